This is an optimization exercise on Yosys and OpenROAD, whose aim is small area, not a production implementation. The RTL was checked by simulation tests, not by an equivalence proof against the original design. The runs stand in the order in which they began. Some may have run side by side, so a run need not build on the results above it, and the first need not be the original design. The series may have gaps, and a smaller design here may also do less where the tests do not look. Power figures rest on the tool's default switching activity, not on a simulated workload.

===== design.v =====
package clk_sync_pkg;
	localparam int default_nodes = 8;
	localparam int default_mbox_base = 64;  
	localparam int msg_len = 16;  
	localparam int ptr_w = 10;
	localparam int ts_w = 16;
	localparam int flags_off = 2;
	localparam int ts_off = 4;
	localparam int ts_slots = 4;
	function automatic logic [ptr_w-1:0] mbox_addr(input int base, input int node,
			input int off);
		mbox_addr = base + node * msg_len + off;
	endfunction
	function automatic logic [ptr_w-1:0] ts_addr(input int base, input int node,
			input int slot, input bit hi);
		ts_addr = mbox_addr(base, node, ts_off + 2 * slot + (hi ? 1 : 0));
	endfunction
endpackage
`timescale 1ns/100ps
module local_period_counter #(
	parameter int CYCLE_PERIOD = 1000
) (
	input  logic                          clk_i,
	input  logic                          rst_i,
	input  logic [1:0]                    snap_i,
	output logic [clk_sync_pkg::ts_w-1:0] cycle_count_o,
	output logic [clk_sync_pkg::ts_w-1:0] snap_tx_o,
	output logic [clk_sync_pkg::ts_w-1:0] snap_rx_o
);
	localparam logic [clk_sync_pkg::ts_w-1:0] last_count = CYCLE_PERIOD - 1;
	always_ff @(posedge clk_i) begin
		if (rst_i) begin
			cycle_count_o <= '0;
		end else if (cycle_count_o == last_count) begin
			cycle_count_o <= '0;  
		end else begin
			cycle_count_o <= cycle_count_o + 1'b1;
		end
	end
	always_ff @(posedge clk_i) begin
		if (rst_i) begin
			snap_tx_o <= '0;
			snap_rx_o <= '0;
		end else begin
			if (snap_i[0]) begin
				snap_tx_o <= cycle_count_o;  
			end
			if (snap_i[1]) begin
				snap_rx_o <= cycle_count_o;  
			end
		end
	end
endmodule
`timescale 1ns/100ps
module mailbox_capture #(
	parameter int NODES = clk_sync_pkg::default_nodes,
	parameter int MBOX_BASE = clk_sync_pkg::default_mbox_base
) (
	input  logic                                       clk_i,
	input  logic                                       rst_i,
	input  logic                                       rx_we_i,
	input  logic [clk_sync_pkg::ptr_w-1:0]             rx_addr_i,
	input  logic [7:0]                                 rx_data_i,
	input  logic                                       pulse_i,
	input  logic [$clog2(NODES*clk_sync_pkg::ts_slots)-1:0] rd_addr_i,
	output logic [clk_sync_pkg::ts_w-1:0]              rd_data_o,
	output logic [NODES-1:0]                           rdy_lo_o,
	output logic [NODES-1:0]                           rdy_hi_o,
	output logic [NODES*16-1:0]                       flags_o
);
	localparam int n_slots = NODES * clk_sync_pkg::ts_slots;
	logic [7:0] ts_lo_mem [n_slots];
	logic [7:0] ts_hi_mem [n_slots];
	logic [n_slots-1:0] lo_hit;
	logic [n_slots-1:0] hi_hit;
	logic [NODES-1:0] node_lo_wr;
	logic [NODES-1:0] node_hi_wr;
	logic [NODES-1:0] flag_lo_hit;
	logic [NODES-1:0] flag_hi_hit;
	logic [NODES-1:0] chain_ok;
	logic wr_en;
	assign wr_en = rx_we_i && !pulse_i;  
	always_comb begin
		for (int n = 0; n < NODES; n++) begin
			flag_lo_hit[n] = wr_en && rx_addr_i == clk_sync_pkg::mbox_addr(MBOX_BASE, n, clk_sync_pkg::flags_off);
			flag_hi_hit[n] = wr_en && rx_addr_i == clk_sync_pkg::mbox_addr(MBOX_BASE, n, clk_sync_pkg::flags_off + 1);
			for (int k = 0; k < clk_sync_pkg::ts_slots; k++) begin
				lo_hit[n*clk_sync_pkg::ts_slots+k] = wr_en && rx_addr_i == clk_sync_pkg::ts_addr(MBOX_BASE, n, k, 1'b0);
				hi_hit[n*clk_sync_pkg::ts_slots+k] = wr_en && rx_addr_i == clk_sync_pkg::ts_addr(MBOX_BASE, n, k, 1'b1);
			end
			node_lo_wr[n] = |lo_hit[n*clk_sync_pkg::ts_slots +: clk_sync_pkg::ts_slots];
			node_hi_wr[n] = |hi_hit[n*clk_sync_pkg::ts_slots +: clk_sync_pkg::ts_slots];
		end
	end
	always_comb begin
		chain_ok[0] = 1'b1;
		for (int n = 1; n < NODES; n++) begin
			chain_ok[n] = rdy_lo_o[n-1] && rdy_hi_o[n-1];
		end
	end
	always_ff @(posedge clk_i) begin
		if (rst_i) begin
			rdy_lo_o <= '0;
			rdy_hi_o <= '0;
			flags_o <= '0;
		end else if (pulse_i) begin
			rdy_lo_o <= '0;  
			rdy_hi_o <= '0;
			flags_o <= '0;
		end else begin
			for (int n = 0; n < NODES; n++) begin
				if (node_lo_wr[n] && chain_ok[n]) begin
					rdy_lo_o[n] <= 1'b1;
				end
				if (node_hi_wr[n] && chain_ok[n] && rdy_lo_o[n]) begin
					rdy_hi_o[n] <= 1'b1;
				end
				if (flag_lo_hit[n]) begin
					flags_o[n*16 +: 8] <= rx_data_i;
				end
				if (flag_hi_hit[n]) begin
					flags_o[n*16+8 +: 8] <= rx_data_i;
				end
			end
		end
	end
	always_ff @(posedge clk_i) begin
		if (rst_i) begin
			for (int i = 0; i < n_slots; i++) begin
				ts_lo_mem[i] <= '0;
				ts_hi_mem[i] <= '0;
			end
		end else begin
			for (int i = 0; i < n_slots; i++) begin
				if (lo_hit[i]) begin
					ts_lo_mem[i] <= rx_data_i;
				end
				if (hi_hit[i]) begin
					ts_hi_mem[i] <= rx_data_i;
				end
			end
		end
	end
	assign rd_data_o = {ts_hi_mem[rd_addr_i], ts_lo_mem[rd_addr_i]};
endmodule
`timescale 1ns/100ps
module link_calc #(
	parameter int NODES = clk_sync_pkg::default_nodes
) (
	input  logic                                            clk_i,
	input  logic                                            rst_i,
	input  logic                                            pulse_i,
	input  logic [clk_sync_pkg::ts_w-1:0]                   snap_tx_i,
	input  logic [clk_sync_pkg::ts_w-1:0]                   snap_rx_i,
	output logic [$clog2(NODES*clk_sync_pkg::ts_slots)-1:0] rd_addr_o,
	input  logic [clk_sync_pkg::ts_w-1:0]                   rd_data_i,
	output logic                                            res_we_o,
	output logic [$clog2(NODES)-1:0]                        res_idx_o,
	output logic [clk_sync_pkg::ts_w-1:0]                   res_delay_o,
	output logic [clk_sync_pkg::ts_w-1:0]                   res_offset_o,
	output logic                                            calc_busy_o
);
	localparam int idx_w = $clog2(NODES);
	localparam int addr_w = $clog2(NODES * clk_sync_pkg::ts_slots);
	typedef enum logic [2:0] {
		st_idle,
		st_slot0,
		st_slot1,
		st_prev2,
		st_prev3,
		st_write
	} state_t;
	state_t state_q;
	logic [idx_w-1:0] node_q;
	logic [clk_sync_pkg::ts_w-1:0] snap_tx_q;
	logic [clk_sync_pkg::ts_w-1:0] snap_rx_q;
	logic [clk_sync_pkg::ts_w-1:0] acc_delay_q;
	logic [clk_sync_pkg::ts_w-1:0] acc_offset_q;
	logic [clk_sync_pkg::ts_w-1:0] operand;
	logic [addr_w-1:0] base_addr;
	logic first_node;
	assign first_node = node_q == '0;
	assign base_addr = node_q * clk_sync_pkg::ts_slots;
	always_comb begin
		case (state_q)
			st_slot1: rd_addr_o = base_addr + 1;
			st_prev2: rd_addr_o = base_addr - 2;
			st_prev3: rd_addr_o = base_addr - 1;
			default:  rd_addr_o = base_addr;
		endcase
	end
	always_comb begin
		operand = rd_data_i;
		if (first_node && state_q == st_prev2) begin
			operand = snap_tx_q;
		end else if (first_node && state_q == st_prev3) begin
			operand = snap_rx_q;
		end
	end
	always_ff @(posedge clk_i) begin
		if (rst_i) begin
			state_q <= st_idle;
			node_q <= '0;
			snap_tx_q <= '0;
			snap_rx_q <= '0;
			acc_delay_q <= '0;
			acc_offset_q <= '0;
		end else begin
			case (state_q)
				st_idle: begin
					if (pulse_i) begin
						snap_tx_q <= snap_tx_i;
						snap_rx_q <= snap_rx_i;
						node_q <= '0;
						acc_delay_q <= '0;
						acc_offset_q <= '0;
						state_q <= st_slot0;
					end
				end
				st_slot0: begin
					acc_delay_q <= acc_delay_q + operand;
					acc_offset_q <= acc_offset_q + operand;
					state_q <= st_slot1;
				end
				st_slot1: begin
					acc_delay_q <= acc_delay_q - operand;
					acc_offset_q <= acc_offset_q + operand;
					state_q <= st_prev2;
				end
				st_prev2: begin
					acc_delay_q <= acc_delay_q - operand;
					acc_offset_q <= acc_offset_q - operand;
					state_q <= st_prev3;
				end
				st_prev3: begin
					acc_delay_q <= acc_delay_q + operand;  
					acc_offset_q <= acc_offset_q - operand;
					state_q <= st_write;
				end
				st_write: begin
					acc_delay_q <= '0;
					acc_offset_q <= '0;
					if (node_q == NODES - 1) begin
						node_q <= '0;
						state_q <= st_idle;
					end else begin
						node_q <= node_q + 1'b1;
						state_q <= st_slot0;
					end
				end
				default: state_q <= st_idle;
			endcase
		end
	end
	assign res_we_o = state_q == st_write;
	assign res_idx_o = node_q;
	assign res_delay_o = acc_delay_q;
	assign res_offset_o = acc_offset_q;
	assign calc_busy_o = state_q != st_idle;
endmodule
`timescale 1ns/100ps
module sync_report #(
	parameter int NODES = clk_sync_pkg::default_nodes
) (
	input  logic                                    clk_i,
	input  logic                                    rst_i,
	input  logic                                    pulse_i,
	input  logic [NODES-1:0]                        rdy_lo_i,
	input  logic [NODES-1:0]                        rdy_hi_i,
	input  logic [NODES*16-1:0]                     flags_i,
	input  logic                                    res_we_i,
	input  logic [$clog2(NODES)-1:0]                res_idx_i,
	input  logic [clk_sync_pkg::ts_w-1:0]           res_delay_i,
	input  logic [clk_sync_pkg::ts_w-1:0]           res_offset_i,
	output logic [NODES-1:0]                        rx_ok_o,
	output logic [NODES-1:0]                        sync_ok_o,
	output logic [NODES-1:0]                        slave_rdy_o,
	output logic [NODES-1:0]                        scope_trig_o,
	output logic [NODES*clk_sync_pkg::ts_w-1:0]     comm_delays_o,
	output logic [NODES*clk_sync_pkg::ts_w-1:0]     clock_offsets_o
);
	logic [NODES-1:0] rx_ok_d;
	logic [NODES-1:0] sync_ok_d;
	logic [NODES-1:0] slave_rdy_d;
	logic [NODES-1:0] scope_trig_d;
	always_comb begin
		rx_ok_d = rdy_lo_i & rdy_hi_i;  
		for (int n = 0; n < NODES; n++) begin
			sync_ok_d[n] = rx_ok_d[n] && flags_i[n*16+0];
			slave_rdy_d[n] = sync_ok_d[n] && flags_i[n*16+1];
			scope_trig_d[n] = rx_ok_d[n] && flags_i[n*16+2];
		end
	end
	always_ff @(posedge clk_i) begin
		if (rst_i) begin
			rx_ok_o <= '0;
			sync_ok_o <= '0;
			slave_rdy_o <= '0;
			scope_trig_o <= '0;
			comm_delays_o <= '0;
			clock_offsets_o <= '0;
		end else begin
			if (pulse_i) begin
				rx_ok_o <= rx_ok_d;
				sync_ok_o <= sync_ok_d;
				slave_rdy_o <= slave_rdy_d;
				scope_trig_o <= scope_trig_d;
			end
			if (res_we_i) begin
				comm_delays_o[res_idx_i*clk_sync_pkg::ts_w +: clk_sync_pkg::ts_w] <= res_delay_i;
				clock_offsets_o[res_idx_i*clk_sync_pkg::ts_w +: clk_sync_pkg::ts_w] <= res_offset_i;
			end
		end
	end
endmodule
`timescale 1ns/100ps
module master_sync_top #(
	parameter int NODES = clk_sync_pkg::default_nodes,
	parameter int MBOX_BASE = clk_sync_pkg::default_mbox_base,
	parameter int CYCLE_PERIOD = 1000
) (
	input  logic                                clk_i,
	input  logic                                rst_i,
	input  logic                                rx_we_i,
	input  logic [clk_sync_pkg::ptr_w-1:0]      rx_addr_i,
	input  logic [7:0]                          rx_data_i,
	input  logic                                pulse_i,
	input  logic [1:0]                          snap_i,
	output logic [clk_sync_pkg::ts_w-1:0]       cycle_count_o,
	output logic                                calc_busy_o,
	output logic [NODES-1:0]                    rx_ok_o,
	output logic [NODES-1:0]                    sync_ok_o,
	output logic [NODES-1:0]                    slave_rdy_o,
	output logic [NODES-1:0]                    scope_trig_o,
	output logic [NODES*clk_sync_pkg::ts_w-1:0] comm_delays_o,
	output logic [NODES*clk_sync_pkg::ts_w-1:0] clock_offsets_o
);
	logic [clk_sync_pkg::ts_w-1:0] snap_tx;
	logic [clk_sync_pkg::ts_w-1:0] snap_rx;
	logic [$clog2(NODES*clk_sync_pkg::ts_slots)-1:0] rd_addr;
	logic [clk_sync_pkg::ts_w-1:0] rd_data;
	logic [NODES-1:0] rdy_lo;
	logic [NODES-1:0] rdy_hi;
	logic [NODES*16-1:0] flags;
	logic res_we;
	logic [$clog2(NODES)-1:0] res_idx;
	logic [clk_sync_pkg::ts_w-1:0] res_delay;
	logic [clk_sync_pkg::ts_w-1:0] res_offset;
	local_period_counter #(.CYCLE_PERIOD(CYCLE_PERIOD)) u_local_period_counter (
		.clk_i(clk_i), .rst_i(rst_i), .snap_i(snap_i),
		.cycle_count_o(cycle_count_o), .snap_tx_o(snap_tx), .snap_rx_o(snap_rx)
	);
	mailbox_capture #(.NODES(NODES), .MBOX_BASE(MBOX_BASE)) u_mailbox_capture (
		.clk_i(clk_i), .rst_i(rst_i), .rx_we_i(rx_we_i), .rx_addr_i(rx_addr_i),
		.rx_data_i(rx_data_i), .pulse_i(pulse_i), .rd_addr_i(rd_addr),
		.rd_data_o(rd_data), .rdy_lo_o(rdy_lo), .rdy_hi_o(rdy_hi), .flags_o(flags)
	);
	link_calc #(.NODES(NODES)) u_link_calc (
		.clk_i(clk_i), .rst_i(rst_i), .pulse_i(pulse_i),
		.snap_tx_i(snap_tx), .snap_rx_i(snap_rx),
		.rd_addr_o(rd_addr), .rd_data_i(rd_data),
		.res_we_o(res_we), .res_idx_o(res_idx),
		.res_delay_o(res_delay), .res_offset_o(res_offset),
		.calc_busy_o(calc_busy_o)
	);
	sync_report #(.NODES(NODES)) u_sync_report (
		.clk_i(clk_i), .rst_i(rst_i), .pulse_i(pulse_i),
		.rdy_lo_i(rdy_lo), .rdy_hi_i(rdy_hi), .flags_i(flags),
		.res_we_i(res_we), .res_idx_i(res_idx),
		.res_delay_i(res_delay), .res_offset_i(res_offset),
		.rx_ok_o(rx_ok_o), .sync_ok_o(sync_ok_o),
		.slave_rdy_o(slave_rdy_o), .scope_trig_o(scope_trig_o),
		.comm_delays_o(comm_delays_o), .clock_offsets_o(clock_offsets_o)
	);
endmodule

===== run.sh =====
#!/bin/bash
# synth_recipe.tcl (not shown) runs the flow's synth.tcl, then flattens the netlist and writes it again
# the make line also repeats each setting of config.mk as NAME=value (left out here)
make -C /OpenROAD-flow-scripts/flow DESIGN_CONFIG=/design/flow/config.mk WORK_HOME=/design/flow/orfs CLKGATE_MAP_FILE= SYNTH_SCRIPT=/design/flow/synth_recipe.tcl finish

===== config.mk =====
export PLATFORM = sky130hd
export DESIGN_NAME = master_sync_top
export DESIGN_NICKNAME = master_sync_top
export VERILOG_FILES = /design/flow/design.v
export SDC_FILE = /design/flow/constraint.sdc
export NUM_CORES = 4
export LEC_CHECK = 0
export CAP_MARGIN = 30
export CORE_MARGIN = 2
export CORE_UTILIZATION = 40
export SLEW_MARGIN = 30

===== constraint.sdc =====
create_clock -name core_clock -period 10.0 [get_ports {clk_i}]
set_input_delay 2.0000 -clock core_clock [delete_from_list [all_inputs] [get_ports {clk_i}]]
set_output_delay 2.0000 -clock core_clock [all_outputs]
set_load 0.01 [all_outputs]

==> summary.txt, run 1 <==
* Hold EP: u_mailbox_capture.ts_hi_mem[8][7]$_SDFFE_PP0P_
* Top FF cell, synth: dfxtp_1
* Slew @ Worst Pin at 1.08 ns
* IR drop worst, VDD at 0.134 mV
* Hold path startpoint: u_mailbox_capture.ts_hi_mem[8][7]$_SDFFE_PP0P_
* Static leakage power at 16.3 nW
* Clk latency of the worst-skew pair at around 0.73 ns
* Post-Place Cells at 6388
* MaxCap Viol Count at 0
* Worst path slowest cell: a2111oi_1
* Post-synthesis instance total at 5011
* Hold Buf Count CTS at 0
* Antenna Nets Post-Route at 0
* Chip height at about 330 um
* WS Path Type: register to register
* Final Hold Vio Count at 0
* CTS clk-pin slew, worst paths at 0.06 ns
* Power Total at 9.12 mW
* Area after DPL at ~46000 um^2
* P_sw at 2.62 mW
* Largest net degree at the start of global routing at about 220
* Distinct cells, synth at roughly 110
* Io pins at 329
* # setup viols final at 0
* 1st-pass router iterations at 7
* First-pass GRT wire length at ~250000 um
* Hold depth at 2
* R2R depth at 26
* Setup TNS at 0 ns
* HPWL Detailed at approximately 120000 um
* Reg power frac at 0.429
* Worst Skew at 0.0421 ns
* Reg2reg end: u_link_calc.acc_delay_q[15]$_SDFFE_PP0P_
* CP Launch Type: register
* Clock power frac at 0.422
* Final worst setup slack at 1.45 ns
* Fmax at between 100 and 150 MHz
* Slew HR at 0.281
* FP Rows at 118
* Nets at 5184
* HP Class: register to register
* Internal at 6.49 mW
* GPL Wtd Cong at 1.06
* Final Non-Filler Cells at approximately 6600
* Core Util, Final at 0.478
* Period utilization at 0.855
* FILL cells at 10067
* Synth Warn # at 6
* DRT iter0 DRCs at 4737
* Worst EP arrival at 9.17 ns
* Initial Util at 0.402
* Final wirelength at 174000 um
* Status: no timing/DRC/antenna violations
* Setup repair bufs after CTS at 0
* Post-synthesis register bit count at about 960
* Combinational share of power at 0.149
* TritonCTS Buffers at 103
* Max Buffers Root-to-Sink at 3
* CP peak stage delay at 0.97 ns
* Port bufs at 328
* EDFF count, synth at 0
* Pre-CTS setup slack at 2.01 ns
* CTS tree: done
* Total number of H-tree levels at 3
* Slew Viols, Final at 0
* Sequential share of the synthesized area at 0.461
* Sw Ratio at 0.288
* RSZ-0062 raised after global routing: no
* DR DRC count at 0
* Total gr overflow at 0
* Drt wl/cell at between 20 and 30 um
* Number of global-route vias before repair at 35709
* CP Data Required Time at 10.62 ns
* Clock root buffer: clkbuf_16
* Cell area power density at between 150 and 200 nW/um^2
* RR Startpoint: u_link_calc.node_q[0]$_SDFFE_PP0P_
* Post-cts sizing count at 0
* CP Capture Type: register
* P&R area growth vs syn at 18.8%
* Post-synthesis async set-or-reset flop share at 0
* Die ar. at 107000 um^2
* GRT Util Overall at 0.311
* Min cycle time layout at 8.55 ns
* # clock sinks at 958
* Cell Area, Synth at 41600 um^2
* Die W at 326 um
* Syn Area/Cell at 8.30 um^2
* Share of cells above drive strength 1 at 0.0795
* CP Max Fanout at 34
* Design area at 49400 um^2
* Via count at 39294
* Core outline area at 103000 um^2
* Reg2reg setup slack at 1.45 ns
* Initial antenna violation count at 7
* WHS at 0.449 ns
* Vias per Instance at 5.97
==> worst max-delay path, delay by kind of cell, from the launching register on <==
| kind | cells | cell delay [ns] |
|---|---|---|
| AOI/OAI and AO/OA | 12 | 4.25 |
| xor gates and xnor gates | 1 | 0.08 |
| adders and majority gates | 2 | 0.61 |
| buffers and inverters | 2 | 0.73 |
| DFF | 1 | 0.32 |
| muxes | 1 | 0.29 |
| and+or+nand+nor | 8 | 2.12 |
==> state kept, by name (all words and copies together), names as in the netlist <==
register / flops
u_sync_report.comm_delays_o: 128
u_sync_report.clock_offsets_o: 128
u_link_calc.node_q: 3
u_sync_report.slave_rdy_o: 8
u_local_period_counter.snap_rx_o: 16
u_sync_report.rx_ok_o: 8
u_local_period_counter.snap_tx_o: 16
u_link_calc.state_q: 3
u_sync_report.sync_ok_o: 8
u_mailbox_capture.rdy_lo_o: 8
u_mailbox_capture.ts_lo_mem: 256
u_link_calc.snap_rx_q: 16
u_link_calc.snap_tx_q: 16
u_link_calc.acc_delay_q: 16
u_local_period_counter.cycle_count_o: 16
u_mailbox_capture.flags_o: 24
u_mailbox_capture.ts_hi_mem: 256
u_sync_report.scope_trig_o: 8
u_link_calc.acc_offset_q: 16
u_mailbox_capture.rdy_hi_o: 8
==> cells by family after synthesis <==
group | count (synthesis) | synth area share
AO/OA/AOI/OAI | 1176 | 0.182
flip-flops | 958 | 0.461
multiplexers | 243 | 0.0591
AND/OR/NAND/NOR | 2040 | 0.223
adder cells (fa/ha/maj) | 44 | 0.0136
XOR/XNOR | 59 | 0.0124
buffers and inverters | 491 | 0.0483
==> synth_stat cells, drive strengths merged, types with 17 or more instances <==
| library cell | number | area (um^2) |
|---|---|---|
| mux2 | 19 | 214 |
| inv | 40 | 150 |
| nand2b | 35 | 219 |
| a32oi | 17 | 149 |
| nand2 | 659 | 2490 |
| and3 | 31 | 194 |
| a31oi | 33 | 206 |
| a22o | 25 | 219 |
| xor2 | 30 | 263 |
| dfxtp | 958 | 19200 |
| nor2 | 575 | 2160 |
| nor3 | 68 | 367 |
| ha | 42 | 526 |
| nand3 | 489 | 2450 |
| nand4 | 37 | 253 |
| nor2b | 48 | 300 |
| xnor2 | 29 | 254 |
| o21ai | 64 | 350 |
| a21oi | 537 | 2690 |
| clkbuf | 366 | 1390 |
| a22oi | 317 | 2380 |
| mux2i | 224 | 2240 |
| buf | 85 | 465 |
==> layout by cell type, fill, tap and decap left out, types with 38 or more instances in the layout <==
cell,Yosys,final
buf_4,5,111
mux2i_1,224,224
clkdlybuf4s50_1,0,316
nor3_1,64,50
ha_1,42,41
o21ai_0,49,49
clkbuf_16,0,104
a22oi_1,317,317
nor2_1,575,561
dfxtp_1,958,952
nand3_1,488,488
a21oi_1,536,536
nand2_1,656,656
inv_1,38,38
==> metal layers <==
metal,track usage,vias up,share of wire
li1,-,17902,-
met1,0.397,18996,0.40
met2,0.498,1960,0.46
met3,0.0605,430,0.081
met4,0.163,6,0.060
met5,0,-,0.00018
==> power groups by stage <==
stage / Sequential [mW] / Combinational, mW / Clock, mW
after global routing: 3.91 / 1.46 / 4.05
final: 3.91 / 1.35 / 3.85
after detailed placement: 3.99 / 1.34 / 0
after CTS: 3.91 / 1.34 / 3.89
after floorplan: 3.96 / 0.940 / 0
after global placement: 4.00 / 1.31 / 0
==> worst max-delay path by stage <==
stage,from,end,slack [ns],cells after the start
final,u_link_calc.node_q[0]$_SDFFE_PP0P_,u_link_calc.acc_delay_q[15]$_SDFFE_PP0P_,1.45,26
after global routing,u_link_calc.node_q[0]$_SDFFE_PP0P_,u_link_calc.acc_delay_q[15]$_SDFFE_PP0P_,1.30,26
after CTS,u_link_calc.node_q[0]$_SDFFE_PP0P_,u_link_calc.acc_delay_q[15]$_SDFFE_PP0P_,1.93,26
after detailed placement,u_link_calc.node_q[0]$_SDFFE_PP0P_,u_link_calc.acc_delay_q[15]$_SDFFE_PP0P_,2.01,26
after global placement,u_link_calc.node_q[0]$_SDFFE_PP0P_,u_link_calc.acc_delay_q[15]$_SDFFE_PP0P_,1.89,26
after floorplan,u_link_calc.node_q[0]$_SDFFE_PP0P_,u_link_calc.acc_delay_q[15]$_SDFFE_PP0P_,3.03,33
==> layout make-up <==
class | count | area, um^2 | area share
antenna | 3 | 7.51 | 0.000152
clock buffer | 147 | 2940 | 0.0596
clock inverter | 37 | 452 | 0.00914
inverter | 40 | 150 | 0.00304
multi-input combinational | 3562 | 20700 | 0.418
sequential | 958 | 19200 | 0.388
tap | 1380 | 1730 | 0.0349
timing repair buffer | 451 | 4290 | 0.0868
==> run 2: changes to the inputs <==
==> design.v (replaced) <==
package clk_sync_pkg;
	localparam int default_nodes = 8;
	localparam int default_mbox_base = 64;  
	localparam int msg_len = 16;  
	localparam int ptr_w = 10;
	localparam int ts_w = 16;
	localparam int cnt_w = 10;  
	localparam int flags_off = 2;
	localparam int ts_off = 4;
	localparam int ts_slots = 4;
	function automatic logic [ptr_w-1:0] mbox_addr(input int base, input int node,
			input int off);
		mbox_addr = base + node * msg_len + off;
	endfunction
	function automatic logic [ptr_w-1:0] ts_addr(input int base, input int node,
			input int slot, input bit hi);
		ts_addr = mbox_addr(base, node, ts_off + 2 * slot + (hi ? 1 : 0));
	endfunction
endpackage
`timescale 1ns/100ps
module local_period_counter #(
	parameter int CYCLE_PERIOD = 1000
) (
	input  logic                          clk_i,
	input  logic                          rst_i,
	input  logic [1:0]                    snap_i,
	output logic [clk_sync_pkg::ts_w-1:0] cycle_count_o,
	output logic [clk_sync_pkg::cnt_w-1:0] snap_tx_o,
	output logic [clk_sync_pkg::cnt_w-1:0] snap_rx_o
);
	localparam int cw = clk_sync_pkg::cnt_w;
	localparam logic [cw-1:0] last_count = CYCLE_PERIOD - 1;
	logic [cw-1:0] cnt_q;
	logic wrap;
	assign wrap = (cnt_q & last_count) == last_count;
	always_ff @(posedge clk_i) begin
		if (rst_i || wrap) begin
			cnt_q <= '0;
		end else begin
			cnt_q <= cnt_q + 1'b1;
		end
	end
	always_ff @(posedge clk_i) begin
		if (rst_i) begin
			snap_tx_o <= '0;
			snap_rx_o <= '0;
		end else begin
			if (snap_i[0]) begin
				snap_tx_o <= cnt_q;
			end
			if (snap_i[1]) begin
				snap_rx_o <= cnt_q;
			end
		end
	end
	assign cycle_count_o = {{(clk_sync_pkg::ts_w-cw){1'b0}}, cnt_q};
endmodule
`timescale 1ns/100ps
module mailbox_capture #(
	parameter int NODES = clk_sync_pkg::default_nodes,
	parameter int MBOX_BASE = clk_sync_pkg::default_mbox_base
) (
	input  logic                                       clk_i,
	input  logic                                       rst_i,
	input  logic                                       rx_we_i,
	input  logic [clk_sync_pkg::ptr_w-1:0]             rx_addr_i,
	input  logic [7:0]                                 rx_data_i,
	input  logic                                       pulse_i,
	input  logic [clk_sync_pkg::cnt_w-1:0]             snap_tx_i,
	input  logic [$clog2(NODES*clk_sync_pkg::ts_slots)-1:0] rd_addr_i,
	output logic [clk_sync_pkg::ts_w-1:0]              rd_data_o,
	output logic [NODES-1:0]                           rdy_lo_o,
	output logic [NODES-1:0]                           rdy_hi_o,
	output logic [NODES*3-1:0]                         flags_o
);
	localparam int n_slots = NODES * clk_sync_pkg::ts_slots - 2;
	localparam int n_rd = 2 ** $clog2(NODES * clk_sync_pkg::ts_slots);
	logic [clk_sync_pkg::ts_w-1:0] ts_q [n_slots];
	logic wr_en;
	logic [NODES-1:0] node_sel;
	logic ts_off_ok;
	logic [clk_sync_pkg::ts_slots-1:0] slot_sel;
	logic is_hi;
	logic flag_off_ok;
	logic [NODES-1:0] node_lo_wr;
	logic [NODES-1:0] node_hi_wr;
	logic [NODES-1:0] chain_ok;
	logic [7:0] wdata;
	assign wr_en = rx_we_i && !pulse_i;  
	always_comb begin
		for (int n = 0; n < NODES; n++) begin
			node_sel[n] = wr_en && rx_addr_i[clk_sync_pkg::ptr_w-1:4] == (MBOX_BASE / 16 + n);
		end
		ts_off_ok = rx_addr_i[3:0] >= clk_sync_pkg::ts_off
			&& rx_addr_i[3:0] < clk_sync_pkg::ts_off + 2 * clk_sync_pkg::ts_slots;
		for (int k = 0; k < clk_sync_pkg::ts_slots; k++) begin
			slot_sel[k] = ts_off_ok && rx_addr_i[3:1] == (clk_sync_pkg::ts_off / 2 + k);
		end
		is_hi = rx_addr_i[0];
		flag_off_ok = rx_addr_i[3:0] == clk_sync_pkg::flags_off;
		for (int n = 0; n < NODES; n++) begin
			node_lo_wr[n] = node_sel[n] && ts_off_ok && !is_hi;
			node_hi_wr[n] = node_sel[n] && ts_off_ok && is_hi;
		end
	end
	always_comb begin
		chain_ok[0] = 1'b1;
		for (int n = 1; n < NODES; n++) begin
			chain_ok[n] = rdy_lo_o[n-1] && rdy_hi_o[n-1];
		end
	end
	always_ff @(posedge clk_i) begin
		if (rst_i || pulse_i) begin
			rdy_lo_o <= '0;  
			rdy_hi_o <= '0;
			flags_o <= '0;
		end else begin
			for (int n = 0; n < NODES; n++) begin
				if (node_lo_wr[n] && chain_ok[n]) begin
					rdy_lo_o[n] <= 1'b1;
				end
				if (node_hi_wr[n] && chain_ok[n] && rdy_lo_o[n]) begin
					rdy_hi_o[n] <= 1'b1;
				end
				if (node_sel[n] && flag_off_ok) begin
					flags_o[n*3 +: 3] <= rx_data_i[2:0];
				end
			end
		end
	end
	assign wdata = rst_i ? 8'h00 : rx_data_i;
	always_ff @(posedge clk_i) begin
		for (int i = 0; i < n_slots; i++) begin
			if (rst_i || (node_sel[i/4] && slot_sel[i%4] && !is_hi)) begin
				ts_q[i][7:0] <= wdata;
			end
			if (rst_i || (node_sel[i/4] && slot_sel[i%4] && is_hi)) begin
				ts_q[i][15:8] <= wdata;
			end
		end
	end
	always_comb begin
		rd_data_o = {{(clk_sync_pkg::ts_w-clk_sync_pkg::cnt_w){1'b0}}, snap_tx_i};
		for (int i = 0; i < n_slots; i++) begin
			if (rd_addr_i == i) begin
				rd_data_o = ts_q[i];
			end
		end
	end
endmodule
`timescale 1ns/100ps
module link_calc #(
	parameter int NODES = clk_sync_pkg::default_nodes
) (
	input  logic                                            clk_i,
	input  logic                                            rst_i,
	input  logic                                            pulse_i,
	input  logic [clk_sync_pkg::cnt_w-1:0]                  snap_rx_i,
	output logic [$clog2(NODES*clk_sync_pkg::ts_slots)-1:0] rd_addr_o,
	input  logic [clk_sync_pkg::ts_w-1:0]                   rd_data_i,
	output logic [NODES*clk_sync_pkg::ts_w-1:0]             comm_delays_o,
	output logic [NODES*clk_sync_pkg::ts_w-1:0]             clock_offsets_o,
	output logic                                            calc_busy_o
);
	localparam int w = clk_sync_pkg::ts_w;
	localparam int addr_w = $clog2(NODES * clk_sync_pkg::ts_slots);
	localparam logic [addr_w-1:0] idle_ptr = NODES * clk_sync_pkg::ts_slots - 2;
	logic busy_q;
	logic [2:0] step_q;
	logic [addr_w-1:0] ptr_q;
	logic [w-1:0] del_q [NODES];
	logic [w-1:1] off_q [NODES-1];
	logic [w-1:0] off_head_q;
	logic start;
	logic [5:0] st;  
	logic sh_del, sh_off, ld_del, ld_off;
	logic [w-1:0] op_a, op_b, sum;
	logic sub;
	assign start = pulse_i && !busy_q;
	always_comb begin
		for (int s = 0; s < 6; s++) begin
			st[s] = busy_q && step_q == s;
		end
	end
	assign sh_del = start || st[0];
	assign sh_off = start || st[1];
	assign ld_del = start || st[0] || st[2] || st[4];
	assign ld_off = st[1] || st[3] || st[5];
	assign sub = start || st[0] || st[3] || st[5];
	always_comb begin
		op_a = '0;
		if (st[2] || st[4] || st[5]) op_a = del_q[NODES-1];
		if (st[3]) op_a = off_head_q;
		op_b = rd_data_i;
		if (st[4]) op_b = off_head_q;
		if (st[5]) op_b = {off_head_q[w-2:0], 1'b0};
	end
	assign sum = op_a + (sub ? ~op_b : op_b) + sub;
	assign rd_addr_o = ptr_q;
	always_ff @(posedge clk_i) begin
		if (rst_i) begin
			busy_q <= 1'b0;
			step_q <= '0;
			ptr_q <= idle_ptr;
		end else if (start) begin
			busy_q <= 1'b1;
			step_q <= 3'd2;
			ptr_q <= '0;
		end else if (busy_q) begin
			if (step_q < 4) begin
				ptr_q <= ptr_q + 1'b1;
			end
			if (step_q == 5) begin
				step_q <= '0;
				if (ptr_q == idle_ptr) begin
					busy_q <= 1'b0;
				end
			end else begin
				step_q <= step_q + 1'b1;
			end
		end
	end
	always_ff @(posedge clk_i) begin
		if (rst_i) begin
			for (int n = 0; n < NODES; n++) del_q[n] <= '0;
			for (int n = 0; n < NODES - 1; n++) off_q[n] <= '0;
			off_head_q <= '0;
		end else begin
			if (sh_del) begin
				for (int n = 0; n < NODES - 2; n++) del_q[n] <= del_q[n+1];
				del_q[NODES-2] <= del_q[NODES-1];
			end
			if (ld_del) begin
				del_q[NODES-1] <= sum;
			end
			if (sh_off) begin
				for (int n = 0; n < NODES - 2; n++) off_q[n] <= off_q[n+1];
				off_q[NODES-2] <= off_head_q[w-1:1];
			end
			if (ld_off) begin
				off_head_q <= sum;
			end else if (start) begin
				off_head_q <= {{(w-clk_sync_pkg::cnt_w){1'b0}}, snap_rx_i};
			end
		end
	end
	always_comb begin
		for (int n = 0; n < NODES; n++) begin
			comm_delays_o[n*w +: w] = del_q[n];
			clock_offsets_o[n*w] = del_q[n][0];
		end
		for (int n = 0; n < NODES - 1; n++) begin
			clock_offsets_o[n*w+1 +: w-1] = off_q[n];
		end
		clock_offsets_o[(NODES-1)*w+1 +: w-1] = off_head_q[w-1:1];
	end
	assign calc_busy_o = busy_q;
endmodule
`timescale 1ns/100ps
module sync_report #(
	parameter int NODES = clk_sync_pkg::default_nodes
) (
	input  logic                                    clk_i,
	input  logic                                    rst_i,
	input  logic                                    pulse_i,
	input  logic [NODES-1:0]                        rdy_lo_i,
	input  logic [NODES-1:0]                        rdy_hi_i,
	input  logic [NODES*3-1:0]                      flags_i,
	output logic [NODES-1:0]                        rx_ok_o,
	output logic [NODES-1:0]                        sync_ok_o,
	output logic [NODES-1:0]                        slave_rdy_o,
	output logic [NODES-1:0]                        scope_trig_o
);
	logic [NODES-1:0] lvl1_q;  
	logic [NODES-1:0] lvl0_q;  
	logic [NODES-1:0] scope_q;
	logic [NODES-1:0] rx_ok_d;
	assign rx_ok_d = rdy_lo_i & rdy_hi_i;  
	always_ff @(posedge clk_i) begin
		if (rst_i) begin
			lvl1_q <= '0;
			lvl0_q <= '0;
			scope_q <= '0;
		end else if (pulse_i) begin
			for (int n = 0; n < NODES; n++) begin
				lvl1_q[n] <= rx_ok_d[n] && flags_i[n*3+0];
				lvl0_q[n] <= rx_ok_d[n] && (!flags_i[n*3+0] || flags_i[n*3+1]);
				scope_q[n] <= rx_ok_d[n] && flags_i[n*3+2];
			end
		end
	end
	assign rx_ok_o = lvl1_q | lvl0_q;
	assign sync_ok_o = lvl1_q;
	assign slave_rdy_o = lvl1_q & lvl0_q;
	assign scope_trig_o = scope_q;
endmodule
`timescale 1ns/100ps
module master_sync_top #(
	parameter int NODES = clk_sync_pkg::default_nodes,
	parameter int MBOX_BASE = clk_sync_pkg::default_mbox_base,
	parameter int CYCLE_PERIOD = 1000
) (
	input  logic                                clk_i,
	input  logic                                rst_i,
	input  logic                                rx_we_i,
	input  logic [clk_sync_pkg::ptr_w-1:0]      rx_addr_i,
	input  logic [7:0]                          rx_data_i,
	input  logic                                pulse_i,
	input  logic [1:0]                          snap_i,
	output logic [clk_sync_pkg::ts_w-1:0]       cycle_count_o,
	output logic                                calc_busy_o,
	output logic [NODES-1:0]                    rx_ok_o,
	output logic [NODES-1:0]                    sync_ok_o,
	output logic [NODES-1:0]                    slave_rdy_o,
	output logic [NODES-1:0]                    scope_trig_o,
	output logic [NODES*clk_sync_pkg::ts_w-1:0] comm_delays_o,
	output logic [NODES*clk_sync_pkg::ts_w-1:0] clock_offsets_o
);
	logic [clk_sync_pkg::cnt_w-1:0] snap_tx;
	logic [clk_sync_pkg::cnt_w-1:0] snap_rx;
	logic [$clog2(NODES*clk_sync_pkg::ts_slots)-1:0] rd_addr;
	logic [clk_sync_pkg::ts_w-1:0] rd_data;
	logic [NODES-1:0] rdy_lo;
	logic [NODES-1:0] rdy_hi;
	logic [NODES*3-1:0] flags;
	local_period_counter #(.CYCLE_PERIOD(CYCLE_PERIOD)) u_local_period_counter (
		.clk_i(clk_i), .rst_i(rst_i), .snap_i(snap_i),
		.cycle_count_o(cycle_count_o), .snap_tx_o(snap_tx), .snap_rx_o(snap_rx)
	);
	mailbox_capture #(.NODES(NODES), .MBOX_BASE(MBOX_BASE)) u_mailbox_capture (
		.clk_i(clk_i), .rst_i(rst_i), .rx_we_i(rx_we_i), .rx_addr_i(rx_addr_i),
		.rx_data_i(rx_data_i), .pulse_i(pulse_i), .snap_tx_i(snap_tx),
		.rd_addr_i(rd_addr), .rd_data_o(rd_data),
		.rdy_lo_o(rdy_lo), .rdy_hi_o(rdy_hi), .flags_o(flags)
	);
	link_calc #(.NODES(NODES)) u_link_calc (
		.clk_i(clk_i), .rst_i(rst_i), .pulse_i(pulse_i), .snap_rx_i(snap_rx),
		.rd_addr_o(rd_addr), .rd_data_i(rd_data),
		.comm_delays_o(comm_delays_o), .clock_offsets_o(clock_offsets_o),
		.calc_busy_o(calc_busy_o)
	);
	sync_report #(.NODES(NODES)) u_sync_report (
		.clk_i(clk_i), .rst_i(rst_i), .pulse_i(pulse_i),
		.rdy_lo_i(rdy_lo), .rdy_hi_i(rdy_hi), .flags_i(flags),
		.rx_ok_o(rx_ok_o), .sync_ok_o(sync_ok_o),
		.slave_rdy_o(slave_rdy_o), .scope_trig_o(scope_trig_o)
	);
endmodule
==> run 2 against run 1 <==
Sequential cell count fell by 126. Count of clock-buffer cells in the layout decreased by 22. Clock power shrank 16%. Fmax up 25%. Final cell count is 26% lower. Still clean. Critical path depth down 3. Area after synthesis decreased by 16%. Non-clock buffer count is 59 lower. Utilization increased by 0.72 points.
==> summary.txt, run 2 <==
* Final worst setup slack at 3.18 ns (was 1.45 ns)
* HPWL Detailed at 74100 um (was 120000 um)
* CP Capture Type: register (unchanged)
* Clk latency of the worst-skew pair at 0.66 ns (was 0.73 ns)
* Area share of the largest cell type after synthesis at 0.412 (was 0.461)
* Antenna cell count at 0 (was 3)
* Cell area power density at 192 nW/um^2 (was 185 nW/um^2)
* Post-synthesis instance total at 3412 (was 5011)
* Hold Buf Count CTS at 0 (unchanged)
* Commonest non-fill, non-tap cells in the layout: nand2_1 (720), edfxtp_1 (480), a21oi_1 (412), dfxtp_1 (350), clkdlybuf4s50_1 (320) (was dfxtp_1 (952), nand2_1 (656), nor2_1 (561), a21oi_1 (536), nand3_1 (488))
* Slew HR at 0.326 (was 0.281)
* 1st-pass router iterations at 5 (was 7)
* Worst EP arrival at 7.40 ns (was 9.17 ns)
* Pre-CTS setup slack at 3.26 ns (was 2.01 ns)
* Status: no timing/DRC/antenna violations (unchanged)
* EDFF count, synth at 480 (was 0)
* Final wirelength at 113000 um (was 174000 um)
* Number of flip-flops in the largest register at 480
* Sequential share of the synthesized area at 0.613 (was 0.461)
* Min cycle time layout at 6.82 ns (was 8.55 ns)
* Final Hold Vio Count at 0 (unchanged)
* # clock sinks at 832 (was 958)
* Cell Area, Synth at 35000 um^2 (was 41600 um^2)
* CTS clk-pin slew, worst paths at 0.06 ns (about the same)
* Distinct cells, synth at 89 (was 105)
* Post-synthesis register bit count at 832 (was 958)
* Synth area leader: edfxtp_1 (was dfxtp_1)
* Worst Skew at 0.0312 ns (was 0.0421 ns)
* Die ar. at 89900 um^2 (was 107000 um^2)
* CP Launch Type: register (unchanged)
* Fmax at 147 MHz (was 117 MHz)
* DRT iter0 DRCs at 3151 (was 4737)
* WS Path Type: register to register (unchanged)
* Chip height at 300 um (was 326 um)
* FP Rows at 108 (was 118)
* Antenna Nets Post-Route at 0 (unchanged)
* Top FF cell, synth: edfxtp_1 (was dfxtp_1)
* Post-synthesis async set-or-reset flop share at 0 (unchanged)
* Die W at 300 um (was 326 um)
* TritonCTS Buffers at 91 (was 103)
* Nets at 3683 (was 5184)
* HP Class: register to register (unchanged)
* Total number of H-tree levels at 3 (unchanged)
* P&R area growth vs syn at 20.3% (was 18.8%)
* Syn Area/Cell at 10.3 um^2 (was 8.30 um^2)
* Setup TNS at 0 ns (unchanged)
* Post-cts sizing count at 0 (unchanged)
* GPL Wtd Cong at 0.900 (was 1.06)
* Vias per Instance at 5.68 (was 5.97)
* First-pass GRT wire length at 169000 um (was 250000 um)
* Synth top area cells: edfxtp_1 (41%), dfxtp_1 (20%), nand2_1 (7.7%) (was dfxtp_1 (46%), a21oi_1 (6.5%), nand2_1 (5.9%))
* Commonest non-fill, non-tap cell in the layout: nand2_1 (was dfxtp_1)
* Setup repair bufs after CTS at 0 (unchanged)
* GRT Util Overall at 0.245 (was 0.311)
* Core outline area at 86800 um^2 (was 103000 um^2)
* Top cells by count, synth: nand2_1 (720), edfxtp_1 (480), a21oi_1 (413) (was dfxtp_1 (958), nand2_1 (656), nor2_1 (575))
* Drt wl/cell at 23.3 um (was 26.4 um)
* CP Data Required Time at 10.58 ns (was 10.62 ns)
* Via count at 27618 (was 39294)
* Initial Util at 0.404 (was 0.402)
* RSZ-0062 raised after global routing: no (unchanged)
* DR DRC count at 0 (unchanged)
* Synth Warn # at 7 (was 6)
* Port bufs at 322 (was 328)
* CTS tree: done (unchanged)
* Max Buffers Root-to-Sink at 3 (unchanged)
* MaxCap Viol Count at 0 (unchanged)
* Largest regs: u_mailbox_capture.ts_q: 480 flops, u_link_calc.del_q: 128 flops, u_link_calc.off_q: 105 flops (was u_mailbox_capture.ts_hi_mem: 256 flops, u_mailbox_capture.ts_lo_mem: 256 flops)
* Static leakage power at 14.2 nW (was 16.3 nW)
* Reg2reg setup slack at 3.18 ns (was 1.45 ns)
* Initial antenna violation count at 3 (was 7)
* Slew @ Worst Pin at 1.00 ns (was 1.08 ns)
* Total gr overflow at 0 (unchanged)
* Clock root buffer: clkbuf_16 (unchanged)
* Share of cells above drive strength 1 at 0.0763 (was 0.0795)
* # setup viols final at 0 (unchanged)
* Slew Viols, Final at 0 (unchanged)
* IR drop worst, VDD at 0.158 mV (was 0.134 mV)
* Number of global-route vias before repair at 26120 (was 35709)
* Largest Register: u_mailbox_capture.ts_q
* Period utilization at 0.682 (was 0.855)
* Io pins at 329 (unchanged)
* Most common cell in the netlist: nand2_1 (was dfxtp_1)
* Largest net degree at the start of global routing at 162 (was 217)
* CP Max Fanout at 23 (was 34)
## run 2: cell count changes after synthesis, sizes merged, moves of 167 or more
cell and delta:
dfxtp -606, edfxtp +480, nand3 -411, nor2 -344
a22oi -291, mux2i -185, clkbuf -167
## run 2: power by group
group	internal, mW	total [mW]	leakage (nW)	switching (mW)
Sequential	3.83	3.93	7.47	0.0983
Combinational	0.304	0.946	5.31	0.642
Clock	1.83	3.22	1.42	1.39
## run 2: layout make-up
type / instances / area [um^2]
Clock buffer: 125 / 2620
Tap cell: 1155 / 1450
Fill cell: 7992 / 44600
Inverter: 37 / 139
Clock inverter: 42 / 236
Sequential cell: 832 / 21500
Multi-Input combinational cell: 2282 / 12400
Timing Repair Buffer: 392 / 3770
## run 2: cells by family (layout without fill, tap and decap cells)
group	Yosys count	count (layout)	share of synthesized area
AOI/OAI and AO/OA	882	882	0.155
xor gates and xnor gates	38	38	0.00951
adders and majority gates	23	23	0.00844
buffers and inverters	303	596	0.0379
DFF	832	832	0.613
muxes	41	41	0.0118
other	1	6	0.000107
and+or+nand+nor	1292	1292	0.164
## run 2: per-layer routing
layer	GRT usage	vias up	wire length (um)	share of wire
li1	-	12734	-	-
met1	0.336	13393	47100	0.42
met2	0.388	1279	51800	0.46
met3	0.0464	208	9970	0.088
met4	0.0906	4	4330	0.038
met5	0	-	23	0.00020
## run 2: worst paths after layout
path                                                      startpoint                               endpoint  cells after the start
worst max-delay path               u_link_calc.ptr_q[0]$_SDFFE_PP0P_  u_link_calc.del_q[7][15]$_SDFFE_PP0P_                     23
worst min-delay path            u_link_calc.off_q[0][2]$_SDFFE_PP0P_   u_link_calc.off_q[0][2]$_SDFFE_PP0P_                      2
worst max register to register     u_link_calc.ptr_q[0]$_SDFFE_PP0P_  u_link_calc.del_q[7][15]$_SDFFE_PP0P_                     23
worst min register to register  u_link_calc.off_q[0][2]$_SDFFE_PP0P_   u_link_calc.off_q[0][2]$_SDFFE_PP0P_                      2
## run 2: critical path, stage by stage (launching register included)
cell and delay, ns:
dfxtp_1 0.37, inv_1 0.11, ha_2 0.53, clkinv_1 0.76, o2bb2ai_1 0.36, a22oi_1 0.12
a21oi_1 0.23, o31ai_1 0.15, a311oi_1 0.35, o21ai_0 0.22, a21oi_1 0.20, o21ai_0 0.14
a41oi_1 0.44, o22ai_1 0.18, xnor2_1 0.17, ha_1 0.33, a2111oi_0 0.56, o311ai_0 0.23
mux2i_1 0.29, o41ai_2 0.17, a221oi_1 0.34, xor2_1 0.27, nand2_1 0.09, a21oi_1 0.15
## run 2: metrics by stage
stage | util | area (um^2) | total power, mW | cells | hold WS [ns]
floorplan | - | 35000 | 4.55 | 3417 | 0.429
global placement | 0.452 | 39200 | 4.92 | 4698 | 0.437
detailed placement | 0.452 | 39200 | 4.93 | 4698 | 0.443
CTS | 0.485 | 42100 | 8.14 | 4865 | 0.451
global route | 0.485 | 42100 | 8.38 | 4865 | 0.462
finish | 0.485 | 42100 | 8.10 | 4865 | 0.447
==> run 3: changes to the inputs <==
==> flow/run.sh (new file) <==
#!/bin/bash
# Layout flow: the standard ORFS flow (standard.sh) with three changes:
#  - synthesis maps logic with an area-oriented ABC script (flow/abc_area.script)
#    in place of ORFS's delay-oriented one; registers are untouched by ABC;
#  - port buffers use the smallest buffer cell;
#  - clock tree synthesis inserts no dummy loads.
# Every tool's output goes to the ORFS logs under orfs/logs and to flow_make.log.
set -euo pipefail
here=$PWD
rm -rf scripts_mod
cp -r "$FLOW_HOME/scripts" scripts_mod
cp flow/abc_area.script scripts_mod/abc_speed.script
bash standard.sh \
	"SCRIPTS_DIR=$here/scripts_mod" \
	"BUFFER_PORTS_ARGS=-buffer_cell sky130_fd_sc_hd__buf_1" \
	"CTS_ARGS=-sink_clustering_enable -repair_clock_nets -dont_use_dummy_load" \
	finish > flow_make.log 2>&1
==> flow/abc_area.script (new file) <==
&get -n
&st
&syn2
&dch
&nf -R 1000
&put
==> standard.sh (new file) <==
#!/bin/bash
# synth_recipe.tcl (not shown) runs the flow's synth.tcl, then flattens the netlist and writes it again
# the make line also repeats each setting of config.mk as NAME=value (left out here)
make -C /OpenROAD-flow-scripts/flow DESIGN_CONFIG=/design/flow/config.mk WORK_HOME=/design/flow/orfs CLKGATE_MAP_FILE= SYNTH_SCRIPT=/design/flow/synth_recipe.tcl "${@:-finish}"
removed: run.sh
==> run 3 against run 2 <==
Final area is 11% lower. Worst setup slack got worse by 1.4 ns. Utilization decreased by 1.8 points. Area after synthesis is 6.8% lower. Die area decreased by 6.7%. Non-clock buffer count down 30. Global-route usage shrank 4.2 points. Register-to-register slack worse by 1.4 ns. Wire length down 22%. Clock power down 15%. Count of clock-buffer cells in the layout down 37.
==> summary.txt, run 3 <==
* # clock sinks at 832 (unchanged)
* Worst Skew at 0.0464 ns (was 0.0312 ns)
* Multiplexer share of the synthesized area at 0.00920 (was 0.0118)
* Family with the most delay on the worst path: compound AO/OA/AOI/OAI gates (unchanged)
* Largest net degree at the start of global routing at 193 (was 162)
* Fmax at 122 MHz (was 147 MHz)
* Number of global-route vias before repair at 22207 (was 26120)
* DR DRC count at 0 (unchanged)
* Post-cts sizing count at 0 (unchanged)
* Post-synthesis register bit count at 832 (unchanged)
* MaxCap Viol Count at 0 (unchanged)
* Port bufs at 322 (unchanged)
* Global routing met3 resource utilization at 0.0370 (was 0.0464)
* GPL Wtd Cong at 0.898 (was 0.900)
* CP Data Required Time at 10.55 ns (was 10.58 ns)
* P&R area growth vs syn at 15.5% (was 20.3%)
* RR Startpoint: u_link_calc.ptr_q[2]$_SDFFE_PP1P_ (was u_link_calc.ptr_q[0]$_SDFFE_PP0P_)
* GRT Util Overall at 0.203 (was 0.245)
* CP peak stage delay at 0.59 ns (was 0.76 ns)
* R2R depth at 46 (was 23)
* Hold Buf Count CTS at 0 (unchanged)
* Setup repair bufs after CTS at 0 (unchanged)
* Min cycle time layout at 8.17 ns (was 6.82 ns)
* IR drop worst, VDD at 0.115 mV (was 0.158 mV)
* FP Rows at 104 (was 108)
* # setup viols final at 0 (unchanged)
* CP Max Fanout at 11 (was 23)
* Top cells by count, synth: nor2_1 (574), edfxtp_1 (480), a21oi_1 (370) (was nand2_1 (720), edfxtp_1 (480), a21oi_1 (413))
* Hold EP: u_mailbox_capture.flags_o[22]$_SDFFE_PP0P_ (was u_link_calc.off_q[0][2]$_SDFFE_PP0P_)
* Number of flip-flops in the largest register at 480 (unchanged)
* Cell area power density at 207 nW/um^2 (was 192 nW/um^2)
* TritonCTS Buffers at 88 (was 91)
* Final Non-Filler Cells at 4510 (was 4865)
* Slew @ Worst Pin at 1.01 ns (was 1.00 ns)
* HP Class: register to register (unchanged)
* Area share of the largest cell type after synthesis at 0.442 (was 0.412)
* Most Crowded Layer GR: met2 (unchanged)
* Initial Util at 0.404 (about the same)
* Footprint of the multi-input gates at 11000 um^2 (was 12400 um^2)
* CP Launch Type: register (unchanged)
* Reg power frac at 0.520 (was 0.485)
* Total gr overflow at 0 (unchanged)
* Area after DPL at 35400 um^2 (was 39200 um^2)
* Synth area leader: edfxtp_1 (unchanged)
* Die W at 290 um (was 300 um)
* Largest Register: u_mailbox_capture.ts_q (unchanged)
* Post-Place Cells at 4421 (was 4698)
* Internal at 5.78 mW (was 5.97 mW)
* Status: no timing/DRC/antenna violations (unchanged)
* Post-synthesis instance total at 3024 (was 3412)
* Die ar. at 83900 um^2 (was 89900 um^2)
* Commonest non-fill, non-tap cells in the layout: nor2_1 (570), edfxtp_1 (480), a21oi_1 (369), o21ai_0 (368), dfxtp_1 (352) (was nand2_1 (720), edfxtp_1 (480), a21oi_1 (412), dfxtp_1 (350), clkdlybuf4s50_1 (320))
* XOR/XNOR Fraction of Synth Area at 0.0102 (was 0.00951)
* DRT iter0 DRCs at 1802 (was 3151)
* HPWL Detailed at 57100 um (was 74100 um)
* Clock power frac at 0.353 (was 0.398)
* Reg2reg end: u_link_calc.del_q[7][12]$_SDFFE_PP0P_ (was u_link_calc.del_q[7][15]$_SDFFE_PP0P_)
* CP Capture Type: register (unchanged)
* Most common cell in the netlist: nor2_1 (was nand2_1)
* Worst path slowest cell: nor3_1 (was clkinv_1)
* Nets at 3499 (was 3683)
* Clock root buffer: clkbuf_16 (unchanged)
* Post-synthesis adder-cell area fraction at 0.00905 (was 0.00844)
* Slew Viols, Final at 0 (unchanged)
* Worst EP arrival at 8.72 ns (was 7.40 ns)
* Core outline area at 80700 um^2 (was 86800 um^2)
* Vias per Instance at 5.35 (was 5.68)
* First-pass GRT wire length at 133000 um (was 169000 um)
* Slew HR at 0.325 (was 0.326)
* Static leakage power at 13.3 nW (was 14.2 nW)
* Clk latency of the worst-skew pair at 0.63 ns (was 0.66 ns)
* Drt wl/cell at 19.6 um (was 23.3 um)
* Antenna Nets Post-Route at 0 (unchanged)
* Syn Area/Cell at 10.8 um^2 (was 10.3 um^2)
* EDFF count, synth at 480 (unchanged)
* P_sw at 2.01 mW (was 2.13 mW)
* Hold depth at 2 (unchanged)
* Top FF cell, synth: edfxtp_1 (unchanged)
* Crit path top cell by count: a21oi_1 (unchanged)
* Period utilization at 0.817 (was 0.682)
* Sequential share of the synthesized area at 0.658 (was 0.613)
* Antenna cell count at 0 (unchanged)
* Final Hold Vio Count at 0 (unchanged)
* Via count at 24142 (was 27618)
* Reg2reg setup slack at 1.83 ns (was 3.18 ns)
* Final wirelength at 88300 um (was 113000 um)
* Buffers & Inverters on Critical Path at 1 (was 2)
* Core Util, Final at 0.467 (was 0.485)
* Total number of H-tree levels at 3 (unchanged)
* Cell Area, Synth at 32600 um^2 (was 35000 um^2)
* FILL cells at 7532 (was 7992)
* Initial antenna violation count at 2 (was 3)
* GRT met1 Usage at 0.274 (was 0.336)
* Commonest non-fill, non-tap cell in the layout: nor2_1 (was nand2_1)
* Hold path startpoint: u_mailbox_capture.flags_o[22]$_SDFFE_PP0P_ (was u_link_calc.off_q[0][2]$_SDFFE_PP0P_)
* M2 GR Usage at 0.332 (was 0.388)
* Largest regs: u_mailbox_capture.ts_q: 480 flops, u_link_calc.del_q: 128 flops, u_link_calc.off_q: 105 flops (unchanged)
* CTS tree: done (unchanged)
* Sw Ratio at 0.258 (was 0.263)
* 1st-pass router iterations at 5 (unchanged)
* Simple-Gate Fraction of Synth Area at 0.147 (was 0.164)
* RSZ-0062 raised after global routing: no (unchanged)
* Setup TNS at 0 ns (unchanged)
* Share of cells above drive strength 1 at 0.0446 (was 0.0763)
* Io pins at 329 (unchanged)
* Power Total at 7.78 mW (was 8.10 mW)
* Distinct cells, synth at 43 (was 89)
* Combinational share of power at 0.127 (was 0.117)
* Synth top area cells: edfxtp_1 (44%), dfxtp_1 (22%), nor2_1 (6.6%) (was edfxtp_1 (41%), dfxtp_1 (20%), nand2_1 (7.7%))
* Chip height at 290 um (was 300 um)
* WS Path Type: register to register (unchanged)
* CTS clk-pin slew, worst paths at 0.06 ns (about the same)
* Compound-Gate Fraction of Synth Area at 0.157 (was 0.155)
* Design area at 37700 um^2 (was 42100 um^2)
* Max Buffers Root-to-Sink at 3 (unchanged)
* Post-synthesis async set-or-reset flop share at 0 (unchanged)
* Largest family of logic cells by synthesized area: compound AO/OA/AOI/OAI gates (was simple AND/OR/NAND/NOR gates)
* Reg area at 21500 um^2 (about the same)
* Synth Warn # at 7 (unchanged)
[run 3: cell count changes after synthesis, sizes merged, moves of 192 or more]
cell    delta
clkbuf   -199
nand2    -548
nor2     +343
nor3     +192
o21ai    +249
[run 3: power by group through the flow]
stage	clock (mW)	sequential (mW)	combinational (mW)
final	2.75	4.04	0.992
after global routing	2.94	4.08	1.12
after CTS	2.81	4.05	0.997
after detailed placement	0	4.12	0.992
after global placement	0	4.11	0.986
after floorplan	0	4.12	0.644
[run 3: layer usage]
layer / part of all wire / routed length (um)
met3: 0.064 / 5630
met2: 0.47 / 41400
met4: 0.026 / 2290
met1: 0.44 / 38900
met5: 0.00031 / 27
[run 3: metrics by stage]
step | hold WS [ns] | worst slack [ns]
global placement | 0.428 | 1.97
finish | 0.436 | 1.83
global route | 0.458 | 0.702
detailed placement | 0.431 | 1.91
CTS | 0.439 | 1.88
floorplan | 0.417 | 1.78
[run 3: worst max path at each step]
stage	from	endpoint	slack (ns)	depth (start not counted)
2_1_floorplan	pulse_i	u_link_calc.del_q[7][12]$_SDFFE_PP0P_	1.78	19
5_1_grt	u_link_calc.ptr_q[2]$_SDFFE_PP1P_	u_link_calc.del_q[7][14]$_SDFFE_PP0P_	0.70	45
6_report	u_link_calc.ptr_q[2]$_SDFFE_PP1P_	u_link_calc.del_q[7][12]$_SDFFE_PP0P_	1.83	46
3_3_place_gp	u_link_calc.ptr_q[2]$_SDFFE_PP1P_	u_link_calc.off_head_q[12]$_SDFFE_PP0P_	1.97	46
3_5_place_dp	u_link_calc.ptr_q[0]$_SDFFE_PP0P_	u_link_calc.off_head_q[12]$_SDFFE_PP0P_	1.91	47
4_1_cts	u_link_calc.ptr_q[0]$_SDFFE_PP0P_	u_link_calc.del_q[7][12]$_SDFFE_PP0P_	1.88	47
[run 3: cells by family (layout without fill, tap and decap cells)]
| group | count (synthesis) | after routing |
|---|---|---|
| other | 1 | 6 |
| xor gates and xnor gates | 38 | 38 |
| buffers and inverters | 61 | 482 |
| muxes | 30 | 30 |
| and+or+nand+nor | 1113 | 1113 |
| adders and majority gates | 23 | 23 |
| AOI/OAI and AO/OA | 926 | 926 |
| DFF | 832 | 832 |
[run 3: layout make-up]
type | instances | area share
tap | 1060 | 0.0352
timing repair buffer | 362 | 0.0409
inverter | 32 | 0.00319
multi-input combinational | 2136 | 0.293
sequential | 832 | 0.570
clock buffer | 88 | 0.0585
[run 3: worst register-to-register path: cells and delay by family, from the launching register on]
kind                     cells  cell delay [ns]
multiplexers                 1             0.24
XOR/XNOR                     2             0.32
adder cells (fa/ha/maj)      1             0.34
AO/OA/AOI/OAI               35             5.12
flip-flops                   1             0.40
buffers and inverters        1             0.11
AND/OR/NAND/NOR              6             1.59
==> run 4: changes to the inputs <==
--- a/design.v
+++ b/design.v
@@ -40,18 +40,14 @@
 			cnt_q <= cnt_q + 1'b1;
 		end
 	end
+	logic tx_ld, tx_hold, rx_ld, rx_hold;
+	assign tx_ld = !rst_i && snap_i[0];
+	assign tx_hold = !rst_i && !snap_i[0];
+	assign rx_ld = !rst_i && snap_i[1];
+	assign rx_hold = !rst_i && !snap_i[1];
 	always_ff @(posedge clk_i) begin
-		if (rst_i) begin
-			snap_tx_o <= '0;
-			snap_rx_o <= '0;
-		end else begin
-			if (snap_i[0]) begin
-				snap_tx_o <= cnt_q;
-			end
-			if (snap_i[1]) begin
-				snap_rx_o <= cnt_q;
-			end
-		end
+		snap_tx_o <= ({cw{tx_ld}} & cnt_q) | ({cw{tx_hold}} & snap_tx_o);
+		snap_rx_o <= ({cw{rx_ld}} & cnt_q) | ({cw{rx_hold}} & snap_rx_o);
 	end
 	assign cycle_count_o = {{(clk_sync_pkg::ts_w-cw){1'b0}}, cnt_q};
 endmodule
@@ -66,15 +62,13 @@
 	input  logic [clk_sync_pkg::ptr_w-1:0]             rx_addr_i,
 	input  logic [7:0]                                 rx_data_i,
 	input  logic                                       pulse_i,
-	input  logic [clk_sync_pkg::cnt_w-1:0]             snap_tx_i,
-	input  logic [$clog2(NODES*clk_sync_pkg::ts_slots)-1:0] rd_addr_i,
 	output logic [clk_sync_pkg::ts_w-1:0]              rd_data_o,
+	output logic [4:0]                                 ring_pos_o,
 	output logic [NODES-1:0]                           rdy_lo_o,
 	output logic [NODES-1:0]                           rdy_hi_o,
 	output logic [NODES*3-1:0]                         flags_o
 );
 	localparam int n_slots = NODES * clk_sync_pkg::ts_slots - 2;
-	localparam int n_rd = 2 ** $clog2(NODES * clk_sync_pkg::ts_slots);
 	logic [clk_sync_pkg::ts_w-1:0] ts_q [n_slots];
 	logic wr_en;
 	logic [NODES-1:0] node_sel;
@@ -85,7 +79,6 @@
 	logic [NODES-1:0] node_lo_wr;
 	logic [NODES-1:0] node_hi_wr;
 	logic [NODES-1:0] chain_ok;
-	logic [7:0] wdata;
 	assign wr_en = rx_we_i && !pulse_i;  
 	always_comb begin
 		for (int n = 0; n < NODES; n++) begin
@@ -109,44 +102,59 @@
 			chain_ok[n] = rdy_lo_o[n-1] && rdy_hi_o[n-1];
 		end
 	end
+	logic keep;
+	logic [NODES-1:0] flag_ld, flag_hold;
+	assign keep = !rst_i && !pulse_i;
+	always_comb begin
+		for (int n = 0; n < NODES; n++) begin
+			flag_ld[n] = keep && node_sel[n] && flag_off_ok;
+			flag_hold[n] = keep && !(node_sel[n] && flag_off_ok);
+		end
+	end
 	always_ff @(posedge clk_i) begin
-		if (rst_i || pulse_i) begin
-			rdy_lo_o <= '0;  
-			rdy_hi_o <= '0;
-			flags_o <= '0;
-		end else begin
-			for (int n = 0; n < NODES; n++) begin
-				if (node_lo_wr[n] && chain_ok[n]) begin
-					rdy_lo_o[n] <= 1'b1;
-				end
-				if (node_hi_wr[n] && chain_ok[n] && rdy_lo_o[n]) begin
-					rdy_hi_o[n] <= 1'b1;
-				end
-				if (node_sel[n] && flag_off_ok) begin
-					flags_o[n*3 +: 3] <= rx_data_i[2:0];
-				end
-			end
+		for (int n = 0; n < NODES; n++) begin
+			rdy_lo_o[n] <= keep && (rdy_lo_o[n] || (node_lo_wr[n] && chain_ok[n]));
+			rdy_hi_o[n] <= keep && (rdy_hi_o[n] || (node_hi_wr[n] && chain_ok[n] && rdy_lo_o[n]));
+			flags_o[n*3 +: 3] <= ({3{flag_ld[n]}} & rx_data_i[2:0]) | ({3{flag_hold[n]}} & flags_o[n*3 +: 3]);
 		end
 	end
-	assign wdata = rst_i ? 8'h00 : rx_data_i;
+	logic [4:0] m_q;
 	always_ff @(posedge clk_i) begin
-		for (int i = 0; i < n_slots; i++) begin
-			if (rst_i || (node_sel[i/4] && slot_sel[i%4] && !is_hi)) begin
-				ts_q[i][7:0] <= wdata;
-			end
-			if (rst_i || (node_sel[i/4] && slot_sel[i%4] && is_hi)) begin
-				ts_q[i][15:8] <= wdata;
-			end
+		if (rst_i || m_q == 0) begin
+			m_q <= n_slots - 1;
+		end else begin
+			m_q <= m_q - 1'b1;
 		end
 	end
+	assign ring_pos_o = m_q;
+	logic [4:0] wr_slot;
+	logic wr_slot_ok;
+	logic [5:0] place_sum;
+	logic [4:0] wr_place;
+	assign wr_slot = {rx_addr_i[7], rx_addr_i[5:4], rx_addr_i[3], rx_addr_i[1]};
+	assign wr_slot_ok = |node_sel && ts_off_ok && wr_slot < n_slots;
+	assign place_sum = wr_slot + m_q;
+	assign wr_place = place_sum >= n_slots ? place_sum - n_slots : place_sum;
+	logic [n_slots-1:0] place_sel;
+	logic [n_slots-1:0] lo_ld, lo_sh, hi_ld, hi_sh;
 	always_comb begin
-		rd_data_o = {{(clk_sync_pkg::ts_w-clk_sync_pkg::cnt_w){1'b0}}, snap_tx_i};
-		for (int i = 0; i < n_slots; i++) begin
-			if (rd_addr_i == i) begin
-				rd_data_o = ts_q[i];
-			end
+		for (int p = 0; p < n_slots; p++) begin
+			place_sel[p] = !rst_i && wr_slot_ok && wr_place == p;
+			lo_ld[p] = place_sel[p] && !is_hi;
+			lo_sh[p] = !rst_i && !lo_ld[p];
+			hi_ld[p] = place_sel[p] && is_hi;
+			hi_sh[p] = !rst_i && !hi_ld[p];
+		end
+	end
+	always_ff @(posedge clk_i) begin
+		for (int p = 0; p < n_slots; p++) begin
+			ts_q[p][7:0] <= ({8{lo_ld[p]}} & rx_data_i)
+				| ({8{lo_sh[p]}} & ts_q[(p+1)%n_slots][7:0]);
+			ts_q[p][15:8] <= ({8{hi_ld[p]}} & rx_data_i)
+				| ({8{hi_sh[p]}} & ts_q[(p+1)%n_slots][15:8]);
 		end
 	end
+	assign rd_data_o = ts_q[0];
 endmodule
 `timescale 1ns/100ps
 module link_calc #(
@@ -155,94 +163,80 @@
 	input  logic                                            clk_i,
 	input  logic                                            rst_i,
 	input  logic                                            pulse_i,
+	input  logic [clk_sync_pkg::cnt_w-1:0]                  snap_tx_i,
 	input  logic [clk_sync_pkg::cnt_w-1:0]                  snap_rx_i,
-	output logic [$clog2(NODES*clk_sync_pkg::ts_slots)-1:0] rd_addr_o,
+	input  logic [4:0]                                      ring_pos_i,
 	input  logic [clk_sync_pkg::ts_w-1:0]                   rd_data_i,
 	output logic [NODES*clk_sync_pkg::ts_w-1:0]             comm_delays_o,
 	output logic [NODES*clk_sync_pkg::ts_w-1:0]             clock_offsets_o,
 	output logic                                            calc_busy_o
 );
 	localparam int w = clk_sync_pkg::ts_w;
-	localparam int addr_w = $clog2(NODES * clk_sync_pkg::ts_slots);
-	localparam logic [addr_w-1:0] idle_ptr = NODES * clk_sync_pkg::ts_slots - 2;
+	localparam int cw = clk_sync_pkg::cnt_w;
+	localparam int n_slots = NODES * clk_sync_pkg::ts_slots - 2;
 	logic busy_q;
-	logic [2:0] step_q;
-	logic [addr_w-1:0] ptr_q;
+	logic rd_q;
 	logic [w-1:0] del_q [NODES];
 	logic [w-1:1] off_q [NODES-1];
 	logic [w-1:0] off_head_q;
-	logic start;
-	logic [5:0] st;  
-	logic sh_del, sh_off, ld_del, ld_off;
-	logic [w-1:0] op_a, op_b, sum;
-	logic sub;
+	logic start, op, first, last;
+	logic [1:0] role;  
+	logic r_p2, r_p3, r_t0, r_t1;
+	logic acc;
+	logic sub_d, sub_o, cin_o;
+	logic [w-1:0] op_b, a_d, a_o, sum_d, sum_o;
 	assign start = pulse_i && !busy_q;
+	assign first = ring_pos_i == n_slots - 1;
+	assign last = ring_pos_i == 0;
+	assign op = busy_q && (rd_q || first);
+	assign role = ~ring_pos_i[1:0];
+	assign r_p2 = op && role == 0;
+	assign r_p3 = op && role == 1;
+	assign r_t0 = op && role == 2;
+	assign r_t1 = op && role == 3;
+	assign acc = op && role != 0;
+	assign sub_d = start || r_p2 || r_t1;
+	assign sub_o = start || r_p2 || r_p3;
+	assign cin_o = sub_o || (r_t0 && first);
 	always_comb begin
-		for (int s = 0; s < 6; s++) begin
-			st[s] = busy_q && step_q == s;
-		end
-	end
-	assign sh_del = start || st[0];
-	assign sh_off = start || st[1];
-	assign ld_del = start || st[0] || st[2] || st[4];
-	assign ld_off = st[1] || st[3] || st[5];
-	assign sub = start || st[0] || st[3] || st[5];
-	always_comb begin
-		op_a = '0;
-		if (st[2] || st[4] || st[5]) op_a = del_q[NODES-1];
-		if (st[3]) op_a = off_head_q;
 		op_b = rd_data_i;
-		if (st[4]) op_b = off_head_q;
-		if (st[5]) op_b = {off_head_q[w-2:0], 1'b0};
+		if (start) op_b = {{(w-cw){1'b0}}, snap_tx_i};
+		a_d = ({w{acc}} & del_q[NODES-1]) | ({w{start}} & {{(w-cw){1'b0}}, snap_rx_i});
+		a_o = ({w{acc}} & off_head_q) | ({w{start}} & {{(w-cw){1'b1}}, ~snap_rx_i});
 	end
-	assign sum = op_a + (sub ? ~op_b : op_b) + sub;
-	assign rd_addr_o = ptr_q;
+	assign sum_d = a_d + (op_b ^ {w{sub_d}}) + sub_d;
+	assign sum_o = a_o + (op_b ^ {w{sub_o}}) + cin_o;
 	always_ff @(posedge clk_i) begin
 		if (rst_i) begin
 			busy_q <= 1'b0;
-			step_q <= '0;
-			ptr_q <= idle_ptr;
+			rd_q <= 1'b0;
 		end else if (start) begin
 			busy_q <= 1'b1;
-			step_q <= 3'd2;
-			ptr_q <= '0;
-		end else if (busy_q) begin
-			if (step_q < 4) begin
-				ptr_q <= ptr_q + 1'b1;
-			end
-			if (step_q == 5) begin
-				step_q <= '0;
-				if (ptr_q == idle_ptr) begin
-					busy_q <= 1'b0;
-				end
-			end else begin
-				step_q <= step_q + 1'b1;
-			end
+			rd_q <= 1'b0;
+		end else if (op) begin
+			busy_q <= !last;
+			rd_q <= !last;
 		end
 	end
+	logic sh, ld;
+	logic sel_sh, sel_hold, sel_ld, sel_hold_head;
+	assign sh = r_p2;
+	assign ld = start || op;
+	assign sel_sh = !rst_i && sh;
+	assign sel_hold = !rst_i && !sh;
+	assign sel_ld = !rst_i && ld;
+	assign sel_hold_head = !rst_i && !ld;
 	always_ff @(posedge clk_i) begin
-		if (rst_i) begin
-			for (int n = 0; n < NODES; n++) del_q[n] <= '0;
-			for (int n = 0; n < NODES - 1; n++) off_q[n] <= '0;
-			off_head_q <= '0;
-		end else begin
-			if (sh_del) begin
-				for (int n = 0; n < NODES - 2; n++) del_q[n] <= del_q[n+1];
-				del_q[NODES-2] <= del_q[NODES-1];
-			end
-			if (ld_del) begin
-				del_q[NODES-1] <= sum;
-			end
-			if (sh_off) begin
-				for (int n = 0; n < NODES - 2; n++) off_q[n] <= off_q[n+1];
-				off_q[NODES-2] <= off_head_q[w-1:1];
-			end
-			if (ld_off) begin
-				off_head_q <= sum;
-			end else if (start) begin
-				off_head_q <= {{(w-clk_sync_pkg::cnt_w){1'b0}}, snap_rx_i};
-			end
+		for (int n = 0; n < NODES - 1; n++) begin
+			del_q[n] <= ({w{sel_sh}} & del_q[n+1]) | ({w{sel_hold}} & del_q[n]);
 		end
+		del_q[NODES-1] <= ({w{sel_ld}} & sum_d) | ({w{sel_hold_head}} & del_q[NODES-1]);
+		for (int n = 0; n < NODES - 2; n++) begin
+			off_q[n] <= ({(w-1){sel_sh}} & off_q[n+1]) | ({(w-1){sel_hold}} & off_q[n]);
+		end
+		off_q[NODES-2] <= ({(w-1){sel_sh}} & off_head_q[w-1:1])
+			| ({(w-1){sel_hold}} & off_q[NODES-2]);
+		off_head_q <= ({w{sel_ld}} & sum_o) | ({w{sel_hold_head}} & off_head_q);
 	end
 	always_comb begin
 		for (int n = 0; n < NODES; n++) begin
@@ -276,17 +270,15 @@
 	logic [NODES-1:0] scope_q;
 	logic [NODES-1:0] rx_ok_d;
 	assign rx_ok_d = rdy_lo_i & rdy_hi_i;  
+	logic cap, hold;
+	assign cap = !rst_i && pulse_i;
+	assign hold = !rst_i && !pulse_i;
 	always_ff @(posedge clk_i) begin
-		if (rst_i) begin
-			lvl1_q <= '0;
-			lvl0_q <= '0;
-			scope_q <= '0;
-		end else if (pulse_i) begin
-			for (int n = 0; n < NODES; n++) begin
-				lvl1_q[n] <= rx_ok_d[n] && flags_i[n*3+0];
-				lvl0_q[n] <= rx_ok_d[n] && (!flags_i[n*3+0] || flags_i[n*3+1]);
-				scope_q[n] <= rx_ok_d[n] && flags_i[n*3+2];
-			end
+		for (int n = 0; n < NODES; n++) begin
+			lvl1_q[n] <= (cap && rx_ok_d[n] && flags_i[n*3+0]) || (hold && lvl1_q[n]);
+			lvl0_q[n] <= (cap && rx_ok_d[n] && (!flags_i[n*3+0] || flags_i[n*3+1]))
+				|| (hold && lvl0_q[n]);
+			scope_q[n] <= (cap && rx_ok_d[n] && flags_i[n*3+2]) || (hold && scope_q[n]);
 		end
 	end
 	assign rx_ok_o = lvl1_q | lvl0_q;
@@ -318,7 +310,7 @@
 );
 	logic [clk_sync_pkg::cnt_w-1:0] snap_tx;
 	logic [clk_sync_pkg::cnt_w-1:0] snap_rx;
-	logic [$clog2(NODES*clk_sync_pkg::ts_slots)-1:0] rd_addr;
+	logic [4:0] ring_pos;
 	logic [clk_sync_pkg::ts_w-1:0] rd_data;
 	logic [NODES-1:0] rdy_lo;
 	logic [NODES-1:0] rdy_hi;
@@ -329,13 +321,14 @@
 	);
 	mailbox_capture #(.NODES(NODES), .MBOX_BASE(MBOX_BASE)) u_mailbox_capture (
 		.clk_i(clk_i), .rst_i(rst_i), .rx_we_i(rx_we_i), .rx_addr_i(rx_addr_i),
-		.rx_data_i(rx_data_i), .pulse_i(pulse_i), .snap_tx_i(snap_tx),
-		.rd_addr_i(rd_addr), .rd_data_o(rd_data),
+		.rx_data_i(rx_data_i), .pulse_i(pulse_i),
+		.rd_data_o(rd_data), .ring_pos_o(ring_pos),
 		.rdy_lo_o(rdy_lo), .rdy_hi_o(rdy_hi), .flags_o(flags)
 	);
 	link_calc #(.NODES(NODES)) u_link_calc (
-		.clk_i(clk_i), .rst_i(rst_i), .pulse_i(pulse_i), .snap_rx_i(snap_rx),
-		.rd_addr_o(rd_addr), .rd_data_i(rd_data),
+		.clk_i(clk_i), .rst_i(rst_i), .pulse_i(pulse_i),
+		.snap_tx_i(snap_tx), .snap_rx_i(snap_rx),
+		.ring_pos_i(ring_pos), .rd_data_i(rd_data),
 		.comm_delays_o(comm_delays_o), .clock_offsets_o(clock_offsets_o),
 		.calc_busy_o(calc_busy_o)
 	);
==> flow/run.sh (replaced) <==
#!/bin/bash
# Layout flow: the standard ORFS flow (standard.sh) with three changes:
#  - synthesis maps logic with an area-oriented ABC script (flow/abc_area.script)
#    in place of ORFS's delay-oriented one; ABC does not touch the registers,
#    so the registers are those of the standard synthesis;
#  - port buffers use the smallest buffer cell;
#  - clock tree synthesis uses clkbuf_8 leaf clusters of up to 16 sinks within 100 um and
#    inserts no dummy loads.
# make's output goes to flow_make.log; each ORFS step keeps its own log under
# orfs/logs.
set -euo pipefail
here=$PWD
rm -rf scripts_mod
cp -r "$FLOW_HOME/scripts" scripts_mod
cp flow/abc_area.script scripts_mod/abc_speed.script
bash standard.sh \
	"SCRIPTS_DIR=$here/scripts_mod" \
	"BUFFER_PORTS_ARGS=-buffer_cell sky130_fd_sc_hd__buf_1" \
	"CTS_ARGS=-sink_clustering_enable -repair_clock_nets -dont_use_dummy_load -buf_list sky130_fd_sc_hd__clkbuf_8 -sink_clustering_size 16 -sink_clustering_max_diameter 100" \
	finish > flow_make.log 2>&1
==> flow/abc_area.script (replaced) <==
&get -n
&st
&dch
&nf -R 1000 -E 100
&put
==> run 4 against run 3 <==
Critical endpoint is now u_mailbox_capture.ts_q[14][0]$_DFF_P_. Total power is 32% lower. Clock skew grew 0.049 ns. Area after synthesis is 15% lower. Global-route usage shrank 1.5 points. Sequential cell count fell by 2. Final cell count decreased by 20%. Worst setup slack improved by 1.7 ns. Final area is 17% lower. Critical path type is now primary input to register. Non-clock buffer count is 6 lower. Combinational power decreased by 56%.
==> summary.txt, run 4 <==
* Fmax at 155 MHz (was 122 MHz)
* CP peak stage delay at 0.88 ns (was 0.59 ns)
* Chip height at 267 um (was 290 um)
* Static leakage power at 11.8 nW (was 13.3 nW)
* Hold Buf Count CTS at 0 (unchanged)
* Vias per Instance at 5.55 (was 5.35)
* Initial antenna violation count at 0 (was 2)
* Clock root buffer: clkbuf_8 (was clkbuf_16)
* IR drop worst, VDD at 0.101 mV (was 0.115 mV)
* Post-cts sizing count at 0 (unchanged)
* Initial Util at 0.404 (about the same)
* Final wirelength at 70400 um (was 88300 um)
* GRT Util Overall at 0.188 (was 0.203)
* FILL cells at 6397 (was 7532)
* Clk latency of the worst-skew pair at 0.72 ns (was 0.63 ns)
* # clock sinks at 830 (was 832)
* Slew HR at 0.328 (was 0.325)
* Cell Area, Synth at 27700 um^2 (was 32600 um^2)
* Number of global-route vias before repair at 19437 (was 22207)
* Worst EP arrival at 7.06 ns (was 8.72 ns)
* Period utilization at 0.646 (was 0.817)
* TritonCTS Buffers at 59 (was 88)
* Post-synthesis async set-or-reset flop share at 0 (unchanged)
* Post-synthesis instance total at 2292 (was 3024)
* CTS clk-pin slew, worst paths at 0.10 ns (was 0.06 ns)
* Die W at 267 um (was 290 um)
* FP Rows at 96 (was 104)
* P&R area growth vs syn at 12.2% (was 15.5%)
* Distinct cells, synth at 41 (was 43)
* Sequential share of the synthesized area at 0.600 (was 0.658)
* CP Data Required Time at 10.59 ns (was 10.55 ns)
* Commonest non-fill, non-tap cell in the layout: dfxtp_1 (was nor2_1)
* DRT iter0 DRCs at 1302 (was 1802)
* Min cycle time layout at 6.46 ns (was 8.17 ns)
* Port bufs at 322 (unchanged)
* Synth Warn # at 7 (unchanged)
* Total number of H-tree levels at 2 (was 3)
* CP Cell Sequence: buf_1 -> ha_1 -> fa_1 -> a21o_1 -> a21oi_1 -> xnor2_1 -> and2_0 -> a211oi_1 -> clkinv_1 -> a21oi_1 -> or2_0 -> nor2b_1 -> nand2_1 -> nor3_1 -> nor2_1 -> a22o_1
* Nets at 2753 (was 3499)
* CP Max Fanout at 9 (was 11)
* CTS tree: done (unchanged)
* Drt wl/cell at 19.5 um (was 19.6 um)
* Number of flip-flops in the largest register at 480 (unchanged)
* Die ar. at 71400 um^2 (was 83900 um^2)
* MaxCap Viol Count at 0 (unchanged)
* Design area at 31100 um^2 (was 37700 um^2)
* Largest regs: u_mailbox_capture.ts_q: 480 flops, u_link_calc.del_q: 128 flops, u_link_calc.off_q: 105 flops (unchanged)
* WS Path Type: primary input to register (was register to register)
* 1st-pass router iterations at 5 (unchanged)
* Largest Register: u_mailbox_capture.ts_q (unchanged)
* Post-synthesis register bit count at 830 (was 832)
* Final Hold Vio Count at 0 (unchanged)
* Commonest non-fill, non-tap cells in the layout: dfxtp_1 (830), a22o_1 (783), buf_1 (312), nor2_1 (127), nand2_1 (79) (was nor2_1 (570), edfxtp_1 (480), a21oi_1 (369), o21ai_0 (368), dfxtp_1 (352))
* Io pins at 329 (unchanged)
* Slew Viols, Final at 0 (unchanged)
* DR DRC count at 0 (unchanged)
* Largest net degree at the start of global routing at 212 (was 193)
* Share of cells above drive strength 1 at 0.0440 (was 0.0446)
* Syn Area/Cell at 12.1 um^2 (was 10.8 um^2)
* Worst Skew at 0.0956 ns (was 0.0464 ns)
* WHS at 0.384 ns (was 0.436 ns)
* Setup TNS at 0 ns (unchanged)
* Top cells by count, synth: dfxtp_1 (830), a22o_1 (783), nor2_1 (128) (was nor2_1 (574), edfxtp_1 (480), a21oi_1 (370))
* Synth area leader: dfxtp_1 (was edfxtp_1)
* Area share of the largest cell type after synthesis at 0.600 (was 0.442)
* Status: no timing/DRC/antenna violations (unchanged)
* Total gr overflow at 0 (unchanged)
* EDFF count, synth at 0 (was 480)
* CP Capture Type: register (unchanged)
* RSZ-0062 raised after global routing: no (unchanged)
* Final worst setup slack at 3.54 ns (was 1.83 ns)
* Synth top area cells: dfxtp_1 (60%), a22o_1 (25%), ha_1 (1.8%) (was edfxtp_1 (44%), dfxtp_1 (22%), nor2_1 (6.6%))
* Max Buffers Root-to-Sink at 3 (unchanged)
* Most common cell in the netlist: dfxtp_1 (was nor2_1)
* HP Class: register to register (unchanged)
* # setup viols final at 0 (unchanged)
* Top FF cell, synth: dfxtp_1 (was edfxtp_1)
* Core outline area at 68600 um^2 (was 80700 um^2)
* HPWL Detailed at 43600 um (was 57100 um)
* Via count at 20045 (was 24142)
* First-pass GRT wire length at 110000 um (was 133000 um)
* Setup repair bufs after CTS at 0 (unchanged)
* Cell area power density at 171 nW/um^2 (was 207 nW/um^2)
* Worst path slowest cell: nor3_1 (unchanged)
* Crit path top cell by count: a21oi_1 (unchanged)
* Pre-CTS setup slack at 2.94 ns (was 1.91 ns)
* GPL Wtd Cong at 0.796 (was 0.898)
* Slew @ Worst Pin at 1.01 ns (about the same)
* Area after DPL at 30200 um^2 (was 35400 um^2)
* Antenna cell count at 0 (unchanged)
* CP Launch Type: primary input (was register)
* Antenna Nets Post-Route at 0 (unchanged)
[run 4: cell types whose count changed after synthesis, sizes merged, moves of 30 or more]
cell / change
a211oi: -48
a21oi: -333
a22o: +783
dfxtp: +478
edfxtp: -480
nand2: -94
nor2: -446
nor3: -197
o21ai: -344
o21bai: -30
[run 4: logic make-up after synthesis]
family / count (synthesis) / share of synthesized area
adders and majority gates: 44 / 0.0210
xor gates and xnor gates: 72 / 0.0228
and+or+nand+nor: 374 / 0.0634
buffers and inverters: 47 / 0.0103
muxes: 12 / 0.00438
AOI/OAI and AO/OA: 912 / 0.278
DFF: 830 / 0.600
other: 1 / 0.000135
[run 4: power by group]
| part | switching, mW | internal (mW) |
|---|---|---|
| Sequential | 0.0342 | 3.33 |
| Clock | 1.00 | 0.525 |
| Combinational | 0.310 | 0.121 |
| Total | 1.34 | 3.97 |
[run 4: final cells by class]
class	instances	area [um^2]	share of cell area
Clock buffer	59	812	0.0261
Inverter	18	67.6	0.00217
Multi-Input combinational cell	1420	10900	0.351
Sequential cell	830	16600	0.534
Tap cell	931	1160	0.0375
Timing Repair Buffer	356	1540	0.0495
[run 4: worst paths after layout]
check / from / end / slack [ns] / cells after the start
setup / recovery: rx_addr_i[1] / u_mailbox_capture.ts_q[14][0]$_DFF_P_ / 3.54 / 16
hold / removal: u_mailbox_capture.ts_q[6][6]$_DFF_P_ / u_mailbox_capture.ts_q[5][6]$_DFF_P_ / 0.38 / 1
setup reg to reg: u_mailbox_capture.m_q[0]$_SDFF_PP1_ / u_mailbox_capture.ts_q[14][0]$_DFF_P_ / 4.52 / 15
hold reg to reg: u_mailbox_capture.ts_q[6][6]$_DFF_P_ / u_mailbox_capture.ts_q[5][6]$_DFF_P_ / 0.38 / 1
[run 4: routing by layer]
layer / global-route usage / share of wire / vias to the layer above
met4: 0.0530 / 0.020 / 0
met3: 0.0288 / 0.049 / 95
met2: 0.315 / 0.46 / 460
li1: - / - / 9641
met5: 0 / 0 / -
met1: 0.252 / 0.47 / 9849
[run 4: worst max-delay path, delay by kind of cell]
| kind | cells | cell delay, ns |
|---|---|---|
| buffers and inverters | 2 | 0.35 |
| AO/OA/AOI/OAI | 5 | 1.37 |
| adder cells (fa/ha/maj) | 2 | 0.64 |
| XOR/XNOR | 1 | 0.10 |
| AND/OR/NAND/NOR | 6 | 2.57 |
[run 4: per-stage QoR]
stage | total power [mW] | instances | utilization
6_report | 5.32 | 3614 | 0.453
5_1_grt | 5.54 | 3614 | 0.453
4_1_cts | 5.37 | 3612 | 0.452
3_5_place_dp | 3.87 | 3553 | 0.441
3_3_place_gp | 3.85 | 3553 | 0.440
2_1_floorplan | 3.69 | 2297 | -
==> run 5: changes to the inputs <==
--- a/design.v
+++ b/design.v
@@ -177,8 +177,9 @@
 	logic busy_q;
 	logic rd_q;
 	logic [w-1:0] del_q [NODES];
-	logic [w-1:1] off_q [NODES-1];
-	logic [w-1:0] off_head_q;
+	logic [w-1:1] off_q [NODES];
+	logic off_head_lsb_q;
+	logic [w-1:0] off_head;
 	logic start, op, first, last;
 	logic [1:0] role;  
 	logic r_p2, r_p3, r_t0, r_t1;
@@ -202,10 +203,11 @@
 		op_b = rd_data_i;
 		if (start) op_b = {{(w-cw){1'b0}}, snap_tx_i};
 		a_d = ({w{acc}} & del_q[NODES-1]) | ({w{start}} & {{(w-cw){1'b0}}, snap_rx_i});
-		a_o = ({w{acc}} & off_head_q) | ({w{start}} & {{(w-cw){1'b1}}, ~snap_rx_i});
+		a_o = ({w{acc}} & off_head) | ({w{start}} & {{(w-cw){1'b1}}, ~snap_rx_i});
 	end
 	assign sum_d = a_d + (op_b ^ {w{sub_d}}) + sub_d;
 	assign sum_o = a_o + (op_b ^ {w{sub_o}}) + cin_o;
+	assign off_head = {off_q[NODES-1], off_head_lsb_q};
 	always_ff @(posedge clk_i) begin
 		if (rst_i) begin
 			busy_q <= 1'b0;
@@ -231,22 +233,21 @@
 			del_q[n] <= ({w{sel_sh}} & del_q[n+1]) | ({w{sel_hold}} & del_q[n]);
 		end
 		del_q[NODES-1] <= ({w{sel_ld}} & sum_d) | ({w{sel_hold_head}} & del_q[NODES-1]);
-		for (int n = 0; n < NODES - 2; n++) begin
+		for (int n = 0; n < NODES - 1; n++) begin
 			off_q[n] <= ({(w-1){sel_sh}} & off_q[n+1]) | ({(w-1){sel_hold}} & off_q[n]);
 		end
-		off_q[NODES-2] <= ({(w-1){sel_sh}} & off_head_q[w-1:1])
-			| ({(w-1){sel_hold}} & off_q[NODES-2]);
-		off_head_q <= ({w{sel_ld}} & sum_o) | ({w{sel_hold_head}} & off_head_q);
+		off_q[NODES-1] <= ({(w-1){sel_ld}} & sum_o[w-1:1])
+			| ({(w-1){sel_hold_head}} & off_q[NODES-1]);
+		off_head_lsb_q <= (sel_ld && sum_o[0]) || (sel_hold_head && off_head_lsb_q);
 	end
 	always_comb begin
 		for (int n = 0; n < NODES; n++) begin
 			comm_delays_o[n*w +: w] = del_q[n];
 			clock_offsets_o[n*w] = del_q[n][0];
 		end
-		for (int n = 0; n < NODES - 1; n++) begin
+		for (int n = 0; n < NODES; n++) begin
 			clock_offsets_o[n*w+1 +: w-1] = off_q[n];
 		end
-		clock_offsets_o[(NODES-1)*w+1 +: w-1] = off_head_q[w-1:1];
 	end
 	assign calc_busy_o = busy_q;
 endmodule
==> flow/run.sh (replaced) <==
#!/bin/bash
# Layout flow: the standard ORFS flow (standard.sh) with these changes:
#  - synthesis maps logic with an area-oriented ABC script (flow/abc_area.script)
#    in place of ORFS's delay-oriented one; ABC does not touch the registers,
#    so the registers are those of the standard synthesis;
#  - pass-through wires (output ports sharing a driver) and port buffers use
#    the smallest buffer cell;
#  - clock tree synthesis uses clkbuf_8 leaf clusters of up to 16 sinks within
#    100 um and inserts no dummy loads.
# make's output goes to flow_make.log; each ORFS step keeps its own log under
# orfs/logs.
set -euo pipefail
here=$PWD
rm -rf scripts_mod
cp -r "$FLOW_HOME/scripts" scripts_mod
cp flow/abc_area.script scripts_mod/abc_speed.script
bash standard.sh \
	"SCRIPTS_DIR=$here/scripts_mod" \
	"MIN_BUF_CELL_AND_PORTS=sky130_fd_sc_hd__buf_1 A X" \
	"BUFFER_PORTS_ARGS=-buffer_cell sky130_fd_sc_hd__buf_1" \
	"CTS_ARGS=-sink_clustering_enable -repair_clock_nets -dont_use_dummy_load -buf_list sky130_fd_sc_hd__clkbuf_8 -sink_clustering_size 16 -sink_clustering_max_diameter 100" \
	finish > flow_make.log 2>&1
--- a/config.mk
+++ b/config.mk
@@ -7,5 +7,5 @@
 export LEC_CHECK = 0
 export CAP_MARGIN = 30
 export CORE_MARGIN = 2
-export CORE_UTILIZATION = 40
+export CORE_UTILIZATION = 60
 export SLEW_MARGIN = 30
==> run 5 against run 4 <==
Still clean. Hold slack better by 0.050 ns. Area after synthesis down 0.62%. First-iteration DRC count up 3.3%. Wire length down 5.1%. Sequential share of layout area up 0.72 points. Sequential cell count unchanged. Total power down 1.1%. Largest cell class unchanged. Largest power group unchanged.
==> summary.txt, run 5 <==
* Family with the most delay on the worst path: compound AO/OA/AOI/OAI gates (was simple AND/OR/NAND/NOR gates)
* M2 GR Usage at 0.459 (was 0.315)
* CP Max Fanout at 24 (was 9)
* RR Startpoint: u_mailbox_capture.m_q[1]$_SDFF_PP0_ (was u_mailbox_capture.m_q[0]$_SDFF_PP1_)
* Top FF cell, synth: dfxtp_1 (unchanged)
* # clock sinks at 830 (unchanged)
* Core outline area at 45400 um^2 (was 68600 um^2)
* Hold Buf Count CTS at 0 (unchanged)
* # setup viols final at 0 (unchanged)
* Largest regs: u_mailbox_capture.ts_q: 480 flops, u_link_calc.del_q: 128 flops, u_link_calc.off_q: 120 flops (was u_mailbox_capture.ts_q: 480 flops, u_link_calc.del_q: 128 flops, u_link_calc.off_q: 105 flops)
* Worst EP arrival at 6.31 ns (was 7.06 ns)
* Final Hold Vio Count at 0 (unchanged)
* Initial antenna violation count at 0 (unchanged)
* Distinct cells, synth at 42 (was 41)
* First-pass GRT wire length at 105000 um (was 110000 um)
* GRT met1 Usage at 0.356 (was 0.252)
* Share of cells above drive strength 1 at 0.0482 (was 0.0440)
* Slew @ Worst Pin at 0.993 ns (was 1.01 ns)
* Area share of the largest cell type after synthesis at 0.603 (was 0.600)
* Antenna cell count at 0 (unchanged)
* TritonCTS Buffers at 57 (was 59)
* Syn Area/Cell at 12.1 um^2 (about the same)
* CP peak stage delay at 0.66 ns (was 0.88 ns)
* Sequential share of the synthesized area at 0.603 (was 0.600)
* FP Rows at 78 (was 96)
* Die ar. at 47600 um^2 (was 71400 um^2)
* Vias per Instance at 6.17 (was 5.55)
* Total gr overflow at 0 (unchanged)
* CTS tree: done (unchanged)
* Top cells by count, synth: dfxtp_1 (830), a22o_1 (783), nor2_1 (128) (unchanged)
* DR DRC count at 0 (unchanged)
* Cell area power density at 171 nW/um^2 (about the same)
* Number of global-route vias before repair at 19143 (was 19437)
* 1st-pass router iterations at 5 (unchanged)
* CP Launch Type: primary input (unchanged)
* Final wirelength at 66800 um (was 70400 um)
* WHS at 0.434 ns (was 0.384 ns)
* Io pins at 329 (unchanged)
* Commonest non-fill, non-tap cell in the layout: dfxtp_1 (unchanged)
* Number of flip-flops in the largest register at 480 (unchanged)
* Slew Viols, Final at 0 (unchanged)
* Crit path from: pulse_i (was rx_addr_i[1])
* Hold path startpoint: u_mailbox_capture.ts_q[10][11]$_DFF_P_ (was u_mailbox_capture.ts_q[6][6]$_DFF_P_)
* HP Class: register to register (unchanged)
* Antenna Nets Post-Route at 0 (unchanged)
* Fmax at 174 MHz (was 155 MHz)
* Buffers & Inverters on Critical Path at 3 (was 2)
* GRT Util Overall at 0.272 (was 0.188)
* DRT iter0 DRCs at 1345 (was 1302)
* Status: no timing/DRC/antenna violations (unchanged)
* Post-synthesis instance total at 2271 (was 2292)
* GPL Wtd Cong at 0.911 (was 0.796)
* Drt wl/cell at 20.4 um (was 19.5 um)
* Initial Util at 0.607 (was 0.404)
* CP Capture Type: register (unchanged)
* Via count at 20225 (was 20045)
* Largest net degree at the start of global routing at 218 (was 212)
* Synth top area cells: dfxtp_1 (60%), a22o_1 (25%), ha_1 (1.8%) (unchanged)
* Synth Warn # at 7 (unchanged)
* Period utilization at 0.574 (was 0.646)
* Most Crowded Layer GR: met2 (unchanged)
* Synth area leader: dfxtp_1 (unchanged)
* CTS clk-pin slew, worst paths at 0.10 ns (about the same)
* Post-cts sizing count at 0 (unchanged)
* Worst Skew at 0.0393 ns (was 0.0956 ns)
* Port bufs at 322 (unchanged)
* Setup repair bufs after CTS at 0 (unchanged)
* Max Buffers Root-to-Sink at 3 (unchanged)
* HPWL Detailed at 43000 um (was 43600 um)
* P&R area growth vs syn at 11.4% (was 12.2%)
* MaxCap Viol Count at 0 (unchanged)
* CP Cell Sequence: buf_1 -> nor2b_2 -> buf_4 -> a21oi_1 -> nand2_1 -> xnor2_1 -> fa_1 -> clkinv_1 -> fa_1 -> o21ai_0 -> nand3_1 -> nand2_1 -> a31oi_1 -> o21ai_0 -> a31oi_1 -> o21bai_1 -> a21oi_1 -> xnor2_1 -> a22o_1 (was buf_1 -> ha_1 -> fa_1 -> a21o_1 -> a21oi_1 -> xnor2_1 -> and2_0 -> a211oi_1 -> clkinv_1 -> a21oi_1 -> or2_0 -> nor2b_1 -> nand2_1 -> nor3_1 -> nor2_1 -> a22o_1)
* Post-synthesis register bit count at 830 (unchanged)
* Slew HR at 0.338 (was 0.328)
* Worst path slowest cell: nand2_1 (was nor3_1)
* Die W at 218 um (was 267 um)
* CP Data Required Time at 10.57 ns (was 10.59 ns)
* RSZ-0062 raised after global routing: no (unchanged)
* Largest Register: u_mailbox_capture.ts_q (unchanged)
* Most common cell in the netlist: dfxtp_1 (unchanged)
* Static leakage power at 11.8 nW (about the same)
* Nets at 2748 (was 2753)
* Global routing met3 resource utilization at 0.0422 (was 0.0288)
* IR drop worst, VDD at 0.137 mV (was 0.101 mV)
* FILL cells at 3563 (was 6397)
* Min cycle time layout at 5.74 ns (was 6.46 ns)
* Setup TNS at 0 ns (unchanged)
* Chip height at 218 um (was 267 um)
* EDFF count, synth at 0 (unchanged)
* Cell Area, Synth at 27500 um^2 (was 27700 um^2)
* Total number of H-tree levels at 2 (unchanged)
* Clk latency of the worst-skew pair at 0.70 ns (was 0.72 ns)
* Post-synthesis async set-or-reset flop share at 0 (unchanged)
* Clock root buffer: clkbuf_8 (unchanged)
* Commonest non-fill, non-tap cells in the layout: dfxtp_1 (830), a22o_1 (783), buf_1 (312), nor2_1 (126), nand2_1 (80) (was dfxtp_1 (830), a22o_1 (783), buf_1 (312), nor2_1 (127), nand2_1 (79))
* WS Path Type: primary input to register (unchanged)
run 5: cell count changes in the layout (fill, tap and decap cells not counted), sizes merged, moves of 3 or more:
cell	before	now
nor3	41	35
buf	346	349
or4	0	3
nand4	11	7
clkinv	18	15
nand3	15	9
o21ai	24	27
nand2b	14	19
nor4	16	21
run 5: logic make-up after synthesis:
logic type	share of synthesized area
other	0.000136
multiplexers	0.00441
XOR/XNOR	0.0229
adder cells (fa/ha/maj)	0.0211
buffers and inverters	0.00395
AND/OR/NAND/NOR	0.0637
flip-flops	0.603
AO/OA/AOI/OAI	0.280
run 5: path summary, 6_finish.rpt:
| kind | slack [ns] | cells after the start | endpoint |
|---|---|---|---|
| setup / recovery | 4.26 | 19 | u_link_calc.off_q[7][14]$_DFF_P_ |
| hold reg to reg | 0.43 | 1 | u_mailbox_capture.ts_q[9][11]$_DFF_P_ |
| setup reg to reg | 4.85 | 20 | u_link_calc.off_q[7][14]$_DFF_P_ |
| hold / removal | 0.43 | 1 | u_mailbox_capture.ts_q[9][11]$_DFF_P_ |
run 5: routing by layer:
| layer | vias to the layer above | wire [um] |
|---|---|---|
| met5 | - | 0 |
| met4 | 0 | 1950 |
| met2 | 607 | 31500 |
| met3 | 127 | 3800 |
| met1 | 9855 | 29600 |
| li1 | 9636 | - |
run 5: area by class of cell:
class	instances	area [um^2]	area share
clock buffer	57	785	0.0256
sequential	830	16600	0.541
inverter	15	56.3	0.00183
multi-input combinational	1417	11000	0.357
timing repair buffer	359	1520	0.0496
tap	600	751	0.0245
run 5: per-stage QoR:
step,instances,worst slack [ns],total power [mW],util,cell area [um^2]
finish,3278,4.26,5.26,0.676,30700
global route,3278,3.93,5.46,0.676,30700
CTS,3278,4.18,5.29,0.675,30600
detailed placement,3221,3.44,3.85,0.658,29800
global placement,3221,3.67,3.84,0.657,29800
floorplan,2276,0.757,3.68,-,27600
run 5: power by group:
group          leakage, nW  internal [mW]  switching [mW]
sequential            6.69           3.33          0.0334
combinational         4.68          0.119           0.302
clock                0.410          0.510           0.969
==> run 6: changes to the inputs <==
--- a/design.v
+++ b/design.v
@@ -175,70 +175,90 @@
 	localparam int cw = clk_sync_pkg::cnt_w;
 	localparam int n_slots = NODES * clk_sync_pkg::ts_slots - 2;
 	logic busy_q;
-	logic rd_q;
 	logic [w-1:0] del_q [NODES];
 	logic [w-1:1] off_q [NODES];
 	logic off_head_lsb_q;
 	logic [w-1:0] off_head;
+	logic fix_q;   
+	logic rd_q;    
+	logic pass_q;  
 	logic start, op, first, last;
 	logic [1:0] role;  
-	logic r_p2, r_p3, r_t0, r_t1;
-	logic acc;
-	logic sub_d, sub_o, cin_o;
-	logic [w-1:0] op_b, a_d, a_o, sum_d, sum_o;
+	logic r_p2, r_p3, r_t1;
+	logic op_d, op_o;
+	logic sub;
+	logic [w-1:0] op_a, op_b, sum;
 	assign start = pulse_i && !busy_q;
 	assign first = ring_pos_i == n_slots - 1;
 	assign last = ring_pos_i == 0;
-	assign op = busy_q && (rd_q || first);
+	assign op = busy_q && !fix_q && (rd_q || first);
+	assign op_d = op && !pass_q;
+	assign op_o = op && pass_q;
 	assign role = ~ring_pos_i[1:0];
-	assign r_p2 = op && role == 0;
-	assign r_p3 = op && role == 1;
-	assign r_t0 = op && role == 2;
-	assign r_t1 = op && role == 3;
-	assign acc = op && role != 0;
-	assign sub_d = start || r_p2 || r_t1;
-	assign sub_o = start || r_p2 || r_p3;
-	assign cin_o = sub_o || (r_t0 && first);
+	assign r_p2 = role == 0;
+	assign r_p3 = role == 1;
+	assign r_t1 = role == 3;
+	assign sub = start || fix_q || (op && r_p2) || (op_d && r_t1) || (op_o && r_p3);
+	assign off_head = {off_q[NODES-1], off_head_lsb_q};
 	always_comb begin
+		op_a = '0;
+		if (start) op_a = {{(w-cw){1'b0}}, snap_rx_i};
+		if (fix_q || (op_d && !r_p2)) op_a = del_q[NODES-1];
+		if (op_o && !r_p2) op_a = off_head;
 		op_b = rd_data_i;
 		if (start) op_b = {{(w-cw){1'b0}}, snap_tx_i};
-		a_d = ({w{acc}} & del_q[NODES-1]) | ({w{start}} & {{(w-cw){1'b0}}, snap_rx_i});
-		a_o = ({w{acc}} & off_head) | ({w{start}} & {{(w-cw){1'b1}}, ~snap_rx_i});
+		if (fix_q) op_b = {off_head[w-2:0], 1'b0};
 	end
-	assign sum_d = a_d + (op_b ^ {w{sub_d}}) + sub_d;
-	assign sum_o = a_o + (op_b ^ {w{sub_o}}) + cin_o;
-	assign off_head = {off_q[NODES-1], off_head_lsb_q};
+	assign sum = op_a + (op_b ^ {w{sub}}) + sub;
 	always_ff @(posedge clk_i) begin
 		if (rst_i) begin
 			busy_q <= 1'b0;
+			fix_q <= 1'b0;
 			rd_q <= 1'b0;
+			pass_q <= 1'b0;
 		end else if (start) begin
 			busy_q <= 1'b1;
+			fix_q <= 1'b1;
 			rd_q <= 1'b0;
-		end else if (op) begin
-			busy_q <= !last;
-			rd_q <= !last;
+			pass_q <= 1'b0;
+		end else begin
+			fix_q <= 1'b0;
+			if (op) begin
+				rd_q <= !(last && pass_q);
+				busy_q <= !(last && pass_q);
+				if (last) pass_q <= 1'b1;
+			end
 		end
 	end
-	logic sh, ld;
-	logic sel_sh, sel_hold, sel_ld, sel_hold_head;
-	assign sh = r_p2;
-	assign ld = start || op;
-	assign sel_sh = !rst_i && sh;
-	assign sel_hold = !rst_i && !sh;
-	assign sel_ld = !rst_i && ld;
-	assign sel_hold_head = !rst_i && !ld;
+	logic sh_d, sh_o, ld_d, ld_o;
+	logic sel_sh_d, sel_hold_d, sel_sh_o, sel_hold_o;
+	logic sel_ld_d, sel_hold_dh, sel_ld_o, sel_rx_o, sel_hold_oh;
+	assign sh_d = op_d && r_p2;
+	assign sh_o = op_o && r_p2;
+	assign ld_d = start || op_d;
+	assign ld_o = fix_q || op_o;
+	assign sel_sh_d = !rst_i && sh_d;
+	assign sel_hold_d = !rst_i && !sh_d;
+	assign sel_sh_o = !rst_i && sh_o;
+	assign sel_hold_o = !rst_i && !sh_o;
+	assign sel_ld_d = !rst_i && ld_d;
+	assign sel_hold_dh = !rst_i && !ld_d;
+	assign sel_ld_o = !rst_i && ld_o;
+	assign sel_rx_o = !rst_i && start;
+	assign sel_hold_oh = !rst_i && !ld_o && !start;
 	always_ff @(posedge clk_i) begin
 		for (int n = 0; n < NODES - 1; n++) begin
-			del_q[n] <= ({w{sel_sh}} & del_q[n+1]) | ({w{sel_hold}} & del_q[n]);
+			del_q[n] <= ({w{sel_sh_d}} & del_q[n+1]) | ({w{sel_hold_d}} & del_q[n]);
 		end
-		del_q[NODES-1] <= ({w{sel_ld}} & sum_d) | ({w{sel_hold_head}} & del_q[NODES-1]);
+		del_q[NODES-1] <= ({w{sel_ld_d}} & sum) | ({w{sel_hold_dh}} & del_q[NODES-1]);
 		for (int n = 0; n < NODES - 1; n++) begin
-			off_q[n] <= ({(w-1){sel_sh}} & off_q[n+1]) | ({(w-1){sel_hold}} & off_q[n]);
+			off_q[n] <= ({(w-1){sel_sh_o}} & off_q[n+1]) | ({(w-1){sel_hold_o}} & off_q[n]);
 		end
-		off_q[NODES-1] <= ({(w-1){sel_ld}} & sum_o[w-1:1])
-			| ({(w-1){sel_hold_head}} & off_q[NODES-1]);
-		off_head_lsb_q <= (sel_ld && sum_o[0]) || (sel_hold_head && off_head_lsb_q);
+		off_q[NODES-1] <= ({(w-1){sel_ld_o}} & sum[w-1:1])
+			| ({(w-1){sel_rx_o}} & {{(w-cw){1'b0}}, snap_rx_i[cw-1:1]})
+			| ({(w-1){sel_hold_oh}} & off_q[NODES-1]);
+		off_head_lsb_q <= (sel_ld_o && sum[0]) || (sel_rx_o && snap_rx_i[0])
+			|| (sel_hold_oh && off_head_lsb_q);
 	end
 	always_comb begin
 		for (int n = 0; n < NODES; n++) begin
==> run 6 against run 5 <==
Register-to-register slack worse by 0.45 ns. Clock power hardly changed. Sequential power about the same. Wire length grew 5.8%. Critical path depth decreased by 5. Combinational power grew 5.2%. Clock skew up 0.018 ns. Hold slack got worse by 0.0058 ns. Final area decreased by 0.57%. Global-route usage grew 1.8 points. Fmax is 10% lower. Critical path type unchanged. Critical endpoint is now u_mailbox_capture.ts_q[14][13]$_DFF_P_.
==> summary.txt, run 6 <==
* 1st-pass router iterations at 7 (was 5)
* Initial Util at 0.611 (was 0.607)
* P&R area growth vs syn at 12.4% (was 11.4%)
* EDFF count, synth at 0 (unchanged)
* CP peak stage delay at 0.84 ns (was 0.66 ns)
* Final wirelength at 70700 um (was 66800 um)
* Fmax at 157 MHz (was 174 MHz)
* WS Path Type: primary input to register (unchanged)
* CP Cell Sequence: buf_1 -> ha_1 -> a21o_1 -> a21oi_1 -> xnor2_1 -> and3_1 -> and2_0 -> a211oi_1 -> xnor2_1 -> nand2b_1 -> or3_1 -> nor3_1 -> nor2_1 -> a22o_1 (was buf_1 -> nor2b_2 -> buf_4 -> a21oi_1 -> nand2_1 -> xnor2_1 -> fa_1 -> clkinv_1 -> fa_1 -> o21ai_0 -> nand3_1 -> nand2_1 -> a31oi_1 -> o21ai_0 -> a31oi_1 -> o21bai_1 -> a21oi_1 -> xnor2_1 -> a22o_1)
* Core Util, Final at 0.687 (was 0.676)
* Hold depth at 1 (unchanged)
* RSZ-0062 raised after global routing: no (unchanged)
* Post-Place Cells at 3217 (was 3221)
* Sequential share of the synthesized area at 0.613 (was 0.603)
* CP Launch Type: primary input (unchanged)
* Largest Register: u_mailbox_capture.ts_q (unchanged)
* Die ar. at 47000 um^2 (was 47600 um^2)
* HPWL Detailed at 45700 um (was 43000 um)
* Post-synthesis async set-or-reset flop share at 0 (unchanged)
* # clock sinks at 832 (was 830)
* Clock root buffer: clkbuf_8 (unchanged)
* Hold Buf Count CTS at 0 (unchanged)
* CP Data Required Time at 10.60 ns (was 10.57 ns)
* Max Buffers Root-to-Sink at 3 (unchanged)
* Clock power frac at 0.280 (was 0.281)
* Chip height at 217 um (was 218 um)
* Post-cts sizing count at 0 (unchanged)
* DR DRC count at 0 (unchanged)
* Final worst setup slack at 3.62 ns (was 4.26 ns)
* CTS tree: done (unchanged)
* Worst Skew at 0.0573 ns (was 0.0393 ns)
* Slew @ Worst Pin at 0.980 ns (was 0.993 ns)
* Clk latency of the worst-skew pair at 0.70 ns (about the same)
* CTS clk-pin slew, worst paths at 0.10 ns (about the same)
* WHS at 0.428 ns (was 0.434 ns)
* Slew HR at 0.346 (was 0.338)
* HP Class: register to register (unchanged)
* # setup viols final at 0 (unchanged)
* Combinational share of power at 0.084 (was 0.080)
* Total number of H-tree levels at 2 (unchanged)
* Largest net degree at the start of global routing at 113 (was 218)
* Crit path top cell by count: xnor2_1
* Core outline area at 44400 um^2 (was 45400 um^2)
* Sw Ratio at 0.253 (was 0.248)
* Via count at 20549 (was 20225)
* Internal at 3.96 mW (about the same)
* Vias per Instance at 6.28 (was 6.17)
* P_sw at 1.34 mW (was 1.30 mW)
* Setup TNS at 0 ns (unchanged)
* Period utilization at 0.638 (was 0.574)
* Status: no timing/DRC/antenna violations (unchanged)
* Initial antenna violation count at 0 (unchanged)
* GRT Util Overall at 0.290 (was 0.272)
* Final Hold Vio Count at 0 (unchanged)
* Synth Warn # at 7 (unchanged)
* Port bufs at 322 (unchanged)
* Io pins at 329 (unchanged)
* Drt wl/cell at 21.6 um (was 20.4 um)
* Share of cells above drive strength 1 at 0.0563 (was 0.0482)
* Static leakage power at 11.6 nW (was 11.8 nW)
* Die W at 217 um (was 218 um)
* Top cells by count, synth: dfxtp_1 (832), a22o_1 (765), nor2_1 (130) (was dfxtp_1 (830), a22o_1 (783), nor2_1 (128))
* Worst EP arrival at 6.98 ns (was 6.31 ns)
* Pre-CTS setup slack at 2.97 ns (was 3.44 ns)
* Most common cell in the netlist: dfxtp_1 (unchanged)
* Slew Viols, Final at 0 (unchanged)
* Distinct cells, synth at 47 (was 42)
* DRT iter0 DRCs at 1545 (was 1345)
* Nets at 2737 (was 2748)
* Area share of the largest cell type after synthesis at 0.613 (was 0.603)
* CP Capture Type: register (unchanged)
* R2R depth at 20 (unchanged)
* Commonest non-fill, non-tap cells in the layout: dfxtp_1 (832), a22o_1 (765), buf_1 (312), nor2_1 (128), nand2_1 (99) (was dfxtp_1 (830), a22o_1 (783), buf_1 (312), nor2_1 (126), nand2_1 (80))
* Post-synthesis register bit count at 832 (was 830)
* Antenna cell count at 0 (unchanged)
* Reg power frac at 0.637 (was 0.639)
* TritonCTS Buffers at 57 (unchanged)
* Commonest non-fill, non-tap cell in the layout: dfxtp_1 (unchanged)
* IR drop worst, VDD at 0.166 mV (was 0.137 mV)
* Cell area power density at 174 nW/um^2 (was 171 nW/um^2)
* MaxCap Viol Count at 0 (unchanged)
* Worst path slowest cell: nor3_1 (was nand2_1)
* Antenna Nets Post-Route at 0 (unchanged)
* Cell Area, Synth at 27200 um^2 (was 27500 um^2)
* Syn Area/Cell at 12.1 um^2 (about the same)
* Synth area leader: dfxtp_1 (unchanged)
* Synth top area cells: dfxtp_1 (61%), a22o_1 (25%), nor2_1 (1.8%) (was dfxtp_1 (60%), a22o_1 (25%), ha_1 (1.8%))
* Min cycle time layout at 6.38 ns (was 5.74 ns)
* Final Non-Filler Cells at 3274 (was 3278)
* Post-synthesis instance total at 2253 (was 2271)
* Top FF cell, synth: dfxtp_1 (unchanged)
* CP Max Fanout at 9 (was 24)
* Number of global-route vias before repair at 19481 (was 19143)
* First-pass GRT wire length at 109000 um (was 105000 um)
* FP Rows at 77 (was 78)
* Total gr overflow at 0 (unchanged)
* Number of flip-flops in the largest register at 480 (unchanged)
* GPL Wtd Cong at 0.908 (was 0.911)
* Largest regs: u_mailbox_capture.ts_q: 480 flops, u_link_calc.del_q: 128 flops, u_link_calc.off_q: 120 flops (unchanged)
* Setup repair bufs after CTS at 0 (unchanged)
-- run 6: changes by cell type after synthesis, moves of 8 or more --
cell,delta
nand2_1,+19
a21oi_1,+18
ha_1,-13
clkinv_1,+11
a21o_1,-8
nor4_1,+21
mux2i_1,-9
xnor2_1,-32
o21ai_0,-16
a22o_1,-18
a222oi_1,+9
-- run 6: stage by stage --
step	power, mW	cell area, um^2
5_1_grt	5.49	30500
6_report	5.30	30500
3_3_place_gp	3.87	29600
3_5_place_dp	3.88	29700
4_1_cts	5.32	30500
2_1_floorplan	3.68	27200
-- run 6: cells by family after synthesis --
kind of cell	synth area share
fa+ha+maj	0.0139
mux	0.00157
simple gates	0.0681
compound gates	0.283
other cells	0.000138
xor+xnor	0.0145
flops	0.613
buf+inv	0.00553
-- run 6: worst max-delay path, delay by kind of cell --
kind | cells | cell delay [ns]
and+or+nand+nor | 6 | 2.67
AOI/OAI and AO/OA | 4 | 1.23
xor gates and xnor gates | 2 | 0.53
adders and majority gates | 1 | 0.29
buffers and inverters | 1 | 0.24
-- run 6: area by class of cell --
type                    instances  area (um^2)
inverters                      26         97.6
well taps                     592          741
fillers                      3456        13900
flip-flops and latches        832        16700
repair buffers                381         1680
multi-input cells            1386        10600
clock buffers                  57          785
-- run 6: layer usage --
layer	track usage	part of all wire	vias up
met3	0.0516	0.066	139
met1	0.377	0.42	10038
li1	-	-	9643
met2	0.492	0.48	729
met4	0.0966	0.031	0
met5	0	0	-
-- run 6: power by group through the flow --
stage               Sequential, mW  Clock, mW  Combinational [mW]
floorplan                     3.44          0               0.240
global placement              3.45          0               0.419
detailed placement            3.45          0               0.429
CTS                           3.37       1.51               0.431
global route                  3.38       1.63               0.477
finish                        3.37       1.48               0.443
-- run 6: path summary, 6_finish.rpt --
| kind | endpoint | slack (ns) | startpoint |
|---|---|---|---|
| max reg2reg | u_link_calc.del_q[7][14]$_DFF_P_ | 4.40 | u_mailbox_capture.m_q[0]$_SDFF_PP1_ |
| min reg2reg | u_mailbox_capture.ts_q[28][5]$_DFF_P_ | 0.43 | u_mailbox_capture.ts_q[29][5]$_DFF_P_ |
| max | u_mailbox_capture.ts_q[14][13]$_DFF_P_ | 3.62 | rx_addr_i[3] |
| min | u_mailbox_capture.ts_q[28][5]$_DFF_P_ | 0.43 | u_mailbox_capture.ts_q[29][5]$_DFF_P_ |
==> run 7: changes to the inputs <==
--- a/design.v
+++ b/design.v
@@ -64,8 +64,7 @@
 	input  logic                                       pulse_i,
 	output logic [clk_sync_pkg::ts_w-1:0]              rd_data_o,
 	output logic [4:0]                                 ring_pos_o,
-	output logic [NODES-1:0]                           rdy_lo_o,
-	output logic [NODES-1:0]                           rdy_hi_o,
+	output logic [NODES-1:0]                           rx_ok_o,
 	output logic [NODES*3-1:0]                         flags_o
 );
 	localparam int n_slots = NODES * clk_sync_pkg::ts_slots - 2;
@@ -76,9 +75,8 @@
 	logic [clk_sync_pkg::ts_slots-1:0] slot_sel;
 	logic is_hi;
 	logic flag_off_ok;
-	logic [NODES-1:0] node_lo_wr;
-	logic [NODES-1:0] node_hi_wr;
-	logic [NODES-1:0] chain_ok;
+	logic ts_lo_wr;
+	logic ts_hi_wr;
 	assign wr_en = rx_we_i && !pulse_i;  
 	always_comb begin
 		for (int n = 0; n < NODES; n++) begin
@@ -91,15 +89,27 @@
 		end
 		is_hi = rx_addr_i[0];
 		flag_off_ok = rx_addr_i[3:0] == clk_sync_pkg::flags_off;
-		for (int n = 0; n < NODES; n++) begin
-			node_lo_wr[n] = node_sel[n] && ts_off_ok && !is_hi;
-			node_hi_wr[n] = node_sel[n] && ts_off_ok && is_hi;
+		ts_lo_wr = |node_sel && ts_off_ok && !is_hi;
+		ts_hi_wr = |node_sel && ts_off_ok && is_hi;
+	end
+	logic [$clog2(NODES+1)-1:0] rcv_q;
+	logic lo_q;
+	logic at_rcv;
+	assign at_rcv = |node_sel && rx_addr_i[7:4] - MBOX_BASE / 16 == rcv_q;
+	always_ff @(posedge clk_i) begin
+		if (rst_i || pulse_i) begin
+			rcv_q <= '0;  
+			lo_q <= 1'b0;
+		end else if (at_rcv && ts_lo_wr) begin
+			lo_q <= 1'b1;
+		end else if (at_rcv && ts_hi_wr && lo_q) begin
+			rcv_q <= rcv_q + 1'b1;
+			lo_q <= 1'b0;
 		end
 	end
 	always_comb begin
-		chain_ok[0] = 1'b1;
-		for (int n = 1; n < NODES; n++) begin
-			chain_ok[n] = rdy_lo_o[n-1] && rdy_hi_o[n-1];
+		for (int n = 0; n < NODES; n++) begin
+			rx_ok_o[n] = rcv_q > n;
 		end
 	end
 	logic keep;
@@ -113,8 +123,6 @@
 	end
 	always_ff @(posedge clk_i) begin
 		for (int n = 0; n < NODES; n++) begin
-			rdy_lo_o[n] <= keep && (rdy_lo_o[n] || (node_lo_wr[n] && chain_ok[n]));
-			rdy_hi_o[n] <= keep && (rdy_hi_o[n] || (node_hi_wr[n] && chain_ok[n] && rdy_lo_o[n]));
 			flags_o[n*3 +: 3] <= ({3{flag_ld[n]}} & rx_data_i[2:0]) | ({3{flag_hold[n]}} & flags_o[n*3 +: 3]);
 		end
 	end
@@ -278,8 +286,7 @@
 	input  logic                                    clk_i,
 	input  logic                                    rst_i,
 	input  logic                                    pulse_i,
-	input  logic [NODES-1:0]                        rdy_lo_i,
-	input  logic [NODES-1:0]                        rdy_hi_i,
+	input  logic [NODES-1:0]                        rx_ok_i,
 	input  logic [NODES*3-1:0]                      flags_i,
 	output logic [NODES-1:0]                        rx_ok_o,
 	output logic [NODES-1:0]                        sync_ok_o,
@@ -290,7 +297,7 @@
 	logic [NODES-1:0] lvl0_q;  
 	logic [NODES-1:0] scope_q;
 	logic [NODES-1:0] rx_ok_d;
-	assign rx_ok_d = rdy_lo_i & rdy_hi_i;  
+	assign rx_ok_d = rx_ok_i;  
 	logic cap, hold;
 	assign cap = !rst_i && pulse_i;
 	assign hold = !rst_i && !pulse_i;
@@ -333,8 +340,7 @@
 	logic [clk_sync_pkg::cnt_w-1:0] snap_rx;
 	logic [4:0] ring_pos;
 	logic [clk_sync_pkg::ts_w-1:0] rd_data;
-	logic [NODES-1:0] rdy_lo;
-	logic [NODES-1:0] rdy_hi;
+	logic [NODES-1:0] rx_ok;
 	logic [NODES*3-1:0] flags;
 	local_period_counter #(.CYCLE_PERIOD(CYCLE_PERIOD)) u_local_period_counter (
 		.clk_i(clk_i), .rst_i(rst_i), .snap_i(snap_i),
@@ -344,7 +350,7 @@
 		.clk_i(clk_i), .rst_i(rst_i), .rx_we_i(rx_we_i), .rx_addr_i(rx_addr_i),
 		.rx_data_i(rx_data_i), .pulse_i(pulse_i),
 		.rd_data_o(rd_data), .ring_pos_o(ring_pos),
-		.rdy_lo_o(rdy_lo), .rdy_hi_o(rdy_hi), .flags_o(flags)
+		.rx_ok_o(rx_ok), .flags_o(flags)
 	);
 	link_calc #(.NODES(NODES)) u_link_calc (
 		.clk_i(clk_i), .rst_i(rst_i), .pulse_i(pulse_i),
@@ -355,7 +361,7 @@
 	);
 	sync_report #(.NODES(NODES)) u_sync_report (
 		.clk_i(clk_i), .rst_i(rst_i), .pulse_i(pulse_i),
-		.rdy_lo_i(rdy_lo), .rdy_hi_i(rdy_hi), .flags_i(flags),
+		.rx_ok_i(rx_ok), .flags_i(flags),
 		.rx_ok_o(rx_ok_o), .sync_ok_o(sync_ok_o),
 		.slave_rdy_o(slave_rdy_o), .scope_trig_o(scope_trig_o)
 	);
==> run 7 against run 6 <==
Clock power hardly changed. Final cell count shrank 0.55%. Fmax increased by 6.4%. Synthesized cell count increased by 0.18%. Wire length down 1.1%. Largest power group unchanged. Non-clock buffer count decreased by 22. Critical path depth increased by 2. Die area down 0.33%. Still clean on timing, DRC and antenna. Sequential cell count fell by 11.
==> summary.txt, run 7 <==
* Status: no timing/DRC/antenna violations (unchanged)
* CP peak stage delay at 0.76 ns (was 0.84 ns)
* Vias per Instance at 6.22 (was 6.28)
* WS Path Type: primary input to register (unchanged)
* Antenna cell count at 0 (unchanged)
* Static leakage power at 11.6 nW (about the same)
* IR drop worst, VDD at 0.144 mV (was 0.166 mV)
* Worst Skew at 0.0791 ns (was 0.0573 ns)
* Sequential share of the synthesized area at 0.607 (was 0.613)
* Port bufs at 322 (unchanged)
* Synth top area cells: dfxtp_1 (61%), a22o_1 (25%), nor2_1 (1.9%) (was dfxtp_1 (61%), a22o_1 (25%), nor2_1 (1.8%))
* Post-synthesis instance total at 2257 (was 2253)
* Total gr overflow at 0 (unchanged)
* Final worst setup slack at 4.00 ns (was 3.62 ns)
* MaxCap Viol Count at 0 (unchanged)
* Via count at 20245 (was 20549)
* Clock root buffer: clkbuf_8 (unchanged)
* Post-synthesis async set-or-reset flop share at 0 (unchanged)
* Synth area leader: dfxtp_1 (unchanged)
* Top FF cell, synth: dfxtp_1 (unchanged)
* Die W at 216 um (was 217 um)
* RSZ-0062 raised after global routing: no (unchanged)
* Setup repair bufs after CTS at 0 (unchanged)
* Initial antenna violation count at 0 (unchanged)
* RR Startpoint: u_mailbox_capture.m_q[1]$_SDFF_PP0_ (was u_mailbox_capture.m_q[0]$_SDFF_PP1_)
* Area share of the largest cell type after synthesis at 0.607 (was 0.613)
* EDFF count, synth at 0 (unchanged)
* CP Max Fanout at 9 (unchanged)
* Total number of H-tree levels at 2 (unchanged)
* Core outline area at 44400 um^2 (unchanged)
* Commonest non-fill, non-tap cell in the layout: dfxtp_1 (unchanged)
* CTS clk-pin slew, worst paths at 0.09 ns (was 0.10 ns)
* DR DRC count at 0 (unchanged)
* Post-Place Cells at 3198 (was 3217)
* Post-cts sizing count at 0 (unchanged)
* Chip height at 216 um (was 217 um)
* Largest regs: u_mailbox_capture.ts_q: 480 flops, u_link_calc.del_q: 128 flops, u_link_calc.off_q: 120 flops (unchanged)
* Synth Warn # at 7 (unchanged)
* WL met1 at 30600 um (was 29800 um)
* Worst path slowest cell: nor3_1 (unchanged)
* Top cells by count, synth: dfxtp_1 (821), a22o_1 (783), nor2_1 (138) (was dfxtp_1 (832), a22o_1 (765), nor2_1 (130))
* Hold Buf Count CTS at 0 (unchanged)
* CP Data Required Time at 10.61 ns (was 10.60 ns)
* Cell area power density at 174 nW/um^2 (about the same)
* Initial Util at 0.609 (was 0.611)
* Number of global-route vias before repair at 19033 (was 19481)
* Post-synthesis register bit count at 821 (was 832)
* Max Buffers Root-to-Sink at 3 (unchanged)
* Nets at 2727 (was 2737)
* Worst EP arrival at 6.61 ns (was 6.98 ns)
* Final Non-Filler Cells at 3256 (was 3274)
* Reg2reg setup slack at 4.36 ns (was 4.40 ns)
* Cell Area, Synth at 27100 um^2 (was 27200 um^2)
* Slew @ Worst Pin at 1.01 ns (was 0.980 ns)
* HPWL Detailed at 46300 um (was 45700 um)
* HP Class: register to register (unchanged)
* Commonest non-fill, non-tap cells in the layout: dfxtp_1 (821), a22o_1 (783), buf_1 (312), nor2_1 (136), nand2_1 (114) (was dfxtp_1 (832), a22o_1 (765), buf_1 (312), nor2_1 (128), nand2_1 (99))
* Power Total at 5.25 mW (was 5.30 mW)
* CP Capture Type: register (unchanged)
* Slew HR at 0.324 (was 0.346)
* Number of flip-flops in the largest register at 480 (unchanged)
* Die ar. at 46800 um^2 (was 47000 um^2)
* # clock sinks at 821 (was 832)
* First-pass GRT wire length at 109000 um (about the same)
* WHS at 0.396 ns (was 0.428 ns)
* Distinct cells, synth at 49 (was 47)
* FP Rows at 77 (unchanged)
* Period utilization at 0.600 (was 0.638)
* Clk latency of the worst-skew pair at 0.73 ns (was 0.70 ns)
* Min cycle time layout at 6.00 ns (was 6.38 ns)
* Final Hold Vio Count at 0 (unchanged)
* Pre-CTS setup slack at 3.31 ns (was 2.97 ns)
* Fmax at 167 MHz (was 157 MHz)
* Most common cell in the netlist: dfxtp_1 (unchanged)
* Largest net degree at the start of global routing at 113 (unchanged)
* Slew Viols, Final at 0 (unchanged)
* Hold path startpoint: u_mailbox_capture.ts_q[12][12]$_DFF_P_ (was u_mailbox_capture.ts_q[29][5]$_DFF_P_)
* Setup TNS at 0 ns (unchanged)
* Highest metal used: met4 (unchanged)
* TritonCTS Buffers at 57 (unchanged)
* Drt wl/cell at 21.5 um (was 21.6 um)
* Met2 wire len at 33600 um (was 34000 um)
* Crit path from: rx_addr_i[3] (unchanged)
* GRT Util Overall at 0.290 (about the same)
* Largest Register: u_mailbox_capture.ts_q (unchanged)
* CTS tree: done (unchanged)
* P&R area growth vs syn at 11.8% (was 12.4%)
* Syn Area/Cell at 12.0 um^2 (was 12.1 um^2)
* Antenna Nets Post-Route at 0 (unchanged)
* Share of cells above drive strength 1 at 0.0473 (was 0.0563)
* 1st-pass router iterations at 5 (was 7)
* Io pins at 329 (unchanged)
* Met3 wire length at 3840 um (was 4650 um)
* DRT iter0 DRCs at 1495 (was 1545)
* # setup viols final at 0 (unchanged)
* GPL Wtd Cong at 0.918 (was 0.908)
* CP Launch Type: primary input (unchanged)
* Final wirelength at 69900 um (was 70700 um)
* CP Cell Sequence: buf_1 -> ha_1 -> a21o_1 -> a21oi_1 -> xnor2_1 -> and3_1 -> and2_0 -> a211oi_1 -> clkinv_1 -> nand2_1 -> xnor2_1 -> nor2_1 -> nand2_1 -> nor3_1 -> nor2_1 -> a22o_1 (was buf_1 -> ha_1 -> a21o_1 -> a21oi_1 -> xnor2_1 -> and3_1 -> and2_0 -> a211oi_1 -> xnor2_1 -> nand2b_1 -> or3_1 -> nor3_1 -> nor2_1 -> a22o_1)
==> run 7: worst paths after layout <==
check,to,cells past startpoint
setup / recovery,u_mailbox_capture.ts_q[19][4]$_DFF_P_,16
setup reg to reg,u_link_calc.del_q[7][14]$_DFF_P_,21
hold / removal,u_mailbox_capture.ts_q[11][12]$_DFF_P_,1
hold reg to reg,u_mailbox_capture.ts_q[11][12]$_DFF_P_,1
==> run 7: cell families (layout without fill, tap and decap cells) <==
group / Yosys count / after routing / synth area share
other: 1 / 6 / 0.000139
flip-flops: 821 / 821 / 0.607
AND/OR/NAND/NOR: 400 / 400 / 0.0689
AO/OA/AOI/OAI: 897 / 897 / 0.280
multiplexers: 5 / 5 / 0.00194
XOR/XNOR: 56 / 56 / 0.0181
buffers and inverters: 40 / 442 / 0.00555
adder cells (fa/ha/maj): 37 / 37 / 0.0177
==> run 7: layout make-up <==
| class | instances | area [um^2] |
|---|---|---|
| tap | 592 | 741 |
| sequential | 821 | 16400 |
| clock buffer | 57 | 785 |
| timing repair buffer | 359 | 1540 |
| inverter | 26 | 97.6 |
| multi-input combinational | 1401 | 10700 |
| fill | 3527 | 14200 |
==> run 7: metrics by stage <==
step | area [um^2] | utilization
after CTS | 30200 | 0.679
final | 30300 | 0.681
after global placement | 29400 | 0.661
after global routing | 30300 | 0.681
after floorplan | 27100 | -
after detailed placement | 29400 | 0.661
==> run 7: worst max-delay path: cells and delay by family <==
kind,cells,cell delay (ns)
AND/OR/NAND/NOR,7,2.23
AO/OA/AOI/OAI,4,1.33
buffers and inverters,2,0.45
XOR/XNOR,2,0.31
adder cells (fa/ha/maj),1,0.29
==> run 7: layer usage <==
metal  vias up  track usage
li1       9548            -
met1      9914        0.382
met2       658        0.492
met3       125       0.0408
met4         0       0.0975
met5         -            0
==> run 7: power breakdown <==
group,internal (mW),switching [mW],total [mW]
Sequential,3.29,0.0407,3.33
Combinational,0.117,0.330,0.447
Clock,0.510,0.965,1.47
==> run 8: changes to the inputs <==
--- a/config.mk
+++ b/config.mk
@@ -5,7 +5,7 @@
 export SDC_FILE = /design/flow/constraint.sdc
 export NUM_CORES = 4
 export LEC_CHECK = 0
-export CAP_MARGIN = 30
+export CAP_MARGIN = 10
 export CORE_MARGIN = 2
 export CORE_UTILIZATION = 60
-export SLEW_MARGIN = 30
+export SLEW_MARGIN = 10
==> run 8 against run 7 <==
Clock power barely moved. First-iteration DRC count rose by 8.0%. Largest cell class unchanged. Critical path depth did not move. Still clean.
==> summary.txt, run 8 <==
* Status: no timing/DRC/antenna violations (unchanged)
* FP Rows at 77 (unchanged)
* Post-synthesis async set-or-reset flop share at 0 (unchanged)
* Synth Warn # at 7 (unchanged)
* Most common cell in the netlist: dfxtp_1 (unchanged)
* P_sw at 1.32 mW (was 1.34 mW)
* DR DRC count at 0 (unchanged)
* MaxCap Viol Count at 0 (unchanged)
* Area after DPL at 29400 um^2 (about the same)
* Max Buffers Root-to-Sink at 3 (unchanged)
* Slew Viols, Final at 0 (unchanged)
* Port bufs at 322 (unchanged)
* Top cells by count, synth: dfxtp_1 (821), a22o_1 (783), nor2_1 (138) (unchanged)
* Cell Area, Synth at 27100 um^2 (unchanged)
* TritonCTS Buffers at 57 (unchanged)
* R2R depth at 21 (unchanged)
* Reg power frac at 0.636 (was 0.634)
* Vias per Instance at 6.26 (was 6.22)
* HP Class: register to register (unchanged)
* Sw Ratio at 0.253 (was 0.254)
* Cell area power density at 174 nW/um^2 (about the same)
* Static leakage power at 11.6 nW (about the same)
* Nets at 2726 (was 2727)
* FILL cells at 3595 (was 3527)
* Total number of H-tree levels at 2 (unchanged)
* P&R area growth vs syn at 11.3% (was 11.8%)
* Clock power frac at 0.280 (was 0.281)
* Core Util, Final at 0.679 (was 0.681)
* Slew @ Worst Pin at 1.19 ns (was 1.01 ns)
* Core outline area at 44400 um^2 (unchanged)
* Final Hold Vio Count at 0 (unchanged)
* Syn Area/Cell at 12.0 um^2 (unchanged)
* Chip height at 216 um (unchanged)
* Sequential share of the synthesized area at 0.607 (unchanged)
* First-pass GRT wire length at 108000 um (was 109000 um)
* Slew HR at 0.206 (was 0.324)
* Post-cts sizing count at 0 (unchanged)
* Design area at 30100 um^2 (was 30300 um^2)
* Final worst setup slack at 3.89 ns (was 4.00 ns)
* # clock sinks at 821 (unchanged)
* CTS clk-pin slew, worst paths at 0.09 ns (about the same)
* Via count at 20373 (was 20245)
* EDFF count, synth at 0 (unchanged)
* Synth area leader: dfxtp_1 (unchanged)
* Setup TNS at 0 ns (unchanged)
* Worst EP arrival at 6.67 ns (was 6.61 ns)
* WS Path Type: primary input to register (unchanged)
* Top FF cell, synth: dfxtp_1 (unchanged)
* Die ar. at 46800 um^2 (unchanged)
* Post-synthesis instance total at 2257 (unchanged)
* Setup repair bufs after CTS at 0 (unchanged)
* CP Launch Type: primary input (unchanged)
* Clk latency of the worst-skew pair at 0.71 ns (was 0.73 ns)
* Worst Skew at 0.0631 ns (was 0.0791 ns)
* Io pins at 329 (unchanged)
* CTS tree: done (unchanged)
* Final wirelength at 69900 um (about the same)
* Synth top area cells: dfxtp_1 (61%), a22o_1 (25%), nor2_1 (1.9%) (unchanged)
* GRT Util Overall at 0.289 (was 0.290)
* Drt wl/cell at 21.5 um (about the same)
* GPL Wtd Cong at 0.918 (unchanged)
* Combinational share of power at 0.084 (was 0.085)
* # setup viols final at 0 (unchanged)
* Commonest non-fill, non-tap cells in the layout: dfxtp_1 (821), a22o_1 (783), buf_1 (312), nor2_1 (138), nand2_1 (114) (was dfxtp_1 (821), a22o_1 (783), buf_1 (312), nor2_1 (136), nand2_1 (114))
* Antenna cell count at 0 (unchanged)
* Clock root buffer: clkbuf_8 (unchanged)
* HPWL Detailed at 46300 um (about the same)
* Area share of the largest cell type after synthesis at 0.607 (unchanged)
* Total gr overflow at 0 (unchanged)
* Die W at 216 um (unchanged)
* Largest regs: u_mailbox_capture.ts_q: 480 flops, u_link_calc.del_q: 128 flops, u_link_calc.off_q: 120 flops (unchanged)
* Pre-CTS setup slack at 3.30 ns (was 3.31 ns)
* DRT iter0 DRCs at 1615 (was 1495)
* RSZ-0062 raised after global routing: no (unchanged)
* CP Max Fanout at 9 (unchanged)
* Number of global-route vias before repair at 19017 (was 19033)
* Initial antenna violation count at 0 (unchanged)
* Min cycle time layout at 6.11 ns (was 6.00 ns)
* Commonest non-fill, non-tap cell in the layout: dfxtp_1 (unchanged)
* Period utilization at 0.611 (was 0.600)
* Fmax at 164 MHz (was 167 MHz)
* Post-synthesis register bit count at 821 (unchanged)
* Largest net degree at the start of global routing at 113 (unchanged)
* Largest Register: u_mailbox_capture.ts_q (unchanged)
* Power Total at 5.24 mW (was 5.25 mW)
* CP Capture Type: register (unchanged)
* Hold Buf Count CTS at 0 (unchanged)
* CP Data Required Time at 10.56 ns (was 10.61 ns)
* Distinct cells, synth at 49 (unchanged)
* Antenna Nets Post-Route at 0 (unchanged)
* 1st-pass router iterations at 5 (unchanged)
* Hold depth at 1 (unchanged)
* IR drop worst, VDD at 0.151 mV (was 0.144 mV)
* Share of cells above drive strength 1 at 0.0428 (was 0.0473)
* Number of flip-flops in the largest register at 480 (unchanged)
* Initial Util at 0.609 (unchanged)
* Internal at 3.91 mW (was 3.92 mW)
run 8: critical path, stage by stage:
cell,delay (ns)
buf_1,0.23
ha_1,0.28
a21o_1,0.15
a21oi_1,0.22
xnor2_1,0.18
and3_1,0.23
and2_0,0.18
a211oi_1,0.71
clkinv_1,0.21
nand2_1,0.17
xor2_1,0.13
nor2_1,0.42
nand2_1,0.19
nor3_1,0.78
nor2_1,0.31
a22o_1,0.26
run 8: per-stage QoR:
step	hold slack (ns)	std cells
6_report	0.392	3255
5_1_grt	0.405	3255
4_1_cts	0.394	3255
3_5_place_dp	0.423	3198
3_3_place_gp	0.421	3198
2_1_floorplan	0.420	2262
run 8: cells by family (layout without fill, tap and decap cells):
| family | after synthesis | after routing | synth area share |
|---|---|---|---|
| other cells | 1 | 6 | 0.000139 |
| simple gates | 400 | 400 | 0.0689 |
| fa+ha+maj | 37 | 37 | 0.0177 |
| compound gates | 897 | 897 | 0.280 |
| xor+xnor | 56 | 56 | 0.0181 |
| mux | 5 | 5 | 0.00194 |
| flops | 821 | 821 | 0.607 |
| buf+inv | 40 | 441 | 0.00555 |
run 8: cell type report:
type / instances / area [um^2] / share of cell area
Sequential cell: 821 / 16400 / 0.545
Tap cell: 592 / 741 / 0.0246
Clock buffer: 57 / 785 / 0.0260
Multi-Input combinational cell: 1401 / 10600 / 0.351
Timing Repair Buffer: 358 / 1490 / 0.0496
Inverter: 26 / 97.6 / 0.00324
run 8: worst paths after layout:
| path | startpoint | endpoint | slack (ns) |
|---|---|---|---|
| setup / recovery | rx_addr_i[3] | u_mailbox_capture.ts_q[26][2]$_DFF_P_ | 3.89 |
| hold / removal | u_mailbox_capture.ts_q[12][12]$_DFF_P_ | u_mailbox_capture.ts_q[11][12]$_DFF_P_ | 0.39 |
| setup reg to reg | u_mailbox_capture.m_q[1]$_SDFF_PP0_ | u_link_calc.off_q[7][14]$_DFF_P_ | 4.43 |
| hold reg to reg | u_mailbox_capture.ts_q[12][12]$_DFF_P_ | u_mailbox_capture.ts_q[11][12]$_DFF_P_ | 0.39 |
run 8: power groups by stage:
stage / registers, mW / clock network (mW) / logic (mW)
after floorplan: 3.40 / 0 / 0.243
after global placement: 3.41 / 0 / 0.427
after detailed placement: 3.41 / 0 / 0.431
after CTS: 3.33 / 1.50 / 0.433
after global routing: 3.34 / 1.62 / 0.475
final: 3.33 / 1.47 / 0.440
run 8: metal layers:
layer / vias up / track usage / routed length [um]
li1: 9556 / - / -
met1: 10027 / 0.383 / 30600
met2: 667 / 0.492 / 33700
met3: 123 / 0.0394 / 3810
met4: 0 / 0.0904 / 1850
met5: - / 0 / 0
==> run 9: changes to the inputs <==
--- a/design.v
+++ b/design.v
@@ -95,7 +95,7 @@
 	logic [$clog2(NODES+1)-1:0] rcv_q;
 	logic lo_q;
 	logic at_rcv;
-	assign at_rcv = |node_sel && rx_addr_i[7:4] - MBOX_BASE / 16 == rcv_q;
+	assign at_rcv = |node_sel && {1'b0, rx_addr_i[7], rx_addr_i[5:4]} == rcv_q;
 	always_ff @(posedge clk_i) begin
 		if (rst_i || pulse_i) begin
 			rcv_q <= '0;  
==> run 9 against run 8 <==
Still clean on timing, DRC and antenna. Final area shrank 0.50%. Sequential share of layout area grew 0.27 points. Critical path depth shrank 6. Synthesized cell count shrank 0.84%. Area after synthesis shrank 0.86%. Hold slack gained 0.0068 ns. Clock skew grew 0.0076 ns. Critical endpoint is now u_mailbox_capture.ts_q[15][10]$_DFF_P_. Largest power group unchanged.
==> summary.txt, run 9 <==
* Status: no timing/DRC/antenna violations (unchanged)
* FILL cells at 3483 (was 3595)
* Clock root buffer: clkbuf_8 (unchanged)
* Critical Path End: u_mailbox_capture.ts_q[15][10]$_DFF_P_ (was u_mailbox_capture.ts_q[26][2]$_DFF_P_)
* Pre-CTS setup slack at 2.91 ns (was 3.30 ns)
* GRT Util Overall at 0.285 (was 0.289)
* Post-synthesis instance total at 2238 (was 2257)
* CP Cell Sequence: buf_1 -> or4b_1 -> nor3b_1 -> o21ai_0 -> or3_1 -> nor2_1 -> nand3_1 -> nor3_1 -> nor2_1 -> a22o_1 (was buf_1 -> ha_1 -> a21o_1 -> a21oi_1 -> xnor2_1 -> and3_1 -> and2_0 -> a211oi_1 -> clkinv_1 -> nand2_1 -> xor2_1 -> nor2_1 -> nand2_1 -> nor3_1 -> nor2_1 -> a22o_1)
* Area share of the largest cell type after synthesis at 0.612 (was 0.607)
* CP Max Fanout at 27 (was 9)
* TritonCTS Buffers at 57 (unchanged)
* Via count at 20090 (was 20373)
* HPWL Detailed at 43600 um (was 46300 um)
* WHS at 0.398 ns (was 0.392 ns)
* Slew @ Worst Pin at 1.23 ns (was 1.19 ns)
* Largest regs: u_mailbox_capture.ts_q: 480 flops, u_link_calc.del_q: 128 flops, u_link_calc.off_q: 120 flops (unchanged)
* Total number of H-tree levels at 2 (unchanged)
* Initial Util at 0.607 (was 0.609)
* Min cycle time layout at 6.46 ns (was 6.11 ns)
* DRT iter0 DRCs at 1633 (was 1615)
* Largest Register: u_mailbox_capture.ts_q (unchanged)
* CP Launch Type: primary input (unchanged)
* # setup viols final at 0 (unchanged)
* Hold depth at 1 (unchanged)
* Commonest non-fill, non-tap cells in the layout: dfxtp_1 (821), a22o_1 (776), buf_1 (312), nor2_1 (127), nand2_1 (108) (was dfxtp_1 (821), a22o_1 (783), buf_1 (312), nor2_1 (138), nand2_1 (114))
* Drt wl/cell at 20.9 um (was 21.5 um)
* Synth Warn # at 7 (unchanged)
* CP Data Required Time at 10.60 ns (was 10.56 ns)
* Slew Viols, Final at 0 (unchanged)
* Crit path top cell by count: nor2_1
* Final Non-Filler Cells at 3244 (was 3255)
* Port bufs at 322 (unchanged)
* Hold Buf Count CTS at 0 (unchanged)
* RSZ-0062 raised after global routing: no (unchanged)
* Max Buffers Root-to-Sink at 3 (unchanged)
* CP Capture Type: register (unchanged)
* Total gr overflow at 0 (unchanged)
* Nets at 2711 (was 2726)
* Post-Place Cells at 3186 (was 3198)
* Crit path from: pulse_i (was rx_addr_i[3])
* Reg2reg end: u_link_calc.del_q[7][14]$_DFF_P_ (was u_link_calc.off_q[7][14]$_DFF_P_)
* HP Class: register to register (unchanged)
* Io pins at 329 (unchanged)
* Vias per Instance at 6.19 (was 6.26)
* Post-synthesis async set-or-reset flop share at 0 (unchanged)
* Top cells by count, synth: dfxtp_1 (821), a22o_1 (776), nor2_1 (130) (was dfxtp_1 (821), a22o_1 (783), nor2_1 (138))
* Final wirelength at 67800 um (was 69900 um)
* Setup TNS at 0 ns (unchanged)
* CTS clk-pin slew, worst paths at 0.09 ns (about the same)
* 1st-pass router iterations at 7 (was 5)
* Syn Area/Cell at 12.0 um^2 (about the same)
* Antenna Nets Post-Route at 0 (unchanged)
* Largest net degree at the start of global routing at 113 (unchanged)
* Fmax at 155 MHz (was 164 MHz)
* Reg2reg setup slack at 4.45 ns (was 4.43 ns)
* Synth top area cells: dfxtp_1 (61%), a22o_1 (25%), nor2_1 (1.8%) (was dfxtp_1 (61%), a22o_1 (25%), nor2_1 (1.9%))
* Share of cells above drive strength 1 at 0.0479 (was 0.0428)
* Final Hold Vio Count at 0 (unchanged)
* IR drop worst, VDD at 0.142 mV (was 0.151 mV)
* Slew HR at 0.176 (was 0.206)
* Commonest non-fill, non-tap cell in the layout: dfxtp_1 (unchanged)
* Cell area power density at 174 nW/um^2 (about the same)
* GPL Wtd Cong at 0.900 (was 0.918)
* Footprint of the multi-input gates at 10400 um^2 (was 10600 um^2)
* P&R area growth vs syn at 11.7% (was 11.3%)
* CTS tree: done (unchanged)
* Post-cts sizing count at 0 (unchanged)
* WS Path Type: primary input to register (unchanged)
* Design area at 30000 um^2 (was 30100 um^2)
* Cell Area, Synth at 26800 um^2 (was 27100 um^2)
* MaxCap Viol Count at 0 (unchanged)
* DR DRC count at 0 (unchanged)
* RR Startpoint: u_link_calc.fix_q$_SDFF_PP0_ (was u_mailbox_capture.m_q[1]$_SDFF_PP0_)
* Number of global-route vias before repair at 18899 (was 19017)
* Most common cell in the netlist: dfxtp_1 (unchanged)
* Top FF cell, synth: dfxtp_1 (unchanged)
* Die W at 215 um (was 216 um)
* Core outline area at 44200 um^2 (was 44400 um^2)
* Setup repair bufs after CTS at 0 (unchanged)
* CP peak stage delay at 1.02 ns (was 0.78 ns)
* FP Rows at 77 (unchanged)
* # clock sinks at 821 (unchanged)
* Chip height at 215 um (was 216 um)
* R2R depth at 18 (was 21)
* Reg area at 16400 um^2 (unchanged)
* Area after DPL at 29200 um^2 (was 29400 um^2)
* Synth area leader: dfxtp_1 (unchanged)
* Worst path slowest cell: nor3_1 (unchanged)
* First-pass GRT wire length at 107000 um (was 108000 um)
* Initial antenna violation count at 1 (was 0)
* Die ar. at 46400 um^2 (was 46800 um^2)
* EDFF count, synth at 0 (unchanged)
* Distinct cells, synth at 45 (was 49)
* Sequential share of the synthesized area at 0.612 (was 0.607)
* Period utilization at 0.646 (was 0.611)
* Post-synthesis register bit count at 821 (unchanged)
* Final worst setup slack at 3.54 ns (was 3.89 ns)
* Worst Skew at 0.0707 ns (was 0.0631 ns)
* Clk latency of the worst-skew pair at 0.71 ns (about the same)
* Worst EP arrival at 7.06 ns (was 6.67 ns)
* Number of flip-flops in the largest register at 480 (unchanged)
* Static leakage power at 11.5 nW (was 11.6 nW)
## run 9: cells by family (layout without fill, tap and decap cells)
group,Yosys count,in the layout,synth area share
XOR/XNOR,45,45,0.0147
buffers and inverters,43,451,0.00601
flip-flops,821,821,0.612
adder cells (fa/ha/maj),34,34,0.0164
AND/OR/NAND/NOR,381,381,0.0648
other,1,7,0.000140
multiplexers,4,4,0.00159
AO/OA/AOI/OAI,909,909,0.284
## run 9: metal layers
metal  GRT usage  vias up  wire length, um
met4      0.0901        0             1750
li1            -     9495                -
met1       0.392     9821            30600
met3      0.0430      115             3680
met2       0.465      659            31800
met5           0        -                0
## run 9: worst min path at each step
stage                                                 end                                  start
detailed placement   u_mailbox_capture.ts_q[7][9]$_DFF_P_   u_mailbox_capture.ts_q[8][9]$_DFF_P_
global route        u_mailbox_capture.ts_q[12][7]$_DFF_P_  u_mailbox_capture.ts_q[13][7]$_DFF_P_
global placement    u_mailbox_capture.ts_q[4][13]$_DFF_P_  u_mailbox_capture.ts_q[5][13]$_DFF_P_
floorplan           u_mailbox_capture.flags_o[16]$_DFF_P_  u_mailbox_capture.flags_o[16]$_DFF_P_
CTS                 u_mailbox_capture.ts_q[13][1]$_DFF_P_  u_mailbox_capture.ts_q[14][1]$_DFF_P_
finish              u_mailbox_capture.ts_q[12][0]$_DFF_P_  u_mailbox_capture.ts_q[13][0]$_DFF_P_
## run 9: cell type report
class | count | share of cell area
Timing Repair Buffer | 365 | 0.0516
Clock buffer | 57 | 0.0262
Tap cell | 592 | 0.0247
Sequential cell | 821 | 0.548
Antenna cell | 1 | 0.0000834
Inverter | 29 | 0.00363
Multi-Input combinational cell | 1379 | 0.346
## run 9: where the power goes
group / switching [mW] / leakage, nW / internal, mW
Sequential: 0.0424 / 6.62 / 3.29
Clock: 0.962 / 0.410 / 0.510
Combinational: 0.312 / 4.43 / 0.109
## run 9: through the flow
stage / total power, mW / utilization
floorplan: 3.63 / -
global placement: 3.81 / 0.660
detailed placement: 3.82 / 0.660
CTS: 5.25 / 0.678
global route: 5.42 / 0.678
finish: 5.23 / 0.678
## run 9: worst max-delay path: cells and delay by family
family                 cells  cell delay, ns
AO/OA/AOI/OAI              2            0.64
buffers and inverters      1            0.20
AND/OR/NAND/NOR            7            4.21
==> run 10: changes to the inputs <==
--- a/flow/run.sh
+++ b/flow/run.sh
@@ -5,7 +5,7 @@
 #    so the registers are those of the standard synthesis;
 #  - pass-through wires (output ports sharing a driver) and port buffers use
 #    the smallest buffer cell;
-#  - clock tree synthesis uses clkbuf_8 leaf clusters of up to 16 sinks within
+#  - clock tree synthesis uses clkbuf_8 leaf clusters of up to 18 sinks within
 #    100 um and inserts no dummy loads.
 # make's output goes to flow_make.log; each ORFS step keeps its own log under
 # orfs/logs.
@@ -18,5 +18,5 @@
 	"SCRIPTS_DIR=$here/scripts_mod" \
 	"MIN_BUF_CELL_AND_PORTS=sky130_fd_sc_hd__buf_1 A X" \
 	"BUFFER_PORTS_ARGS=-buffer_cell sky130_fd_sc_hd__buf_1" \
-	"CTS_ARGS=-sink_clustering_enable -repair_clock_nets -dont_use_dummy_load -buf_list sky130_fd_sc_hd__clkbuf_8 -sink_clustering_size 16 -sink_clustering_max_diameter 100" \
+	"CTS_ARGS=-sink_clustering_enable -repair_clock_nets -dont_use_dummy_load -buf_list sky130_fd_sc_hd__clkbuf_8 -sink_clustering_size 18 -sink_clustering_max_diameter 100" \
 	finish > flow_make.log 2>&1
--- a/config.mk
+++ b/config.mk
@@ -7,5 +7,5 @@
 export LEC_CHECK = 0
 export CAP_MARGIN = 10
 export CORE_MARGIN = 2
-export CORE_UTILIZATION = 60
+export CORE_UTILIZATION = 70
 export SLEW_MARGIN = 10
==> run 10 against run 9 <==
Sequential power about the same. Worst setup slack lost 0.040 ns. Critical path depth is 4 higher. Count of clock-buffer cells in the layout fell by 6. Final area shrank 0.66%. Fmax shrank 0.62%. Synthesized cell count did not move. Critical endpoint is now u_mailbox_capture.ts_q[14][4]$_DFF_P_. First-iteration DRC count shrank 7.9%.
==> summary.txt, run 10 <==
* Status: no timing/DRC/antenna violations (unchanged)
* Setup TNS at 0 ns (unchanged)
* CTS clk-pin slew, worst paths at 0.10 ns (was 0.09 ns)
* Largest net degree at the start of global routing at 113 (unchanged)
* Chip height at 200 um (was 215 um)
* CP Max Fanout at 9 (was 27)
* CP Capture Type: register (unchanged)
* DR DRC count at 0 (unchanged)
* Static leakage power at 11.4 nW (was 11.5 nW)
* Hold depth at 1 (unchanged)
* IR drop worst, VDD at 0.163 mV (was 0.142 mV)
* Slew @ Worst Pin at 1.25 ns (was 1.23 ns)
* Synth top area cells: dfxtp_1 (61%), a22o_1 (25%), nor2_1 (1.8%) (unchanged)
* Initial antenna violation count at 0 (was 1)
* Largest regs: u_mailbox_capture.ts_q: 480 flops, u_link_calc.del_q: 128 flops, u_link_calc.off_q: 120 flops (unchanged)
* Setup repair bufs after CTS at 0 (unchanged)
* Reg2reg end: u_link_calc.off_q[7][14]$_DFF_P_ (was u_link_calc.del_q[7][14]$_DFF_P_)
* Port bufs at 322 (unchanged)
* Final worst setup slack at 3.50 ns (was 3.54 ns)
* HPWL Detailed at 43200 um (was 43600 um)
* Reg2reg setup slack at 4.50 ns (was 4.45 ns)
* Final wirelength at 66500 um (was 67800 um)
* DRT iter0 DRCs at 1504 (was 1633)
* Drt wl/cell at 21.1 um (was 20.9 um)
* Slew HR at 0.166 (was 0.176)
* Io pins at 329 (unchanged)
* Total number of H-tree levels at 2 (unchanged)
* Total gr overflow at 0 (unchanged)
* Nets at 2701 (was 2711)
* Commonest non-fill, non-tap cells in the layout: dfxtp_1 (821), a22o_1 (776), buf_1 (313), nor2_1 (129), nand2_1 (108) (was dfxtp_1 (821), a22o_1 (776), buf_1 (312), nor2_1 (127), nand2_1 (108))
* Final Hold Vio Count at 0 (unchanged)
* Via count at 20297 (was 20090)
* Core outline area at 37800 um^2 (was 44200 um^2)
* R2R depth at 20 (was 18)
* RSZ-0062 raised after global routing: no (unchanged)
* Post-synthesis register bit count at 821 (unchanged)
* Max Buffers Root-to-Sink at 3 (unchanged)
* Hold path startpoint: u_mailbox_capture.ts_q[10][3]$_DFF_P_ (was u_mailbox_capture.ts_q[13][0]$_DFF_P_)
* P&R area growth vs syn at 11.0% (was 11.7%)
* Area share of the largest cell type after synthesis at 0.612 (unchanged)
* Period utilization at 0.650 (was 0.646)
* Antenna cell count at 0 (was 1)
* Cell Area, Synth at 26800 um^2 (unchanged)
* Die ar. at 39900 um^2 (was 46400 um^2)
* 1st-pass router iterations at 6 (was 7)
* WHS at 0.414 ns (was 0.398 ns)
* Cell area power density at 173 nW/um^2 (was 174 nW/um^2)
* HP Class: register to register (unchanged)
* Number of global-route vias before repair at 18840 (was 18899)
* Vias per Instance at 6.44 (was 6.19)
* CTS tree: done (unchanged)
* Post-Place Cells at 3101 (was 3186)
* Crit path from: rx_addr_i[3] (was pulse_i)
* Final Non-Filler Cells at 3152 (was 3244)
* Hold Buf Count CTS at 0 (unchanged)
* Die W at 200 um (was 215 um)
* Commonest non-fill, non-tap cell in the layout: dfxtp_1 (unchanged)
* EDFF count, synth at 0 (unchanged)
* CP Data Required Time at 10.58 ns (was 10.60 ns)
* Post-synthesis async set-or-reset flop share at 0 (unchanged)
* Syn Area/Cell at 12.0 um^2 (unchanged)
* Number of flip-flops in the largest register at 480 (unchanged)
* Min cycle time layout at 6.50 ns (was 6.46 ns)
* FP Rows at 71 (was 77)
* Fmax at 154 MHz (was 155 MHz)
* Share of cells above drive strength 1 at 0.0447 (was 0.0479)
* Clk latency of the worst-skew pair at 0.68 ns (was 0.71 ns)
* Worst EP arrival at 7.07 ns (was 7.06 ns)
* Distinct cells, synth at 45 (unchanged)
* Initial Util at 0.711 (was 0.607)
* WS Path Type: primary input to register (unchanged)
* Top FF cell, synth: dfxtp_1 (unchanged)
* CP Launch Type: primary input (unchanged)
* Synth Warn # at 7 (unchanged)
* Synth area leader: dfxtp_1 (unchanged)
* Most common cell in the netlist: dfxtp_1 (unchanged)
* Largest Register: u_mailbox_capture.ts_q (unchanged)
* # setup viols final at 0 (unchanged)
* Antenna Nets Post-Route at 0 (unchanged)
* First-pass GRT wire length at 103000 um (was 107000 um)
* Clock root buffer: clkbuf_8 (unchanged)
* Slew Viols, Final at 0 (unchanged)
* # clock sinks at 821 (unchanged)
* RR Startpoint: u_mailbox_capture.m_q[0]$_SDFF_PP1_ (was u_link_calc.fix_q$_SDFF_PP0_)
* Top cells by count, synth: dfxtp_1 (821), a22o_1 (776), nor2_1 (130) (unchanged)
* Worst Skew at 0.0316 ns (was 0.0707 ns)
* MaxCap Viol Count at 0 (unchanged)
* TritonCTS Buffers at 51 (was 57)
* Hold EP: u_mailbox_capture.ts_q[9][3]$_DFF_P_ (was u_mailbox_capture.ts_q[12][0]$_DFF_P_)
* Pre-CTS setup slack at 2.94 ns (was 2.91 ns)
* GPL Wtd Cong at 0.922 (was 0.900)
* Post-synthesis instance total at 2238 (unchanged)
* GRT Util Overall at 0.324 (was 0.285)
* Sequential share of the synthesized area at 0.612 (unchanged)
* Post-cts sizing count at 0 (unchanged)
## run 10: changes by cell type in the layout (fill, tap and decap cells not counted), sizes merged
cell / delta
diode: -1
buf: -3
clkbuf: -7
## run 10: worst max path at each step
stage | slack (ns) | end | cells after the start
2_1_floorplan | 2.06 | u_link_calc.off_q[0][10]$_DFF_P_ | 2
3_3_place_gp | 3.22 | u_mailbox_capture.ts_q[14][11]$_DFF_P_ | 14
3_5_place_dp | 2.94 | u_mailbox_capture.ts_q[15][9]$_DFF_P_ | 16
4_1_cts | 3.71 | u_mailbox_capture.ts_q[15][9]$_DFF_P_ | 16
5_1_grt | 3.12 | u_mailbox_capture.ts_q[15][15]$_DFF_P_ | 16
6_report | 3.50 | u_mailbox_capture.ts_q[14][4]$_DFF_P_ | 14
## run 10: logic make-up after synthesis
group                      Yosys count  synth area share
AOI/OAI and AO/OA                  909             0.284
DFF                                821             0.612
and+or+nand+nor                    381            0.0648
xor gates and xnor gates            45            0.0147
buffers and inverters               43           0.00601
adders and majority gates           34            0.0164
muxes                                4           0.00159
other                                1          0.000140
## run 10: where the power goes
part | internal, mW | total, mW | switching [mW]
logic | 0.109 | 0.423 | 0.314
registers | 3.29 | 3.33 | 0.0368
clock network | 0.460 | 1.39 | 0.930
total | 3.86 | 5.14 | 1.28
## run 10: metal layers
metal	vias up	share of wire	global-route usage
li1	9480	-	-
met1	9952	0.42	0.420
met2	733	0.47	0.541
met3	132	0.066	0.0548
met4	0	0.038	0.135
met5	-	0	0
## run 10: critical path, stage by stage
cell      delay [ns]
buf_1           0.23
ha_1            0.28
a21o_1          0.18
a21oi_1         0.23
xnor2_1         0.17
and3_1          0.21
and2_0          0.18
a211oi_1        0.58
xnor2_1         0.37
nand2b_1        0.43
or3_1           0.69
nor3_1          0.90
nor2_1          0.33
a22o_1          0.28
## run 10: per-stage QoR
stage | total power, mW | util | area (um^2)
6_report | 5.14 | 0.789 | 29800
4_1_cts | 5.15 | 0.789 | 29800
3_3_place_gp | 3.80 | 0.770 | 29100
5_1_grt | 5.31 | 0.789 | 29800
3_5_place_dp | 3.82 | 0.770 | 29100
2_1_floorplan | 3.63 | - | 26900
## run 10: final cells by class
type | instances | area, um^2
repair buffers | 361 | 1520
well taps | 511 | 639
clock buffers | 51 | 702
flip-flops and latches | 821 | 16400
inverters | 29 | 109
multi-input cells | 1379 | 10400
fillers | 2495 | 7970

static timing again, ports no longer ideal:
In the flow no input, the clock included, has a driving cell. The finished layouts below were timed again as built, in two steps. Step 1 assumes that a clkbuf_16 drives the clock port and a buf_2 every other input. Step 2, shift: input delay + t, output delay - t, t = (earliest + latest rising clock arrival at the registers) / 2. This alone moves slack from input paths to output paths. Slacks: ideal ports / drivers / drivers and shift; pairs: ideal ports / drivers.
run | t, ns | setup WS [ns] | worst setup path at the end
run 1 | 0.782 | 1.447 / 1.447 / 1.447 | register to register
run 2 | 0.704 | 3.181 / 3.181 / 3.181 | register to register
run 3 | 0.673 | 1.831 / 1.831 / 1.831 | register to register
run 4 | 0.724 | 3.535 / 3.560 / 2.836 | input to register
run 5 | 0.741 | 4.262 / 4.295 / 3.554 | input to register
run 6 | 0.732 | 3.618 / 3.653 / 2.922 | input to register
run 7 | 0.742 | 4.000 / 4.027 / 3.285 | input to register
run 8 | 0.734 | 3.892 / 3.910 / 3.176 | input to register
run 9 | 0.724 | 3.544 / 3.576 / 2.852 | input to register
run 10 | 0.717 | 3.503 / 3.531 / 2.814 | input to register
After both steps every run listed still meets setup and hold. For run 8, which loses most, drivers alone change the setup slack by +0.018 ns; drivers and shift together by -0.716 ns.
